Source: an optimization exercise on an open RTL-to-GDS flow (aim: small area). Production flows keep margins and buffers that such runs may drop.
Function was checked by simulation only, so behaviour that the tests miss may differ from the original.
Runs are listed by start time; runs that overlapped did not see each other's results, and the first one shown may already differ from the original design.
Some runs may be left out. An edit can pass the tests and still lose a function that they never use.
The flow treats the clock pin as an ideal source, which a real chip does not have.

==> flow/design.v <==
package rp_sample_pkg;
  localparam int NUM_CH    = 2;    
  localparam int ADC_RAW_W = 16;   
  localparam int SAMPLE_W  = 14;   
  localparam int SUM_W     = 15;   
  typedef logic        [ADC_RAW_W-1:0] adc_raw_t;    
  typedef logic signed [SAMPLE_W-1:0]  sample_t;     
  typedef logic signed [SUM_W-1:0]     sum_t;        
  typedef logic        [SAMPLE_W-1:0]  dac_code_t;   
  localparam sample_t SAMPLE_MAX = {1'b0, {(SAMPLE_W-1){1'b1}}};   
  localparam sample_t SAMPLE_MIN = {1'b1, {(SAMPLE_W-1){1'b0}}};   
  localparam dac_code_t DAC_ZERO = {1'b0, {(SAMPLE_W-1){1'b1}}};   
endpackage
package rp_ctrl_pkg;
  localparam int GAIN_W    = 16;   
  localparam int PID_SHIFT = 12;   
  localparam int INTEG_W   = 28;   
  localparam int SUM_W     = 15;   
  localparam int PROD_W    = SUM_W + GAIN_W + 1;   
  typedef logic        [GAIN_W-1:0]  gain_t;
  typedef logic signed [INTEG_W-1:0] integ_t;
  localparam integ_t INTEG_MAX = {1'b0, {(INTEG_W-1){1'b1}}};
  localparam integ_t INTEG_MIN = {1'b1, {(INTEG_W-1){1'b0}}};
  typedef struct packed {
    logic                   enable;     
    logic signed [13:0]     setpoint;
    gain_t                  kp;         
    gain_t                  ki;         
  } pid_cfg_t;
  typedef struct packed {
    logic signed [13:0]     offset;   
    logic signed [13:0]     lo;       
    logic signed [13:0]     hi;       
  } limit_cfg_t;
  typedef struct packed {
    logic high;
    logic low;
  } railed_t;
  typedef enum logic {
    PHASE_B = 1'b0,
    PHASE_A = 1'b1
  } dac_phase_e;
endpackage
`timescale 1ns/1ps
module rp_adc_frontend (
  input  logic                                                adc_clk,
  input  logic                                                rst_n_i,
  input  rp_sample_pkg::adc_raw_t [rp_sample_pkg::NUM_CH-1:0] adc_dat_i,       
  input  rp_sample_pkg::sample_t  [rp_sample_pkg::NUM_CH-1:0] loop_dat_i,      
  input  logic                                                digital_loop_i,  
  output rp_sample_pkg::sample_t  [rp_sample_pkg::NUM_CH-1:0] sample_o
);
rp_sample_pkg::sample_t [rp_sample_pkg::NUM_CH-1:0] adc_cnv;    
rp_sample_pkg::sample_t [rp_sample_pkg::NUM_CH-1:0] sample_d;   
rp_sample_pkg::sample_t [rp_sample_pkg::NUM_CH-1:0] sample_q;
always_comb
begin
  for (int ch = 0; ch < rp_sample_pkg::NUM_CH; ch++)
  begin
    adc_cnv[ch]  = {adc_dat_i[ch][rp_sample_pkg::ADC_RAW_W-1],
                    ~adc_dat_i[ch][rp_sample_pkg::ADC_RAW_W-2:2]};
    sample_d[ch] = digital_loop_i ? loop_dat_i[ch] : adc_cnv[ch];   
  end
end
always_ff @(posedge adc_clk or negedge rst_n_i)
begin
  if (!rst_n_i)
  begin
    sample_q <= '0;
  end
  else
  begin
    sample_q <= sample_d;
  end
end
assign sample_o = sample_q;
endmodule
`timescale 1ns/1ps
module rp_pid_channel (
  input  logic                   adc_clk,
  input  logic                   rst_n_i,
  input  rp_sample_pkg::sample_t sample_i,   
  input  rp_ctrl_pkg::pid_cfg_t  cfg_i,
  input  rp_ctrl_pkg::railed_t   railed_i,   
  output rp_sample_pkg::sample_t ctrl_o      
);
rp_sample_pkg::sum_t                       err;         
logic signed [rp_ctrl_pkg::PROD_W-1:0]     p_prod;      
logic signed [rp_ctrl_pkg::PROD_W-1:0]     p_term;      
logic signed [rp_ctrl_pkg::PROD_W-1:0]     i_inc;       
logic signed [rp_ctrl_pkg::PROD_W:0]       integ_sum;   
logic signed [rp_ctrl_pkg::PROD_W-1:0]     ctrl_sum;
logic                                      i_freeze;
rp_ctrl_pkg::integ_t                       integ_d;
rp_ctrl_pkg::integ_t                       integ_q;
rp_sample_pkg::sample_t                    ctrl_d;
rp_sample_pkg::sample_t                    ctrl_q;
assign err = $signed({cfg_i.setpoint[rp_sample_pkg::SAMPLE_W-1], cfg_i.setpoint})
           - $signed({sample_i[rp_sample_pkg::SAMPLE_W-1], sample_i});
assign p_prod = err * $signed({1'b0, cfg_i.kp});
assign i_inc  = err * $signed({1'b0, cfg_i.ki});
assign p_term = p_prod >>> rp_ctrl_pkg::PID_SHIFT;
assign i_freeze = (railed_i.high && !i_inc[rp_ctrl_pkg::PROD_W-1] && (i_inc != '0))
               || (railed_i.low  &&  i_inc[rp_ctrl_pkg::PROD_W-1]);
assign integ_sum = integ_q + i_inc;
always_comb
begin
  if (!cfg_i.enable)
    integ_d = '0;                         
  else if (i_freeze)
    integ_d = integ_q;                    
  else if (integ_sum > rp_ctrl_pkg::INTEG_MAX)
    integ_d = rp_ctrl_pkg::INTEG_MAX;     
  else if (integ_sum < rp_ctrl_pkg::INTEG_MIN)
    integ_d = rp_ctrl_pkg::INTEG_MIN;
  else
    integ_d = integ_sum[rp_ctrl_pkg::INTEG_W-1:0];
end
assign ctrl_sum = p_term + (integ_q >>> rp_ctrl_pkg::PID_SHIFT);
always_comb
begin
  if (!cfg_i.enable)
    ctrl_d = '0;
  else if (ctrl_sum > rp_sample_pkg::SAMPLE_MAX)
    ctrl_d = rp_sample_pkg::SAMPLE_MAX;
  else if (ctrl_sum < rp_sample_pkg::SAMPLE_MIN)
    ctrl_d = rp_sample_pkg::SAMPLE_MIN;
  else
    ctrl_d = ctrl_sum[rp_sample_pkg::SAMPLE_W-1:0];
end
always_ff @(posedge adc_clk or negedge rst_n_i)
begin
  if (!rst_n_i)
  begin
    integ_q <= '0;
    ctrl_q  <= '0;
  end
  else
  begin
    integ_q <= integ_d;
    ctrl_q  <= ctrl_d;    
  end
end
assign ctrl_o = ctrl_q;
endmodule
`timescale 1ns/1ps
module rp_output_limiter (
  input  logic                    adc_clk,
  input  logic                    rst_n_i,
  input  rp_sample_pkg::sample_t  ctrl_i,     
  input  rp_ctrl_pkg::limit_cfg_t cfg_i,
  output rp_sample_pkg::sample_t  lim_o,      
  output rp_ctrl_pkg::railed_t    railed_o    
);
rp_sample_pkg::sum_t    sum;        
rp_sample_pkg::sample_t sat;        
rp_sample_pkg::sample_t clamp;      
rp_ctrl_pkg::railed_t   railed_d;
rp_sample_pkg::sample_t lim_q;
rp_ctrl_pkg::railed_t   railed_q;
assign sum = {ctrl_i[rp_sample_pkg::SAMPLE_W-1], ctrl_i}
           + {cfg_i.offset[rp_sample_pkg::SAMPLE_W-1], cfg_i.offset};
assign sat = (sum[rp_sample_pkg::SUM_W-1] ^ sum[rp_sample_pkg::SUM_W-2])
           ? {sum[rp_sample_pkg::SUM_W-1], {(rp_sample_pkg::SAMPLE_W-1){~sum[rp_sample_pkg::SUM_W-1]}}}
           : sum[rp_sample_pkg::SAMPLE_W-1:0];
always_comb
begin
  if ($signed(sat) >= $signed(cfg_i.hi))
    clamp = cfg_i.hi;       
  else if ($signed(sat) <= $signed(cfg_i.lo))
    clamp = cfg_i.lo;       
  else
    clamp = sat;
end
assign railed_d.high = $signed(clamp) >= $signed(cfg_i.hi);
assign railed_d.low  = $signed(clamp) <= $signed(cfg_i.lo);
always_ff @(posedge adc_clk or negedge rst_n_i)
begin
  if (!rst_n_i)
  begin
    lim_q    <= '0;
    railed_q <= '0;
  end
  else
  begin
    lim_q    <= clamp;
    railed_q <= railed_d;   
  end
end
assign lim_o    = lim_q;
assign railed_o = railed_q;
endmodule
`timescale 1ns/1ps
module rp_dac_formatter (
  input  logic                                               adc_clk,
  input  logic                                               rst_n_i,
  input  rp_sample_pkg::sample_t [rp_sample_pkg::NUM_CH-1:0] lim_i,      
  output rp_sample_pkg::dac_code_t                           dac_dat_o,  
  output logic                                               dac_sel_o   
);
rp_sample_pkg::dac_code_t [rp_sample_pkg::NUM_CH-1:0] code_d;
rp_sample_pkg::dac_code_t [rp_sample_pkg::NUM_CH-1:0] code_q;
rp_ctrl_pkg::dac_phase_e                              phase_q;
always_comb
begin
  for (int ch = 0; ch < rp_sample_pkg::NUM_CH; ch++)
  begin
    code_d[ch] = {lim_i[ch][rp_sample_pkg::SAMPLE_W-1],
                  ~lim_i[ch][rp_sample_pkg::SAMPLE_W-2:0]};
  end
end
always_ff @(posedge adc_clk or negedge rst_n_i)
begin
  if (!rst_n_i)
  begin
    code_q  <= {rp_sample_pkg::NUM_CH{rp_sample_pkg::DAC_ZERO}};   
    phase_q <= rp_ctrl_pkg::PHASE_B;    
  end
  else
  begin
    code_q  <= code_d;    
    phase_q <= (phase_q == rp_ctrl_pkg::PHASE_A) ? rp_ctrl_pkg::PHASE_B
                                                 : rp_ctrl_pkg::PHASE_A;
  end
end
assign dac_sel_o = (phase_q == rp_ctrl_pkg::PHASE_A);
assign dac_dat_o = dac_sel_o ? code_q[0] : code_q[1];
endmodule
`timescale 1ns/1ps
module rp_lock_top (
  input  logic         adc_clk,
  input  logic         rst_n_i,
  input  logic [31:0]  adc_dat_i,
  input  logic         digital_loop_i,
  input  logic [93:0]  pid_cfg_i,
  input  logic [83:0]  limit_cfg_i,
  output logic [13:0]  dac_dat_o,
  output logic         dac_sel_o,
  output logic [3:0]   railed_o
);
rp_sample_pkg::adc_raw_t   [rp_sample_pkg::NUM_CH-1:0] adc_dat;      
assign adc_dat = adc_dat_i;
rp_sample_pkg::sample_t [rp_sample_pkg::NUM_CH-1:0] adc_sample;   
rp_sample_pkg::sample_t [rp_sample_pkg::NUM_CH-1:0] pid_dat;      
rp_sample_pkg::sample_t [rp_sample_pkg::NUM_CH-1:0] lim_dat;      
rp_adc_frontend i_frontend (
  .adc_clk        (adc_clk       ),
  .rst_n_i        (rst_n_i       ),
  .adc_dat_i      (adc_dat       ),
  .loop_dat_i     (lim_dat       ),   
  .digital_loop_i (digital_loop_i),
  .sample_o       (adc_sample    )
);
generate
  for (genvar ch = 0; ch < rp_sample_pkg::NUM_CH; ch++)
  begin : g_ch
    rp_ctrl_pkg::pid_cfg_t   pid_cfg;
    rp_ctrl_pkg::limit_cfg_t limit_cfg;
    rp_ctrl_pkg::railed_t    railed;      
    assign pid_cfg   = pid_cfg_i[ch*47 +: 47];
    assign limit_cfg = limit_cfg_i[ch*42 +: 42];
    assign railed_o[ch*2 +: 2] = railed;
    rp_pid_channel i_pid (
      .adc_clk  (adc_clk       ),
      .rst_n_i  (rst_n_i       ),
      .sample_i (adc_sample[ch]),
      .cfg_i    (pid_cfg       ),
      .railed_i (railed        ),   
      .ctrl_o   (pid_dat[ch]   )
    );
    rp_output_limiter i_limit (
      .adc_clk  (adc_clk        ),
      .rst_n_i  (rst_n_i        ),
      .ctrl_i   (pid_dat[ch]    ),
      .cfg_i    (limit_cfg      ),
      .lim_o    (lim_dat[ch]    ),
      .railed_o (railed         )
    );
  end
endgenerate
rp_dac_formatter i_dac (
  .adc_clk   (adc_clk  ),
  .rst_n_i   (rst_n_i  ),
  .lim_i     (lim_dat  ),
  .dac_dat_o (dac_dat_o),
  .dac_sel_o (dac_sel_o)
);
endmodule
==> flow/run.sh <==
#!/bin/bash
# synth_recipe.tcl (not shown) runs the flow's synth.tcl, then flattens the netlist and writes it again
# the make line also repeats each setting of config.mk as NAME=value (left out here)
make -C /OpenROAD-flow-scripts/flow DESIGN_CONFIG=/design/flow/config.mk WORK_HOME=/design/flow/orfs CLKGATE_MAP_FILE= SYNTH_SCRIPT=/design/flow/synth_recipe.tcl finish
==> flow/config.mk <==
export PLATFORM = sky130hd
export DESIGN_NAME = rp_lock_top
export DESIGN_NICKNAME = rp_lock_top
export VERILOG_FILES = /design/flow/design.v
export SDC_FILE = /design/flow/constraint.sdc
export NUM_CORES = 4
export LEC_CHECK = 0
export CAP_MARGIN = 20
export CORE_MARGIN = 2
export CORE_UTILIZATION = 40
export SLEW_MARGIN = 20
==> flow/constraint.sdc <==
create_clock -name core_clock -period 13.0 [get_ports {adc_clk}]
set_input_delay 2.6000 -clock core_clock [delete_from_list [all_inputs] [get_ports {adc_clk}]]
set_output_delay 2.6000 -clock core_clock [all_outputs]
set_load 0.01 [all_outputs]
==> impl_metrics.toml, run 1 <==
[clock_network]
clock-sinks = 173
cts_root_buffer = "clkbuf_16"
htree_levels = 4
clk_latency_ns = 0.48
cts_tree = "done"
clock_path_buffers = 2
path_clk_slew_ns = 0.07
ctsHoldBuffers = 0
cts_buffers = 17

[worst_setup_path]
cp_top_family = "compound AO/OA/AOI/OAI gates"
crit_type = "primary input to flip-flop"
cp_slowest_cell = "fa_1"
crit_path_max_fanout = 8
reg2reg_from = "i_frontend.sample_q[15]"
reg2reg_slack_ns = 2.32
cp.buffers_inverters = 12
r2r_cells = 48
cp-start-kind = "primary input"
critPathCaptureType = "flip-flop"
cp.required_ns = 13.33
critPathArrivalTime_ns = 12.98
r2r-end = "g_ch[1].i_pid.integ_q[14]"
cpPeakStageDelay_ns = 0.55

[hold_path]
hold_start = "g_ch[0].i_limit.lim_q[4]"
hold_end = "i_dac.code_q[4]"
holdPathStages = 1
hp-class = "flip-flop to flip-flop"

[grt]
globalRouteTotalUtil_pct = 23.3
antenna_found_initial = 27
grt_max_degree = 70
grt_pass1_wl_um = 236000
overflow = 0
grt_pass1_vias = 43823

[floorplan]
core_mm2 = 0.124
ios = 232
die_y_um = 358
dieWidth_um = 358
dieArea_mm2 = 0.128
rows = 129
start_util_pct = 40.4

[yosys]
ys_types = 103
synth_ff_type = "dfrtp_1"
postSynthAreaPerCell_um2 = 8.67
yosysTopAreaCell = "fa_1"
synth-edff-count = 0
ys_seq_area_share_pct = 8.73
netlist_top_cells_area = "fa_1 29%, ha_1 18%, inv_1 8.0%"
synthArstFlopShare_pct = 100
ys_seq_elements = 173
synth_top_area_share_pct = 29.2
syn_inst = 5763
yosysWarnings = 4
syn-cell-area_mm2 = 0.0500

[routing]
via_per_inst = 5.17
drcViolationCount = 0
vias = 41812
drt_first_pass_iters = 7
ant_nets = 0
wl_um = 147000
dr.first_iter.drc_count = 2406
post_drt_wl_per_cell_um = 18.1

[layout]
finalNonFillerCells = 8089
layout-drive-gt1-share_pct = 15.4
fin_area_mm2 = 0.0601
syn_to_final_growth_pct = 20.2
layout.nets = 8093
finish.utilization_pct = 48.6

[sta]
rsz0062_at_grt = "true"
setup_viol_count_final = 0
maxSlewViolCount = 0
worst_pin_slew_ns = 1.02
hold_viol = 0
timing.slew.headroom_pct = 32.0
fin_skew_ns = 0.0231
period_needed_ns = 12.65
max_freq_ghz = 0.0790
fin_crit_sh_pct = 97.3

[place]
port_buffers = 227
placed_cells = 8000
dp_hpwl_um = 122000
routabilityCongestion = 0.934
post_dp_cell_area_mm2 = 0.0582

[run]
drv_cap = 0

[status]
status = "finished clean"
## worst max-delay path by stage
stage,cells past startpoint,slack [ns],start,end
CTS,48,-0.003,pid_cfg_i[32],g_ch[0].i_pid.ctrl_q[0]
finish,49,0.35,pid_cfg_i[79],g_ch[1].i_pid.integ_q[14]
detailed placement,48,-0.97,pid_cfg_i[32],g_ch[0].i_pid.ctrl_q[0]
global placement,46,-0.93,pid_cfg_i[79],g_ch[1].i_pid.integ_q[5]
floorplan,41,0.23,pid_cfg_i[33],g_ch[0].i_pid.integ_q[4]
global route,50,-0.17,pid_cfg_i[79],g_ch[1].i_pid.integ_q[26]
## flip-flops by register name, indices dropped and copies added, names as in the netlist
signal,flops
g_ch.i_limit.lim_q,28
g_ch.i_pid.ctrl_q,28
i_dac.phase_q,1
i_dac.code_q,28
g_ch.i_limit.railed_q,4
i_frontend.sample_q,28
g_ch.i_pid.integ_q,56
## worst register-to-register path, delay by kind of cell, from the launching register on
family	cells	cell delay, ns
AND/OR/NAND/NOR	7	0.85
XOR/XNOR	2	0.38
adder cells (fa/ha/maj)	9	3.78
flip-flops	1	0.39
AO/OA/AOI/OAI	19	3.72
buffers and inverters	11	1.44
## metrics by stage
| stage | hold WS, ns | setup WS, ns | setup TNS, ns |
|---|---|---|---|
| CTS | 0.367 | -0.00270 | -0.00270 |
| floorplan | 0.348 | 0.228 | 0 |
| global placement | 0.350 | -0.926 | -67.40 |
| global route | 0.393 | -0.171 | -8.56 |
| finish | 0.366 | 0.346 | 0 |
| detailed placement | 0.356 | -0.973 | -73.20 |
## logic make-up after synthesis
kind of cell | share of synthesized area (%)
mux | 1.37
simple gates | 16.6
compound gates | 12.4
fa+ha+maj | 47.3
xor+xnor | 3.56
flops | 8.73
buf+inv | 10.0
## layout by cell type (no fill, tap or decap), drive strengths merged, types with 59 or more instances in the layout
| cell type | count |
|---|---|
| dfrtp | 147 |
| ha | 722 |
| nand2b | 103 |
| nor2b | 103 |
| a21o | 95 |
| and2 | 329 |
| o21a | 59 |
| clkdlybuf4s50 | 223 |
| a21oi | 243 |
| fa | 730 |
| o21ai | 172 |
| nor2 | 220 |
| inv | 1073 |
| nand2 | 655 |
| xnor2 | 146 |
| buf | 641 |
## cell type report
cell class | instances | area, µm²
Clock buffer | 19 | 464
Clock inverter | 13 | 103
Sequential cell | 173 | 4360
Timing Repair Buffer | 871 | 7540
Tap cell | 1637 | 2050
Antenna cell | 11 | 27.5
Inverter | 1067 | 4010
Fill cell | 11839 | 63700
Multi-Input combinational cell | 4298 | 41600
## cells in the mapped netlist, types with 12 or more instances
cell type / n
a211oi_1: 35
a21boi_0: 15
a21o_1: 94
a21oi_1: 240
a221oi_2: 20
a31oi_1: 21
and2_1: 327
and3_1: 30
buf_6: 12
clkbuf_1: 200
dfrtp_1: 147
dfstp_2: 26
fa_1: 730
ha_1: 722
inv_1: 1067
mux2_2: 19
mux2i_1: 47
nand2_1: 655
nand2b_1: 103
nand3_1: 52
nand4_1: 31
nor2_1: 220
nor2b_1: 103
nor3_1: 53
nor4_1: 14
o211ai_1: 26
o21a_1: 59
o21ai_0: 170
o21bai_1: 24
o221a_2: 26
or2_2: 27
or3_1: 30
xnor2_1: 146
xor2_1: 57
## per-layer routing
layer,track usage (%),wire (µm),vias to the layer above
li1,-,-,19900
met1,30.1,61200,20741
met2,40.2,71900,947
met3,4.20,9570,198
met4,5.62,3690,26
met5,0,183,-
## timing repair
action / CTS / global route
gates cloned: 1 / 4
setup buffers: 9 / 33
resized for setup: 34 / 194
endpoints found under the setup margin: 82 / 84
pin swaps: 13 / 127
Power of run 1 is left out: the tool's default activity adds up to more than one toggle a clock period on the data nets, which glitch-free logic cannot reach.
--- run 2: outline of the changes from run 1 ---
flow/design.v: 288 -> 3065 lines; modules unchanged: 3
  rp_pid_channel: edited, 67 -> 2832 lines, shown in part
  rp_fa: new, 10 lines
  rp_ha: new, 9 lines
  rp_dac_formatter: edited, 35 -> 28 lines
==> module rp_pid_channel, changes in run 2, first 40 of 2865 lines <==
@@ -6,62 +6,2827 @@
   input  rp_ctrl_pkg::railed_t   railed_i,   
   output rp_sample_pkg::sample_t ctrl_o      
 );
-rp_sample_pkg::sum_t                       err;         
-logic signed [rp_ctrl_pkg::PROD_W-1:0]     p_prod;      
-logic signed [rp_ctrl_pkg::PROD_W-1:0]     p_term;      
-logic signed [rp_ctrl_pkg::PROD_W-1:0]     i_inc;       
-logic signed [rp_ctrl_pkg::PROD_W:0]       integ_sum;   
-logic signed [rp_ctrl_pkg::PROD_W-1:0]     ctrl_sum;
-logic                                      i_freeze;
-rp_ctrl_pkg::integ_t                       integ_d;
-rp_ctrl_pkg::integ_t                       integ_q;
-rp_sample_pkg::sample_t                    ctrl_d;
-rp_sample_pkg::sample_t                    ctrl_q;
-assign err = $signed({cfg_i.setpoint[rp_sample_pkg::SAMPLE_W-1], cfg_i.setpoint})
-           - $signed({sample_i[rp_sample_pkg::SAMPLE_W-1], sample_i});
-assign p_prod = err * $signed({1'b0, cfg_i.kp});
-assign i_inc  = err * $signed({1'b0, cfg_i.ki});
-assign p_term = p_prod >>> rp_ctrl_pkg::PID_SHIFT;
-assign i_freeze = (railed_i.high && !i_inc[rp_ctrl_pkg::PROD_W-1] && (i_inc != '0))
-               || (railed_i.low  &&  i_inc[rp_ctrl_pkg::PROD_W-1]);
-assign integ_sum = integ_q + i_inc;
+logic [14:0]         e;           
+logic [15:0]         kp;
+logic [15:0]         ki;
+logic [31:0]         s_sum;       
+logic [31:0]         t_sum;
+logic                i_freeze;
+logic                e_zero;
+logic                ki_zero;
+rp_ctrl_pkg::integ_t    integ_d;
+rp_ctrl_pkg::integ_t    integ_q;
+rp_ctrl_pkg::integ_t    integ_nq;    
+rp_sample_pkg::sample_t ctrl_d;
+rp_sample_pkg::sample_t ctrl_q;
+assign kp = cfg_i.kp;
+assign ki = cfg_i.ki;
+assign s_sum[11:0] = '0;
+assign e = {cfg_i.setpoint[13], cfg_i.setpoint} - {sample_i[13], sample_i};
==> module rp_fa as of run 2 <==
module rp_fa (
  input  logic a,
  input  logic b,
  input  logic c,
  output logic s,
  output logic co
);
assign s  = a ^ b ^ c;
assign co = (a & b) | (a & c) | (b & c);
endmodule
==> module rp_ha as of run 2 <==
module rp_ha (
  input  logic a,
  input  logic b,
  output logic s,
  output logic co
);
assign s  = a ^ b;
assign co = a & b;
endmodule
==> module rp_dac_formatter as of run 2 <==
module rp_dac_formatter (
  input  logic                                               adc_clk,
  input  logic                                               rst_n_i,
  input  rp_sample_pkg::sample_t [rp_sample_pkg::NUM_CH-1:0] lim_i,      
  output rp_sample_pkg::dac_code_t                           dac_dat_o,  
  output logic                                               dac_sel_o   
);
rp_sample_pkg::sample_t    lim_sel;    
rp_sample_pkg::dac_code_t  code_q;
rp_ctrl_pkg::dac_phase_e   phase_q;
assign lim_sel = (phase_q == rp_ctrl_pkg::PHASE_B) ? lim_i[0] : lim_i[1];
always_ff @(posedge adc_clk or negedge rst_n_i)
begin
  if (!rst_n_i)
  begin
    code_q  <= rp_sample_pkg::DAC_ZERO;   
    phase_q <= rp_ctrl_pkg::PHASE_B;      
  end
  else
  begin
    code_q  <= {lim_sel[rp_sample_pkg::SAMPLE_W-1], ~lim_sel[rp_sample_pkg::SAMPLE_W-2:0]};
    phase_q <= (phase_q == rp_ctrl_pkg::PHASE_A) ? rp_ctrl_pkg::PHASE_B
                                                 : rp_ctrl_pkg::PHASE_A;
  end
end
assign dac_sel_o = (phase_q == rp_ctrl_pkg::PHASE_A);
assign dac_dat_o = code_q;
endmodule
--- a/flow/config.mk
+++ b/flow/config.mk
@@ -9,3 +9,5 @@
 export CORE_MARGIN = 2
 export CORE_UTILIZATION = 40
 export SLEW_MARGIN = 20
+export SYNTH_HIERARCHICAL = 1
+export SYNTH_MINIMUM_KEEP_SIZE = 0
==> impl_metrics.toml, run 2 <==
[status]
status = "finished clean"

[layout]
syn_to_final_growth_pct = 11.6
finalNonFillerCells = 5379
layout.nets = 5472
fin_area_mm2 = 0.0450
top_register = "g_ch.i_pid.integ_nq"
final_cell_mix = "912 x fa_1, 624 x nand2_1, 319 x inv_1"
largest_register_ffs = 56
layout-drive-gt1-share_pct = 9.19
layout_commonest_cell = "fa_1"

[worst_setup_path]
critPathArrivalTime_ns = 12.53
crit_path_max_fanout = 13
cpPeakStageDelay_ns = 0.60
crit_type = "primary input to flip-flop"
cp.required_ns = 13.41
cp_slowest_cell = "fa_1"
cp_common_cell = "fa_1"
reg2reg_slack_ns = 3.09
critPathCaptureType = "flip-flop"
cp-start-kind = "primary input"
reg2reg_from = "i_frontend.sample_q[14]"
r2r_cells = 33
r2r-end = "g_ch[1].i_pid.ctrl_q[3]"

[floorplan]
die_y_um = 322
dieWidth_um = 322
core_mm2 = 0.100
ios = 232
rows = 116
start_util_pct = 40.4
dieArea_mm2 = 0.103

[yosys]
syn-cell-area_mm2 = 0.0404
ys_types = 87
ys_seq_elements = 159
synth-edff-count = 0
yosysTopAreaCell = "fa_1"
synth_common_cells = "912 x fa_1, 624 x nand2_1, 319 x inv_1, 280 x ha_1, 214 x clkbuf_1"
synth_most_common_cell = "fa_1"
syn_inst = 3934
yosysWarnings = 10
ys_seq_area_share_pct = 10.1
synth_ff_type = "dfrtp_1"
synth_top_area_share_pct = 45.2
postSynthAreaPerCell_um2 = 10.3
synthArstFlopShare_pct = 100
netlist_top_cells_area = "fa_1 45%, ha_1 8.7%, nand2_1 5.8%"

[routing]
drcViolationCount = 0
wl_um = 123000
vias = 30746
drt_first_pass_iters = 5
post_drt_wl_per_cell_um = 22.8
via_per_inst = 5.72
dr.first_iter.drc_count = 2227
ant_nets = 0

[place]
routabilityCongestion = 0.908
port_buffers = 227
place_ws_ns = 0.395
placed_cells = 5346
dp_hpwl_um = 96700
post_dp_cell_area_mm2 = 0.0444

[sta]
worst_pin_slew_ns = 1.04
setup_viol_count_final = 0
fin_crit_sh_pct = 93.2
max_freq_ghz = 0.0826
timing.slew.headroom_pct = 30.2
hold_viol = 0
fin_skew_ns = 0.0159
period_needed_ns = 12.11
tns_ns = 0
fin_ws_ns = 0.887
rsz0062_at_grt = "false"
maxSlewViolCount = 0

[grt]
overflow = 0
use_met2_pct = 39.1
met3_usage_pct = 5.32
grt_max_degree = 60
antenna_found_initial = 16
grt_busiest_layer = "met2"
grt_pass1_vias = 33798
grt_pass1_wl_um = 197000
globalRouteTotalUtil_pct = 24.7
met1_usage_pct = 34.4

[clock_network]
clock-sinks = 159
cts_root_buffer = "clkbuf_16"
clock_path_buffers = 2
path_clk_slew_ns = 0.08
htree_levels = 4
ctsHoldBuffers = 0
cts_buffers = 17
cts_resized = 0
clk_latency_ns = 0.51
cts_setup_buffers = 0
cts_tree = "done"

[hold_path]
holdPathStages = 1
hold_end = "i_dac.code_q[3]"
hp-class = "flip-flop to flip-flop"
hold_start = "g_ch[0].i_limit.lim_q[3]"

[run]
drv_cap = 0
[run 2: cell count changes in the layout (fill, tap and decap cells not counted), moves of 56 or more]
cell / change
a21o_1: -56
a21oi_1: -125
and2_1: -198
buf_4: -476
dfrtp_1: -57
fa_1: +192
ha_1: -430
inv_1: -745
nand4_1: +67
nor2_1: -131
nor2b_1: -57
o21ai_0: -88
o31ai_1: +130
xnor2_1: -93
[run 2: final cells by class]
cell class,count,area [µm²]
Sequential cell,159,4070
Clock inverter,13,146
Fill cell,9410,55000
Timing Repair Buffer,362,3410
Multi-Input combinational cell,3206,34100
Inverter,321,1200
Antenna cell,1,2.50
Clock buffer,19,453
Tap cell,1298,1620
[run 2: logic make-up after synthesis]
family / after synthesis / synth area share [%]
buffers and inverters: 569 / 5.84
multiplexers: 56 / 1.55
XOR/XNOR: 78 / 1.69
adder cells (fa/ha/maj): 1192 / 53.9
AO/OA/AOI/OAI: 636 / 11.7
AND/OR/NAND/NOR: 1244 / 15.2
flip-flops: 159 / 10.1
[run 2: how the worst max path moves through the flow]
stage	from	to	slack (ns)	cells after the start
after floorplan	pid_cfg_i[32]	g_ch[0].i_pid.integ_nq[10]	1.23	34
after global placement	pid_cfg_i[32]	g_ch[0].i_pid.integ_nq[0]	0.42	35
after detailed placement	pid_cfg_i[79]	g_ch[1].i_pid.ctrl_q[3]	0.39	35
after CTS	pid_cfg_i[79]	g_ch[1].i_pid.ctrl_q[3]	0.91	35
after global routing	pid_cfg_i[32]	g_ch[0].i_pid.ctrl_q[8]	0.30	36
final	pid_cfg_i[79]	g_ch[1].i_pid.ctrl_q[3]	0.89	35
[run 2: critical path: cells and delay by family]
family / cells / cell delay, ns
and+or+nand+nor: 5 / 1.35
xor gates and xnor gates: 1 / 0.31
adders and majority gates: 12 / 5.00
buffers and inverters: 7 / 1.12
AOI/OAI and AO/OA: 10 / 2.14
[run 2: per-stage QoR]
stage	utilization [%]	hold slack, ns
CTS	45.0	0.420
finish	45.0	0.419
global route	45.0	0.439
floorplan	-	0.389
global placement	44.4	0.397
detailed placement	44.4	0.407
[run 2: routing by layer]
metal  share of wire (%)  vias up
li1                    -    13362
met1                  43    15847
met2                  46     1291
met3                 8.3      218
met4                 2.4       28
met5                0.15        -
[run 2: modules after synthesis, one instance, submodules excluded, excerpt]
module,flip-flops and latches,area [µm²],cells
rp_output_limiter,16,2980,356
rp_ha,0,12.5,1
rp_dac_formatter,15,568,32
rp_pid_channel,42,7270,1095
rp_adc_frontend,28,1100,88
rp_fa,0,20.0,1
Power of run 2 is left out for the same reason.
==> run 3, diff against run 2 <==
--- a/flow/design.v
+++ b/flow/design.v
@@ -100,7 +100,7 @@
 assign kp = cfg_i.kp;
 assign ki = cfg_i.ki;
 assign s_sum[11:0] = '0;
-assign e = {cfg_i.setpoint[13], cfg_i.setpoint} - {sample_i[13], sample_i};
+rp_err u_err (.a(cfg_i.setpoint), .b(sample_i), .d(e));
 logic ps_pp1;
 logic ps_pp2;
 logic ps_pp3;
@@ -2927,6 +2927,13 @@
 assign s  = a ^ b;
 assign co = a & b;
 endmodule
+module rp_err (
+  input  logic [13:0] a,
+  input  logic [13:0] b,
+  output logic [14:0] d
+);
+assign d = {a[13], a} - {b[13], b};
+endmodule
 `timescale 1ns/1ps
 module rp_output_limiter (
   input  logic                    adc_clk,
@@ -2936,28 +2943,67 @@
   output rp_sample_pkg::sample_t  lim_o,      
   output rp_ctrl_pkg::railed_t    railed_o    
 );
-rp_sample_pkg::sum_t    sum;        
+logic [14:0]            sum;        
+logic [14:0]            cy;         
+logic [14:0]            a_u;        
+logic [14:0]            hi_u;       
+logic [14:0]            lo_u;       
+logic [15:0]            ge_c;       
+logic [15:0]            le_c;       
+logic [14:0]            hl_c;       
+logic                   ovf;        
+logic                   ge_h;       
+logic                   le_l;       
+logic                   hl;         
 rp_sample_pkg::sample_t sat;        
 rp_sample_pkg::sample_t clamp;      
 rp_ctrl_pkg::railed_t   railed_d;
 rp_sample_pkg::sample_t lim_q;
 rp_ctrl_pkg::railed_t   railed_q;
-assign sum = {ctrl_i[rp_sample_pkg::SAMPLE_W-1], ctrl_i}
-           + {cfg_i.offset[rp_sample_pkg::SAMPLE_W-1], cfg_i.offset};
-assign sat = (sum[rp_sample_pkg::SUM_W-1] ^ sum[rp_sample_pkg::SUM_W-2])
-           ? {sum[rp_sample_pkg::SUM_W-1], {(rp_sample_pkg::SAMPLE_W-1){~sum[rp_sample_pkg::SUM_W-1]}}}
-           : sum[rp_sample_pkg::SAMPLE_W-1:0];
+rp_ha u_add0 (.a(ctrl_i[0]), .b(cfg_i.offset[0]), .s(sum[0]), .co(cy[1]));
+generate
+  for (genvar i = 1; i < 14; i++)
+  begin : g_add
+    rp_fa u_add (.a(ctrl_i[i]), .b(cfg_i.offset[i]), .c(cy[i]), .s(sum[i]), .co(cy[i+1]));
+  end
+endgenerate
+assign sum[14] = ctrl_i[13] ^ cfg_i.offset[13] ^ cy[14];
+assign a_u  = {~sum[14], sum[13:0]};
+assign hi_u = {~cfg_i.hi[13], cfg_i.hi[13], cfg_i.hi[12:0]};
+assign lo_u = {~cfg_i.lo[13], cfg_i.lo[13], cfg_i.lo[12:0]};
+assign ge_c[0] = 1'b1;
+assign le_c[0] = 1'b1;
+assign hl_c[0] = 1'b1;
+generate
+  for (genvar i = 0; i < 15; i++)
+  begin : g_cmp
+    assign ge_c[i+1] = (a_u[i] & ~hi_u[i]) | (a_u[i] & ge_c[i]) | (~hi_u[i] & ge_c[i]);
+    assign le_c[i+1] = (lo_u[i] & ~a_u[i]) | (lo_u[i] & le_c[i]) | (~a_u[i] & le_c[i]);
+  end
+  for (genvar i = 0; i < 14; i++)
+  begin : g_hl
+    logic lo_b, hi_b;
+    assign lo_b = (i == 13) ? ~cfg_i.lo[i] : cfg_i.lo[i];
+    assign hi_b = (i == 13) ? ~cfg_i.hi[i] : cfg_i.hi[i];
+    assign hl_c[i+1] = (lo_b & ~hi_b) | (lo_b & hl_c[i]) | (~hi_b & hl_c[i]);
+  end
+endgenerate
+assign ge_h = ge_c[15] | (cfg_i.hi == 14'h2000);
+assign le_l = le_c[15] | (cfg_i.lo == 14'h1FFF);
+assign hl   = hl_c[14];
+assign ovf = sum[14] ^ sum[13];
+assign sat = ovf ? {sum[14], {13{~sum[14]}}} : sum[13:0];
 always_comb
 begin
-  if ($signed(sat) >= $signed(cfg_i.hi))
+  if (ge_h)
     clamp = cfg_i.hi;       
-  else if ($signed(sat) <= $signed(cfg_i.lo))
+  else if (le_l)
     clamp = cfg_i.lo;       
   else
     clamp = sat;
 end
-assign railed_d.high = $signed(clamp) >= $signed(cfg_i.hi);
-assign railed_d.low  = $signed(clamp) <= $signed(cfg_i.lo);
+assign railed_d.high = ge_h | (le_l & hl);
+assign railed_d.low  = ge_h ? hl : le_l;
 always_ff @(posedge adc_clk or negedge rst_n_i)
 begin
   if (!rst_n_i)
==> impl_metrics.toml, run 3 <==
[hold_path]
hp-class = "flip-flop to flip-flop"
hold_start = "g_ch[0].i_limit.lim_q[8]"
holdPathStages = 1
hold_end = "i_dac.code_q[8]"

[layout]
layout-drive-gt1-share_pct = 9.45
layout.nets = 5120
top_register = "g_ch.i_pid.integ_nq"
syn_to_final_growth_pct = 12.0
layout_commonest_cell = "fa_1"
largest_register_ffs = 56
final_cell_mix = "936 x fa_1, 888 x nand2_1, 317 x inv_1"

[clock_network]
cts_root_buffer = "clkbuf_16"
clock_path_buffers = 2
cts_resized = 0
clk_latency_ns = 0.50
path_clk_slew_ns = 0.08
cts_tree = "done"
clock-sinks = 159
cts_setup_buffers = 0
ctsHoldBuffers = 0
htree_levels = 4
cts_buffers = 17

[place]
routabilityCongestion = 0.934
dp_hpwl_um = 88100
port_buffers = 227

[worst_setup_path]
cp_slowest_cell = "a2bb2oi_4"
cp_common_cell = "fa_1"
crit_path_max_fanout = 27
cp.required_ns = 13.43
r2r-end = "g_ch[1].i_pid.integ_nq[22]"
reg2reg_from = "i_frontend.sample_q[15]"
critPathCaptureType = "flip-flop"
cp_top_family = "adder cells"
cpPeakStageDelay_ns = 0.61
r2r_cells = 32
cp.buffers_inverters = 5
critPathArrivalTime_ns = 12.92
reg2reg_slack_ns = 2.69
crit_type = "primary input to flip-flop"
cp-start-kind = "primary input"

[routing]
post_drt_wl_per_cell_um = 21.5
vias = 27375
wl_um = 110000
drt_first_pass_iters = 7
ant_nets = 0
drcViolationCount = 0
dr.first_iter.drc_count = 1936
via_per_inst = 5.36

[grt]
grt_pass1_vias = 30400
globalRouteTotalUtil_pct = 24.0
antenna_found_initial = 8
grt_max_degree = 59
overflow = 0
grt_pass1_wl_um = 175000

[sta]
fin_skew_ns = 0.0196
hold_viol = 0
worst_pin_slew_ns = 1.07
setup_viol_count_final = 0
fin_crit_sh_pct = 96.1
maxSlewViolCount = 0
tns_ns = 0
timing.slew.headroom_pct = 28.6
rsz0062_at_grt = "false"
max_freq_ghz = 0.0800
period_needed_ns = 12.49

[run]
drv_cap = 0

[floorplan]
core_mm2 = 0.0930
dieWidth_um = 310
dieArea_mm2 = 0.0962
rows = 112
ios = 232
start_util_pct = 40.3
die_y_um = 310

[status]
status = "finished clean"

[yosys]
syn_inst = 3684
syn-cell-area_mm2 = 0.0375
synth_common_cells = "936 x fa_1, 888 x nand2_1, 317 x inv_1, 178 x clkbuf_1, 160 x and2_1"
synth_most_common_cell = "fa_1"
ys_types = 84
yosysTopAreaCell = "fa_1"
synth-edff-count = 0
synthArstFlopShare_pct = 100
ys_seq_area_share_pct = 10.8
yosysWarnings = 10
netlist_top_cells_area = "fa_1 50%, nand2_1 8.9%, dfrtp_1 6.0%"
synth_ff_type = "dfrtp_1"
postSynthAreaPerCell_um2 = 10.2
synth_top_area_share_pct = 50.0
ys_seq_elements = 159
## run 3: cell types whose count changed in the layout (fill, tap and decap cells not counted), sizes merged, moves of 28 or more
cell,before,now
a21o,38,6
a31o,0,28
and2,128,162
buf,137,106
ha,280,142
nand2,626,888
nand3,80,16
nand4,98,14
o21ai,130,82
o31ai,136,16
## run 3: logic make-up (layout without fill, tap and decap cells)
logic type	Yosys count	in the layout	synth area share [%]
xor gates and xnor gates	92	92	2.15
DFF	159	159	10.8
and+or+nand+nor	1346	1346	16.1
buffers and inverters	523	681	5.76
other	0	7	0
muxes	80	80	2.23
adders and majority gates	1102	1102	55.4
AOI/OAI and AO/OA	382	382	7.50
## run 3: worst max path at each step
| stage | from | to | slack, ns | cells after the start |
|---|---|---|---|---|
| floorplan | pid_cfg_i[32] | g_ch[0].i_pid.integ_nq[12] | 1.29 | 33 |
| finish | pid_cfg_i[79] | g_ch[1].i_pid.integ_nq[22] | 0.51 | 33 |
| CTS | pid_cfg_i[79] | g_ch[1].i_pid.integ_nq[23] | 0.58 | 33 |
| global placement | pid_cfg_i[32] | g_ch[0].i_pid.integ_nq[21] | 0.15 | 35 |
| detailed placement | pid_cfg_i[32] | g_ch[0].i_pid.integ_nq[26] | 0.08 | 35 |
| global route | pid_cfg_i[79] | g_ch[1].i_pid.integ_nq[24] | 0.12 | 33 |
## run 3: through the flow
step / cells / worst slack (ns) / hold slack [ns] / cell area [µm²] / utilization (%)
after floorplan: 3684 / 1.29 / 0.389 / 37500 / -
after global placement: 5064 / 0.153 / 0.404 / 41300 / 44.4
after detailed placement: 5064 / 0.0836 / 0.407 / 41300 / 44.4
after CTS: 5096 / 0.578 / 0.421 / 42000 / 45.1
after global routing: 5101 / 0.124 / 0.440 / 42000 / 45.1
final: 5103 / 0.506 / 0.415 / 42000 / 45.1
## run 3: cell type report
class	count	area, µm²
multi-input cells	3002	31400
fillers	8941	51100
well taps	1254	1570
repair buffers	332	3100
diodes	7	17.5
flip-flops and latches	159	4070
clock inverters	15	206
clock buffers	17	425
inverters	317	1190
## run 3: metal layers
| layer | up-vias | share of wire, % | global-route usage (%) | wire length (µm) |
|---|---|---|---|---|
| met5 | - | 0.031 | 0 | 34 |
| met4 | 4 | 3.2 | 7.75 | 3480 |
| met3 | 185 | 7.1 | 4.18 | 7770 |
| met2 | 997 | 48 | 40.0 | 53100 |
| met1 | 14297 | 41 | 31.7 | 45300 |
| li1 | 11892 | - | - | - |
## run 3: worst register-to-register path, delay by kind of cell, from the launching register on
kind / cells / cell delay [ns]
buffers and inverters: 4 / 0.37
flip-flops: 1 / 0.48
adder cells (fa/ha/maj): 12 / 5.03
AO/OA/AOI/OAI: 8 / 2.04
AND/OR/NAND/NOR: 8 / 2.34
## run 3: per-module statistics from Yosys, one instance, submodules excluded, a selection
module             cells inside  flip-flops and latches  times used  area [µm²]
rp_output_limiter           202                      16           2        1680
rp_dac_formatter             32                      15           1         568
rp_ha                         1                       0          10        12.5
rp_err                      107                       0           2         762
rp_adc_frontend              88                      28           1        1100
rp_pid_channel             1003                      42           2        6090
Power of run 3 is left out for the same reason.
## Run 4: large edit since run 3, in outline
flow/design.v: 3111 -> 2318 lines; modules unchanged: 7
  rp_pid_channel: edited, 2832 -> 2039 lines, shown in part
==> module rp_pid_channel as of run 4, first 49 of 2039 lines <==
module rp_pid_channel (
  input  logic                   adc_clk,
  input  logic                   rst_n_i,
  input  rp_sample_pkg::sample_t sample_i,   
  input  rp_ctrl_pkg::pid_cfg_t  cfg_i,
  input  rp_ctrl_pkg::railed_t   railed_i,   
  output rp_sample_pkg::sample_t ctrl_o      
);
logic [14:0]         e;           
logic [15:0]         kp;
logic [15:0]         ki;
logic [31:0]         s_sum;       
logic [31:0]         t_sum;
logic                i_freeze;
logic                e_zero;
logic                ki_zero;
rp_ctrl_pkg::integ_t    integ_d;
rp_ctrl_pkg::integ_t    integ_q;
rp_ctrl_pkg::integ_t    integ_nq;    
rp_sample_pkg::sample_t ctrl_d;
rp_sample_pkg::sample_t ctrl_q;
assign kp = cfg_i.kp;
assign ki = cfg_i.ki;
assign s_sum[11:0] = '0;
rp_err u_err (.a(cfg_i.setpoint), .b(sample_i), .d(e));
logic [7:0] bo_one, bo_two, bo_neg;
assign bo_one[0] = e[0] ^ 1'b0;
assign bo_two[0] = e[1] ? (~e[0] & ~1'b0) : (e[0] & 1'b0);
assign bo_neg[0] = e[1];
assign bo_one[1] = e[2] ^ e[1];
assign bo_two[1] = e[3] ? (~e[2] & ~e[1]) : (e[2] & e[1]);
assign bo_neg[1] = e[3];
assign bo_one[2] = e[4] ^ e[3];
assign bo_two[2] = e[5] ? (~e[4] & ~e[3]) : (e[4] & e[3]);
assign bo_neg[2] = e[5];
assign bo_one[3] = e[6] ^ e[5];
assign bo_two[3] = e[7] ? (~e[6] & ~e[5]) : (e[6] & e[5]);
assign bo_neg[3] = e[7];
assign bo_one[4] = e[8] ^ e[7];
assign bo_two[4] = e[9] ? (~e[8] & ~e[7]) : (e[8] & e[7]);
assign bo_neg[4] = e[9];
assign bo_one[5] = e[10] ^ e[9];
assign bo_two[5] = e[11] ? (~e[10] & ~e[9]) : (e[10] & e[9]);
assign bo_neg[5] = e[11];
assign bo_one[6] = e[12] ^ e[11];
assign bo_two[6] = e[13] ? (~e[12] & ~e[11]) : (e[12] & e[11]);
assign bo_neg[6] = e[13];
assign bo_one[7] = e[14] ^ e[13];
assign bo_two[7] = e[14] ? (~e[14] & ~e[13]) : (e[14] & e[13]);
==> impl_metrics.toml, run 4 <==
[status]
status = "finished clean"

[worst_setup_path]
cpPeakStageDelay_ns = 0.58
reg2reg_from = "i_frontend.sample_q[1]"
r2r-end = "g_ch[0].i_pid.ctrl_q[0]"
cp.required_ns = 13.42
cp_slowest_cell = "fa_1"
crit_type = "primary input to flip-flop"
crit_path_max_fanout = 13
reg2reg_slack_ns = 2.74
cp-start-kind = "primary input"
critPathArrivalTime_ns = 12.87
cp_common_cell = "fa_1"
critPathCaptureType = "flip-flop"
r2r_cells = 35

[place]
routabilityCongestion = 0.937
port_buffers = 227
dp_hpwl_um = 90000
post_dp_cell_area_mm2 = 0.0404

[sta]
max_freq_ghz = 0.0803
setup_viol_count_final = 0
hold_viol = 0
rsz0062_at_grt = "false"
fin_crit_sh_pct = 95.8
maxSlewViolCount = 0
fin_skew_ns = 0.0350
worst_pin_slew_ns = 1.11
tns_ns = 0
period_needed_ns = 12.45
timing.slew.headroom_pct = 26.0

[routing]
vias = 29467
via_per_inst = 5.76
dr.first_iter.drc_count = 2689
wl_um = 117000
drcViolationCount = 0
drt_first_pass_iters = 6
post_drt_wl_per_cell_um = 22.9
ant_nets = 0

[clock_network]
cts_buffers = 17
cts_root_buffer = "clkbuf_16"
clock_path_buffers = 2
clock-sinks = 159
path_clk_slew_ns = 0.08
cts_setup_buffers = 0
cts_resized = 0
clk_latency_ns = 0.53
cts_tree = "done"
ctsHoldBuffers = 0
htree_levels = 4

[layout]
layout-drive-gt1-share_pct = 9.95
largest_register_ffs = 56
finish.utilization_pct = 44.9
layout.nets = 4904
fin_area_mm2 = 0.0411
final_cell_mix = "580 x fa_1, 494 x xnor2_1, 448 x a22oi_1"
layout_commonest_cell = "fa_1"
syn_to_final_growth_pct = 11.5
top_register = "g_ch.i_pid.integ_nq"

[yosys]
netlist_top_cells_area = "fa_1 32%, xnor2_1 12%, a22oi_1 9.1%"
yosysWarnings = 10
ys_types = 80
syn-cell-area_mm2 = 0.0368
ys_seq_elements = 159
synth_comb_area_leader = "adder cells"
synth_ff_type = "dfrtp_1"
synth_mux_area_share_pct = 2.45
yosysTopAreaCell = "fa_1"
syn_inst = 3844
synth-edff-count = 0
synth_compound_area_share_pct = 17.7
synth_common_cells = "580 x fa_1, 500 x xnor2_1, 448 x a22oi_1, 393 x inv_1, 290 x clkbuf_1"
synthArstFlopShare_pct = 100
synthAdderAreaFrac_pct = 39.1
yosys.area_share.simple_pct = 8.98
synth_xor_area_share_pct = 12.8
synth_top_area_share_pct = 31.5
postSynthAreaPerCell_um2 = 9.58
ys_seq_area_share_pct = 11.0
synth_most_common_cell = "fa_1"

[floorplan]
die_y_um = 307
core_mm2 = 0.0914
dieWidth_um = 307
dieArea_mm2 = 0.0945
ios = 232
start_util_pct = 40.3
rows = 111

[grt]
antenna_found_initial = 10
grt_pass1_wl_um = 183000
overflow = 0
grt_pass1_vias = 29789
globalRouteTotalUtil_pct = 25.2
grt_max_degree = 74

[hold_path]
hp-class = "flip-flop to flip-flop"
hold_start = "g_ch[1].i_limit.lim_q[3]"
hold_end = "i_dac.code_q[3]"
holdPathStages = 1

[run]
drv_cap = 0
-- run 4: cell types whose count changed after synthesis, sizes merged, moves of 34 or more --
cell,change
nand2,-668
xnor2,+444
a22oi,+440
fa,-356
and2,-130
clkbuf,+112
inv,+82
ha,+62
nor2,-56
o21ai,+42
a21o,+36
nand3,+36
a211oi,+34
-- run 4: worst max-delay path: cells and delay by family --
family / cells / cell delay [ns]
XOR/XNOR: 2 / 0.37
adder cells (fa/ha/maj): 11 / 4.14
AO/OA/AOI/OAI: 10 / 2.56
buffers and inverters: 3 / 0.63
AND/OR/NAND/NOR: 9 / 2.55
-- run 4: per-stage QoR --
stage / cells / hold slack [ns] / setup WS, ns
final: 5113 / 0.435 / 0.546
after global routing: 5108 / 0.469 / 0.00217
after CTS: 5106 / 0.433 / 0.632
after detailed placement: 5074 / 0.416 / 0.0955
after global placement: 5074 / 0.420 / 0.197
after floorplan: 3844 / 0.389 / 0.877
-- run 4: layer usage --
metal | global-route usage [%] | wire [µm] | vias to the layer above
met1 | 35.9 | 52200 | 14794
met5 | 0 | 58 | -
li1 | - | - | 13186
met3 | 5.51 | 10100 | 187
met4 | 7.50 | 3090 | 10
met2 | 38.4 | 51800 | 1290
-- run 4: final cells by class --
class,instances,area (µm²)
fill,8711,50300
multi-input combinational,2946,29900
sequential,159,4070
timing repair buffer,380,3440
inverter,403,1510
tap,1186,1480
clock buffer,17,425
clock inverter,15,190
antenna,7,17.5
-- run 4: worst max-delay path by stage --
stage	end	cells past startpoint	start	slack (ns)
global route	g_ch[0].i_pid.ctrl_q[0]	35	pid_cfg_i[33]	0.002
detailed placement	g_ch[1].i_pid.ctrl_q[2]	36	pid_cfg_i[79]	0.1
floorplan	g_ch[0].i_pid.integ_nq[10]	38	pid_cfg_i[35]	0.88
global placement	g_ch[1].i_pid.ctrl_q[2]	34	pid_cfg_i[79]	0.20
CTS	g_ch[0].i_pid.ctrl_q[0]	35	pid_cfg_i[35]	0.63
finish	g_ch[0].i_pid.ctrl_q[0]	35	pid_cfg_i[35]	0.55
-- run 4: logic make-up after synthesis --
kind of cell | count (synthesis)
buffers and inverters | 739
and+or+nand+nor | 612
AOI/OAI and AO/OA | 902
adders and majority gates | 808
muxes | 86
DFF | 159
xor gates and xnor gates | 538
-- run 4: modules after synthesis (local to each module, per instance), excerpt --
module / cells inside / flip-flops and latches / copies in the design / cell area [µm²]
rp_adc_frontend: 88 / 28 / 1 / 1100
rp_err: 107 / 0 / 2 / 762
rp_pid_channel: 1255 / 42 / 2 / 9240
rp_output_limiter: 202 / 16 / 2 / 1680
rp_dac_formatter: 32 / 15 / 1 / 568
rp_ha: 1 / 0 / 18 / 12.5
rp_fa: 1 / 0 / 578 / 20.0
Power of run 4 is left out for the same reason.
## Run 5: large edit since run 4, in outline
flow/design.v: 2318 -> 3215 lines; modules unchanged: 5
  rp_pid_channel: edited, 2039 -> 2790 lines, shown in part
  rp_err: edited, 7 -> 141 lines
  rp_hn: new, 9 lines
  rp_or2: new, 7 lines
  rp_output_limiter: edited, 85 -> 81 lines
==> module rp_pid_channel as of run 5, first 90 of 2790 lines <==
module rp_pid_channel (
  input  logic                   adc_clk,
  input  logic                   rst_n_i,
  input  rp_sample_pkg::sample_t sample_i,   
  input  rp_ctrl_pkg::pid_cfg_t  cfg_i,
  input  rp_ctrl_pkg::railed_t   railed_i,   
  output rp_sample_pkg::sample_t ctrl_o      
);
logic [14:0]         e;           
logic [15:0]         kp;
logic [15:0]         ki;
logic [31:0]         s_sum;       
logic [31:0]         t_sum;
logic                i_freeze;
logic                e_zero;
logic                ki_zero;
rp_ctrl_pkg::integ_t    integ_d;
rp_ctrl_pkg::integ_t    integ_q;
rp_ctrl_pkg::integ_t    integ_nq;    
rp_sample_pkg::sample_t ctrl_d;
rp_sample_pkg::sample_t ctrl_q;
assign kp = cfg_i.kp;
assign ki = cfg_i.ki;
assign s_sum[11:0] = '0;
rp_err u_err (.a(cfg_i.setpoint), .b(sample_i), .d(e));
logic ps_pp1;
logic ps_pp2;
logic ps_pp3;
logic ps_pp4;
logic ps_pp5;
logic ps_pp6;
logic ps_pp7;
logic ps_pp8;
logic ps_pp9;
logic ps_pp10;
logic ps_pp11;
logic ps_pp12;
logic ps_pp13;
logic ps_pp14;
logic ps_pp15;
logic ps_pp16;
logic ps_pp17;
logic ps_pp18;
logic ps_pp19;
logic ps_pp20;
logic ps_pp21;
logic ps_pp22;
logic ps_pp23;
logic ps_pp24;
logic ps_pp25;
logic ps_pp26;
logic ps_pp27;
logic ps_pp28;
logic ps_pp29;
logic ps_pp30;
logic ps_pp31;
logic ps_pp32;
logic ps_pp33;
logic ps_pp34;
logic ps_pp35;
logic ps_pp36;
logic ps_pp37;
logic ps_pp38;
logic ps_pp39;
logic ps_pp40;
logic ps_pp41;
logic ps_pp42;
logic ps_pp43;
logic ps_pp44;
logic ps_pp45;
logic ps_pp46;
logic ps_pp47;
logic ps_pp48;
logic ps_pp49;
logic ps_pp50;
logic ps_pp51;
logic ps_pp52;
logic ps_pp53;
logic ps_pp54;
logic ps_pp55;
logic ps_pp56;
logic ps_pp57;
logic ps_pp58;
logic ps_pp59;
logic ps_pp60;
logic ps_pp61;
logic ps_pp62;
logic ps_pp63;
logic ps_pp64;
logic ps_pp65;
==> module rp_err as of run 5 <==
module rp_err (
  input  logic [13:0] a,
  input  logic [13:0] b,
  output logic [14:0] d
);
logic er_s1;
logic er_c2;
logic er_i3;
logic er_s4;
logic er_c5;
logic er_i6;
logic er_s7;
logic er_c8;
logic er_i9;
logic er_s10;
logic er_c11;
logic er_s12;
logic er_c13;
logic er_i14;
logic er_s15;
logic er_c16;
logic er_i17;
logic er_s18;
logic er_c19;
logic er_x20;
logic er_p21;
logic er_x22;
logic er_p23;
logic er_x24;
logic er_p25;
logic er_k26;
logic er_s27;
logic er_c28;
logic er_i29;
logic er_s30;
logic er_c31;
logic er_i32;
logic er_s33;
logic er_c34;
logic er_x35;
logic er_p36;
logic er_x37;
logic er_p38;
logic er_x39;
logic er_p40;
logic er_k41;
logic er_s42;
logic er_c43;
logic er_i44;
logic er_s45;
logic er_c46;
logic er_i47;
logic er_s48;
logic er_c49;
logic er_x50;
logic er_p51;
logic er_x52;
logic er_p53;
logic er_x54;
logic er_p55;
logic er_k56;
logic er_s57;
logic er_c58;
logic er_i59;
logic er_s60;
logic er_c61;
logic er_x62;
logic er_p63;
logic er_x64;
logic er_p65;
assign er_s1 = a[0] ^ b[0];
assign er_c2 = a[0] | ~b[0];
assign er_i3 = ~b[1];
rp_fa u_er_s4 (.a(er_i3), .b(a[1]), .c(er_c2), .s(er_s4), .co(er_c5));
assign er_i6 = ~b[2];
rp_fa u_er_s7 (.a(er_i6), .b(a[2]), .c(er_c5), .s(er_s7), .co(er_c8));
assign er_i9 = ~b[3];
rp_fa u_er_s10 (.a(er_i9), .b(a[3]), .c(er_c8), .s(er_s10), .co(er_c11));
assign er_s12 = ~(a[4] ^ b[4]);
assign er_c13 = a[4] & ~b[4];
assign er_i14 = ~b[5];
rp_fa u_er_s15 (.a(er_i14), .b(a[5]), .c(er_c13), .s(er_s15), .co(er_c16));
assign er_i17 = ~b[6];
rp_fa u_er_s18 (.a(er_i17), .b(a[6]), .c(er_c16), .s(er_s18), .co(er_c19));
assign er_x20 = er_s12 ^ er_c11;
assign er_p21 = er_s12;
assign er_x22 = er_s15 ^ (er_c11 & er_p21);
assign er_p23 = er_p21 & er_s15;
assign er_x24 = er_s18 ^ (er_c11 & er_p23);
assign er_p25 = er_p23 & er_s18;
assign er_k26 = (er_c19) | (er_c11 & er_p25);
assign er_s27 = ~(a[7] ^ b[7]);
assign er_c28 = a[7] & ~b[7];
assign er_i29 = ~b[8];
rp_fa u_er_s30 (.a(er_i29), .b(a[8]), .c(er_c28), .s(er_s30), .co(er_c31));
assign er_i32 = ~b[9];
rp_fa u_er_s33 (.a(er_i32), .b(a[9]), .c(er_c31), .s(er_s33), .co(er_c34));
assign er_x35 = er_s27 ^ er_k26;
assign er_p36 = er_s27;
assign er_x37 = er_s30 ^ (er_k26 & er_p36);
assign er_p38 = er_p36 & er_s30;
assign er_x39 = er_s33 ^ (er_k26 & er_p38);
assign er_p40 = er_p38 & er_s33;
assign er_k41 = (er_c34) | (er_k26 & er_p40);
assign er_s42 = ~(a[10] ^ b[10]);
assign er_c43 = a[10] & ~b[10];
assign er_i44 = ~b[11];
rp_fa u_er_s45 (.a(er_i44), .b(a[11]), .c(er_c43), .s(er_s45), .co(er_c46));
assign er_i47 = ~b[12];
rp_fa u_er_s48 (.a(er_i47), .b(a[12]), .c(er_c46), .s(er_s48), .co(er_c49));
assign er_x50 = er_s42 ^ er_k41;
assign er_p51 = er_s42;
assign er_x52 = er_s45 ^ (er_k41 & er_p51);
assign er_p53 = er_p51 & er_s45;
assign er_x54 = er_s48 ^ (er_k41 & er_p53);
assign er_p55 = er_p53 & er_s48;
assign er_k56 = (er_c49) | (er_k41 & er_p55);
assign er_s57 = ~(a[13] ^ b[13]);
assign er_c58 = a[13] & ~b[13];
assign er_i59 = ~b[13];
rp_fa u_er_s60 (.a(er_i59), .b(a[13]), .c(er_c58), .s(er_s60), .co(er_c61));
assign er_x62 = er_s57 ^ er_k56;
assign er_p63 = er_s57;
assign er_x64 = er_s60 ^ (er_k56 & er_p63);
assign er_p65 = er_p63 & er_s60;
assign d[0] = er_s1;
assign d[1] = er_s4;
assign d[2] = er_s7;
assign d[3] = er_s10;
assign d[4] = er_x20;
assign d[5] = er_x22;
assign d[6] = er_x24;
assign d[7] = er_x35;
assign d[8] = er_x37;
assign d[9] = er_x39;
assign d[10] = er_x50;
assign d[11] = er_x52;
assign d[12] = er_x54;
assign d[13] = er_x62;
assign d[14] = er_x64;
endmodule
==> module rp_hn as of run 5 <==
module rp_hn (
  input  logic a,
  input  logic b,
  output logic s,
  output logic co
);
rp_or2 u_or (.a(a), .b(b), .y(co));
assign s = (a & b) | ~co;
endmodule
==> module rp_or2 as of run 5 <==
module rp_or2 (
  input  logic a,
  input  logic b,
  output logic y
);
assign y = a | b;
endmodule
==> module rp_output_limiter, changes in run 5 <==
@@ -14,11 +14,9 @@
 logic [15:0]            ge_c;       
 logic [15:0]            le_c;       
 logic [14:0]            hl_c;       
-logic                   ovf;        
 logic                   ge_h;       
 logic                   le_l;       
 logic                   hl;         
-rp_sample_pkg::sample_t sat;        
 rp_sample_pkg::sample_t clamp;      
 rp_ctrl_pkg::railed_t   railed_d;
 rp_sample_pkg::sample_t lim_q;
@@ -52,10 +50,8 @@
   end
 endgenerate
 assign ge_h = ge_c[15] | (cfg_i.hi == 14'h2000);
-assign le_l = le_c[15] | (cfg_i.lo == 14'h1FFF);
+assign le_l = le_c[15];
 assign hl   = hl_c[14];
-assign ovf = sum[14] ^ sum[13];
-assign sat = ovf ? {sum[14], {13{~sum[14]}}} : sum[13:0];
 always_comb
 begin
   if (ge_h)
@@ -63,7 +59,7 @@
   else if (le_l)
     clamp = cfg_i.lo;       
   else
-    clamp = sat;
+    clamp = sum[13:0];
 end
 assign railed_d.high = ge_h | (le_l & hl);
 assign railed_d.low  = ge_h ? hl : le_l;
removed: flow/run.sh
==> flow/flow/run.sh (new file) <==
#!/bin/bash
# Layout flow: the standard ORFS flow (standard.sh, unchanged synthesis), with the
# port buffers that global placement inserts made of the smallest buffer cell.
set -euo pipefail
cd "$(dirname "$0")/.."
bash standard.sh BUFFER_PORTS_ARGS="-buffer_cell sky130_fd_sc_hd__buf_1" finish > flow_make.log 2>&1
==> flow/standard.sh (new file) <==
#!/bin/bash
# synth_recipe.tcl (not shown) runs the flow's synth.tcl, then flattens the netlist and writes it again
# the make line also repeats each setting of config.mk as NAME=value (left out here)
make -C /OpenROAD-flow-scripts/flow DESIGN_CONFIG=/design/flow/config.mk WORK_HOME=/design/flow/orfs CLKGATE_MAP_FILE= SYNTH_SCRIPT=/design/flow/synth_recipe.tcl "${@:-finish}"
==> impl_metrics.toml, run 5 <==
[status]
status = "finished clean"

[hold_path]
holdPathStages = 1
hp-class = "flip-flop to flip-flop"

[floorplan]
die_y_um = 304
start_util_pct = 40.2
rows = 110
ios = 232
dieArea_mm2 = 0.0926
dieWidth_um = 304
core_mm2 = 0.0897

[run]
drv_cap = 0

[layout]
multi_input_area_mm2 = 0.0305
syn_to_final_growth_pct = 7.92
regArea_mm2 = 0.00407
layout_commonest_cell = "nand2_1"
top_register = "g_ch.i_pid.integ_nq"
layout.nets = 4730
layout-drive-gt1-share_pct = 10.5
final.fill_count = 8623
final_cell_mix = "978 x nand2_1, 950 x fa_1, 225 x buf_1"
largest_register_ffs = 56

[sta]
whs_ns = 0.401
maxSlewViolCount = 0
max_freq_ghz = 0.0821
rsz0062_at_grt = "false"
timing.slew.headroom_pct = 23.4
tns_ns = 0
setup_viol_count_final = 0
fin_crit_sh_pct = 93.7
fin_skew_ns = 0.0207
period_needed_ns = 12.18
worst_pin_slew_ns = 1.14
hold_viol = 0

[yosys]
postSynthAreaPerCell_um2 = 10.7
yosysWarnings = 10
syn_inst = 3384
syn-cell-area_mm2 = 0.0361

[routing]
ant_nets = 0
post_drt_wl_per_cell_um = 21.6
drt_first_pass_iters = 7
via_per_inst = 5.48
dr.first_iter.drc_count = 1811
wl_um = 102000
vias = 25836
drcViolationCount = 0

[grt]
grt_max_degree = 75
overflow = 0
globalRouteTotalUtil_pct = 22.9
grt_pass1_wl_um = 164000
antenna_found_initial = 17
grt_pass1_vias = 28691

[worst_setup_path]
cp-start-kind = "primary input"
cp_slowest_cell = "fa_1"
crit_type = "primary input to flip-flop"
cp.required_ns = 13.43
critPathCaptureType = "flip-flop"
crit_path_max_fanout = 15
cp_common_cell = "fa_1"
r2r_cells = 31
critPathArrivalTime_ns = 12.61
cpPeakStageDelay_ns = 0.57

[place]
dp_hpwl_um = 81100
port_buffers = 227
routabilityCongestion = 0.915

[clock_network]
clk_latency_ns = 0.50
cts_root_buffer = "clkbuf_16"
cts_buffers = 17
clock_path_buffers = 2
ctsHoldBuffers = 0
htree_levels = 4
cts_tree = "done"
cts_setup_buffers = 0
path_clk_slew_ns = 0.09
clock-sinks = 159
cts_resized = 0
[run 5: final cells by class]
class,instances,share of cell area (%)
multi-input combinational,2866,78.4
sequential,159,10.4
timing repair buffer,328,4.45
tap,1176,3.78
inverter,141,1.36
clock buffer,18,1.10
clock inverter,14,0.424
antenna,13,0.0836
[run 5: through the flow]
stage | utilization, % | std cells | setup slack, ns | area (µm²)
final | 43.4 | 4715 | 0.818 | 38900
after global routing | 43.4 | 4713 | 0.173 | 38900
after CTS | 43.3 | 4702 | 0.795 | 38900
after detailed placement | 42.7 | 4670 | 0.263 | 38300
after global placement | 42.7 | 4669 | 0.377 | 38300
after floorplan | - | 3384 | 1.10 | 36100
[run 5: worst paths after layout]
kind | startpoint | endpoint | slack [ns]
min in group asynchronous | rst_n_i | g_ch[0].i_pid.ctrl_q[13] | 2.13
max in group asynchronous | rst_n_i | g_ch[1].i_pid.ctrl_q[8] | 9.49
setup / recovery | pid_cfg_i[79] | g_ch[1].i_pid.ctrl_q[0] | 0.82
setup reg to reg | i_frontend.sample_q[15] | g_ch[1].i_pid.ctrl_q[0] | 2.59
hold reg to reg | g_ch[0].i_limit.lim_q[4] | i_dac.code_q[4] | 0.40
hold / removal | g_ch[0].i_limit.lim_q[4] | i_dac.code_q[4] | 0.40
[run 5: layer usage]
| metal | part of all wire, % | up-vias | GRT usage (%) |
|---|---|---|---|
| met4 | 2.6 | 12 | 7.25 |
| met3 | 4.9 | 159 | 2.99 |
| li1 | - | 11063 | - |
| met5 | 0.078 | - | 0 |
| met2 | 51 | 806 | 39.5 |
| met1 | 41 | 13796 | 30.1 |
[run 5: worst max-delay path, delay by kind of cell]
family,cells,cell delay (ns)
and+or+nand+nor,7,1.77
xor gates and xnor gates,2,0.37
AOI/OAI and AO/OA,6,1.78
buffers and inverters,5,0.56
adders and majority gates,14,5.50
Power of run 5 is left out for the same reason.
==> run 6, diff against run 5 <==
--- a/flow/design.v
+++ b/flow/design.v
@@ -773,115 +773,106 @@
 logic ps_i670;
 logic ps_s671;
 logic ps_c672;
-logic ps_s673;
-logic ps_c674;
-logic ps_s675;
-logic ps_c676;
-logic ps_s677;
-logic ps_c678;
-logic ps_s679;
-logic ps_c680;
-logic ps_s681;
-logic ps_c682;
-logic ps_s683;
-logic ps_c684;
-logic ps_s685;
-logic ps_c686;
-logic ps_s687;
-logic ps_c688;
-logic ps_s689;
-logic ps_c690;
-logic ps_s691;
-logic ps_c692;
-logic ps_s693;
-logic ps_c694;
-logic ps_s695;
-logic ps_c696;
-logic ps_s697;
-logic ps_c698;
-logic ps_x699;
-logic ps_p700;
-logic ps_x701;
-logic ps_p702;
-logic ps_x703;
-logic ps_p704;
-logic ps_x705;
-logic ps_p706;
-logic ps_k707;
-logic ps_s708;
-logic ps_c709;
-logic ps_s710;
-logic ps_c711;
-logic ps_s712;
-logic ps_c713;
-logic ps_s714;
-logic ps_c715;
-logic ps_x716;
-logic ps_p717;
-logic ps_x718;
-logic ps_p719;
-logic ps_x720;
-logic ps_p721;
-logic ps_x722;
-logic ps_p723;
-logic ps_k724;
-logic ps_s725;
-logic ps_c726;
-logic ps_s727;
-logic ps_c728;
-logic ps_s729;
-logic ps_c730;
-logic ps_s731;
-logic ps_c732;
-logic ps_x733;
-logic ps_p734;
-logic ps_x735;
-logic ps_p736;
-logic ps_x737;
-logic ps_p738;
-logic ps_x739;
-logic ps_p740;
-logic ps_k741;
-logic ps_s742;
-logic ps_c743;
-logic ps_s744;
-logic ps_c745;
-logic ps_s746;
-logic ps_c747;
-logic ps_s748;
-logic ps_c749;
-logic ps_x750;
-logic ps_p751;
-logic ps_x752;
-logic ps_p753;
-logic ps_x754;
-logic ps_p755;
-logic ps_x756;
-logic ps_p757;
-logic ps_k758;
-logic ps_s759;
-logic ps_c760;
-logic ps_s761;
-logic ps_c762;
-logic ps_s763;
-logic ps_c764;
-logic ps_s765;
-logic ps_c766;
-logic ps_x767;
-logic ps_p768;
+logic ps_m673;
+logic ps_m674;
+logic ps_m675;
+logic ps_m676;
+logic ps_m677;
+logic ps_m678;
+logic ps_m679;
+logic ps_m680;
+logic ps_m681;
+logic ps_s682;
+logic ps_c683;
+logic ps_s684;
+logic ps_c685;
+logic ps_s686;
+logic ps_c687;
+logic ps_s688;
+logic ps_c689;
+logic ps_x690;
+logic ps_p691;
+logic ps_x692;
+logic ps_p693;
+logic ps_x694;
+logic ps_p695;
+logic ps_x696;
+logic ps_p697;
+logic ps_k698;
+logic ps_s699;
+logic ps_c700;
+logic ps_s701;
+logic ps_c702;
+logic ps_s703;
+logic ps_c704;
+logic ps_s705;
+logic ps_c706;
+logic ps_x707;
+logic ps_p708;
+logic ps_x709;
+logic ps_p710;
+logic ps_x711;
+logic ps_p712;
+logic ps_x713;
+logic ps_p714;
+logic ps_k715;
+logic ps_s716;
+logic ps_c717;
+logic ps_s718;
+logic ps_c719;
+logic ps_s720;
+logic ps_c721;
+logic ps_s722;
+logic ps_c723;
+logic ps_x724;
+logic ps_p725;
+logic ps_x726;
+logic ps_p727;
+logic ps_x728;
+logic ps_p729;
+logic ps_x730;
+logic ps_p731;
+logic ps_k732;
+logic ps_s733;
+logic ps_c734;
+logic ps_s735;
+logic ps_c736;
+logic ps_s737;
+logic ps_c738;
+logic ps_s739;
+logic ps_c740;
+logic ps_x741;
+logic ps_p742;
+logic ps_x743;
+logic ps_p744;
+logic ps_x745;
+logic ps_p746;
+logic ps_x747;
+logic ps_p748;
+logic ps_k749;
+logic ps_s750;
+logic ps_c751;
+logic ps_s752;
+logic ps_c753;
+logic ps_s754;
+logic ps_c755;
+logic ps_s756;
+logic ps_c757;
+logic ps_x758;
+logic ps_p759;
+logic ps_x760;
+logic ps_p761;
+logic ps_x762;
+logic ps_p763;
+logic ps_x764;
+logic ps_p765;
+logic ps_k766;
+logic ps_s767;
+logic ps_c768;
 logic ps_x769;
 logic ps_p770;
 logic ps_x771;
 logic ps_p772;
-logic ps_x773;
-logic ps_p774;
-logic ps_k775;
-logic ps_s776;
-logic ps_c777;
-logic ps_x778;
-logic ps_p779;
-logic ps_x780;
-logic ps_p781;
 logic pt_pp1;
 logic pt_pp2;
 logic pt_pp3;
@@ -2146,85 +2137,85 @@
 rp_fa u_ps_s668 (.a(ps_i667), .b(ps_s613), .c(ps_c611), .s(ps_s668), .co(ps_c669));
 assign ps_i670 = ~ps_pp224;
 rp_fa u_ps_s671 (.a(ps_i670), .b(ps_pp240), .c(ps_c614), .s(ps_s671), .co(ps_c672));
-rp_hn u_ps_s673 (.a(ps_pp2), .b(ps_pp17), .s(ps_s673), .co(ps_c674));
-rp_fa u_ps_s675 (.a(ps_pp33), .b(ps_c674), .c(ps_s615), .s(ps_s675), .co(ps_c676));
-rp_fa u_ps_s677 (.a(ps_c616), .b(ps_c676), .c(ps_s617), .s(ps_s677), .co(ps_c678));
-rp_fa u_ps_s679 (.a(ps_c618), .b(ps_s619), .c(ps_c678), .s(ps_s679), .co(ps_c680));
-rp_fa u_ps_s681 (.a(ps_c620), .b(ps_s621), .c(ps_c680), .s(ps_s681), .co(ps_c682));
-rp_fa u_ps_s683 (.a(ps_c622), .b(ps_s623), .c(ps_c682), .s(ps_s683), .co(ps_c684));
-rp_fa u_ps_s685 (.a(ps_c624), .b(ps_s625), .c(ps_c684), .s(ps_s685), .co(ps_c686));
-rp_fa u_ps_s687 (.a(ps_c626), .b(ps_s627), .c(ps_c686), .s(ps_s687), .co(ps_c688));
-rp_fa u_ps_s689 (.a(ps_c628), .b(ps_s629), .c(ps_c688), .s(ps_s689), .co(ps_c690));
-rp_hn u_ps_s691 (.a(ps_c630), .b(ps_s631), .s(ps_s691), .co(ps_c692));
-rp_fa u_ps_s693 (.a(ps_c632), .b(ps_c692), .c(ps_s633), .s(ps_s693), .co(ps_c694));
-rp_fa u_ps_s695 (.a(ps_c634), .b(ps_s635), .c(ps_c694), .s(ps_s695), .co(ps_c696));
-rp_fa u_ps_s697 (.a(ps_c636), .b(ps_s637), .c(ps_c696), .s(ps_s697), .co(ps_c698));
-assign ps_x699 = ps_s691 ^ ps_c690;
-assign ps_p700 = ~ps_s691;
-assign ps_x701 = ps_s693 ^ (~ps_c690 & ps_p700);
-assign ps_p702 = ps_p700 & ~ps_s693;
-assign ps_x703 = ps_s695 ^ (~ps_c690 & ps_p702);
-assign ps_p704 = ps_p702 & ~ps_s695;
-assign ps_x705 = ps_s697 ^ (~ps_c690 & ps_p704);
-assign ps_p706 = ps_p704 & ~ps_s697;
-assign ps_k707 = (~ps_c698) | (~ps_c690 & ps_p706);
-rp_hn u_ps_s708 (.a(ps_c638), .b(ps_s639), .s(ps_s708), .co(ps_c709));
-rp_fa u_ps_s710 (.a(ps_c640), .b(ps_c709), .c(ps_s641), .s(ps_s710), .co(ps_c711));
-rp_fa u_ps_s712 (.a(ps_c642), .b(ps_s643), .c(ps_c711), .s(ps_s712), .co(ps_c713));
-rp_fa u_ps_s714 (.a(ps_c644), .b(ps_s645), .c(ps_c713), .s(ps_s714), .co(ps_c715));
-assign ps_x716 = ps_s708 ^ ps_k707;
-assign ps_p717 = ~ps_s708;
-assign ps_x718 = ps_s710 ^ (ps_k707 & ps_p717);
-assign ps_p719 = ps_p717 & ~ps_s710;
-assign ps_x720 = ps_s712 ^ (ps_k707 & ps_p719);
-assign ps_p721 = ps_p719 & ~ps_s712;
-assign ps_x722 = ps_s714 ^ (ps_k707 & ps_p721);
-assign ps_p723 = ps_p721 & ~ps_s714;
-assign ps_k724 = (~ps_c715) | (ps_k707 & ps_p723);
-rp_hn u_ps_s725 (.a(ps_c646), .b(ps_s647), .s(ps_s725), .co(ps_c726));
-rp_fa u_ps_s727 (.a(ps_c648), .b(ps_s649), .c(ps_c726), .s(ps_s727), .co(ps_c728));
-rp_fa u_ps_s729 (.a(ps_c650), .b(ps_s651), .c(ps_c728), .s(ps_s729), .co(ps_c730));
-rp_fa u_ps_s731 (.a(ps_c652), .b(ps_s653), .c(ps_c730), .s(ps_s731), .co(ps_c732));
-assign ps_x733 = ps_s725 ^ ps_k724;
-assign ps_p734 = ~ps_s725;
-assign ps_x735 = ps_s727 ^ (ps_k724 & ps_p734);
-assign ps_p736 = ps_p734 & ~ps_s727;
-assign ps_x737 = ps_s729 ^ (ps_k724 & ps_p736);
-assign ps_p738 = ps_p736 & ~ps_s729;
-assign ps_x739 = ps_s731 ^ (ps_k724 & ps_p738);
-assign ps_p740 = ps_p738 & ~ps_s731;
-assign ps_k741 = (~ps_c732) | (ps_k724 & ps_p740);
-rp_hn u_ps_s742 (.a(ps_c654), .b(ps_s655), .s(ps_s742), .co(ps_c743));
-rp_fa u_ps_s744 (.a(ps_c656), .b(ps_s657), .c(ps_c743), .s(ps_s744), .co(ps_c745));
-rp_fa u_ps_s746 (.a(ps_c658), .b(ps_s659), .c(ps_c745), .s(ps_s746), .co(ps_c747));
-rp_fa u_ps_s748 (.a(ps_c660), .b(ps_s661), .c(ps_c747), .s(ps_s748), .co(ps_c749));
-assign ps_x750 = ps_s742 ^ ps_k741;
-assign ps_p751 = ~ps_s742;
-assign ps_x752 = ps_s744 ^ (ps_k741 & ps_p751);
-assign ps_p753 = ps_p751 & ~ps_s744;
-assign ps_x754 = ps_s746 ^ (ps_k741 & ps_p753);
-assign ps_p755 = ps_p753 & ~ps_s746;
-assign ps_x756 = ps_s748 ^ (ps_k741 & ps_p755);
-assign ps_p757 = ps_p755 & ~ps_s748;
-assign ps_k758 = (~ps_c749) | (ps_k741 & ps_p757);
-rp_hn u_ps_s759 (.a(ps_c662), .b(ps_s663), .s(ps_s759), .co(ps_c760));
-rp_fa u_ps_s761 (.a(ps_c664), .b(ps_s665), .c(ps_c760), .s(ps_s761), .co(ps_c762));
-rp_fa u_ps_s763 (.a(ps_s668), .b(ps_c666), .c(ps_c762), .s(ps_s763), .co(ps_c764));
-rp_fa u_ps_s765 (.a(ps_s671), .b(ps_c669), .c(ps_c764), .s(ps_s765), .co(ps_c766));
-assign ps_x767 = ps_s759 ^ ps_k758;
-assign ps_p768 = ~ps_s759;
-assign ps_x769 = ps_s761 ^ (ps_k758 & ps_p768);
-assign ps_p770 = ps_p768 & ~ps_s761;
-assign ps_x771 = ps_s763 ^ (ps_k758 & ps_p770);
-assign ps_p772 = ps_p770 & ~ps_s763;
-assign ps_x773 = ps_s765 ^ (ps_k758 & ps_p772);
-assign ps_p774 = ps_p772 & ~ps_s765;
-assign ps_k775 = (~ps_c766) | (ps_k758 & ps_p774);
-rp_hn u_ps_s776 (.a(ps_c672), .b(ps_pp224), .s(ps_s776), .co(ps_c777));
-assign ps_x778 = ps_s776 ^ ps_k775;
-assign ps_p779 = ~ps_s776;
-assign ps_x780 = ps_c777 ^ (ps_k775 & ps_p779);
-assign ps_p781 = ps_p779 & ps_c777;
+assign ps_m673 = ps_pp2 | ps_pp17;
+assign ps_m674 = (ps_s615 & ps_pp33) | (ps_s615 & ps_m673) | (ps_pp33 & ps_m673);
+assign ps_m675 = (ps_c616 & ps_s617) | (ps_c616 & ps_m674) | (ps_s617 & ps_m674);
+assign ps_m676 = (ps_c618 & ps_s619) | (ps_c618 & ps_m675) | (ps_s619 & ps_m675);
+assign ps_m677 = (ps_c620 & ps_s621) | (ps_c620 & ps_m676) | (ps_s621 & ps_m676);
+assign ps_m678 = (ps_c622 & ps_s623) | (ps_c622 & ps_m677) | (ps_s623 & ps_m677);
+assign ps_m679 = (ps_c624 & ps_s625) | (ps_c624 & ps_m678) | (ps_s625 & ps_m678);
+assign ps_m680 = (ps_c626 & ps_s627) | (ps_c626 & ps_m679) | (ps_s627 & ps_m679);
+assign ps_m681 = (ps_c628 & ps_s629) | (ps_c628 & ps_m680) | (ps_s629 & ps_m680);
+rp_hn u_ps_s682 (.a(ps_c630), .b(ps_s631), .s(ps_s682), .co(ps_c683));
+rp_fa u_ps_s684 (.a(ps_c632), .b(ps_c683), .c(ps_s633), .s(ps_s684), .co(ps_c685));
+rp_fa u_ps_s686 (.a(ps_c634), .b(ps_s635), .c(ps_c685), .s(ps_s686), .co(ps_c687));
+rp_fa u_ps_s688 (.a(ps_c636), .b(ps_s637), .c(ps_c687), .s(ps_s688), .co(ps_c689));
+assign ps_x690 = ps_s682 ^ ps_m681;
+assign ps_p691 = ~ps_s682;
+assign ps_x692 = ps_s684 ^ (~ps_m681 & ps_p691);
+assign ps_p693 = ps_p691 & ~ps_s684;
+assign ps_x694 = ps_s686 ^ (~ps_m681 & ps_p693);
+assign ps_p695 = ps_p693 & ~ps_s686;
+assign ps_x696 = ps_s688 ^ (~ps_m681 & ps_p695);
+assign ps_p697 = ps_p695 & ~ps_s688;
+assign ps_k698 = (~ps_c689) | (~ps_m681 & ps_p697);
+rp_hn u_ps_s699 (.a(ps_c638), .b(ps_s639), .s(ps_s699), .co(ps_c700));
+rp_fa u_ps_s701 (.a(ps_c640), .b(ps_c700), .c(ps_s641), .s(ps_s701), .co(ps_c702));
+rp_fa u_ps_s703 (.a(ps_c642), .b(ps_s643), .c(ps_c702), .s(ps_s703), .co(ps_c704));
+rp_fa u_ps_s705 (.a(ps_c644), .b(ps_s645), .c(ps_c704), .s(ps_s705), .co(ps_c706));
+assign ps_x707 = ps_s699 ^ ps_k698;
+assign ps_p708 = ~ps_s699;
+assign ps_x709 = ps_s701 ^ (ps_k698 & ps_p708);
+assign ps_p710 = ps_p708 & ~ps_s701;
+assign ps_x711 = ps_s703 ^ (ps_k698 & ps_p710);
+assign ps_p712 = ps_p710 & ~ps_s703;
+assign ps_x713 = ps_s705 ^ (ps_k698 & ps_p712);
+assign ps_p714 = ps_p712 & ~ps_s705;
+assign ps_k715 = (~ps_c706) | (ps_k698 & ps_p714);
+rp_hn u_ps_s716 (.a(ps_c646), .b(ps_s647), .s(ps_s716), .co(ps_c717));
+rp_fa u_ps_s718 (.a(ps_c648), .b(ps_s649), .c(ps_c717), .s(ps_s718), .co(ps_c719));
+rp_fa u_ps_s720 (.a(ps_c650), .b(ps_s651), .c(ps_c719), .s(ps_s720), .co(ps_c721));
+rp_fa u_ps_s722 (.a(ps_c652), .b(ps_s653), .c(ps_c721), .s(ps_s722), .co(ps_c723));
+assign ps_x724 = ps_s716 ^ ps_k715;
+assign ps_p725 = ~ps_s716;
+assign ps_x726 = ps_s718 ^ (ps_k715 & ps_p725);
+assign ps_p727 = ps_p725 & ~ps_s718;
+assign ps_x728 = ps_s720 ^ (ps_k715 & ps_p727);
+assign ps_p729 = ps_p727 & ~ps_s720;
+assign ps_x730 = ps_s722 ^ (ps_k715 & ps_p729);
+assign ps_p731 = ps_p729 & ~ps_s722;
+assign ps_k732 = (~ps_c723) | (ps_k715 & ps_p731);
+rp_hn u_ps_s733 (.a(ps_c654), .b(ps_s655), .s(ps_s733), .co(ps_c734));
+rp_fa u_ps_s735 (.a(ps_c656), .b(ps_s657), .c(ps_c734), .s(ps_s735), .co(ps_c736));
+rp_fa u_ps_s737 (.a(ps_c658), .b(ps_s659), .c(ps_c736), .s(ps_s737), .co(ps_c738));
+rp_fa u_ps_s739 (.a(ps_c660), .b(ps_s661), .c(ps_c738), .s(ps_s739), .co(ps_c740));
+assign ps_x741 = ps_s733 ^ ps_k732;
+assign ps_p742 = ~ps_s733;
+assign ps_x743 = ps_s735 ^ (ps_k732 & ps_p742);
+assign ps_p744 = ps_p742 & ~ps_s735;
+assign ps_x745 = ps_s737 ^ (ps_k732 & ps_p744);
+assign ps_p746 = ps_p744 & ~ps_s737;
+assign ps_x747 = ps_s739 ^ (ps_k732 & ps_p746);
+assign ps_p748 = ps_p746 & ~ps_s739;
+assign ps_k749 = (~ps_c740) | (ps_k732 & ps_p748);
+rp_hn u_ps_s750 (.a(ps_c662), .b(ps_s663), .s(ps_s750), .co(ps_c751));
+rp_fa u_ps_s752 (.a(ps_c664), .b(ps_s665), .c(ps_c751), .s(ps_s752), .co(ps_c753));
+rp_fa u_ps_s754 (.a(ps_s668), .b(ps_c666), .c(ps_c753), .s(ps_s754), .co(ps_c755));
+rp_fa u_ps_s756 (.a(ps_s671), .b(ps_c669), .c(ps_c755), .s(ps_s756), .co(ps_c757));
+assign ps_x758 = ps_s750 ^ ps_k749;
+assign ps_p759 = ~ps_s750;
+assign ps_x760 = ps_s752 ^ (ps_k749 & ps_p759);
+assign ps_p761 = ps_p759 & ~ps_s752;
+assign ps_x762 = ps_s754 ^ (ps_k749 & ps_p761);
+assign ps_p763 = ps_p761 & ~ps_s754;
+assign ps_x764 = ps_s756 ^ (ps_k749 & ps_p763);
+assign ps_p765 = ps_p763 & ~ps_s756;
+assign ps_k766 = (~ps_c757) | (ps_k749 & ps_p765);
+rp_hn u_ps_s767 (.a(ps_c672), .b(ps_pp224), .s(ps_s767), .co(ps_c768));
+assign ps_x769 = ps_s767 ^ ps_k766;
+assign ps_p770 = ~ps_s767;
+assign ps_x771 = ps_c768 ^ (ps_k766 & ps_p770);
+assign ps_p772 = ps_p770 & ps_c768;
 assign pt_pp1 = ~(e[0] & ki[0]);
 assign pt_pp2 = ~(e[0] & ki[1]);
 assign pt_pp3 = ~(e[0] & ki[2]);
@@ -2775,26 +2766,26 @@
 assign pt_p803 = ~pt_s800;
 assign pt_x804 = pt_c801 ^ (pt_k799 & pt_p803);
 assign pt_p805 = pt_p803 & pt_c801;
-assign s_sum[12] = ~ps_x703;
-assign s_sum[13] = ~ps_x705;
-assign s_sum[14] = ~ps_x716;
-assign s_sum[15] = ~ps_x718;
-assign s_sum[16] = ~ps_x720;
-assign s_sum[17] = ~ps_x722;
-assign s_sum[18] = ~ps_x733;
-assign s_sum[19] = ~ps_x735;
-assign s_sum[20] = ~ps_x737;
-assign s_sum[21] = ~ps_x739;
-assign s_sum[22] = ~ps_x750;
-assign s_sum[23] = ~ps_x752;
-assign s_sum[24] = ~ps_x754;
-assign s_sum[25] = ~ps_x756;
-assign s_sum[26] = ~ps_x767;
-assign s_sum[27] = ~ps_x769;
-assign s_sum[28] = ~ps_x771;
-assign s_sum[29] = ~ps_x773;
-assign s_sum[30] = ~ps_x778;
-assign s_sum[31] = ps_x780;
+assign s_sum[12] = ~ps_x694;
+assign s_sum[13] = ~ps_x696;
+assign s_sum[14] = ~ps_x707;
+assign s_sum[15] = ~ps_x709;
+assign s_sum[16] = ~ps_x711;
+assign s_sum[17] = ~ps_x713;
+assign s_sum[18] = ~ps_x724;
+assign s_sum[19] = ~ps_x726;
+assign s_sum[20] = ~ps_x728;
+assign s_sum[21] = ~ps_x730;
+assign s_sum[22] = ~ps_x741;
+assign s_sum[23] = ~ps_x743;
+assign s_sum[24] = ~ps_x745;
+assign s_sum[25] = ~ps_x747;
+assign s_sum[26] = ~ps_x758;
+assign s_sum[27] = ~ps_x760;
+assign s_sum[28] = ~ps_x762;
+assign s_sum[29] = ~ps_x764;
+assign s_sum[30] = ~ps_x769;
+assign s_sum[31] = ps_x771;
 assign t_sum[0] = ~pt_s695;
 assign t_sum[1] = ~pt_s697;
 assign t_sum[2] = ~pt_s699;
==> flow/flow/run.sh (replaced) <==
#!/bin/bash
# Layout flow: the standard ORFS flow (standard.sh, with its unchanged synthesis), with
#  - the port buffers that global placement inserts made of the smallest buffer cell, and
#  - clock tree synthesis without dummy load cells (ORFS's CTS arguments otherwise).
# make's full output goes to flow_make.log; each ORFS step logs under orfs/logs/.
set -euo pipefail
cd "$(dirname "$0")/.."
bash standard.sh \
  BUFFER_PORTS_ARGS="-buffer_cell sky130_fd_sc_hd__buf_1" \
  CTS_ARGS="-sink_clustering_enable -repair_clock_nets -dont_use_dummy_load" \
  finish > flow_make.log 2>&1
--- a/flow/config.mk
+++ b/flow/config.mk
@@ -8,6 +8,7 @@
 export CAP_MARGIN = 20
 export CORE_MARGIN = 2
 export CORE_UTILIZATION = 40
+export GPL_TIMING_DRIVEN = 0
 export SLEW_MARGIN = 20
 export SYNTH_HIERARCHICAL = 1
 export SYNTH_MINIMUM_KEEP_SIZE = 0
==> impl_metrics.toml, run 6 <==
[status]
status = "finished clean"

[sta]
max_freq_ghz = 0.0796
maxSlewViolCount = 0
setup_viol_count_final = 0
fin_crit_sh_pct = 96.6
fin_skew_ns = 0.0248
timing.slew.headroom_pct = 41.1
worst_pin_slew_ns = 0.879
period_needed_ns = 12.56
fin_ws_ns = 0.441
hold_viol = 0
tns_ns = 0

[yosys]
synth_mux_area_share_pct = 2.17
ys_seq_area_share_pct = 11.3
synth_top_area_share_pct = 51.8
syn-cell-area_mm2 = 0.0361
synthArstFlopShare_pct = 100
synthAdderAreaFrac_pct = 54.3
yosysTopAreaCell = "fa_1"
synth_xor_area_share_pct = 2.37
synth_comb_area_leader = "adder cells"
synth-edff-count = 0
synth_most_common_cell = "nand2_1"
postSynthAreaPerCell_um2 = 10.6
synth_ff_type = "dfrtp_1"
yosysWarnings = 10
ys_types = 90
synth_compound_area_share_pct = 9.06
synth_common_cells = "964 x nand2_1, 934 x fa_1, 162 x clkbuf_1, 157 x inv_1, 90 x dfrtp_1"
netlist_top_cells_area = "fa_1 52%, nand2_1 10%, dfrtp_1 6.2%"
syn_inst = 3416
yosys.area_share.simple_pct = 16.2
ys_seq_elements = 159

[place]
routabilityCongestion = 0.947
post_dp_cell_area_mm2 = 0.0385
port_buffers = 224
dp_hpwl_um = 93300
place_ws_ns = -0.567

[layout]
layout-drive-gt1-share_pct = 7.78
fin_area_mm2 = 0.0390
final.fill_count = 8686
final_cell_mix = "964 x nand2_1, 934 x fa_1, 223 x buf_1"
top_register = "g_ch.i_pid.integ_nq"
layout.nets = 4865
layout_commonest_cell = "nand2_1"
syn_to_final_growth_pct = 8.00
largest_register_ffs = 56

[worst_setup_path]
cp_common_cell = "fa_1"
cp-start-kind = "primary input"
crit_type = "primary input to flip-flop"
cp.buffers_inverters = 7
cp_top_family = "adder cells"
critPathCaptureType = "flip-flop"
cp_slowest_cell = "clkbuf_1"
crit_path_max_fanout = 10
cp.required_ns = 13.40
cpPeakStageDelay_ns = 0.57
critPathArrivalTime_ns = 12.96

[routing]
vias = 26493
drcViolationCount = 0
post_drt_wl_per_cell_um = 22.8
dr.first_iter.drc_count = 1952
via_per_inst = 5.47
ant_nets = 0
wl_um = 110000
drt_first_pass_iters = 5

[grt]
overflow = 0
antenna_found_initial = 9
grt_pass1_wl_um = 173000
grt_pass1_vias = 29092
grt_max_degree = 32
globalRouteTotalUtil_pct = 24.5

[floorplan]
die_y_um = 304
dieWidth_um = 304
core_mm2 = 0.0897
ios = 232
start_util_pct = 40.2
dieArea_mm2 = 0.0926
rows = 110

[run]
drv_cap = 0

[clock_network]
path_clk_slew_ns = 0.07
ctsHoldBuffers = 0
clock-sinks = 159
cts_setup_buffers = 0
cts_root_buffer = "clkbuf_16"
cts_buffers = 17
htree_levels = 4
clock_path_buffers = 2
clk_latency_ns = 0.47
cts_tree = "done"

[hold_path]
hp-class = "flip-flop to flip-flop"
## run 6: Yosys stat by module (local to each module, per instance), a selection
| module | cells inside | cell area, µm² | flops+latches |
|---|---|---|---|
| rp_adc_frontend | 88 | 1100 | 28 |
| rp_dac_formatter | 32 | 568 | 15 |
| rp_err | 59 | 429 | 0 |
| rp_fa | 1 | 20.0 | 0 |
| rp_ha | 1 | 12.5 | 0 |
| rp_hn | 1 | 10.0 | 0 |
| rp_or2 | 1 | 6.26 | 0 |
| rp_output_limiter | 174 | 1510 | 16 |
| rp_pid_channel | 861 | 5190 | 42 |
## run 6: through the flow
stage / cells / utilization, % / hold slack, ns
floorplan: 3416 / - / 0.389
global placement: 4816 / 42.8 / 0.399
detailed placement: 4821 / 42.9 / 0.397
CTS: 4838 / 43.4 / 0.406
global route: 4840 / 43.4 / 0.421
finish: 4844 / 43.4 / 0.406
## run 6: timing repair
| action | in CTS | in global routing |
|---|---|---|
| setup endpoints to repair | 12 | 54 |
| pin swaps | 0 | 0 |
| gates resized for setup | 1 | 15 |
## run 6: worst register-to-register path: cells and delay by family, from the launching register on
family | cells | cell delay (ns)
fa+ha+maj | 14 | 5.50
compound gates | 8 | 2.09
simple gates | 5 | 0.89
xor+xnor | 2 | 0.55
flops | 1 | 0.44
buf+inv | 6 | 1.16
## run 6: path summary, 6_finish.rpt
kind | from | endpoint | slack (ns) | cells after the start
setup reg to reg | i_frontend.sample_q[0] | g_ch[0].i_pid.integ_nq[9] | 2.27 | 35
setup / recovery | pid_cfg_i[79] | g_ch[1].i_pid.integ_nq[9] | 0.44 | 37
hold reg to reg | g_ch[0].i_limit.lim_q[4] | i_dac.code_q[4] | 0.41 | 1
min in group asynchronous | rst_n_i | g_ch[1].i_pid.integ_nq[4] | 2.56 | 1
hold / removal | g_ch[0].i_limit.lim_q[4] | i_dac.code_q[4] | 0.41 | 1
max in group asynchronous | rst_n_i | i_dac.code_q[8] | 9.46 | 5
## run 6: cell type report
cell class              count  area, µm²  area share (%)
diodes                      6       15.0          0.0385
inverters                 157        589            1.51
multi-input cells        2884      30400            77.9
flip-flops and latches    159       4070            10.4
clock buffers              17        425            1.09
plain buffers             216       1110            2.85
repair buffers            229        942            2.42
well taps                1176       1470            3.78
## run 6: kinds of logic (layout without fill, tap and decap cells)
logic type,Yosys count,after routing
flops,159,159
compound gates,362,362
fa+ha+maj,1008,1008
simple gates,1344,1344
mux,74,74
other cells,0,6
buf+inv,373,619
xor+xnor,96,96
## run 6: layer usage
metal	vias to the layer above	global-route usage (%)	share of wire, %	routed length [µm]
met2	1014	40.0	48	52700
li1	11409	-	-	-
met5	-	0	0.0082	9
met1	13927	33.7	42	46700
met3	141	4.56	7.1	7780
met4	2	6.69	2.8	3040
Power of run 6 is left out for the same reason.
==> run 7, diff against run 6 <==
==> flow/config.mk (replaced) <==
export PLATFORM = sky130hd
export DESIGN_NAME = rp_lock_top
export DESIGN_NICKNAME = rp_lock_top
export VERILOG_FILES = /design/flow/design.v
export SDC_FILE = /design/flow/constraint.sdc
export NUM_CORES = 4
export LEC_CHECK = 0
export CAP_MARGIN = 5
export CORE_MARGIN = 2
export CORE_UTILIZATION = 40
export SLEW_MARGIN = 5
export SYNTH_HIERARCHICAL = 1
export SYNTH_MINIMUM_KEEP_SIZE = 0
==> impl_metrics.toml, run 7 <==
[yosys]
ys_seq_area_share_pct = 11.3
synth_common_cells = "964 x nand2_1, 934 x fa_1, 162 x clkbuf_1, 157 x inv_1, 90 x dfrtp_1"
ys_types = 90
yosysWarnings = 10
yosysTopAreaCell = "fa_1"
syn_inst = 3416
synth_ff_type = "dfrtp_1"
netlist_top_cells_area = "fa_1 52%, nand2_1 10%, dfrtp_1 6.2%"
synth_most_common_cell = "nand2_1"
synth_top_area_share_pct = 51.8
synth-edff-count = 0
ys_seq_elements = 159
synthArstFlopShare_pct = 100
syn-cell-area_mm2 = 0.0361
postSynthAreaPerCell_um2 = 10.6

[routing]
drt_first_pass_iters = 5
vias = 26057
ant_nets = 0
wl_um = 101000
dr.first_iter.drc_count = 1990
post_drt_wl_per_cell_um = 21.4
drcViolationCount = 0
via_per_inst = 5.51

[worst_setup_path]
cp_common_cell = "fa_1"
cp-start-kind = "primary input"
reg2reg_from = "i_frontend.sample_q[0]"
cp_slowest_cell = "nor3_2"
crit_start = "pid_cfg_i[32]"
critPathCaptureType = "flip-flop"
crit_type = "primary input to flip-flop"
crit_path_max_fanout = 15
cp.required_ns = 13.35
critPathArrivalTime_ns = 12.56
cpPeakStageDelay_ns = 0.89

[floorplan]
dieArea_mm2 = 0.0926
die_y_um = 304
ios = 232
rows = 110
core_mm2 = 0.0897
dieWidth_um = 304
start_util_pct = 40.2

[sta]
fin_crit_sh_pct = 93.9
timing.slew.headroom_pct = 24.9
tns_ns = 0
max_freq_ghz = 0.0819
worst_pin_slew_ns = 1.12
hold_viol = 0
setup_viol_count_final = 0
rsz0062_at_grt = "false"
period_needed_ns = 12.21
fin_skew_ns = 0.0261
maxSlewViolCount = 0

[status]
status = "finished clean"

[clock_network]
clock-sinks = 159
htree_levels = 4
cts_tree = "done"
ctsHoldBuffers = 0
cts_setup_buffers = 0
path_clk_slew_ns = 0.07
cts_root_buffer = "clkbuf_16"
clk_latency_ns = 0.49
clock_path_buffers = 2
cts_resized = 0
cts_buffers = 17

[layout]
fin_area_mm2 = 0.0387
layout_commonest_cell = "nand2_1"
layout.nets = 4746
layout-drive-gt1-share_pct = 9.43
largest_register_ffs = 56
top_register = "g_ch.i_pid.integ_nq"
syn_to_final_growth_pct = 7.22
final_cell_mix = "964 x nand2_1, 934 x fa_1, 225 x buf_1"

[place]
port_buffers = 227
dp_hpwl_um = 81500
routabilityCongestion = 0.922
post_dp_cell_area_mm2 = 0.0382

[hold_path]
hold_start = "g_ch[0].i_limit.lim_q[8]"
hp-class = "flip-flop to flip-flop"

[grt]
antenna_found_initial = 16
overflow = 0
globalRouteTotalUtil_pct = 22.9
grt_pass1_wl_um = 165000
grt_pass1_vias = 28783
grt_max_degree = 155

[run]
drv_cap = 0
-- run 7: cell families (layout without fill, tap and decap cells) --
kind of cell,Yosys count,after routing,synth area share [%]
and+or+nand+nor,1344,1344,16.2
adders and majority gates,1008,1008,54.3
buffers and inverters,373,500,4.69
AOI/OAI and AO/OA,362,362,9.06
DFF,159,159,11.3
xor gates and xnor gates,96,96,2.37
muxes,74,74,2.17
other,0,8,0
-- run 7: critical path, delay by kind of cell --
kind	cells	cell delay [ns]
AO/OA/AOI/OAI	9	1.94
XOR/XNOR	2	0.73
adder cells (fa/ha/maj)	14	5.33
buffers and inverters	5	0.37
AND/OR/NAND/NOR	5	1.57
-- run 7: modules after synthesis, one instance, submodules excluded, excerpt --
module	flops+latches	times used	area (µm²)	cells inside
rp_adc_frontend	28	1	1100	88
rp_dac_formatter	15	1	568	32
rp_err	0	2	429	59
rp_fa	0	934	20.0	1
rp_ha	0	10	12.5	1
rp_hn	0	82	10.0	1
rp_or2	0	82	6.26	1
rp_output_limiter	16	2	1510	174
rp_pid_channel	42	2	5190	861
-- run 7: worst paths after layout --
check / to / slack (ns) / depth (start not counted)
max: g_ch[0].i_pid.integ_nq[10] / 0.79 / 35
min: i_dac.code_q[8] / 0.41 / 1
max reg2reg: g_ch[0].i_pid.integ_nq[10] / 2.64 / 33
min reg2reg: i_dac.code_q[8] / 0.41 / 1
max in group asynchronous: g_ch[0].i_pid.ctrl_q[8] / 9.81 / 2
min in group asynchronous: g_ch[1].i_pid.integ_nq[7] / 2.12 / 1
-- run 7: per-stage QoR --
stage | std cells | setup WS [ns] | util, % | hold slack, ns
2_1_floorplan | 3416 | 1.20 | - | 0.389
3_3_place_gp | 4702 | 0.416 | 42.6 | 0.400
3_5_place_dp | 4702 | 0.261 | 42.6 | 0.405
4_1_cts | 4719 | 0.803 | 43.1 | 0.410
5_1_grt | 4723 | 0.209 | 43.1 | 0.427
6_report | 4727 | 0.791 | 43.1 | 0.407
-- run 7: routing by layer --
layer / vias up / GRT usage (%) / share of wire, % / wire, µm
li1: 11133 / - / - / -
met1: 13894 / 30.6 / 41 / 41800
met2: 867 / 38.4 / 50 / 50700
met3: 143 / 4.02 / 6.1 / 6170
met4: 20 / 6.39 / 2.2 / 2180
met5: - / 0 / 0.15 / 147
-- run 7: final cells by class --
class / count / area, µm²
Tap cell: 1176 / 1470
Timing Repair Buffer: 326 / 1680
Fill cell: 8629 / 51000
Antenna cell: 8 / 20.0
Inverter: 157 / 589
Sequential cell: 159 / 4070
Multi-Input combinational cell: 2884 / 30400
Clock buffer: 17 / 425
Power of run 7 is left out for the same reason.
==> run 8, diff against run 7 <==
==> flow/flow/run.sh (replaced) <==
#!/bin/bash
# Layout flow: the standard ORFS flow (standard.sh, with its unchanged synthesis), with
#  - the buffers Yosys/ABC inserted removed at floorplan (repair_design later buffers what
#    the placed design needs),
#  - the port buffers that global placement inserts made of the smallest buffer cell, and
#  - clock tree synthesis without dummy load cells (ORFS's CTS arguments otherwise).
# make's full output goes to flow_make.log; each ORFS step logs under orfs/logs/.
set -euo pipefail
cd "$(dirname "$0")/.."
bash standard.sh \
  REMOVE_ABC_BUFFERS=1 \
  BUFFER_PORTS_ARGS="-buffer_cell sky130_fd_sc_hd__buf_1" \
  CTS_ARGS="-sink_clustering_enable -repair_clock_nets -dont_use_dummy_load" \
  finish > flow_make.log 2>&1
--- a/flow/config.mk
+++ b/flow/config.mk
@@ -8,6 +8,7 @@
 export CAP_MARGIN = 5
 export CORE_MARGIN = 2
 export CORE_UTILIZATION = 40
+export GPL_TIMING_DRIVEN = 0
 export SLEW_MARGIN = 5
 export SYNTH_HIERARCHICAL = 1
 export SYNTH_MINIMUM_KEEP_SIZE = 0
==> impl_metrics.toml, run 8 <==
[clock_network]
clock-sinks = 159
htree_levels = 4
path_clk_slew_ns = 0.07
clock_path_buffers = 2
ctsHoldBuffers = 0
clk_latency_ns = 0.50
cts_buffers = 17
cts_tree = "done"
cts_root_buffer = "clkbuf_16"

[sta]
maxSlewViolCount = 0
fin_ws_ns = 0.445
rsz0062_at_grt = "false"
timing.slew.headroom_pct = 11.1
worst_pin_slew_ns = 1.33
max_freq_ghz = 0.0796
hold_viol = 0
setup_viol_count_final = 0
period_needed_ns = 12.56
fin_crit_sh_pct = 96.6
fin_skew_ns = 0.0307

[worst_setup_path]
cpPeakStageDelay_ns = 0.63
cp_top_family = "adder cells"
cp_common_cell = "fa_1"
cp.required_ns = 13.40
crit_path_max_fanout = 32
cp.buffers_inverters = 5
critPathArrivalTime_ns = 12.95
cp-start-kind = "primary input"
r2r_cells = 32
crit_type = "primary input to flip-flop"
critPathCaptureType = "flip-flop"
cp_slowest_cell = "ha_4"
path_depth = 34

[layout]
layout-drive-gt1-share_pct = 8.09
finalNonFillerCells = 4659
final_cell_mix = "964 x nand2_1, 928 x fa_1, 225 x buf_1"
top_register = "g_ch.i_pid.integ_nq"
layout.nets = 4677
layout_commonest_cell = "nand2_1"
largest_register_ffs = 56
final.fill_count = 8618
syn_to_final_growth_pct = 7.04

[place]
dp_hpwl_um = 85000
port_buffers = 227
place_ws_ns = -0.454
placed_cells = 4630
routabilityCongestion = 0.884

[yosys]
netlist_top_cells_area = "fa_1 52%, nand2_1 10%, dfrtp_1 6.2%"
yosysTopAreaCell = "fa_1"
ys_seq_elements = 159
synth-edff-count = 0
synth_common_cells = "964 x nand2_1, 934 x fa_1, 162 x clkbuf_1, 157 x inv_1, 90 x dfrtp_1"
synth_top_area_share_pct = 51.8
synth_ff_type = "dfrtp_1"
synthArstFlopShare_pct = 100
ys_seq_area_share_pct = 11.3
synth_most_common_cell = "nand2_1"
syn_inst = 3416
yosysWarnings = 10
postSynthAreaPerCell_um2 = 10.6
ys_types = 90
syn-cell-area_mm2 = 0.0361

[routing]
vias = 26224
post_drt_wl_per_cell_um = 22.9
ant_nets = 0
via_per_inst = 5.63
dr.first_iter.drc_count = 2037
wl_um = 107000
drt_first_pass_iters = 5
drcViolationCount = 0

[grt]
grt_max_degree = 36
globalRouteTotalUtil_pct = 24.2
grt_pass1_vias = 28975
overflow = 0
grt_pass1_wl_um = 171000
antenna_found_initial = 19

[floorplan]
dieArea_mm2 = 0.0926
core_mm2 = 0.0897
dieWidth_um = 304
rows = 110
die_y_um = 304
ios = 232
start_util_pct = 40.2

[hold_path]
holdPathStages = 1
hp-class = "flip-flop to flip-flop"

[status]
status = "finished clean"

[run]
drv_cap = 0
[run 8: cell counts after synthesis]
No cell type changed its count.
[run 8: logic make-up after synthesis]
family	share of synthesized area, %
simple gates	16.2
fa+ha+maj	54.3
buf+inv	4.69
compound gates	9.06
flops	11.3
xor+xnor	2.37
mux	2.17
[run 8: final cells by class]
| cell class | count | area (µm²) | area share, % |
|---|---|---|---|
| Antenna cell | 9 | 22.5 | 0.0583 |
| Clock buffer | 17 | 425 | 1.10 |
| Inverter | 157 | 589 | 1.53 |
| Multi-Input combinational cell | 2884 | 30700 | 79.4 |
| Sequential cell | 159 | 4070 | 10.5 |
| Tap cell | 1176 | 1470 | 3.81 |
| Timing Repair Buffer | 257 | 1390 | 3.60 |
[run 8: timing repair]
item | 4_1_cts | 5_1_grt
hold endpoints to repair | 0 | 0
setup endpoints to repair | 0 | 56
gates resized for setup | 0 | 8
setup buffers | 0 | 3
[run 8: metrics by stage]
stage          hold WS (ns)  area [µm²]  setup TNS, ns  util [%]
4_1_cts               0.409       38500              0      42.9
5_1_grt               0.435       38600              0      43.0
3_5_place_dp          0.407       38100         -18.57      42.4
2_1_floorplan         0.389       35000              0         -
6_report              0.405       38600              0      43.0
3_3_place_gp          0.399       37300        -184.52      41.6
[run 8: Yosys stat by module (local to each module, per instance), excerpt]
module	cell area, µm²	cells inside	copies in the design
rp_pid_channel	5190	861	2
rp_output_limiter	1510	174	2
rp_adc_frontend	1100	88	1
rp_dac_formatter	568	32	1
rp_err	429	59	2
rp_ha	12.5	1	10
rp_hn	10.0	1	82
rp_or2	6.26	1	82
[run 8: worst paths after layout]
check / from / end / slack (ns)
min reg2reg: g_ch[0].i_limit.lim_q[7] / i_dac.code_q[7] / 0.40
max reg2reg: i_frontend.sample_q[14] / g_ch[1].i_pid.integ_nq[6] / 2.33
min: g_ch[0].i_limit.lim_q[7] / i_dac.code_q[7] / 0.40
min in group asynchronous: rst_n_i / g_ch[1].i_pid.ctrl_q[7] / 2.03
max: pid_cfg_i[79] / g_ch[1].i_pid.integ_nq[6] / 0.44
max in group asynchronous: rst_n_i / g_ch[1].i_pid.integ_nq[6] / 9.91
[run 8: metal layers]
metal / up-vias / GRT usage (%) / part of all wire, % / wire [µm]
met3: 120 / 4.35 / 7.0 / 7520
li1: 11003 / - / - / -
met5: - / 0 / 0.060 / 64
met2: 970 / 37.4 / 46 / 48900
met4: 12 / 6.30 / 2.0 / 2180
met1: 14119 / 35.3 / 45 / 48100
Power of run 8 is left out for the same reason.
==> run 9, diff against run 8 <==
--- a/flow/config.mk
+++ b/flow/config.mk
@@ -7,7 +7,7 @@
 export LEC_CHECK = 0
 export CAP_MARGIN = 5
 export CORE_MARGIN = 2
-export CORE_UTILIZATION = 40
+export CORE_UTILIZATION = 55
 export GPL_TIMING_DRIVEN = 0
 export SLEW_MARGIN = 5
 export SYNTH_HIERARCHICAL = 1
==> impl_metrics.toml, run 9 <==
[status]
status = "finished clean"

[yosys]
yosysTopAreaCell = "fa_1"
synth_ff_type = "dfrtp_1"
postSynthAreaPerCell_um2 = 10.6
synth_most_common_cell = "nand2_1"
ys_seq_elements = 159
synth_common_cells = "964 x nand2_1, 934 x fa_1, 162 x clkbuf_1, 157 x inv_1, 90 x dfrtp_1"
syn-cell-area_mm2 = 0.0361
synth_top_area_share_pct = 51.8
synthArstFlopShare_pct = 100
ys_seq_area_share_pct = 11.3
synth-edff-count = 0
syn_inst = 3416
ys_types = 90
netlist_top_cells_area = "fa_1 52%, nand2_1 10%, dfrtp_1 6.2%"
yosysWarnings = 10

[routing]
drt_first_pass_iters = 6
vias = 26310
ant_nets = 0
via_per_inst = 6.07
drcViolationCount = 0
wl_um = 105000
post_drt_wl_per_cell_um = 24.3
dr.first_iter.drc_count = 2098

[sta]
setup_viol_count_final = 0
maxSlewViolCount = 0
timing.slew.headroom_pct = 11.0
period_needed_ns = 12.55
fin_crit_sh_pct = 96.6
hold_viol = 0
max_freq_ghz = 0.0797
fin_skew_ns = 0.0219
worst_pin_slew_ns = 1.33

[clock_network]
clock-sinks = 159
cts_buffers = 17
cts_tree = "done"
htree_levels = 4
clk_latency_ns = 0.50
cts_root_buffer = "clkbuf_16"
ctsHoldBuffers = 0
clock_path_buffers = 2
path_clk_slew_ns = 0.07

[run]
drv_cap = 0

[floorplan]
die_y_um = 260
ios = 232
dieWidth_um = 260
start_util_pct = 55.8
dieArea_mm2 = 0.0677
rows = 93
core_mm2 = 0.0647

[worst_setup_path]
crit_path_max_fanout = 32
cp_top_family = "adder cells"
cp.required_ns = 13.42
cp_common_cell = "fa_1"
critPathCaptureType = "flip-flop"
cpPeakStageDelay_ns = 0.92
cp_slowest_cell = "ha_2"
crit_type = "primary input to flip-flop"
critPathArrivalTime_ns = 12.97
cp.buffers_inverters = 4
cp-start-kind = "primary input"

[layout]
largest_register_ffs = 56
top_register = "g_ch.i_pid.integ_nq"
syn_to_final_growth_pct = 6.11
layout-drive-gt1-share_pct = 8.14
layout_commonest_cell = "nand2_1"
finish.utilization_pct = 59.2
final_cell_mix = "964 x nand2_1, 928 x fa_1, 225 x buf_1"
layout.nets = 4681

[grt]
grt_pass1_wl_um = 168000
globalRouteTotalUtil_pct = 32.9
antenna_found_initial = 2
grt_pass1_vias = 29965
overflow = 0
grt_max_degree = 43

[place]
dp_hpwl_um = 81400
routabilityCongestion = 0.892
port_buffers = 227

[hold_path]
hp-class = "flip-flop to flip-flop"
## run 9: cell counts after synthesis
Identical to the previous run, type by type.
## run 9: area by class of cell
class	instances	area, µm²
multi-input cells	2884	30600
inverters	157	589
diodes	2	5.00
fillers	5457	26400
well taps	855	1070
repair buffers	261	1510
flip-flops and latches	159	4070
clock buffers	17	425
## run 9: worst register-to-register path, delay by kind of cell, from the launching register on
| family | cells | cell delay [ns] |
|---|---|---|
| flip-flops | 1 | 0.38 |
| XOR/XNOR | 1 | 0.46 |
| adder cells (fa/ha/maj) | 14 | 5.97 |
| AO/OA/AOI/OAI | 10 | 2.59 |
| AND/OR/NAND/NOR | 5 | 1.06 |
| buffers and inverters | 2 | 0.16 |
## run 9: worst paths after layout
kind | slack [ns] | from | depth (start not counted) | to
max | 0.45 | pid_cfg_i[32] | 34 | g_ch[0].i_pid.integ_nq[7]
min | 0.43 | g_ch[0].i_limit.lim_q[12] | 1 | i_dac.code_q[12]
max reg2reg | 2.33 | i_frontend.sample_q[0] | 32 | g_ch[0].i_pid.integ_nq[7]
min reg2reg | 0.43 | g_ch[0].i_limit.lim_q[12] | 1 | i_dac.code_q[12]
max in group asynchronous | 9.59 | rst_n_i | 4 | g_ch[0].i_pid.integ_nq[27]
min in group asynchronous | 2.18 | rst_n_i | 1 | g_ch[0].i_limit.lim_q[6]
## run 9: cell families (layout without fill, tap and decap cells)
kind of cell,after synthesis,count (layout),synth area share (%)
compound gates,362,362,9.06
xor+xnor,96,96,2.37
fa+ha+maj,1008,1008,54.3
buf+inv,373,435,4.69
flops,159,159,11.3
mux,74,74,2.17
other cells,0,2,0
simple gates,1344,1344,16.2
## run 9: what timing repair did
item                                   in CTS  in global routing
setup buffers                               0                  0
setup endpoints to repair                   0                 33
gates resized for setup                     0                  4
endpoints found under the hold margin       0                  0
## run 9: metrics by stage
stage | worst slack [ns] | instances | hold slack, ns | setup TNS [ns] | area [µm²]
after floorplan | 0.429 | 3200 | 0.389 | 0 | 35000
final | 0.445 | 4335 | 0.434 | 0 | 38300
after CTS | 0.278 | 4333 | 0.437 | 0 | 38300
after detailed placement | -0.228 | 4316 | 0.426 | -6.03 | 37800
after global routing | -0.00683 | 4335 | 0.470 | -0.0252 | 38300
after global placement | -2.27 | 4282 | 0.424 | -161.49 | 36900
## run 9: per-layer routing
metal / global-route usage, % / share of wire, %
met1: 46.1 / 42
met3: 5.31 / 7.8
met2: 53.6 / 48
met5: 0 / 0
met4: 9.02 / 2.3
## run 9: Yosys stat by module, one instance, submodules excluded, excerpt
module / flip-flops and latches / cells inside / area [µm²] / copies in the design
rp_pid_channel: 42 / 861 / 5190 / 2
rp_fa: 0 / 1 / 20.0 / 934
rp_ha: 0 / 1 / 12.5 / 10
rp_output_limiter: 16 / 174 / 1510 / 2
rp_dac_formatter: 15 / 32 / 568 / 1
rp_hn: 0 / 1 / 10.0 / 82
rp_err: 0 / 59 / 429 / 2
rp_or2: 0 / 1 / 6.26 / 82
rp_adc_frontend: 28 / 88 / 1100 / 1
Power of run 9 is left out for the same reason.
==> run 10, diff against run 9 <==
--- a/flow/design.v
+++ b/flow/design.v
@@ -3023,8 +3023,15 @@
   output logic s,
   output logic co
 );
-rp_or2 u_or (.a(a), .b(b), .y(co));
-assign s = (a & b) | ~co;
+rp_or2  u_or (.a(a), .b(b), .y(co));
+rp_xn2  u_xn (.a(a), .b(b), .y(s));
+endmodule
+module rp_xn2 (
+  input  logic a,
+  input  logic b,
+  output logic y
+);
+assign y = ~(a ^ b);
 endmodule
 module rp_or2 (
   input  logic a,
--- a/flow/config.mk
+++ b/flow/config.mk
@@ -7,7 +7,7 @@
 export LEC_CHECK = 0
 export CAP_MARGIN = 5
 export CORE_MARGIN = 2
-export CORE_UTILIZATION = 55
+export CORE_UTILIZATION = 40
 export GPL_TIMING_DRIVEN = 0
 export SLEW_MARGIN = 5
 export SYNTH_HIERARCHICAL = 1
==> impl_metrics.toml, run 10 <==
[status]
status = "finished clean"

[floorplan]
dieWidth_um = 304
ios = 232
die_y_um = 304
rows = 110
start_util_pct = 40.2
dieArea_mm2 = 0.0924
core_mm2 = 0.0896

[worst_setup_path]
cp_common_cell = "fa_1"
cpPeakStageDelay_ns = 0.62
crit_type = "primary input to flip-flop"
cp.required_ns = 13.41
cp_slowest_cell = "ha_4"
critPathCaptureType = "flip-flop"
critPathArrivalTime_ns = 12.80
cp_top_family = "adder cells"
cp.buffers_inverters = 5
crit_path_max_fanout = 32
cp-start-kind = "primary input"

[clock_network]
cts_root_buffer = "clkbuf_16"
clock-sinks = 159
ctsHoldBuffers = 0
htree_levels = 4
cts_tree = "done"
path_clk_slew_ns = 0.07
clk_latency_ns = 0.50
clock_path_buffers = 2
cts_buffers = 17

[grt]
antenna_found_initial = 20
grt_pass1_wl_um = 170000
grt_pass1_vias = 28542
overflow = 0
globalRouteTotalUtil_pct = 24.2
grt_max_degree = 41

[routing]
wl_um = 106000
vias = 25807
drt_first_pass_iters = 5
via_per_inst = 5.52
ant_nets = 0
dr.first_iter.drc_count = 1950
drcViolationCount = 0
post_drt_wl_per_cell_um = 22.6

[place]
post_dp_cell_area_mm2 = 0.0380
place_ws_ns = -0.376
routabilityCongestion = 0.880
dp_hpwl_um = 84100
port_buffers = 227

[yosys]
syn_inst = 3416
synth_common_cells = "964 x nand2_1, 934 x fa_1, 162 x clkbuf_1, 157 x inv_1, 138 x xnor2_1"
yosysTopAreaCell = "fa_1"
ys_seq_elements = 159
yosys.area_share.simple_pct = 16.2
synth_ff_type = "dfrtp_1"
synth_xor_area_share_pct = 4.37
synthArstFlopShare_pct = 100
yosysWarnings = 10
synth_comb_area_leader = "adder cells"
syn-cell-area_mm2 = 0.0360
synth_most_common_cell = "nand2_1"
synth_mux_area_share_pct = 2.17
synth_compound_area_share_pct = 6.81
ys_seq_area_share_pct = 11.3
ys_types = 89
netlist_top_cells_area = "fa_1 52%, nand2_1 10%, dfrtp_1 6.3%"
postSynthAreaPerCell_um2 = 10.5
synth_top_area_share_pct = 52.0
synthAdderAreaFrac_pct = 54.4
synth-edff-count = 0

[sta]
timing.slew.headroom_pct = 14.0
worst_pin_slew_ns = 1.29
setup_viol_count_final = 0
maxSlewViolCount = 0
rsz0062_at_grt = "false"
hold_viol = 0
fin_skew_ns = 0.0323
fin_ws_ns = 0.612
period_needed_ns = 12.39
fin_crit_sh_pct = 95.3
tns_ns = 0
max_freq_ghz = 0.0807

[layout]
top_register = "g_ch.i_pid.integ_nq"
final_cell_mix = "964 x nand2_1, 928 x fa_1, 225 x buf_1"
regArea_mm2 = 0.00407
fin_area_mm2 = 0.0386
layout-drive-gt1-share_pct = 8.25
layout_commonest_cell = "nand2_1"
syn_to_final_growth_pct = 7.28
multi_input_area_mm2 = 0.0306
final.fill_count = 8515
layout.nets = 4683
largest_register_ffs = 56

[hold_path]
hp-class = "flip-flop to flip-flop"

[run]
drv_cap = 0
==> run 10: changes by cell type in the layout (fill, tap and decap cells not counted), moves of 2 or more <==
| cell | change |
|---|---|
| buf_12 | -3 |
| xor2_1 | -2 |
| xor2_2 | +2 |
| diode_2 | +15 |
| xnor2_1 | +82 |
| buf_4 | +6 |
| a21bo_1 | -82 |
==> run 10: cells by family after synthesis <==
| group | Yosys count |
|---|---|
| simple gates | 1344 |
| flops | 159 |
| buf+inv | 373 |
| xor+xnor | 178 |
| compound gates | 280 |
| mux | 74 |
| fa+ha+maj | 1008 |
==> run 10: Yosys stat by module, one instance, submodules excluded, excerpt <==
module,copies in the design,cells inside
rp_fa,934,1
rp_xn2,82,1
rp_ha,10,1
rp_or2,82,1
rp_pid_channel,2,861
rp_dac_formatter,1,32
rp_err,2,59
rp_output_limiter,2,174
rp_adc_frontend,1,88
==> run 10: metal layers <==
| metal | up-vias | routed length (µm) | track usage, % |
|---|---|---|---|
| li1 | 10944 | - | - |
| met1 | 13718 | 46900 | 34.7 |
| met2 | 1012 | 48100 | 37.3 |
| met3 | 127 | 7770 | 4.39 |
| met4 | 6 | 2830 | 7.34 |
| met5 | - | 34 | 0 |
==> run 10: what timing repair did <==
| action | 4_1_cts | 5_1_grt |
|---|---|---|
| hold endpoints to repair | 0 | 0 |
| gates resized for setup | 0 | 7 |
| setup buffers | 0 | 7 |
| endpoints found under the setup margin | 0 | 54 |
==> run 10: layout make-up <==
class	instances	share of cell area, %
antenna	17	0.110
multi-input combinational	2884	79.1
tap	1176	3.81
clock buffer	17	1.10
timing repair buffer	263	3.79
inverter	157	1.53
sequential	159	10.5
==> run 10: per-stage QoR <==
| stage | cells | hold slack, ns | util, % |
|---|---|---|---|
| after global routing | 4670 | 0.414 | 43.1 |
| after detailed placement | 4632 | 0.411 | 42.4 |
| after CTS | 4649 | 0.397 | 42.9 |
| final | 4673 | 0.403 | 43.1 |
| after global placement | 4603 | 0.408 | 41.5 |
| after floorplan | 3200 | 0.389 | - |
==> run 10: worst paths after layout <==
check | startpoint | depth (start not counted) | slack, ns | to
worst max-delay path | pid_cfg_i[79] | 34 | 0.61 | g_ch[1].i_pid.integ_nq[9]
worst min-delay path | g_ch[1].i_limit.lim_q[9] | 1 | 0.40 | i_dac.code_q[9]
worst max register to register | i_frontend.sample_q[14] | 32 | 2.50 | g_ch[1].i_pid.integ_nq[9]
worst min register to register | g_ch[1].i_limit.lim_q[9] | 1 | 0.40 | i_dac.code_q[9]
max in group asynchronous | rst_n_i | 5 | 9.59 | g_ch[0].i_pid.integ_nq[27]
min in group asynchronous | rst_n_i | 1 | 2.07 | g_ch[1].i_limit.railed_q[1]
Power of run 10 is left out for the same reason.
## Run 11: large edit since run 10, in outline
flow/design.v: 3213 -> 2221 lines; modules unchanged: 9
  rp_pid_channel: edited, 2781 -> 1923 lines, shown in part
  rp_err: edited, 141 -> 7 lines
==> module rp_pid_channel as of run 11, first 51 of 1923 lines <==
module rp_pid_channel (
  input  logic                   adc_clk,
  input  logic                   rst_n_i,
  input  rp_sample_pkg::sample_t sample_i,   
  input  rp_ctrl_pkg::pid_cfg_t  cfg_i,
  input  rp_ctrl_pkg::railed_t   railed_i,   
  output rp_sample_pkg::sample_t ctrl_o      
);
logic [14:0]         e;           
logic [15:0]         kp;
logic [15:0]         ki;
logic [31:0]         s_sum;       
logic [31:0]         t_sum;
logic                i_freeze;
logic                e_zero;
logic                ki_zero;
rp_ctrl_pkg::integ_t    integ_d;
rp_ctrl_pkg::integ_t    integ_q;
rp_ctrl_pkg::integ_t    integ_nq;    
rp_sample_pkg::sample_t ctrl_d;
rp_sample_pkg::sample_t ctrl_q;
assign kp = cfg_i.kp;
assign ki = cfg_i.ki;
assign s_sum[11:0] = '0;
rp_err u_err (.a(cfg_i.setpoint), .b(sample_i), .d(e));
logic [7:0] bo_one, bo_two, bo_neg, bo_nneg;
assign bo_one[0] = e[0] ^ 1'b0;
assign bo_two[0] = e[1] ? (~e[0] & ~1'b0) : (e[0] & 1'b0);
assign bo_neg[0] = e[1];
assign bo_nneg[0] = ~e[1];
assign bo_one[1] = e[2] ^ e[1];
assign bo_two[1] = e[3] ? (~e[2] & ~e[1]) : (e[2] & e[1]);
assign bo_neg[1] = e[3];
assign bo_nneg[1] = ~e[3];
assign bo_one[2] = e[4] ^ e[3];
assign bo_two[2] = e[5] ? (~e[4] & ~e[3]) : (e[4] & e[3]);
assign bo_neg[2] = e[5];
assign bo_nneg[2] = ~e[5];
assign bo_one[3] = e[6] ^ e[5];
assign bo_two[3] = e[7] ? (~e[6] & ~e[5]) : (e[6] & e[5]);
assign bo_neg[3] = e[7];
assign bo_nneg[3] = ~e[7];
assign bo_one[4] = e[8] ^ e[7];
assign bo_two[4] = e[9] ? (~e[8] & ~e[7]) : (e[8] & e[7]);
assign bo_neg[4] = e[9];
assign bo_nneg[4] = ~e[9];
assign bo_one[5] = e[10] ^ e[9];
assign bo_two[5] = e[11] ? (~e[10] & ~e[9]) : (e[10] & e[9]);
assign bo_neg[5] = e[11];
assign bo_nneg[5] = ~e[11];
assign bo_one[6] = e[12] ^ e[11];
==> module rp_err as of run 11 <==
module rp_err (
  input  logic [13:0] a,
  input  logic [13:0] b,
  output logic [14:0] d
);
assign d = {a[13], a} - {b[13], b};
endmodule
==> impl_metrics.toml, run 11 <==
[layout]
multi_input_area_mm2 = 0.0309
final.fill_count = 8940
largest_register_ffs = 56
top_register = "g_ch.i_pid.integ_nq"
fin_area_mm2 = 0.0389
layout.nets = 4629
finalNonFillerCells = 4940
final_cell_mix = "598 x xnor2_1, 564 x fa_1, 434 x a22oi_1"
layout-drive-gt1-share_pct = 8.43
layout_commonest_cell = "xnor2_1"
syn_to_final_growth_pct = 5.53
regArea_mm2 = 0.00407

[yosys]
synth_top_area_share_pct = 30.7
synth_ff_type = "dfrtp_1"
syn_inst = 3830
netlist_top_cells_area = "fa_1 31%, xnor2_1 14%, a22oi_1 8.8%"
syn-cell-area_mm2 = 0.0368
synthArstFlopShare_pct = 100
ys_seq_elements = 159
yosys.area_share.simple_pct = 10.4
synth_mux_area_share_pct = 2.77
synth_xor_area_share_pct = 15.1
synth_common_cells = "604 x xnor2_1, 564 x fa_1, 434 x a22oi_1, 240 x clkbuf_1, 169 x inv_1"
ys_seq_area_share_pct = 11.0
yosysTopAreaCell = "fa_1"
ys_types = 89
postSynthAreaPerCell_um2 = 9.61
synth_compound_area_share_pct = 20.3
yosysWarnings = 10
synthAdderAreaFrac_pct = 34.5
synth_comb_area_leader = "adder cells"
synth_most_common_cell = "xnor2_1"
synth-edff-count = 0

[routing]
vias = 29744
drt_first_pass_iters = 6
wl_um = 116000
dr.first_iter.drc_count = 2827
via_per_inst = 6.02
post_drt_wl_per_cell_um = 23.5
drcViolationCount = 0
ant_nets = 0

[grt]
grt_max_degree = 92
grt_pass1_wl_um = 180000
globalRouteTotalUtil_pct = 24.5
grt_pass1_vias = 30631
overflow = 0
antenna_found_initial = 10

[sta]
hold_viol = 0
whs_ns = 0.407
maxSlewViolCount = 0
fin_crit_sh_pct = 96.0
worst_pin_slew_ns = 1.29
setup_viol_count_final = 0
timing.slew.headroom_pct = 13.9
fin_skew_ns = 0.0307
period_needed_ns = 12.48
max_freq_ghz = 0.0801

[hold_path]
hp-class = "flip-flop to flip-flop"

[floorplan]
ios = 232
core_mm2 = 0.0914
dieWidth_um = 307
start_util_pct = 40.3
rows = 111
die_y_um = 307
dieArea_mm2 = 0.0945

[worst_setup_path]
cp-start-kind = "primary input"
cp.required_ns = 13.43
critPathArrivalTime_ns = 12.91
crit_path_max_fanout = 35
cp_common_cell = "fa_1"
critPathCaptureType = "flip-flop"
cpPeakStageDelay_ns = 0.58
cp_slowest_cell = "a21o_2"
crit_type = "primary input to flip-flop"

[clock_network]
cts_tree = "done"
clk_latency_ns = 0.51
path_clk_slew_ns = 0.07
clock_path_buffers = 2
htree_levels = 4
clock-sinks = 159
cts_root_buffer = "clkbuf_16"
cts_buffers = 17
ctsHoldBuffers = 0

[run]
drv_cap = 0

[status]
status = "finished clean"

[place]
port_buffers = 227
routabilityCongestion = 0.902
post_dp_cell_area_mm2 = 0.0380
dp_hpwl_um = 82600
placed_cells = 4916
run 11: per-module statistics from Yosys (local to each module, per instance), a selection:
module / flip-flops and latches / cell area, µm² / times used / cells
rp_adc_frontend: 28 / 1100 / 1 / 88
rp_dac_formatter: 15 / 568 / 1 / 32
rp_err: 0 / 762 / 2 / 107
rp_fa: 0 / 20.0 / 562 / 1
rp_ha: 0 / 12.5 / 18 / 1
rp_or2: 0 / 6.26 / 100 / 1
rp_output_limiter: 16 / 1510 / 2 / 174
rp_pid_channel: 42 / 8810 / 2 / 1184
rp_xn2: 0 / 8.76 / 100 / 1
run 11: logic make-up after synthesis:
logic type	count (synthesis)
AND/OR/NAND/NOR	710
multiplexers	96
XOR/XNOR	634
buffers and inverters	529
adder cells (fa/ha/maj)	680
AO/OA/AOI/OAI	1022
flip-flops	159
run 11: through the flow:
| step | worst slack, ns | utilization, % | setup TNS (ns) |
|---|---|---|---|
| after detailed placement | -1.73 | 41.6 | -113.55 |
| after global placement | -2.54 | 41.2 | -183.99 |
| after global routing | -0.0147 | 42.5 | -0.0154 |
| after floorplan | 0.115 | - | 0 |
| final | 0.523 | 42.5 | 0 |
| after CTS | 0.00127 | 42.2 | 0 |
run 11: repair_timing:
item,CTS,global route
setup buffers,0,1
setup endpoints to repair,80,80
resized for setup,35,43
pin swaps,0,1
run 11: path summary, 6_finish.rpt:
path                                           start                    endpoint  slack, ns  cells past startpoint
max                                    pid_cfg_i[32]  g_ch[0].i_pid.integ_nq[13]       0.52                     35
min                        g_ch[1].i_limit.lim_q[12]            i_dac.code_q[12]       0.41                      1
max reg2reg                  i_frontend.sample_q[17]     g_ch[1].i_pid.ctrl_q[6]       2.31                     34
min reg2reg                g_ch[1].i_limit.lim_q[12]            i_dac.code_q[12]       0.41                      1
max in group asynchronous                    rst_n_i            i_dac.code_q[10]       9.95                      4
min in group asynchronous                    rst_n_i    g_ch[1].i_pid.ctrl_q[11]       2.03                      1
run 11: area by class of cell:
| class | instances | area share (%) |
|---|---|---|
| Timing Repair Buffer | 245 | 2.97 |
| Tap cell | 1186 | 3.82 |
| Inverter | 185 | 2.02 |
| Sequential cell | 159 | 10.5 |
| Antenna cell | 6 | 0.0386 |
| Multi-Input combinational cell | 3142 | 79.6 |
| Clock buffer | 17 | 1.09 |
run 11: routing by layer:
| metal | track usage, % | vias up | wire length [µm] |
|---|---|---|---|
| li1 | - | 13277 | - |
| met1 | 33.5 | 15024 | 50300 |
| met2 | 38.6 | 1242 | 53300 |
| met3 | 5.31 | 189 | 9710 |
| met4 | 7.61 | 12 | 2580 |
| met5 | 0 | - | 93 |
run 11: worst max-delay path, delay by kind of cell:
kind / cells / cell delay [ns]
adder cells (fa/ha/maj): 11 / 4.19
AO/OA/AOI/OAI: 11 / 3.00
AND/OR/NAND/NOR: 7 / 1.71
XOR/XNOR: 2 / 0.64
buffers and inverters: 3 / 0.58
multiplexers: 1 / 0.08
Power of run 11 is left out for the same reason.
==> run 12, diff against run 11 <==
==> flow/design.v: back to that of run 10 <==
==> flow/flow/run.sh (replaced) <==
#!/bin/bash
# Layout flow: the standard ORFS flow (standard.sh, with its unchanged synthesis), with
#  - the buffers Yosys/ABC inserted removed at floorplan (repair_design later buffers what
#    the placed design needs),
#  - the port buffers that global placement inserts made of the smallest buffer cell,
#  - after placement repair, cells on paths with spare slack sized down (flow/recover.tcl),
#  - clock tree synthesis without dummy load cells (ORFS's CTS arguments otherwise).
# make's full output goes to flow_make.log; each ORFS step logs under orfs/logs/.
set -euo pipefail
cd "$(dirname "$0")/.."
bash standard.sh \
  REMOVE_ABC_BUFFERS=1 \
  BUFFER_PORTS_ARGS="-buffer_cell sky130_fd_sc_hd__buf_1" \
  POST_RESIZE_TCL="$PWD/flow/recover.tcl" \
  CTS_ARGS="-sink_clustering_enable -repair_clock_nets -dont_use_dummy_load" \
  finish > flow_make.log 2>&1
==> flow/flow/recover.tcl (new file) <==
# After placement repair: downsize cells on paths that have slack to spare (the
# resizer's power recovery), so that cells Yosys/ABC sized up for speed shrink back.
log_cmd estimate_parasitics -placement
log_cmd repair_timing -recover_power 100 -setup_margin 0.5
report_worst_slack
==> impl_metrics.toml, run 12 <==
[grt]
grt_pass1_wl_um = 169000
grt_max_degree = 41
grt_pass1_vias = 28575
overflow = 0
antenna_found_initial = 18
globalRouteTotalUtil_pct = 24.0

[worst_setup_path]
crit_path_max_fanout = 32
r2r-end = "g_ch[1].i_pid.integ_nq[5]"
critPathCaptureType = "flip-flop"
cp_slowest_cell = "ha_4"
crit_type = "primary input to flip-flop"
cp.required_ns = 13.41
cpPeakStageDelay_ns = 0.64
reg2reg_from = "i_frontend.sample_q[14]"
r2r_cells = 32
reg2reg_slack_ns = 2.40
cp-start-kind = "primary input"
critPathArrivalTime_ns = 12.89
cp_common_cell = "fa_1"

[yosys]
synth_xor_area_share_pct = 4.37
syn_inst = 3416
yosysWarnings = 10
ys_seq_area_share_pct = 11.3
synth_most_common_cell = "nand2_1"
synth_ff_type = "dfrtp_1"
synth_comb_area_leader = "adder cells"
netlist_top_cells_area = "fa_1 52%, nand2_1 10%, dfrtp_1 6.3%"
synth_common_cells = "964 x nand2_1, 934 x fa_1, 162 x clkbuf_1, 157 x inv_1, 138 x xnor2_1"
postSynthAreaPerCell_um2 = 10.5
yosysTopAreaCell = "fa_1"
ys_seq_elements = 159
synthAdderAreaFrac_pct = 54.4
synthArstFlopShare_pct = 100
synth_top_area_share_pct = 52.0
syn-cell-area_mm2 = 0.0360
ys_types = 89
synth-edff-count = 0
yosys.area_share.simple_pct = 16.2
synth_mux_area_share_pct = 2.17
synth_compound_area_share_pct = 6.81

[sta]
hold_viol = 0
maxSlewViolCount = 0
rsz0062_at_grt = "false"
setup_viol_count_final = 0
worst_pin_slew_ns = 1.26
max_freq_ghz = 0.0802
fin_skew_ns = 0.0315
timing.slew.headroom_pct = 15.4
fin_crit_sh_pct = 96.0
whs_ns = 0.420
period_needed_ns = 12.47

[hold_path]
holdPathStages = 1
hp-class = "flip-flop to flip-flop"
hold_start = "g_ch[0].i_limit.lim_q[5]"
hold_end = "i_dac.code_q[5]"

[layout]
fin_area_mm2 = 0.0384
syn_to_final_growth_pct = 6.69
layout_commonest_cell = "nand2_1"
largest_register_ffs = 56
top_register = "g_ch.i_pid.integ_nq"
final.fill_count = 8514
finish.utilization_pct = 42.9
final_cell_mix = "964 x nand2_1, 928 x fa_1, 224 x buf_1"
layout.nets = 4684
layout-drive-gt1-share_pct = 7.12

[clock_network]
cts_tree = "done"
clock_path_buffers = 2
cts_root_buffer = "clkbuf_16"
cts_buffers = 17
clock-sinks = 159
ctsHoldBuffers = 0
clk_latency_ns = 0.50
htree_levels = 4
path_clk_slew_ns = 0.08

[floorplan]
core_mm2 = 0.0896
dieWidth_um = 304
ios = 232
dieArea_mm2 = 0.0924
rows = 110
die_y_um = 304
start_util_pct = 40.2

[routing]
ant_nets = 0
wl_um = 105000
dr.first_iter.drc_count = 1726
drcViolationCount = 0
post_drt_wl_per_cell_um = 22.6
drt_first_pass_iters = 5
via_per_inst = 5.54
vias = 25852

[place]
port_buffers = 227
dp_hpwl_um = 84000
post_dp_cell_area_mm2 = 0.0378
routabilityCongestion = 0.880

[run]
drv_cap = 0

[status]
status = "finished clean"
-- run 12: what timing repair did --
item,4_1_cts,5_1_grt
resized for setup,0,8
setup buffers,0,6
setup endpoints to repair,0,67
-- run 12: final cells by class --
type	instances	area (µm²)	area share, %
timing repair buffer	264	1360	3.54
clock buffer	17	425	1.11
tap	1176	1470	3.83
multi-input combinational	2884	30400	79.3
antenna	13	32.5	0.0847
inverter	157	589	1.53
sequential	159	4070	10.6
-- run 12: cells by family (layout without fill, tap and decap cells) --
family / after synthesis / count (layout)
AND/OR/NAND/NOR: 1344 / 1344
other: 0 / 13
flip-flops: 159 / 159
adder cells (fa/ha/maj): 1008 / 1008
AO/OA/AOI/OAI: 280 / 280
buffers and inverters: 373 / 438
XOR/XNOR: 178 / 178
multiplexers: 74 / 74
-- run 12: worst max path at each step --
stage / start / endpoint / slack [ns] / depth (start not counted)
after global placement: pid_cfg_i[79] / g_ch[1].i_pid.integ_nq[0] / -2.40 / 35
after global routing: pid_cfg_i[79] / g_ch[1].i_pid.integ_nq[1] / 0.04 / 34
after floorplan: pid_cfg_i[32] / g_ch[0].i_pid.integ_nq[10] / 0.42 / 34
after CTS: pid_cfg_i[32] / g_ch[0].i_pid.integ_nq[26] / 0.16 / 34
final: pid_cfg_i[79] / g_ch[1].i_pid.integ_nq[5] / 0.53 / 34
after detailed placement: pid_cfg_i[32] / g_ch[0].i_pid.integ_nq[14] / -0.38 / 34
-- run 12: metal layers --
layer / track usage, % / wire (µm) / up-vias
met3: 4.54 / 7680 / 138
li1: - / - / 10929
met1: 34.4 / 46500 / 13833
met4: 7.24 / 2910 / 8
met5: 0 / 53 / -
met2: 37.3 / 48200 / 944
-- run 12: per-stage QoR --
step	TNS (ns)	setup slack [ns]	instances
3_3_place_gp	-176.31	-2.40	4603
4_1_cts	0	0.163	4649
6_report	0	0.526	4670
2_1_floorplan	0	0.423	3200
5_1_grt	0	0.0379	4667
3_5_place_dp	-17.79	-0.379	4632
-- run 12: critical path, delay by kind of cell --
family                   cells  cell delay (ns)
buffers and inverters        5             0.44
adder cells (fa/ha/maj)     14             5.80
AO/OA/AOI/OAI                9             2.54
XOR/XNOR                     1             0.38
AND/OR/NAND/NOR              5             1.09
-- run 12: per-module statistics from Yosys (local to each module, per instance), excerpt --
| module | flops+latches | copies in the design | cells inside | area (µm²) |
|---|---|---|---|---|
| rp_output_limiter | 16 | 2 | 174 | 1510 |
| rp_or2 | 0 | 82 | 1 | 6.26 |
| rp_err | 0 | 2 | 59 | 429 |
| rp_pid_channel | 42 | 2 | 861 | 5190 |
| rp_dac_formatter | 15 | 1 | 32 | 568 |
| rp_fa | 0 | 934 | 1 | 20.0 |
| rp_adc_frontend | 28 | 1 | 88 | 1100 |
| rp_xn2 | 0 | 82 | 1 | 8.76 |
| rp_ha | 0 | 10 | 1 | 12.5 |
Power of run 12 is left out for the same reason.
==> run 13, diff against run 12 <==
--- a/flow/design.v
+++ b/flow/design.v
@@ -2818,7 +2818,7 @@
 assign t_sum[29] = ~pt_x797;
 assign t_sum[30] = ~pt_x802;
 assign t_sum[31] = pt_x804;
-assign e_zero   = (cfg_i.setpoint == sample_i);
+assign e_zero   = (e == 15'd0);
 assign ki_zero  = (ki == '0);
 assign i_freeze = !ki_zero && ((railed_i.high && !e[14] && !e_zero) || (railed_i.low && e[14]));
 always_comb
==> flow/flow/run.sh (replaced) <==
#!/bin/bash
# Layout flow: the standard ORFS flow (standard.sh, with its unchanged synthesis), with
#  - the buffers Yosys/ABC inserted removed at floorplan (repair_design later buffers what
#    the placed design needs),
#  - the port buffers that global placement inserts made of the smallest buffer cell, and
#  - clock tree synthesis without dummy load cells (ORFS's CTS arguments otherwise).
# make's full output goes to flow_make.log; each ORFS step logs under orfs/logs/.
set -euo pipefail
cd "$(dirname "$0")/.."
bash standard.sh \
  REMOVE_ABC_BUFFERS=1 \
  BUFFER_PORTS_ARGS="-buffer_cell sky130_fd_sc_hd__buf_1" \
  CTS_ARGS="-sink_clustering_enable -repair_clock_nets -dont_use_dummy_load" \
  finish > flow_make.log 2>&1
removed: flow/flow/recover.tcl
==> impl_metrics.toml, run 13 <==
[worst_setup_path]
crit_path_max_fanout = 13
critPathCaptureType = "flip-flop"
critPathArrivalTime_ns = 12.93
cp.required_ns = 13.34
cp_common_cell = "fa_1"
r2r_cells = 34
cp-start-kind = "primary input"
cp_slowest_cell = "or4_1"
crit_type = "primary input to flip-flop"
cpPeakStageDelay_ns = 0.62

[sta]
hold_viol = 0
worst_pin_slew_ns = 1.29
maxSlewViolCount = 0
fin_ws_ns = 0.408
fin_crit_sh_pct = 96.9
fin_skew_ns = 0.0299
setup_viol_count_final = 0
max_freq_ghz = 0.0794
period_needed_ns = 12.59
timing.slew.headroom_pct = 13.5

[routing]
vias = 26525
ant_nets = 0
via_per_inst = 5.65
wl_um = 106000
drcViolationCount = 0
post_drt_wl_per_cell_um = 22.6
dr.first_iter.drc_count = 2273
drt_first_pass_iters = 5

[layout]
final.fill_count = 8459
top_register = "g_ch.i_pid.integ_nq"
layout.nets = 4718
final_cell_mix = "972 x nand2_1, 928 x fa_1, 225 x buf_1"
layout_commonest_cell = "nand2_1"
layout-drive-gt1-share_pct = 8.99
syn_to_final_growth_pct = 8.30
largest_register_ffs = 56

[yosys]
postSynthAreaPerCell_um2 = 10.4
synth-edff-count = 0
synthArstFlopShare_pct = 100
syn_inst = 3450
synth_ff_type = "dfrtp_1"
synth_top_area_share_pct = 52.0
yosysWarnings = 10
netlist_top_cells_area = "fa_1 52%, nand2_1 10%, dfrtp_1 6.3%"
ys_seq_area_share_pct = 11.3
synth_common_cells = "972 x nand2_1, 934 x fa_1, 188 x clkbuf_1, 147 x inv_1, 112 x xnor2_1"
ys_types = 82
syn-cell-area_mm2 = 0.0360
yosysTopAreaCell = "fa_1"
synth_most_common_cell = "nand2_1"
ys_seq_elements = 159

[clock_network]
clk_latency_ns = 0.50
ctsHoldBuffers = 0
clock-sinks = 159
cts_tree = "done"
cts_buffers = 17
clock_path_buffers = 2
cts_root_buffer = "clkbuf_16"
path_clk_slew_ns = 0.08
htree_levels = 4

[floorplan]
dieArea_mm2 = 0.0923
core_mm2 = 0.0888
start_util_pct = 40.5
rows = 109
die_y_um = 304
dieWidth_um = 304
ios = 232

[grt]
overflow = 0
grt_pass1_vias = 28850
globalRouteTotalUtil_pct = 24.1
antenna_found_initial = 21
grt_pass1_wl_um = 171000
grt_max_degree = 37

[run]
drv_cap = 0

[place]
place_ws_ns = -1.41
port_buffers = 227
dp_hpwl_um = 81900
routabilityCongestion = 0.895

[hold_path]
hp-class = "flip-flop to flip-flop"
holdPathStages = 1

[status]
status = "finished clean"
run 13: changes by cell type after synthesis, moves of 8 or more:
cell | previous run | this run
a211oi_1 | 52 | 12
a21oi_1 | 14 | 32
buf_2 | 2 | 10
clkbuf_1 | 162 | 188
inv_1 | 157 | 147
nand2_1 | 964 | 972
nor2_1 | 82 | 52
o21ai_0 | 34 | 48
o221a_1 | 0 | 18
o221a_2 | 20 | 34
o31ai_1 | 10 | 18
or4_1 | 2 | 12
xnor2_1 | 138 | 112
run 13: metrics by stage:
| stage | area, µm² | hold slack, ns | std cells | util (%) | setup TNS (ns) |
|---|---|---|---|---|---|
| final | 38900 | 0.388 | 4694 | 43.9 | 0 |
| after floorplan | 34700 | 0.389 | 3204 | - | -19.28 |
| after CTS | 38700 | 0.392 | 4668 | 43.6 | 0 |
| after global placement | 37100 | 0.401 | 4596 | 41.7 | -259.09 |
| after detailed placement | 37900 | 0.403 | 4626 | 42.7 | -93.22 |
| after global routing | 38900 | 0.405 | 4687 | 43.8 | -0.00983 |
run 13: cell type report:
type | instances | area [µm²] | area share (%)
well taps | 1165 | 1460 | 3.74
clock buffers | 17 | 425 | 1.09
inverters | 149 | 559 | 1.44
flip-flops and latches | 159 | 4070 | 10.4
multi-input cells | 2900 | 30700 | 78.7
repair buffers | 290 | 1740 | 4.48
diodes | 14 | 35.0 | 0.0900
run 13: logic make-up after synthesis:
family,synth area share (%)
AO/OA/AOI/OAI,7.44
multiplexers,2.11
flip-flops,11.3
AND/OR/NAND/NOR,16.3
buffers and inverters,4.90
adder cells (fa/ha/maj),54.3
XOR/XNOR,3.61
run 13: final timing paths:
path / slack [ns] / start / to
worst max-delay path: 0.41 / pid_cfg_i[79] / g_ch[1].i_pid.ctrl_q[6]
worst max register to register: 2.31 / i_frontend.sample_q[18] / g_ch[1].i_pid.ctrl_q[6]
worst min register to register: 0.39 / g_ch[0].i_limit.lim_q[8] / i_dac.code_q[8]
max in group asynchronous: 9.53 / rst_n_i / i_dac.code_q[12]
worst min-delay path: 0.39 / g_ch[0].i_limit.lim_q[8] / i_dac.code_q[8]
min in group asynchronous: 2.19 / rst_n_i / i_frontend.sample_q[12]
run 13: what timing repair did:
item / 4_1_cts / 5_1_grt
setup endpoints to repair: 78 / 79
pin swaps: 9 / 11
resized for setup: 13 / 28
cloned: 3 / 2
setup buffers: 22 / 10
run 13: per-module statistics from Yosys (local to each module, per instance), a selection:
module             cells  copies in the design  area, µm²
rp_pid_channel       878                     2       5170
rp_output_limiter    174                     2       1510
rp_adc_frontend       88                     1       1100
rp_dac_formatter      32                     1        568
rp_err                59                     2        429
rp_fa                  1                   934       20.0
rp_ha                  1                    10       12.5
rp_xn2                 1                    82       8.76
rp_or2                 1                    82       6.26
run 13: critical path, delay by kind of cell:
kind	cells	cell delay [ns]
adders and majority gates	14	5.19
buffers and inverters	6	0.64
xor gates and xnor gates	2	0.39
and+or+nand+nor	9	2.09
AOI/OAI and AO/OA	8	2.00
run 13: metal layers:
layer / vias to the layer above / GRT usage, % / part of all wire [%]
li1: 11168 / - / -
met1: 14116 / 36.8 / 46
met2: 1091 / 35.4 / 44
met3: 138 / 4.40 / 7.9
met4: 12 / 6.29 / 2.1
met5: - / 0 / 0.073
Power of run 13 is left out for the same reason.
==> run 14, diff against run 13 <==
--- a/flow/design.v
+++ b/flow/design.v
@@ -2818,7 +2818,7 @@
 assign t_sum[29] = ~pt_x797;
 assign t_sum[30] = ~pt_x802;
 assign t_sum[31] = pt_x804;
-assign e_zero   = (e == 15'd0);
+assign e_zero   = (cfg_i.setpoint == sample_i);
 assign ki_zero  = (ki == '0);
 assign i_freeze = !ki_zero && ((railed_i.high && !e[14] && !e_zero) || (railed_i.low && e[14]));
 always_comb
==> flow/flow/run.sh (replaced) <==
#!/bin/bash
# Layout flow: the standard ORFS flow (standard.sh, with its unchanged synthesis), with
#  - the buffers Yosys/ABC inserted removed at floorplan (repair_design later buffers what
#    the placed design needs),
#  - the port buffers that global placement inserts made of the smallest buffer cell,
#  - after placement repair, cells on paths with spare slack sized down (flow/recover.tcl),
#  - clock tree synthesis without dummy load cells (ORFS's CTS arguments otherwise).
# make's full output goes to flow_make.log; each ORFS step logs under orfs/logs/.
set -euo pipefail
cd "$(dirname "$0")/.."
bash standard.sh \
  REMOVE_ABC_BUFFERS=1 \
  BUFFER_PORTS_ARGS="-buffer_cell sky130_fd_sc_hd__buf_1" \
  POST_RESIZE_TCL="$PWD/flow/recover.tcl" \
  CTS_ARGS="-sink_clustering_enable -repair_clock_nets -dont_use_dummy_load" \
  finish > flow_make.log 2>&1
==> flow/flow/recover.tcl (new file) <==
# After placement repair: downsize cells on paths that have slack to spare (the
# resizer's power recovery), so that cells Yosys/ABC sized up for speed shrink back.
log_cmd estimate_parasitics -placement
log_cmd repair_timing -recover_power 100 -setup_margin 0.1
report_worst_slack
==> impl_metrics.toml, run 14 <==
[status]
status = "finished clean"

[yosys]
synth_most_common_cell = "nand2_1"
ys_types = 89
synth_ff_type = "dfrtp_1"
netlist_top_cells_area = "fa_1 52%, nand2_1 10%, dfrtp_1 6.3%"
synth-edff-count = 0
yosysWarnings = 10
postSynthAreaPerCell_um2 = 10.5
ys_seq_elements = 159
synthArstFlopShare_pct = 100
synth_top_area_share_pct = 52.0
syn_inst = 3416
ys_seq_area_share_pct = 11.3
yosysTopAreaCell = "fa_1"
syn-cell-area_mm2 = 0.0360
synth_common_cells = "964 x nand2_1, 934 x fa_1, 162 x clkbuf_1, 157 x inv_1, 138 x xnor2_1"

[routing]
ant_nets = 0
via_per_inst = 5.54
dr.first_iter.drc_count = 1726
drt_first_pass_iters = 5
vias = 25852
post_drt_wl_per_cell_um = 22.6
wl_um = 105000
drcViolationCount = 0

[layout]
final.fill_count = 8514
top_register = "g_ch.i_pid.integ_nq"
largest_register_ffs = 56
syn_to_final_growth_pct = 6.69
layout-drive-gt1-share_pct = 7.12
layout.nets = 4684
layout_commonest_cell = "nand2_1"
final_cell_mix = "964 x nand2_1, 928 x fa_1, 224 x buf_1"
fin_area_mm2 = 0.0384

[clock_network]
ctsHoldBuffers = 0
cts_buffers = 17
path_clk_slew_ns = 0.08
clock-sinks = 159
cts_tree = "done"
clk_latency_ns = 0.50
htree_levels = 4
cts_root_buffer = "clkbuf_16"
clock_path_buffers = 2

[place]
port_buffers = 227
routabilityCongestion = 0.880
post_dp_cell_area_mm2 = 0.0378
dp_hpwl_um = 84000

[worst_setup_path]
cp_common_cell = "fa_1"
cpPeakStageDelay_ns = 0.64
reg2reg_from = "i_frontend.sample_q[14]"
critPathCaptureType = "flip-flop"
crit_type = "primary input to flip-flop"
r2r_cells = 32
cp-start-kind = "primary input"
r2r-end = "g_ch[1].i_pid.integ_nq[5]"
reg2reg_slack_ns = 2.40
cp_slowest_cell = "ha_4"
critPathArrivalTime_ns = 12.89
cp.required_ns = 13.41
crit_path_max_fanout = 32

[sta]
fin_crit_sh_pct = 96.0
timing.slew.headroom_pct = 15.4
fin_skew_ns = 0.0315
rsz0062_at_grt = "false"
period_needed_ns = 12.47
hold_viol = 0
max_freq_ghz = 0.0802
maxSlewViolCount = 0
tns_ns = 0
setup_viol_count_final = 0
worst_pin_slew_ns = 1.26

[hold_path]
hp-class = "flip-flop to flip-flop"
hold_end = "i_dac.code_q[5]"
hold_start = "g_ch[0].i_limit.lim_q[5]"
holdPathStages = 1

[grt]
grt_max_degree = 41
grt_pass1_wl_um = 169000
globalRouteTotalUtil_pct = 24.0
overflow = 0
antenna_found_initial = 18
grt_pass1_vias = 28575

[floorplan]
dieArea_mm2 = 0.0924
ios = 232
die_y_um = 304
start_util_pct = 40.2
dieWidth_um = 304
rows = 110
core_mm2 = 0.0896

[run]
drv_cap = 0
[run 14: cell families after synthesis]
kind of cell	count (synthesis)	share of synthesized area, %
AND/OR/NAND/NOR	1344	16.2
adder cells (fa/ha/maj)	1008	54.4
buffers and inverters	373	4.70
AO/OA/AOI/OAI	280	6.81
XOR/XNOR	178	4.37
flip-flops	159	11.3
multiplexers	74	2.17
[run 14: worst max-delay path by stage]
stage / start / end / slack [ns] / cells after the start
5_1_grt: pid_cfg_i[79] / g_ch[1].i_pid.integ_nq[1] / 0.04 / 34
4_1_cts: pid_cfg_i[32] / g_ch[0].i_pid.integ_nq[26] / 0.16 / 34
6_report: pid_cfg_i[79] / g_ch[1].i_pid.integ_nq[5] / 0.53 / 34
2_1_floorplan: pid_cfg_i[32] / g_ch[0].i_pid.integ_nq[10] / 0.42 / 34
3_3_place_gp: pid_cfg_i[79] / g_ch[1].i_pid.integ_nq[0] / -2.40 / 35
3_5_place_dp: pid_cfg_i[32] / g_ch[0].i_pid.integ_nq[14] / -0.38 / 34
[run 14: final cells by class]
cell class              count  area, µm²  share of cell area (%)
diodes                     13       32.5                  0.0847
clock buffers              17        425                    1.11
inverters                 157        589                    1.53
multi-input cells        2884      30400                    79.3
flip-flops and latches    159       4070                    10.6
well taps                1176       1470                    3.83
repair buffers            264       1360                    3.54
[run 14: Yosys stat by module, one instance, submodules excluded, excerpt]
module             flip-flops and latches  cell area (µm²)
rp_output_limiter                      16             1510
rp_xn2                                  0             8.76
rp_fa                                   0             20.0
rp_err                                  0              429
rp_ha                                   0             12.5
rp_dac_formatter                       15              568
rp_adc_frontend                        28             1100
rp_pid_channel                         42             5190
rp_or2                                  0             6.26
[run 14: per-stage QoR]
step           utilization [%]  cells  hold slack [ns]  setup slack [ns]
2_1_floorplan                -   3200            0.389             0.423
3_3_place_gp              41.5   4603            0.408             -2.40
3_5_place_dp              42.2   4632            0.416            -0.379
4_1_cts                   42.6   4649            0.417             0.163
5_1_grt                   42.8   4667            0.426            0.0379
6_report                  42.9   4670            0.420             0.526
[run 14: repair_timing]
| action | in CTS | in global routing |
|---|---|---|
| gates resized for setup | 0 | 8 |
| setup endpoints to repair | 0 | 67 |
| setup buffers | 0 | 6 |
[run 14: routing by layer]
| layer | up-vias | track usage, % | wire length, µm |
|---|---|---|---|
| li1 | 10929 | - | - |
| met4 | 8 | 7.24 | 2910 |
| met2 | 944 | 37.3 | 48200 |
| met3 | 138 | 4.54 | 7680 |
| met1 | 13833 | 34.4 | 46500 |
| met5 | - | 0 | 53 |
[run 14: worst max-delay path, delay by kind of cell]
family / cells / cell delay, ns
buffers and inverters: 5 / 0.44
AOI/OAI and AO/OA: 9 / 2.54
xor gates and xnor gates: 1 / 0.38
and+or+nand+nor: 5 / 1.09
adders and majority gates: 14 / 5.80
Power of run 14 is left out for the same reason.
==> run 15, diff against run 14 <==
==> flow/flow/run.sh (replaced) <==
#!/bin/bash
# Layout flow: the standard ORFS flow (standard.sh, with its unchanged synthesis), with
#  - the buffers Yosys/ABC inserted removed at floorplan (repair_design later buffers what
#    the placed design needs),
#  - the port buffers that global placement inserts made of the smallest buffer cell,
#  - after placement repair, cells on paths with spare slack sized down (flow/recover.tcl),
#  - clock tree synthesis without dummy load cells, from clkbuf_8 leaf buffers driving small clusters.
# make's full output goes to flow_make.log; each ORFS step logs under orfs/logs/.
set -euo pipefail
cd "$(dirname "$0")/.."
bash standard.sh \
  REMOVE_ABC_BUFFERS=1 \
  BUFFER_PORTS_ARGS="-buffer_cell sky130_fd_sc_hd__buf_1" \
  POST_RESIZE_TCL="$PWD/flow/recover.tcl" \
  CTS_ARGS="-sink_clustering_enable -repair_clock_nets -dont_use_dummy_load -root_buf sky130_fd_sc_hd__clkbuf_16 -buf_list sky130_fd_sc_hd__clkbuf_8 -sink_clustering_size 10 -sink_clustering_max_diameter 60" \
  finish > flow_make.log 2>&1
==> flow/flow/recover.tcl (replaced) <==
# After placement repair: downsize cells on paths that have slack to spare (the
# resizer's power recovery), so that cells Yosys/ABC sized up for speed shrink back.
log_cmd estimate_parasitics -placement
log_cmd repair_timing -recover_power 100 -setup_margin 0.5
report_worst_slack
==> impl_metrics.toml, run 15 <==
[yosys]
synth_common_cells = "964 x nand2_1, 934 x fa_1, 162 x clkbuf_1, 157 x inv_1, 138 x xnor2_1"
ys_seq_area_share_pct = 11.3
synth_most_common_cell = "nand2_1"
synth-edff-count = 0
yosysTopAreaCell = "fa_1"
ys_seq_elements = 159
netlist_top_cells_area = "fa_1 52%, nand2_1 10%, dfrtp_1 6.3%"
syn-cell-area_mm2 = 0.0360
ys_types = 89
syn_inst = 3416
yosysWarnings = 10
postSynthAreaPerCell_um2 = 10.5
synth_top_area_share_pct = 52.0
synth_ff_type = "dfrtp_1"
synthArstFlopShare_pct = 100

[place]
port_buffers = 227
routabilityCongestion = 0.880
place_ws_ns = -0.379
dp_hpwl_um = 84000

[run]
drv_cap = 0

[worst_setup_path]
cp_slowest_cell = "ha_4"
reg2reg_from = "i_frontend.sample_q[14]"
cp_top_family = "adder cells"
cp-start-kind = "primary input"
crit_type = "primary input to flip-flop"
critPathCaptureType = "flip-flop"
cp.buffers_inverters = 5
cpPeakStageDelay_ns = 0.65
cp.required_ns = 13.37
r2r-end = "g_ch[1].i_pid.integ_nq[1]"
r2r_cells = 32
crit_path_max_fanout = 32
reg2reg_slack_ns = 2.39
critPathArrivalTime_ns = 12.90
cp_common_cell = "fa_1"

[sta]
fin_crit_sh_pct = 96.4
hold_viol = 0
maxSlewViolCount = 0
tns_ns = 0
fin_ws_ns = 0.468
worst_pin_slew_ns = 1.27
timing.slew.headroom_pct = 15.4
max_freq_ghz = 0.0798
fin_skew_ns = 0.0461
setup_viol_count_final = 0
period_needed_ns = 12.53
rsz0062_at_grt = "false"

[layout]
layout-drive-gt1-share_pct = 7.12
syn_to_final_growth_pct = 6.17
largest_register_ffs = 56
final_cell_mix = "964 x nand2_1, 928 x fa_1, 224 x buf_1"
layout.nets = 4684
layout_commonest_cell = "nand2_1"
top_register = "g_ch.i_pid.integ_nq"
final.fill_count = 8538

[grt]
grt_pass1_vias = 28539
antenna_found_initial = 16
grt_max_degree = 41
grt_pass1_wl_um = 169000
globalRouteTotalUtil_pct = 24.0
overflow = 0

[routing]
post_drt_wl_per_cell_um = 22.6
drcViolationCount = 0
vias = 25799
drt_first_pass_iters = 5
ant_nets = 0
wl_um = 105000
dr.first_iter.drc_count = 1776
via_per_inst = 5.53

[clock_network]
clock-sinks = 159
cts_buffers = 17
clk_latency_ns = 0.46
htree_levels = 4
ctsHoldBuffers = 0
path_clk_slew_ns = 0.09
clock_path_buffers = 2
cts_root_buffer = "clkbuf_16"
cts_tree = "done"

[floorplan]
dieArea_mm2 = 0.0924
start_util_pct = 40.2
die_y_um = 304
core_mm2 = 0.0896
dieWidth_um = 304
ios = 232
rows = 110

[hold_path]
hold_end = "i_dac.code_q[9]"
hp-class = "flip-flop to flip-flop"
holdPathStages = 1
hold_start = "g_ch[1].i_limit.lim_q[9]"

[status]
status = "finished clean"
-- run 15: cell counts after synthesis --
Identical to the previous run, type by type.
-- run 15: cell families (layout without fill, tap and decap cells) --
kind of cell	count (synthesis)	in the layout	synth area share [%]
compound gates	280	280	6.81
buf+inv	373	438	4.70
fa+ha+maj	1008	1008	54.4
mux	74	74	2.17
flops	159	159	11.3
other cells	0	11	0
xor+xnor	178	178	4.37
simple gates	1344	1344	16.2
-- run 15: worst max path at each step --
stage | start | to | slack, ns | depth (start not counted)
2_1_floorplan | pid_cfg_i[32] | g_ch[0].i_pid.integ_nq[10] | 0.42 | 34
3_3_place_gp | pid_cfg_i[79] | g_ch[1].i_pid.integ_nq[0] | -2.40 | 35
3_5_place_dp | pid_cfg_i[32] | g_ch[0].i_pid.integ_nq[14] | -0.38 | 34
4_1_cts | pid_cfg_i[32] | g_ch[0].i_pid.integ_nq[26] | 0.12 | 34
5_1_grt | pid_cfg_i[79] | g_ch[1].i_pid.integ_nq[1] | 0.007 | 34
6_report | pid_cfg_i[79] | g_ch[1].i_pid.integ_nq[1] | 0.47 | 34
-- run 15: routing by layer --
metal	global-route usage, %	up-vias	share of wire, %
met2	37.3	897	46
met3	4.81	129	7.2
met1	34.3	13836	44
li1	-	10929	-
met5	0	-	0.050
met4	6.90	8	2.6
-- run 15: final cells by class --
| type | instances | area [µm²] | area share, % |
|---|---|---|---|
| Multi-Input combinational cell | 2884 | 30400 | 79.7 |
| Sequential cell | 159 | 4070 | 10.6 |
| Tap cell | 1176 | 1470 | 3.85 |
| Timing Repair Buffer | 264 | 1360 | 3.56 |
| Inverter | 157 | 589 | 1.54 |
| Clock buffer | 17 | 245 | 0.642 |
| Antenna cell | 11 | 27.5 | 0.0720 |
-- run 15: through the flow --
stage | hold WS, ns | util, % | instances | cell area [µm²]
floorplan | 0.389 | - | 3200 | 34900
global placement | 0.408 | 41.5 | 4603 | 37200
detailed placement | 0.416 | 42.2 | 4632 | 37800
CTS | 0.411 | 42.4 | 4649 | 38000
global route | 0.418 | 42.6 | 4665 | 38200
finish | 0.419 | 42.6 | 4668 | 38200
-- run 15: Yosys stat by module, one instance, submodules excluded, a selection --
module	area, µm²	flip-flops and latches	cells inside
rp_xn2	8.76	0	1
rp_dac_formatter	568	15	32
rp_err	429	0	59
rp_ha	12.5	0	1
rp_or2	6.26	0	1
rp_adc_frontend	1100	28	88
-- run 15: what timing repair did --
item	CTS	global route
endpoints found under the setup margin	0	67
resized for setup	0	8
setup buffers	0	6
Power of run 15 is left out for the same reason.
==> run 16, diff against run 15 <==
--- a/flow/design.v
+++ b/flow/design.v
@@ -48,38 +48,38 @@
   input  rp_sample_pkg::adc_raw_t [rp_sample_pkg::NUM_CH-1:0] adc_dat_i,       
   input  rp_sample_pkg::sample_t  [rp_sample_pkg::NUM_CH-1:0] loop_dat_i,      
   input  logic                                                digital_loop_i,  
-  output rp_sample_pkg::sample_t  [rp_sample_pkg::NUM_CH-1:0] sample_o
+  output rp_sample_pkg::sample_t  [rp_sample_pkg::NUM_CH-1:0] sample_n_o       
 );
-rp_sample_pkg::sample_t [rp_sample_pkg::NUM_CH-1:0] adc_cnv;    
-rp_sample_pkg::sample_t [rp_sample_pkg::NUM_CH-1:0] sample_d;   
-rp_sample_pkg::sample_t [rp_sample_pkg::NUM_CH-1:0] sample_q;
+rp_sample_pkg::sample_t [rp_sample_pkg::NUM_CH-1:0] adc_cnv_n;   
+rp_sample_pkg::sample_t [rp_sample_pkg::NUM_CH-1:0] sample_n_d;  
+rp_sample_pkg::sample_t [rp_sample_pkg::NUM_CH-1:0] sample_n_q;  
 always_comb
 begin
   for (int ch = 0; ch < rp_sample_pkg::NUM_CH; ch++)
   begin
-    adc_cnv[ch]  = {adc_dat_i[ch][rp_sample_pkg::ADC_RAW_W-1],
-                    ~adc_dat_i[ch][rp_sample_pkg::ADC_RAW_W-2:2]};
-    sample_d[ch] = digital_loop_i ? loop_dat_i[ch] : adc_cnv[ch];   
+    adc_cnv_n[ch]  = {~adc_dat_i[ch][rp_sample_pkg::ADC_RAW_W-1],
+                      adc_dat_i[ch][rp_sample_pkg::ADC_RAW_W-2:2]};
+    sample_n_d[ch] = digital_loop_i ? ~loop_dat_i[ch] : adc_cnv_n[ch];   
   end
 end
 always_ff @(posedge adc_clk or negedge rst_n_i)
 begin
   if (!rst_n_i)
   begin
-    sample_q <= '0;
+    sample_n_q <= '1;    
   end
   else
   begin
-    sample_q <= sample_d;
+    sample_n_q <= sample_n_d;
   end
 end
-assign sample_o = sample_q;
+assign sample_n_o = sample_n_q;
 endmodule
 `timescale 1ns/1ps
 module rp_pid_channel (
   input  logic                   adc_clk,
   input  logic                   rst_n_i,
-  input  rp_sample_pkg::sample_t sample_i,   
+  input  rp_sample_pkg::sample_t sample_n_i,  
   input  rp_ctrl_pkg::pid_cfg_t  cfg_i,
   input  rp_ctrl_pkg::railed_t   railed_i,   
   output rp_sample_pkg::sample_t ctrl_o      
@@ -100,7 +100,7 @@
 assign kp = cfg_i.kp;
 assign ki = cfg_i.ki;
 assign s_sum[11:0] = '0;
-rp_err u_err (.a(cfg_i.setpoint), .b(sample_i), .d(e));
+rp_err u_err (.a(cfg_i.setpoint), .b_n(sample_n_i), .d(e));
 logic ps_pp1;
 logic ps_pp2;
 logic ps_pp3;
@@ -2818,7 +2818,7 @@
 assign t_sum[29] = ~pt_x797;
 assign t_sum[30] = ~pt_x802;
 assign t_sum[31] = pt_x804;
-assign e_zero   = (cfg_i.setpoint == sample_i);
+assign e_zero   = (cfg_i.setpoint == ~sample_n_i);
 assign ki_zero  = (ki == '0);
 assign i_freeze = !ki_zero && ((railed_i.high && !e[14] && !e_zero) || (railed_i.low && e[14]));
 always_comb
@@ -2878,144 +2878,120 @@
 endmodule
 module rp_err (
   input  logic [13:0] a,
-  input  logic [13:0] b,
+  input  logic [13:0] b_n,
   output logic [14:0] d
 );
 logic er_s1;
 logic er_c2;
-logic er_i3;
-logic er_s4;
-logic er_c5;
-logic er_i6;
+logic er_s3;
+logic er_c4;
+logic er_s5;
+logic er_c6;
 logic er_s7;
 logic er_c8;
-logic er_i9;
-logic er_s10;
-logic er_c11;
-logic er_s12;
-logic er_c13;
-logic er_i14;
-logic er_s15;
-logic er_c16;
-logic er_i17;
-logic er_s18;
-logic er_c19;
-logic er_x20;
-logic er_p21;
-logic er_x22;
-logic er_p23;
-logic er_x24;
-logic er_p25;
-logic er_k26;
-logic er_s27;
-logic er_c28;
-logic er_i29;
-logic er_s30;
-logic er_c31;
-logic er_i32;
-logic er_s33;
-logic er_c34;
-logic er_x35;
-logic er_p36;
-logic er_x37;
-logic er_p38;
-logic er_x39;
-logic er_p40;
-logic er_k41;
-logic er_s42;
-logic er_c43;
-logic er_i44;
-logic er_s45;
-logic er_c46;
-logic er_i47;
+logic er_s9;
+logic er_c10;
+logic er_s11;
+logic er_c12;
+logic er_s13;
+logic er_c14;
+logic er_x15;
+logic er_p16;
+logic er_x17;
+logic er_p18;
+logic er_x19;
+logic er_p20;
+logic er_k21;
+logic er_s22;
+logic er_c23;
+logic er_s24;
+logic er_c25;
+logic er_s26;
+logic er_c27;
+logic er_x28;
+logic er_p29;
+logic er_x30;
+logic er_p31;
+logic er_x32;
+logic er_p33;
+logic er_k34;
+logic er_s35;
+logic er_c36;
+logic er_s37;
+logic er_c38;
+logic er_s39;
+logic er_c40;
+logic er_x41;
+logic er_p42;
+logic er_x43;
+logic er_p44;
+logic er_x45;
+logic er_p46;
+logic er_k47;
 logic er_s48;
 logic er_c49;
-logic er_x50;
-logic er_p51;
+logic er_s50;
+logic er_c51;
 logic er_x52;
 logic er_p53;
 logic er_x54;
 logic er_p55;
-logic er_k56;
-logic er_s57;
-logic er_c58;
-logic er_i59;
-logic er_s60;
-logic er_c61;
-logic er_x62;
-logic er_p63;
-logic er_x64;
-logic er_p65;
-assign er_s1 = a[0] ^ b[0];
-assign er_c2 = a[0] | ~b[0];
-assign er_i3 = ~b[1];
-rp_fa u_er_s4 (.a(er_i3), .b(a[1]), .c(er_c2), .s(er_s4), .co(er_c5));
-assign er_i6 = ~b[2];
-rp_fa u_er_s7 (.a(er_i6), .b(a[2]), .c(er_c5), .s(er_s7), .co(er_c8));
-assign er_i9 = ~b[3];
-rp_fa u_er_s10 (.a(er_i9), .b(a[3]), .c(er_c8), .s(er_s10), .co(er_c11));
-assign er_s12 = ~(a[4] ^ b[4]);
-assign er_c13 = a[4] & ~b[4];
-assign er_i14 = ~b[5];
-rp_fa u_er_s15 (.a(er_i14), .b(a[5]), .c(er_c13), .s(er_s15), .co(er_c16));
-assign er_i17 = ~b[6];
-rp_fa u_er_s18 (.a(er_i17), .b(a[6]), .c(er_c16), .s(er_s18), .co(er_c19));
-assign er_x20 = er_s12 ^ er_c11;
-assign er_p21 = er_s12;
-assign er_x22 = er_s15 ^ (er_c11 & er_p21);
-assign er_p23 = er_p21 & er_s15;
-assign er_x24 = er_s18 ^ (er_c11 & er_p23);
-assign er_p25 = er_p23 & er_s18;
-assign er_k26 = (er_c19) | (er_c11 & er_p25);
-assign er_s27 = ~(a[7] ^ b[7]);
-assign er_c28 = a[7] & ~b[7];
-assign er_i29 = ~b[8];
-rp_fa u_er_s30 (.a(er_i29), .b(a[8]), .c(er_c28), .s(er_s30), .co(er_c31));
-assign er_i32 = ~b[9];
-rp_fa u_er_s33 (.a(er_i32), .b(a[9]), .c(er_c31), .s(er_s33), .co(er_c34));
-assign er_x35 = er_s27 ^ er_k26;
-assign er_p36 = er_s27;
-assign er_x37 = er_s30 ^ (er_k26 & er_p36);
-assign er_p38 = er_p36 & er_s30;
-assign er_x39 = er_s33 ^ (er_k26 & er_p38);
-assign er_p40 = er_p38 & er_s33;
-assign er_k41 = (er_c34) | (er_k26 & er_p40);
-assign er_s42 = ~(a[10] ^ b[10]);
-assign er_c43 = a[10] & ~b[10];
-assign er_i44 = ~b[11];
-rp_fa u_er_s45 (.a(er_i44), .b(a[11]), .c(er_c43), .s(er_s45), .co(er_c46));
-assign er_i47 = ~b[12];
-rp_fa u_er_s48 (.a(er_i47), .b(a[12]), .c(er_c46), .s(er_s48), .co(er_c49));
-assign er_x50 = er_s42 ^ er_k41;
-assign er_p51 = er_s42;
-assign er_x52 = er_s45 ^ (er_k41 & er_p51);
-assign er_p53 = er_p51 & er_s45;
-assign er_x54 = er_s48 ^ (er_k41 & er_p53);
-assign er_p55 = er_p53 & er_s48;
-assign er_k56 = (er_c49) | (er_k41 & er_p55);
-assign er_s57 = ~(a[13] ^ b[13]);
-assign er_c58 = a[13] & ~b[13];
-assign er_i59 = ~b[13];
-rp_fa u_er_s60 (.a(er_i59), .b(a[13]), .c(er_c58), .s(er_s60), .co(er_c61));
-assign er_x62 = er_s57 ^ er_k56;
-assign er_p63 = er_s57;
-assign er_x64 = er_s60 ^ (er_k56 & er_p63);
-assign er_p65 = er_p63 & er_s60;
+assign er_s1 = ~(a[0] ^ b_n[0]);
+assign er_c2 = a[0] | b_n[0];
+rp_fa u_er_s3 (.a(b_n[1]), .b(a[1]), .c(er_c2), .s(er_s3), .co(er_c4));
+rp_fa u_er_s5 (.a(b_n[2]), .b(a[2]), .c(er_c4), .s(er_s5), .co(er_c6));
+rp_fa u_er_s7 (.a(b_n[3]), .b(a[3]), .c(er_c6), .s(er_s7), .co(er_c8));
+rp_ha u_er_s9 (.a(a[4]), .b(b_n[4]), .s(er_s9), .co(er_c10));
+rp_fa u_er_s11 (.a(b_n[5]), .b(a[5]), .c(er_c10), .s(er_s11), .co(er_c12));
+rp_fa u_er_s13 (.a(b_n[6]), .b(a[6]), .c(er_c12), .s(er_s13), .co(er_c14));
+assign er_x15 = er_s9 ^ er_c8;
+assign er_p16 = er_s9;
+assign er_x17 = er_s11 ^ (er_c8 & er_p16);
+assign er_p18 = er_p16 & er_s11;
+assign er_x19 = er_s13 ^ (er_c8 & er_p18);
+assign er_p20 = er_p18 & er_s13;
+assign er_k21 = (er_c14) | (er_c8 & er_p20);
+rp_ha u_er_s22 (.a(a[7]), .b(b_n[7]), .s(er_s22), .co(er_c23));
+rp_fa u_er_s24 (.a(b_n[8]), .b(a[8]), .c(er_c23), .s(er_s24), .co(er_c25));
+rp_fa u_er_s26 (.a(b_n[9]), .b(a[9]), .c(er_c25), .s(er_s26), .co(er_c27));
+assign er_x28 = er_s22 ^ er_k21;
+assign er_p29 = er_s22;
+assign er_x30 = er_s24 ^ (er_k21 & er_p29);
+assign er_p31 = er_p29 & er_s24;
+assign er_x32 = er_s26 ^ (er_k21 & er_p31);
+assign er_p33 = er_p31 & er_s26;
+assign er_k34 = (er_c27) | (er_k21 & er_p33);
+rp_ha u_er_s35 (.a(a[10]), .b(b_n[10]), .s(er_s35), .co(er_c36));
+rp_fa u_er_s37 (.a(b_n[11]), .b(a[11]), .c(er_c36), .s(er_s37), .co(er_c38));
+rp_fa u_er_s39 (.a(b_n[12]), .b(a[12]), .c(er_c38), .s(er_s39), .co(er_c40));
+assign er_x41 = er_s35 ^ er_k34;
+assign er_p42 = er_s35;
+assign er_x43 = er_s37 ^ (er_k34 & er_p42);
+assign er_p44 = er_p42 & er_s37;
+assign er_x45 = er_s39 ^ (er_k34 & er_p44);
+assign er_p46 = er_p44 & er_s39;
+assign er_k47 = (er_c40) | (er_k34 & er_p46);
+rp_ha u_er_s48 (.a(a[13]), .b(b_n[13]), .s(er_s48), .co(er_c49));
+rp_fa u_er_s50 (.a(b_n[13]), .b(a[13]), .c(er_c49), .s(er_s50), .co(er_c51));
+assign er_x52 = er_s48 ^ er_k47;
+assign er_p53 = er_s48;
+assign er_x54 = er_s50 ^ (er_k47 & er_p53);
+assign er_p55 = er_p53 & er_s50;
 assign d[0] = er_s1;
-assign d[1] = er_s4;
-assign d[2] = er_s7;
-assign d[3] = er_s10;
-assign d[4] = er_x20;
-assign d[5] = er_x22;
-assign d[6] = er_x24;
-assign d[7] = er_x35;
-assign d[8] = er_x37;
-assign d[9] = er_x39;
-assign d[10] = er_x50;
-assign d[11] = er_x52;
-assign d[12] = er_x54;
-assign d[13] = er_x62;
-assign d[14] = er_x64;
+assign d[1] = er_s3;
+assign d[2] = er_s5;
+assign d[3] = er_s7;
+assign d[4] = er_x15;
+assign d[5] = er_x17;
+assign d[6] = er_x19;
+assign d[7] = er_x28;
+assign d[8] = er_x30;
+assign d[9] = er_x32;
+assign d[10] = er_x41;
+assign d[11] = er_x43;
+assign d[12] = er_x45;
+assign d[13] = er_x52;
+assign d[14] = er_x54;
 endmodule
 module rp_hn (
   input  logic a,
@@ -3165,7 +3141,7 @@
 );
 rp_sample_pkg::adc_raw_t   [rp_sample_pkg::NUM_CH-1:0] adc_dat;      
 assign adc_dat = adc_dat_i;
-rp_sample_pkg::sample_t [rp_sample_pkg::NUM_CH-1:0] adc_sample;   
+rp_sample_pkg::sample_t [rp_sample_pkg::NUM_CH-1:0] adc_sample_n;  
 rp_sample_pkg::sample_t [rp_sample_pkg::NUM_CH-1:0] pid_dat;      
 rp_sample_pkg::sample_t [rp_sample_pkg::NUM_CH-1:0] lim_dat;      
 rp_adc_frontend i_frontend (
@@ -3174,7 +3150,7 @@
   .adc_dat_i      (adc_dat       ),
   .loop_dat_i     (lim_dat       ),   
   .digital_loop_i (digital_loop_i),
-  .sample_o       (adc_sample    )
+  .sample_n_o     (adc_sample_n  )
 );
 generate
   for (genvar ch = 0; ch < rp_sample_pkg::NUM_CH; ch++)
@@ -3188,7 +3164,7 @@
     rp_pid_channel i_pid (
       .adc_clk  (adc_clk       ),
       .rst_n_i  (rst_n_i       ),
-      .sample_i (adc_sample[ch]),
+      .sample_n_i (adc_sample_n[ch]),
       .cfg_i    (pid_cfg       ),
       .railed_i (railed        ),   
       .ctrl_o   (pid_dat[ch]   )
==> impl_metrics.toml, run 16 <==
[clock_network]
cts_root_buffer = "clkbuf_16"
ctsHoldBuffers = 0
cts_buffers = 17
clock-sinks = 159
path_clk_slew_ns = 0.12
htree_levels = 4
clk_latency_ns = 0.47
cts_tree = "done"
clock_path_buffers = 2

[layout]
layout.nets = 4651
fin_area_mm2 = 0.0382
multi_input_area_mm2 = 0.0305
regArea_mm2 = 0.00410
layout-drive-gt1-share_pct = 7.60
layout_commonest_cell = "nand2_1"
final_cell_mix = "938 x nand2_1, 928 x fa_1, 225 x buf_1"
top_register = "g_ch.i_pid.integ_nq"
finish.utilization_pct = 43.0
syn_to_final_growth_pct = 6.10
largest_register_ffs = 56
final.fill_count = 8398

[yosys]
synth_top_area_share_pct = 52.0
synth-edff-count = 0
syn_inst = 3389
synth_common_cells = "938 x nand2_1, 934 x fa_1, 162 x clkbuf_1, 159 x inv_1, 126 x xnor2_1"
yosysWarnings = 10
ys_seq_elements = 159
synth_comb_area_leader = "adder cells"
postSynthAreaPerCell_um2 = 10.6
ys_seq_area_share_pct = 11.4
synthAdderAreaFrac_pct = 54.5
synthArstFlopShare_pct = 100
synth_xor_area_share_pct = 4.38
synth_compound_area_share_pct = 6.24
ys_types = 88
yosys.area_share.simple_pct = 15.9
yosysTopAreaCell = "fa_1"
netlist_top_cells_area = "fa_1 52%, nand2_1 9.8%, dfstp_2 7.1%"
synth_ff_type = "dfstp_2"
synth_mux_area_share_pct = 2.87
syn-cell-area_mm2 = 0.0360
synth_most_common_cell = "nand2_1"

[hold_path]
hold_start = "g_ch[1].i_limit.lim_q[5]"
hp-class = "flip-flop to flip-flop"
hold_end = "i_dac.code_q[5]"
holdPathStages = 1

[routing]
post_drt_wl_per_cell_um = 22.6
vias = 25563
wl_um = 104000
via_per_inst = 5.53
ant_nets = 0
dr.first_iter.drc_count = 1820
drcViolationCount = 0
drt_first_pass_iters = 6

[worst_setup_path]
reg2reg_from = "i_frontend.sample_n_q[14]"
cp_common_cell = "fa_1"
cp-start-kind = "primary input"
cp.required_ns = 13.36
r2r_cells = 34
critPathArrivalTime_ns = 12.88
cpPeakStageDelay_ns = 0.55
cp_slowest_cell = "xor2_4"
critPathCaptureType = "flip-flop"
crit_path_max_fanout = 14
r2r-end = "g_ch[1].i_pid.integ_nq[8]"
crit_type = "primary input to flip-flop"
reg2reg_slack_ns = 2.40

[sta]
setup_viol_count_final = 0
fin_skew_ns = 0.0568
worst_pin_slew_ns = 1.50
fin_crit_sh_pct = 96.3
period_needed_ns = 12.51
max_freq_ghz = 0.0799
rsz0062_at_grt = "false"
hold_viol = 0
maxSlewViolCount = 1
timing.slew.headroom_pct = -0.836

[place]
post_dp_cell_area_mm2 = 0.0378
dp_hpwl_um = 83900
port_buffers = 227
routabilityCongestion = 0.888

[status]
status = "complete, but fails checks"
so_faults = "capacitance limit"

[grt]
overflow = 0
grt_max_degree = 33
globalRouteTotalUtil_pct = 23.8
grt_pass1_vias = 28139
antenna_found_initial = 22
grt_pass1_wl_um = 168000

[floorplan]
ios = 232
die_y_um = 304
rows = 109
core_mm2 = 0.0888
dieArea_mm2 = 0.0923
dieWidth_um = 304
start_util_pct = 40.5

[run]
drv_cap = 1
run 16: final cells by class:
class / instances / share of cell area [%]
multi-input combinational: 2858 / 79.9
sequential: 159 / 10.7
tap: 1165 / 3.82
timing repair buffer: 255 / 3.32
inverter: 159 / 1.56
clock buffer: 17 / 0.643
antenna: 6 / 0.0394
run 16: kinds of logic after synthesis:
kind of cell	Yosys count
and+or+nand+nor	1318
adders and majority gates	1008
buffers and inverters	372
AOI/OAI and AO/OA	254
xor gates and xnor gates	178
DFF	159
muxes	100
run 16: critical path: cells and delay by family:
family          cells  cell delay, ns
compound gates      9            2.50
buf+inv             5            0.45
fa+ha+maj          14            5.27
xor+xnor            2            0.94
simple gates        5            1.08
run 16: routing by layer:
metal / up-vias / wire length (µm) / global-route usage [%] / share of wire, %
met4: 24 / 2460 / 6.44 / 2.4
met2: 1032 / 46500 / 35.8 / 45
met1: 13538 / 46000 / 34.1 / 44
met3: 140 / 9250 / 6.14 / 8.9
met5: - / 149 / 0 / 0.14
li1: 10829 / - / - / -
run 16: how the worst max path moves through the flow:
stage          depth (start not counted)  slack (ns)           from                          to
2_1_floorplan                         34        0.42  pid_cfg_i[32]  g_ch[0].i_pid.integ_nq[10]
3_3_place_gp                          35       -2.38  pid_cfg_i[79]  g_ch[1].i_pid.integ_nq[26]
3_5_place_dp                          34       -0.37  pid_cfg_i[79]  g_ch[1].i_pid.integ_nq[14]
4_1_cts                               34        0.12  pid_cfg_i[79]  g_ch[1].i_pid.integ_nq[18]
5_1_grt                               35        0.05  pid_cfg_i[79]   g_ch[1].i_pid.integ_nq[0]
6_report                              35        0.49  pid_cfg_i[79]   g_ch[1].i_pid.integ_nq[8]
run 16: timing repair:
action / CTS / global route
setup buffers: 0 / 1
gates resized for setup: 0 / 9
endpoints found under the setup margin: 0 / 67
run 16: metrics by stage:
step                      std cells  TNS, ns  setup WS [ns]  hold slack [ns]
after global routing           4616        0         0.0463            0.375
after floorplan                3176        0          0.423            0.386
after CTS                      4611        0          0.120            0.359
final                          4619        0          0.485            0.359
after global placement         4568  -169.36          -2.38            0.412
after detailed placement       4594   -17.87         -0.374            0.416
run 16: per-module statistics from Yosys (local to each module, per instance), excerpt:
module,copies in the design,cells inside
rp_or2,82,1
rp_err,2,43
rp_output_limiter,2,174
rp_pid_channel,2,861
rp_adc_frontend,1,85
rp_xn2,82,1
rp_ha,18,1
rp_fa,934,1
rp_dac_formatter,1,32
Power of run 16 is left out for the same reason.
==> run 17, diff against run 16 <==
==> flow/design.v: back to that of run 10 <==
--- a/flow/config.mk
+++ b/flow/config.mk
@@ -9,6 +9,7 @@
 export CORE_MARGIN = 2
 export CORE_UTILIZATION = 40
 export GPL_TIMING_DRIVEN = 0
+export PLACE_DENSITY = 0.7
 export SLEW_MARGIN = 5
 export SYNTH_HIERARCHICAL = 1
 export SYNTH_MINIMUM_KEEP_SIZE = 0
==> impl_metrics.toml, run 17 <==
[worst_setup_path]
cp_slowest_cell = "xor2_4"
cpPeakStageDelay_ns = 0.54
crit_type = "primary input to flip-flop"
cp_common_cell = "fa_1"
critPathCaptureType = "flip-flop"
critPathArrivalTime_ns = 12.88
cp-start-kind = "primary input"
crit_path_max_fanout = 13
cp.required_ns = 13.34

[floorplan]
start_util_pct = 40.2
ios = 232
core_mm2 = 0.0896
die_y_um = 304
dieArea_mm2 = 0.0924
dieWidth_um = 304
rows = 110

[clock_network]
cts_root_buffer = "clkbuf_16"
cts_tree = "done"
clk_latency_ns = 0.43
clock_path_buffers = 2
cts_buffers = 17
path_clk_slew_ns = 0.08
ctsHoldBuffers = 0
clock-sinks = 159
htree_levels = 4

[yosys]
synth_ff_type = "dfrtp_1"
yosysTopAreaCell = "fa_1"
synth_most_common_cell = "nand2_1"
synthArstFlopShare_pct = 100
ys_types = 89
postSynthAreaPerCell_um2 = 10.5
syn-cell-area_mm2 = 0.0360
ys_seq_elements = 159
synth_top_area_share_pct = 52.0
netlist_top_cells_area = "fa_1 52%, nand2_1 10%, dfrtp_1 6.3%"
synth_common_cells = "964 x nand2_1, 934 x fa_1, 162 x clkbuf_1, 157 x inv_1, 138 x xnor2_1"
ys_seq_area_share_pct = 11.3
syn_inst = 3416
synth-edff-count = 0
yosysWarnings = 10

[routing]
vias = 25935
ant_nets = 0
drcViolationCount = 0
highest_layer = "met5"
dr.first_iter.drc_count = 2003
route.met2.wl_um = 47300
post_drt_wl_per_cell_um = 22.1
drt_first_pass_iters = 5
dr_wl_met3_um = 10800
via_per_inst = 5.57
wl_um = 103000
wl_met1_um = 41900

[grt]
antenna_found_initial = 34
globalRouteTotalUtil_pct = 23.1
overflow = 0
grt_pass1_wl_um = 164000
grt_pass1_vias = 28639
grt_max_degree = 38

[layout]
final.fill_count = 8367
syn_to_final_growth_pct = 5.89
layout-drive-gt1-share_pct = 6.94
final_cell_mix = "964 x nand2_1, 928 x fa_1, 224 x buf_1"
layout.nets = 4675
layout_commonest_cell = "nand2_1"
largest_register_ffs = 56
top_register = "g_ch.i_pid.integ_nq"
finalNonFillerCells = 4654

[sta]
fin_crit_sh_pct = 96.4
maxSlewViolCount = 0
hold_viol = 0
max_freq_ghz = 0.0798
rsz0062_at_grt = "false"
fin_ws_ns = 0.464
period_needed_ns = 12.54
tns_ns = 0
worst_pin_slew_ns = 1.29
setup_viol_count_final = 0
fin_skew_ns = 0.0410
timing.slew.headroom_pct = 14.1

[status]
status = "finished clean"

[place]
place_ws_ns = -0.339
routabilityCongestion = 0.924
port_buffers = 227
dp_hpwl_um = 82100
placed_cells = 4629

[hold_path]
hp-class = "flip-flop to flip-flop"

[run]
drv_cap = 0
## run 17: path summary, 6_finish.rpt
kind	startpoint	to	slack [ns]	cells after the start
setup / recovery	pid_cfg_i[32]	g_ch[0].i_pid.integ_nq[8]	0.46	35
hold / removal	g_ch[0].i_limit.lim_q[10]	i_dac.code_q[10]	0.41	1
setup reg to reg	i_frontend.sample_q[0]	g_ch[0].i_pid.integ_nq[8]	2.42	33
hold reg to reg	g_ch[0].i_limit.lim_q[10]	i_dac.code_q[10]	0.41	1
max in group asynchronous	rst_n_i	g_ch[0].i_pid.integ_nq[27]	8.73	5
min in group asynchronous	rst_n_i	g_ch[1].i_limit.lim_q[0]	2.03	1
## run 17: critical path: cells and delay by family
kind	cells	cell delay, ns
adder cells (fa/ha/maj)	14	5.29
AND/OR/NAND/NOR	5	1.07
AO/OA/AOI/OAI	9	2.48
buffers and inverters	5	0.44
XOR/XNOR	2	0.94
## run 17: cell type report
class                      instances  area (µm²)  area share, %
timing repair buffer             255        1270           3.33
antenna                            6        15.0         0.0394
clock buffer                      17         245          0.644
tap                             1176        1470           3.86
sequential                       159        4070           10.7
multi-input combinational       2884       30500           79.9
inverter                         157         589           1.55
## run 17: cell families (layout without fill, tap and decap cells)
kind of cell             Yosys count  count (layout)  share of synthesized area [%]
multiplexers                      74              74                           2.17
AO/OA/AOI/OAI                    280             280                           6.81
flip-flops                       159             159                           11.3
other                              0               6                              0
XOR/XNOR                         178             178                           4.37
adder cells (fa/ha/maj)         1008            1008                           54.4
AND/OR/NAND/NOR                 1344            1344                           16.2
buffers and inverters            373             429                           4.70
## run 17: per-module statistics from Yosys, one instance, submodules excluded, excerpt
| module | area, µm² | flops+latches |
|---|---|---|
| rp_adc_frontend | 1100 | 28 |
| rp_xn2 | 8.76 | 0 |
| rp_err | 429 | 0 |
| rp_pid_channel | 5190 | 42 |
| rp_dac_formatter | 568 | 15 |
| rp_output_limiter | 1510 | 16 |
| rp_fa | 20.0 | 0 |
| rp_ha | 12.5 | 0 |
| rp_or2 | 6.26 | 0 |
## run 17: per-stage QoR
step	util [%]	instance area, µm²	hold WS (ns)
6_report	42.5	38100	0.407
5_1_grt	42.5	38100	0.433
4_1_cts	42.4	38000	0.418
2_1_floorplan	-	34900	0.389
3_3_place_gp	41.5	37200	0.407
3_5_place_dp	42.1	37700	0.418
## run 17: what timing repair did
item / in CTS / in global routing
gates resized for setup: 0 / 10
endpoints found under the hold margin: 0 / 0
endpoints found under the setup margin: 0 / 80
setup buffers: 0 / 0
## run 17: routing by layer
layer / vias up / GRT usage [%]
li1: 10900 / -
met1: 13653 / 31.4
met2: 1137 / 35.9
met3: 191 / 6.96
met4: 54 / 6.70
met5: - / 0
Power of run 17 is left out for the same reason.
==> run 18, diff against run 17 <==
==> flow/design.v: back to that of run 16 <==
==> flow/config.mk (replaced) <==
export PLATFORM = sky130hd
export DESIGN_NAME = rp_lock_top
export DESIGN_NICKNAME = rp_lock_top
export VERILOG_FILES = /design/flow/design.v
export SDC_FILE = /design/flow/constraint.sdc
export NUM_CORES = 4
export LEC_CHECK = 0
export CAP_MARGIN = 15
export CORE_MARGIN = 2
export CORE_UTILIZATION = 40
export GPL_TIMING_DRIVEN = 0
export SLEW_MARGIN = 15
export SYNTH_HIERARCHICAL = 1
export SYNTH_MINIMUM_KEEP_SIZE = 0
==> impl_metrics.toml, run 18 <==
[grt]
globalRouteTotalUtil_pct = 23.7
grt_max_degree = 33
grt_pass1_vias = 28255
antenna_found_initial = 27
overflow = 0
grt_pass1_wl_um = 167000

[worst_setup_path]
critPathArrivalTime_ns = 12.93
critPathCaptureType = "flip-flop"
cp-start-kind = "primary input"
reg2reg_slack_ns = 2.38
cp.required_ns = 13.37
cp_slowest_cell = "clkbuf_2"
crit_type = "primary input to flip-flop"
cp_common_cell = "fa_1"
crit_path_max_fanout = 19
cpPeakStageDelay_ns = 0.60

[clock_network]
clk_latency_ns = 0.47
htree_levels = 4
cts_buffers = 17
ctsHoldBuffers = 0
cts_tree = "done"
clock_path_buffers = 2
clock-sinks = 159
cts_root_buffer = "clkbuf_16"
path_clk_slew_ns = 0.12

[place]
placed_cells = 4605
routabilityCongestion = 0.888
port_buffers = 227
place_ws_ns = -0.373
dp_hpwl_um = 85300

[sta]
timing.slew.headroom_pct = 18.5
fin_ws_ns = 0.435
maxSlewViolCount = 0
fin_crit_sh_pct = 96.7
fin_skew_ns = 0.0586
max_freq_ghz = 0.0796
setup_viol_count_final = 0
hold_viol = 0
tns_ns = 0
worst_pin_slew_ns = 1.22
period_needed_ns = 12.57

[yosys]
synth_xor_area_share_pct = 4.38
synth_top_area_share_pct = 52.0
syn_inst = 3389
yosys.area_share.simple_pct = 15.9
synth_compound_area_share_pct = 6.24
synthArstFlopShare_pct = 100
ys_types = 88
netlist_top_cells_area = "fa_1 52%, nand2_1 9.8%, dfstp_2 7.1%"
synthAdderAreaFrac_pct = 54.5
synth-edff-count = 0
yosysWarnings = 10
ys_seq_elements = 159
synth_common_cells = "938 x nand2_1, 934 x fa_1, 162 x clkbuf_1, 159 x inv_1, 126 x xnor2_1"
postSynthAreaPerCell_um2 = 10.6
syn-cell-area_mm2 = 0.0360
synth_comb_area_leader = "adder cells"
yosysTopAreaCell = "fa_1"
synth_ff_type = "dfstp_2"
synth_most_common_cell = "nand2_1"
ys_seq_area_share_pct = 11.4
synth_mux_area_share_pct = 2.87

[floorplan]
start_util_pct = 40.5
dieArea_mm2 = 0.0923
dieWidth_um = 304
die_y_um = 304
rows = 109
ios = 232
core_mm2 = 0.0888

[layout]
largest_register_ffs = 56
finalNonFillerCells = 4635
final.fill_count = 8417
top_register = "g_ch.i_pid.integ_nq"
layout.nets = 4663
finish.utilization_pct = 43.3
layout_commonest_cell = "nand2_1"
final_cell_mix = "938 x nand2_1, 928 x fa_1, 225 x buf_1"
layout-drive-gt1-share_pct = 8.15
syn_to_final_growth_pct = 6.93

[routing]
vias = 25558
via_per_inst = 5.51
post_drt_wl_per_cell_um = 22.5
drcViolationCount = 0
dr.first_iter.drc_count = 1832
drt_first_pass_iters = 5
wl_um = 104000
ant_nets = 0

[hold_path]
hp-class = "flip-flop to flip-flop"

[run]
drv_cap = 0

[status]
status = "finished clean"
run 18: changes by cell type after synthesis, sizes merged:
cell	before	now
dfrtp	90	62
mux2	27	25
buf	54	51
o21ai	66	40
xor2	38	50
nand2	966	940
dfstp	69	97
xnor2	140	128
mux2i	47	75
inv	157	159
run 18: final cells by class:
| class | count | area [µm²] | share of cell area (%) |
|---|---|---|---|
| multi-input combinational | 2858 | 30500 | 79.3 |
| antenna | 10 | 25.0 | 0.0651 |
| sequential | 159 | 4100 | 10.7 |
| clock buffer | 17 | 245 | 0.638 |
| inverter | 159 | 597 | 1.55 |
| timing repair buffer | 267 | 1540 | 4.00 |
| tap | 1165 | 1460 | 3.79 |
run 18: cell families after synthesis:
group,Yosys count
adders and majority gates,1008
muxes,100
AOI/OAI and AO/OA,254
and+or+nand+nor,1318
DFF,159
xor gates and xnor gates,178
buffers and inverters,372
run 18: critical path, delay by kind of cell:
family	cells	cell delay, ns
fa+ha+maj	14	5.36
compound gates	7	2.08
simple gates	5	1.08
xor+xnor	2	0.90
buf+inv	5	0.89
run 18: timing repair:
| action | in CTS | in global routing |
|---|---|---|
| setup buffers | 0 | 1 |
| resized for setup | 0 | 5 |
| endpoints found under the setup margin | 0 | 54 |
| hold endpoints to repair | 0 | 0 |
run 18: Yosys stat by module, one instance, submodules excluded, a selection:
| module | cells inside | times used | area, µm² | flops+latches |
|---|---|---|---|---|
| rp_ha | 1 | 18 | 12.5 | 0 |
| rp_dac_formatter | 32 | 1 | 568 | 15 |
| rp_fa | 1 | 934 | 20.0 | 0 |
| rp_or2 | 1 | 82 | 6.26 | 0 |
| rp_err | 43 | 2 | 334 | 0 |
| rp_adc_frontend | 85 | 1 | 1160 | 28 |
| rp_output_limiter | 174 | 2 | 1510 | 16 |
| rp_xn2 | 1 | 82 | 8.76 | 0 |
| rp_pid_channel | 861 | 2 | 5190 | 42 |
run 18: path summary, 6_finish.rpt:
kind | from | endpoint | depth (start not counted)
min in group asynchronous | rst_n_i | g_ch[0].i_limit.lim_q[1] | 1
min reg2reg | g_ch[1].i_limit.lim_q[5] | i_dac.code_q[5] | 1
max in group asynchronous | rst_n_i | i_dac.code_q[13] | 4
max reg2reg | i_frontend.sample_n_q[14] | g_ch[1].i_pid.integ_nq[8] | 32
min | g_ch[1].i_limit.lim_q[5] | i_dac.code_q[5] | 1
max | pid_cfg_i[79] | g_ch[1].i_pid.integ_nq[8] | 33
run 18: through the flow:
| step | cell area [µm²] | hold WS (ns) |
|---|---|---|
| floorplan | 34900 | 0.386 |
| global placement | 37200 | 0.412 |
| detailed placement | 38000 | 0.418 |
| CTS | 38300 | 0.359 |
| global route | 38500 | 0.369 |
| finish | 38500 | 0.360 |
run 18: layer usage:
layer,GRT usage [%],wire [µm]
met5,0,187
met3,7.26,9700
met1,33.3,45400
met4,6.70,2710
met2,35.4,46200
Power of run 18 is left out for the same reason.
==> run 19, diff against run 18 <==
==> flow/design.v: back to that of run 10 <==
==> flow/flow/run.sh (replaced) <==
#!/bin/bash
# Layout flow: the standard ORFS flow (standard.sh, with its unchanged synthesis), with
#  - the buffers Yosys/ABC inserted removed at floorplan (repair_design later buffers what
#    the placed design needs),
#  - the port buffers that global placement inserts made of the smallest buffer cell,
#  - after placement repair and again after clock tree synthesis, cells on paths with spare
#    slack sized down (flow/recover.tcl, flow/recover_cts.tcl),
#  - clock tree synthesis without dummy load cells, from clkbuf_8 leaf buffers driving small clusters.
# make's full output goes to flow_make.log; each ORFS step logs under orfs/logs/.
set -euo pipefail
cd "$(dirname "$0")/.."
bash standard.sh \
  REMOVE_ABC_BUFFERS=1 \
  BUFFER_PORTS_ARGS="-buffer_cell sky130_fd_sc_hd__buf_1" \
  POST_RESIZE_TCL="$PWD/flow/recover.tcl" \
  POST_CTS_TCL="$PWD/flow/recover_cts.tcl" \
  CTS_ARGS="-sink_clustering_enable -repair_clock_nets -dont_use_dummy_load -root_buf sky130_fd_sc_hd__clkbuf_16 -buf_list sky130_fd_sc_hd__clkbuf_8 -sink_clustering_size 10 -sink_clustering_max_diameter 60" \
  finish > flow_make.log 2>&1
==> flow/flow/recover_cts.tcl (new file) <==
# After clock tree synthesis and its repair: with the clock tree in place, downsize cells
# on paths with spare slack (the resizer's power recovery); smaller cells keep the
# placement legal. Global routing's repair runs afterwards as usual.
set_propagated_clock [all_clocks]
log_cmd estimate_parasitics -placement
log_cmd repair_timing -recover_power 100 -setup_margin 0.2
report_worst_slack
--- a/flow/config.mk
+++ b/flow/config.mk
@@ -5,10 +5,10 @@
 export SDC_FILE = /design/flow/constraint.sdc
 export NUM_CORES = 4
 export LEC_CHECK = 0
-export CAP_MARGIN = 15
+export CAP_MARGIN = 10
 export CORE_MARGIN = 2
 export CORE_UTILIZATION = 40
 export GPL_TIMING_DRIVEN = 0
-export SLEW_MARGIN = 15
+export SLEW_MARGIN = 10
 export SYNTH_HIERARCHICAL = 1
 export SYNTH_MINIMUM_KEEP_SIZE = 0
==> impl_metrics.toml, run 19 <==
[status]
status = "finished clean"

[clock_network]
clk_latency_ns = 0.47
path_clk_slew_ns = 0.09
clock-sinks = 159
cts_tree = "done"

[yosys]
synth_top_area_share_pct = 52.0
synth_most_common_cell = "nand2_1"
netlist_top_cells_area = "fa_1 52%, nand2_1 10%, dfrtp_1 6.3%"
ys_seq_elements = 159
yosysTopAreaCell = "fa_1"
postSynthAreaPerCell_um2 = 10.5
syn_inst = 3416
yosysWarnings = 10
synth-edff-count = 0
ys_seq_area_share_pct = 11.3
syn-cell-area_mm2 = 0.0360
synth_ff_type = "dfrtp_1"
synthArstFlopShare_pct = 100
synth_common_cells = "964 x nand2_1, 934 x fa_1, 162 x clkbuf_1, 157 x inv_1, 138 x xnor2_1"
ys_types = 89

[grt]
overflow = 0
grt_max_degree = 34
globalRouteTotalUtil_pct = 24.0
grt_pass1_vias = 28465
grt_pass1_wl_um = 170000
antenna_found_initial = 17

[layout]
largest_register_ffs = 56
final_cell_mix = "964 x nand2_1, 929 x fa_1, 224 x buf_1"
layout-drive-gt1-share_pct = 7.02
top_register = "g_ch.i_pid.integ_nq"
layout.nets = 4691
layout_commonest_cell = "nand2_1"
fin_area_mm2 = 0.0383
syn_to_final_growth_pct = 6.39

[floorplan]
dieWidth_um = 304
core_mm2 = 0.0896
dieArea_mm2 = 0.0924
die_y_um = 304
ios = 232
rows = 110
start_util_pct = 40.2

[sta]
hold_viol = 0
fin_skew_ns = 0.0481
maxSlewViolCount = 0
tns_ns = 0
setup_viol_count_final = 0
period_needed_ns = 12.44
fin_ws_ns = 0.557
max_freq_ghz = 0.0804
rsz0062_at_grt = "false"
fin_crit_sh_pct = 95.7
worst_pin_slew_ns = 1.30
timing.slew.headroom_pct = 13.2

[worst_setup_path]
crit_type = "primary input to flip-flop"
cp-endpoint = "g_ch[1].i_pid.integ_nq[9]"
cp_slowest_cell = "fa_1"
crit_start = "pid_cfg_i[79]"
cp-start-kind = "primary input"
cp_common_cell = "fa_1"
r2r-end = "g_ch[1].i_pid.integ_nq[9]"
reg2reg_slack_ns = 2.47
r2r_cells = 33
crit_path_max_fanout = 25
cp.required_ns = 13.38
critPathArrivalTime_ns = 12.82
critPathCaptureType = "flip-flop"
cpPeakStageDelay_ns = 0.54
reg2reg_from = "i_frontend.sample_q[14]"

[routing]
via_per_inst = 5.53
dr.first_iter.drc_count = 1851
ant_nets = 0
vias = 25897
wl_um = 105000
post_drt_wl_per_cell_um = 22.5
drcViolationCount = 0
drt_first_pass_iters = 5

[place]
dp_hpwl_um = 84300
place_ws_ns = -0.300
port_buffers = 227
routabilityCongestion = 0.880
post_dp_cell_area_mm2 = 0.0378

[run]
drv_cap = 0

[hold_path]
hp-class = "flip-flop to flip-flop"
holdPathStages = 1
run 19: changes by cell type in the layout (fill, tap and decap cells not counted), moves of 26 or more:
cell,previous run,this run
dfstp_2,92,66
o21ai_0,33,60
dfrtp_1,62,90
nand2_1,938,964
mux2i_1,75,47
run 19: layout make-up:
cell class	instances	area [µm²]
multi-input combinational	2884	30400
timing repair buffer	271	1490
tap	1176	1470
sequential	159	4070
clock buffer	17	245
fill	8558	51300
antenna	16	40.0
inverter	157	589
run 19: kinds of logic (layout without fill, tap and decap cells):
| logic type | Yosys count | count (layout) | share of synthesized area [%] |
|---|---|---|---|
| multiplexers | 74 | 74 | 2.17 |
| adder cells (fa/ha/maj) | 1008 | 1008 | 54.4 |
| XOR/XNOR | 178 | 178 | 4.37 |
| flip-flops | 159 | 159 | 11.3 |
| AND/OR/NAND/NOR | 1344 | 1344 | 16.2 |
| AO/OA/AOI/OAI | 280 | 280 | 6.81 |
| other | 0 | 16 | 0 |
| buffers and inverters | 373 | 445 | 4.70 |
run 19: per-module statistics from Yosys, one instance, submodules excluded, excerpt:
module             flops+latches  area [µm²]
rp_output_limiter             16        1510
rp_adc_frontend               28        1100
rp_xn2                         0        8.76
rp_pid_channel                42        5190
rp_or2                         0        6.26
rp_fa                          0        20.0
rp_ha                          0        12.5
rp_dac_formatter              15         568
rp_err                         0         429
run 19: stage by stage:
step,util [%],hold slack [ns],instances
after floorplan,-,0.389,3200
after global placement,41.5,0.408,4603
after detailed placement,42.2,0.416,4638
after global routing,42.7,0.407,4674
final,42.7,0.401,4680
run 19: worst min path at each step:
| stage | startpoint | to | slack (ns) |
|---|---|---|---|
| after floorplan | g_ch[0].i_limit.lim_q[0] | i_dac.code_q[0] | 0.39 |
| after global placement | g_ch[0].i_limit.lim_q[6] | i_dac.code_q[6] | 0.41 |
| after detailed placement | g_ch[1].i_limit.lim_q[9] | i_dac.code_q[9] | 0.42 |
| after global routing | g_ch[1].i_limit.lim_q[9] | i_dac.code_q[9] | 0.41 |
| final | g_ch[1].i_limit.lim_q[9] | i_dac.code_q[9] | 0.40 |
run 19: layer usage:
metal,share of wire [%],vias up,global-route usage (%)
met2,46,1012,37.4
li1,-,10937,-
met4,2.0,4,6.10
met1,44,13847,34.4
met3,8.4,97,5.13
met5,0.022,-,0
run 19: critical path, delay by kind of cell:
kind,cells,cell delay [ns]
AOI/OAI and AO/OA,9,2.52
buffers and inverters,6,0.63
and+or+nand+nor,5,1.03
adders and majority gates,14,5.64
xor gates and xnor gates,1,0.37
Power of run 19 is left out for the same reason.
==> run 20, diff against run 19 <==
==> flow/flow/run.sh (replaced) <==
#!/bin/bash
# Layout flow: the standard ORFS flow (standard.sh, with its unchanged synthesis), with
#  - the buffers Yosys/ABC inserted removed at floorplan (repair_design later buffers what
#    the placed design needs),
#  - the port buffers that global placement inserts made of the smallest buffer cell,
#  - after placement repair, cells on paths with spare slack sized down (flow/recover.tcl),
#  - clock tree synthesis without dummy load cells, from clkbuf_8 leaf buffers driving small clusters.
# make's full output goes to flow_make.log; each ORFS step logs under orfs/logs/.
set -euo pipefail
cd "$(dirname "$0")/.."
bash standard.sh \
  REMOVE_ABC_BUFFERS=1 \
  BUFFER_PORTS_ARGS="-buffer_cell sky130_fd_sc_hd__buf_1" \
  POST_RESIZE_TCL="$PWD/flow/recover.tcl" \
  CTS_ARGS="-sink_clustering_enable -repair_clock_nets -dont_use_dummy_load -root_buf sky130_fd_sc_hd__clkbuf_16 -buf_list sky130_fd_sc_hd__clkbuf_8 -sink_clustering_size 10 -sink_clustering_max_diameter 60" \
  finish > flow_make.log 2>&1
--- a/flow/config.mk
+++ b/flow/config.mk
@@ -5,10 +5,11 @@
 export SDC_FILE = /design/flow/constraint.sdc
 export NUM_CORES = 4
 export LEC_CHECK = 0
-export CAP_MARGIN = 10
+export CAP_MARGIN = 5
 export CORE_MARGIN = 2
 export CORE_UTILIZATION = 40
 export GPL_TIMING_DRIVEN = 0
-export SLEW_MARGIN = 10
+export PLACE_DENSITY = 0.85
+export SLEW_MARGIN = 5
 export SYNTH_HIERARCHICAL = 1
 export SYNTH_MINIMUM_KEEP_SIZE = 0
removed: flow/flow/recover_cts.tcl
==> impl_metrics.toml, run 20 <==
[worst_setup_path]
reg2reg_slack_ns = 2.34
cp.buffers_inverters = 6
crit_type = "primary input to flip-flop"
crit_path_max_fanout = 24
critPathArrivalTime_ns = 12.94
cpPeakStageDelay_ns = 0.57
cp_top_family = "adder cells"
cp_common_cell = "fa_1"
cp-start-kind = "primary input"
critPathCaptureType = "flip-flop"
cp.required_ns = 13.37
cp_slowest_cell = "fa_1"

[clock_network]
cts_setup_buffers = 0
clock_path_buffers = 2
htree_levels = 4
path_clk_slew_ns = 0.09
clock-sinks = 159
cts_buffers = 17
cts_root_buffer = "clkbuf_16"
clk_latency_ns = 0.45
cts_tree = "done"

[grt]
grt_pass1_wl_um = 166000
grt_pass1_vias = 30219
grt_max_degree = 37
antenna_found_initial = 23
overflow = 0
globalRouteTotalUtil_pct = 23.1

[floorplan]
core_mm2 = 0.0896
start_util_pct = 40.2
ios = 232
dieWidth_um = 304
dieArea_mm2 = 0.0924
die_y_um = 304
rows = 110

[yosys]
synthArstFlopShare_pct = 100
synth-edff-count = 0
yosysTopAreaCell = "fa_1"
yosysWarnings = 10
synth_ff_type = "dfrtp_1"
ys_seq_elements = 159
synth_most_common_cell = "nand2_1"
netlist_top_cells_area = "fa_1 52%, nand2_1 10%, dfrtp_1 6.3%"
syn_inst = 3416
syn-cell-area_mm2 = 0.0360
ys_types = 89
synth_common_cells = "964 x nand2_1, 934 x fa_1, 162 x clkbuf_1, 157 x inv_1, 138 x xnor2_1"
ys_seq_area_share_pct = 11.3
synth_top_area_share_pct = 52.0
postSynthAreaPerCell_um2 = 10.5

[layout]
top_register = "g_ch.i_pid.integ_nq"
finalNonFillerCells = 4656
largest_register_ffs = 56
final_cell_mix = "964 x nand2_1, 928 x fa_1, 222 x buf_1"
syn_to_final_growth_pct = 5.91
layout_commonest_cell = "nand2_1"
regArea_mm2 = 0.00407
multi_input_area_mm2 = 0.0305
layout-drive-gt1-share_pct = 7.23
layout.nets = 4674
final.fill_count = 8088

[sta]
whs_ns = 0.421
setup_viol_count_final = 0
rsz0062_at_grt = "false"
period_needed_ns = 12.57
fin_crit_sh_pct = 96.7
max_freq_ghz = 0.0796
hold_viol = 0
maxSlewViolCount = 0
timing.slew.headroom_pct = 16.2
tns_ns = 0
worst_pin_slew_ns = 1.25
fin_skew_ns = 0.0272

[routing]
wl_um = 102000
via_per_inst = 5.75
drcViolationCount = 0
drt_first_pass_iters = 5
vias = 26777
dr.first_iter.drc_count = 2256
ant_nets = 0
post_drt_wl_per_cell_um = 22.0

[place]
dp_hpwl_um = 81300
routabilityCongestion = 0.957
placed_cells = 4628
port_buffers = 227

[hold_path]
hp-class = "flip-flop to flip-flop"

[status]
status = "finished clean"

[run]
drv_cap = 0
-- run 20: modules after synthesis (local to each module, per instance), a selection --
module             flops+latches  cells inside  cell area [µm²]  times used
rp_err                         0            59              429           2
rp_xn2                         0             1             8.76          82
rp_fa                          0             1             20.0         934
rp_or2                         0             1             6.26          82
rp_output_limiter             16           174             1510           2
rp_dac_formatter              15            32              568           1
rp_ha                          0             1             12.5          10
rp_pid_channel                42           861             5190           2
rp_adc_frontend               28            88             1100           1
-- run 20: layer usage --
metal	global-route usage [%]	share of wire (%)
met5	0	0.15
met4	10.2	3.9
met3	7.57	12
met2	35.7	46
met1	29.7	37
-- run 20: per-stage QoR --
step | worst slack, ns | util, % | instance area (µm²)
2_1_floorplan | 0.423 | - | 34900
3_3_place_gp | -1.80 | 41.5 | 37200
3_5_place_dp | -0.662 | 42.1 | 37700
4_1_cts | 0.180 | 42.4 | 38000
5_1_grt | 0.0635 | 42.5 | 38100
6_report | 0.432 | 42.5 | 38100
-- run 20: cells by family after synthesis --
group	share of synthesized area, %
simple gates	16.2
compound gates	6.81
xor+xnor	4.37
mux	2.17
buf+inv	4.70
flops	11.3
fa+ha+maj	54.4
-- run 20: cell type report --
type	instances	share of cell area, %
flip-flops and latches	159	10.7
clock buffers	17	0.643
well taps	1176	3.86
inverters	157	1.55
diodes	9	0.0591
repair buffers	254	3.31
multi-input cells	2884	79.9
-- run 20: timing repair --
item                       in CTS  in global routing
hold buffers                    0                  0
resized for setup               4                  8
setup endpoints to repair      51                 52
-- run 20: path summary, 6_finish.rpt --
path / endpoint / depth (start not counted) / start
max: g_ch[1].i_pid.integ_nq[6] / 36 / pid_cfg_i[79]
min: i_dac.code_q[1] / 1 / g_ch[0].i_limit.lim_q[1]
max reg2reg: g_ch[1].i_pid.integ_nq[6] / 34 / i_frontend.sample_q[14]
min reg2reg: i_dac.code_q[1] / 1 / g_ch[0].i_limit.lim_q[1]
max in group asynchronous: g_ch[0].i_pid.integ_nq[22] / 5 / rst_n_i
min in group asynchronous: g_ch[1].i_limit.lim_q[0] / 1 / rst_n_i
Power of run 20 is left out for the same reason.
==> run 21, diff against run 20 <==
--- a/flow/config.mk
+++ b/flow/config.mk
@@ -9,7 +9,7 @@
 export CORE_MARGIN = 2
 export CORE_UTILIZATION = 40
 export GPL_TIMING_DRIVEN = 0
-export PLACE_DENSITY = 0.85
+export PLACE_DENSITY = 0.6
 export SLEW_MARGIN = 5
 export SYNTH_HIERARCHICAL = 1
 export SYNTH_MINIMUM_KEEP_SIZE = 0
==> impl_metrics.toml, run 21 <==
[status]
status = "finished clean"

[layout]
fin_area_mm2 = 0.0382
top_register = "g_ch.i_pid.integ_nq"
final_cell_mix = "964 x nand2_1, 928 x fa_1, 224 x buf_1"
regArea_mm2 = 0.00407
final.fill_count = 8538
largest_register_ffs = 56
layout_commonest_cell = "nand2_1"
multi_input_area_mm2 = 0.0304
layout.nets = 4684
syn_to_final_growth_pct = 6.17
layout-drive-gt1-share_pct = 7.12

[yosys]
synth_most_common_cell = "nand2_1"
synth_top_area_share_pct = 52.0
yosysTopAreaCell = "fa_1"
postSynthAreaPerCell_um2 = 10.5
netlist_top_cells_area = "fa_1 52%, nand2_1 10%, dfrtp_1 6.3%"
ys_seq_elements = 159
yosysWarnings = 10
synth_common_cells = "964 x nand2_1, 934 x fa_1, 162 x clkbuf_1, 157 x inv_1, 138 x xnor2_1"
synth_ff_type = "dfrtp_1"
ys_seq_area_share_pct = 11.3
syn_inst = 3416
syn-cell-area_mm2 = 0.0360
synth-edff-count = 0
ys_types = 89
synthArstFlopShare_pct = 100

[routing]
dr.first_iter.drc_count = 1776
wl_um = 105000
via_per_inst = 5.53
post_drt_wl_per_cell_um = 22.6
drt_first_pass_iters = 5
ant_nets = 0
vias = 25799
drcViolationCount = 0

[place]
dp_hpwl_um = 84000
post_dp_cell_area_mm2 = 0.0378
routabilityCongestion = 0.880
port_buffers = 227

[floorplan]
die_y_um = 304
ios = 232
dieArea_mm2 = 0.0924
core_mm2 = 0.0896
dieWidth_um = 304
rows = 110
start_util_pct = 40.2

[clock_network]
cts_tree = "done"
clock-sinks = 159
ctsHoldBuffers = 0
cts_root_buffer = "clkbuf_16"
htree_levels = 4
path_clk_slew_ns = 0.09
clock_path_buffers = 2
clk_latency_ns = 0.46
cts_buffers = 17

[worst_setup_path]
reg2reg_slack_ns = 2.39
cp_slowest_cell = "ha_4"
critPathCaptureType = "flip-flop"
cpPeakStageDelay_ns = 0.65
crit_path_max_fanout = 32
cp_common_cell = "fa_1"
cp.required_ns = 13.37
crit_type = "primary input to flip-flop"
cp-start-kind = "primary input"
critPathArrivalTime_ns = 12.90

[sta]
period_needed_ns = 12.53
hold_viol = 0
fin_skew_ns = 0.0461
timing.slew.headroom_pct = 15.4
tns_ns = 0
maxSlewViolCount = 0
worst_pin_slew_ns = 1.27
rsz0062_at_grt = "false"
setup_viol_count_final = 0
fin_crit_sh_pct = 96.4
max_freq_ghz = 0.0798

[grt]
grt_pass1_wl_um = 169000
grt_max_degree = 41
globalRouteTotalUtil_pct = 24.0
antenna_found_initial = 16
overflow = 0
grt_pass1_vias = 28539

[hold_path]
hp-class = "flip-flop to flip-flop"

[run]
drv_cap = 0
run 21: changes by cell type in the layout (fill, tap and decap cells not counted), moves of 2 or more:
cell	previous run	this run
mux2_1	2	10
mux2_2	25	17
buf_4	0	5
buf_12	8	12
buf_6	7	4
dfstp_1	0	3
dfstp_2	69	66
buf_1	222	224
buf_8	2	4
diode_2	9	11
run 21: per-stage QoR:
stage	cells	util (%)	worst slack (ns)	hold slack, ns
global placement	4603	41.5	-2.40	0.408
detailed placement	4632	42.2	-0.379	0.416
finish	4668	42.6	0.468	0.419
CTS	4649	42.4	0.115	0.411
floorplan	3200	-	0.423	0.389
global route	4665	42.6	0.00655	0.418
run 21: routing by layer:
layer	part of all wire [%]	wire [µm]	track usage, %
met1	44	46600	34.3
met2	46	48300	37.3
met3	7.2	7550	4.81
met4	2.6	2770	6.90
met5	0.050	53	0
run 21: Yosys stat by module, one instance, submodules excluded, excerpt:
module	cells inside	area [µm²]	copies in the design	flops+latches
rp_err	59	429	2	0
rp_adc_frontend	88	1100	1	28
rp_pid_channel	861	5190	2	42
rp_fa	1	20.0	934	0
rp_dac_formatter	32	568	1	15
rp_xn2	1	8.76	82	0
rp_or2	1	6.26	82	0
rp_output_limiter	174	1510	2	16
rp_ha	1	12.5	10	0
run 21: path summary, 6_finish.rpt:
kind                       cells after the start                          end                      from
min in group asynchronous                      1  g_ch[1].i_limit.railed_q[1]                   rst_n_i
max                                           34    g_ch[1].i_pid.integ_nq[1]             pid_cfg_i[79]
max in group asynchronous                      6       i_frontend.sample_q[9]                   rst_n_i
min                                            1              i_dac.code_q[9]  g_ch[1].i_limit.lim_q[9]
min reg2reg                                    1              i_dac.code_q[9]  g_ch[1].i_limit.lim_q[9]
max reg2reg                                   32    g_ch[1].i_pid.integ_nq[1]   i_frontend.sample_q[14]
run 21: critical path: cells and delay by family:
kind,cells,cell delay (ns)
buffers and inverters,5,0.44
and+or+nand+nor,5,1.10
xor gates and xnor gates,1,0.38
AOI/OAI and AO/OA,9,2.53
adders and majority gates,14,5.81
run 21: layout make-up:
cell class / count / share of cell area (%)
Tap cell: 1176 / 3.85
Sequential cell: 159 / 10.6
Clock buffer: 17 / 0.642
Timing Repair Buffer: 264 / 3.56
Antenna cell: 11 / 0.0720
Multi-Input combinational cell: 2884 / 79.7
Inverter: 157 / 1.54
run 21: timing repair:
item                                    CTS  global route
gates resized for setup                   0             8
endpoints found under the setup margin    0            67
setup buffers                             0             6
hold endpoints to repair                  0             0
run 21: cells by family after synthesis:
| family | Yosys count | share of synthesized area (%) |
|---|---|---|
| adders and majority gates | 1008 | 54.4 |
| xor gates and xnor gates | 178 | 4.37 |
| AOI/OAI and AO/OA | 280 | 6.81 |
| muxes | 74 | 2.17 |
| buffers and inverters | 373 | 4.70 |
| DFF | 159 | 11.3 |
| and+or+nand+nor | 1344 | 16.2 |
Power of run 21 is left out for the same reason.
==> run 22, diff against run 21 <==
==> flow/design.v: back to that of run 16 <==
--- a/flow/config.mk
+++ b/flow/config.mk
@@ -9,7 +9,7 @@
 export CORE_MARGIN = 2
 export CORE_UTILIZATION = 40
 export GPL_TIMING_DRIVEN = 0
-export PLACE_DENSITY = 0.6
+export PLACE_DENSITY = 0.7
 export SLEW_MARGIN = 5
 export SYNTH_HIERARCHICAL = 1
 export SYNTH_MINIMUM_KEEP_SIZE = 0
==> impl_metrics.toml, run 22 <==
[layout]
final_cell_mix = "938 x nand2_1, 928 x fa_1, 225 x buf_1"
layout_commonest_cell = "nand2_1"
layout-drive-gt1-share_pct = 7.77
layout.nets = 4651
top_register = "g_ch.i_pid.integ_nq"
syn_to_final_growth_pct = 6.12
largest_register_ffs = 56

[floorplan]
rows = 109
dieWidth_um = 304
die_y_um = 304
start_util_pct = 40.5
core_mm2 = 0.0888
dieArea_mm2 = 0.0923
ios = 232

[clock_network]
cts_tree = "done"
path_clk_slew_ns = 0.08
cts_setup_buffers = 0
cts_root_buffer = "clkbuf_16"
clk_latency_ns = 0.42
cts_buffers = 17
clock_path_buffers = 2
clock-sinks = 159
htree_levels = 4

[sta]
period_needed_ns = 12.58
rsz0062_at_grt = "false"
hold_viol = 0
timing.slew.headroom_pct = 17.6
fin_crit_sh_pct = 96.8
whs_ns = 0.422
worst_pin_slew_ns = 1.24
max_freq_ghz = 0.0795
fin_skew_ns = 0.0376
maxSlewViolCount = 0
setup_viol_count_final = 0

[routing]
drcViolationCount = 0
dr.first_iter.drc_count = 2453
ant_nets = 0
post_drt_wl_per_cell_um = 22.2
via_per_inst = 5.62
drt_first_pass_iters = 8
vias = 26017
wl_um = 103000

[yosys]
yosysTopAreaCell = "fa_1"
netlist_top_cells_area = "fa_1 52%, nand2_1 9.8%, dfstp_2 7.1%"
synth-edff-count = 0
ys_seq_area_share_pct = 11.4
ys_seq_elements = 159
synth_common_cells = "938 x nand2_1, 934 x fa_1, 162 x clkbuf_1, 159 x inv_1, 126 x xnor2_1"
postSynthAreaPerCell_um2 = 10.6
synth_most_common_cell = "nand2_1"
synthArstFlopShare_pct = 100
syn-cell-area_mm2 = 0.0360
ys_types = 88
yosysWarnings = 10
synth_ff_type = "dfstp_2"
syn_inst = 3389
synth_top_area_share_pct = 52.0

[grt]
globalRouteTotalUtil_pct = 23.1
antenna_found_initial = 31
overflow = 0
grt_max_degree = 37
grt_pass1_vias = 28859
grt_pass1_wl_um = 164000

[worst_setup_path]
crit_type = "primary input to flip-flop"
cp.buffers_inverters = 6
cpPeakStageDelay_ns = 0.54
cp_top_family = "adder cells"
cp_slowest_cell = "fa_1"
cp.required_ns = 13.34
cp_common_cell = "fa_1"
cp-start-kind = "primary input"
reg2reg_slack_ns = 2.34
critPathCaptureType = "flip-flop"
crit_path_max_fanout = 24
critPathArrivalTime_ns = 12.92

[hold_path]
hp-class = "flip-flop to flip-flop"

[place]
dp_hpwl_um = 81200
routabilityCongestion = 0.884
port_buffers = 227

[status]
status = "finished clean"

[run]
drv_cap = 0
==> run 22: cell types whose count changed in the layout (fill, tap and decap cells not counted), sizes merged, moves of 3 or more <==
cell,change
xnor2,-12
buf,-6
mux2i,+28
dfrtp,-28
xor2,+12
clkbuf,-3
dfstp,+28
o21ai,-26
nand2,-26
==> run 22: worst paths after layout <==
| kind | endpoint | from | cells past startpoint |
|---|---|---|---|
| min in group asynchronous | g_ch[1].i_limit.lim_q[11] | rst_n_i | 1 |
| setup / recovery | g_ch[1].i_pid.integ_nq[6] | pid_cfg_i[79] | 36 |
| setup reg to reg | g_ch[1].i_pid.integ_nq[6] | i_frontend.sample_n_q[14] | 35 |
| max in group asynchronous | g_ch[0].i_pid.integ_nq[27] | rst_n_i | 4 |
| hold / removal | i_dac.code_q[12] | g_ch[0].i_limit.lim_q[12] | 1 |
| hold reg to reg | i_dac.code_q[12] | g_ch[0].i_limit.lim_q[12] | 1 |
==> run 22: metal layers <==
metal	vias up	global-route usage, %	routed length (µm)
met1	13747	32.3	43100
met5	-	0	220
met2	1203	35.9	46900
li1	10823	-	-
met3	212	5.18	9560
met4	32	7.30	2970
==> run 22: worst reg2reg max path: cells and delay by family, from the launching register on <==
family / cells / cell delay (ns)
adders and majority gates: 14 / 5.29
AOI/OAI and AO/OA: 9 / 2.49
and+or+nand+nor: 5 / 1.01
xor gates and xnor gates: 2 / 0.81
buffers and inverters: 5 / 0.58
DFF: 1 / 0.38
==> run 22: final cells by class <==
| type | count | area, µm² |
|---|---|---|
| antenna | 13 | 32.5 |
| clock buffer | 17 | 245 |
| fill | 8252 | 50600 |
| inverter | 159 | 597 |
| multi-input combinational | 2858 | 30500 |
| sequential | 159 | 4100 |
| tap | 1165 | 1460 |
| timing repair buffer | 255 | 1240 |
==> run 22: per-stage QoR <==
stage / util (%) / instances / TNS [ns] / cell area (µm²) / setup WS, ns
floorplan: - / 3176 / 0 / 34900 / 0.423
global placement: 41.9 / 4568 / -156.70 / 37200 / -2.13
detailed placement: 42.6 / 4595 / -34.83 / 37800 / -0.646
CTS: 42.8 / 4612 / 0 / 38000 / 0.177
global route: 43.0 / 4622 / 0 / 38200 / 0.0604
finish: 43.0 / 4626 / 0 / 38200 / 0.415
==> run 22: cell families after synthesis <==
family,after synthesis,share of synthesized area (%)
AO/OA/AOI/OAI,254,6.24
flip-flops,159,11.4
buffers and inverters,372,4.68
AND/OR/NAND/NOR,1318,15.9
XOR/XNOR,178,4.38
multiplexers,100,2.87
adder cells (fa/ha/maj),1008,54.5
==> run 22: per-module statistics from Yosys, one instance, submodules excluded, excerpt <==
module             cells inside  flops+latches  times used
rp_err                       43              0           2
rp_xn2                        1              0          82
rp_pid_channel              861             42           2
rp_fa                         1              0         934
rp_ha                         1              0          18
rp_or2                        1              0          82
rp_dac_formatter             32             15           1
rp_adc_frontend              85             28           1
rp_output_limiter           174             16           2
==> run 22: what timing repair did <==
item	4_1_cts	5_1_grt
setup endpoints to repair	51	64
resized for setup	2	8
gates cloned	0	0
hold buffers	0	0
Power of run 22 is left out for the same reason.
==> run 23, diff against run 22 <==
--- a/flow/config.mk
+++ b/flow/config.mk
@@ -5,11 +5,11 @@
 export SDC_FILE = /design/flow/constraint.sdc
 export NUM_CORES = 4
 export LEC_CHECK = 0
-export CAP_MARGIN = 5
+export CAP_MARGIN = 8
 export CORE_MARGIN = 2
 export CORE_UTILIZATION = 40
 export GPL_TIMING_DRIVEN = 0
 export PLACE_DENSITY = 0.7
-export SLEW_MARGIN = 5
+export SLEW_MARGIN = 8
 export SYNTH_HIERARCHICAL = 1
 export SYNTH_MINIMUM_KEEP_SIZE = 0
==> impl_metrics.toml, run 23 <==
[status]
status = "finished clean"

[floorplan]
core_mm2 = 0.0888
dieWidth_um = 304
die_y_um = 304
ios = 232
start_util_pct = 40.5
dieArea_mm2 = 0.0923
rows = 109

[worst_setup_path]
r2r_cells = 35
critPathCaptureType = "flip-flop"
cpPeakStageDelay_ns = 0.54
reg2reg_from = "i_frontend.sample_n_q[0]"
r2r-end = "g_ch[0].i_pid.integ_nq[6]"
cp.required_ns = 13.36
crit_path_max_fanout = 27
cp_common_cell = "fa_1"
cp-endpoint = "g_ch[0].i_pid.integ_nq[6]"
cp_slowest_cell = "fa_1"
crit_type = "primary input to flip-flop"
cp-start-kind = "primary input"
reg2reg_slack_ns = 2.41
critPathArrivalTime_ns = 12.85
crit_start = "pid_cfg_i[32]"

[grt]
overflow = 0
grt_pass1_wl_um = 164000
grt_pass1_vias = 28904
globalRouteTotalUtil_pct = 23.0
grt_max_degree = 36
antenna_found_initial = 29

[hold_path]
hp-class = "flip-flop to flip-flop"

[yosys]
synth-edff-count = 0
netlist_top_cells_area = "fa_1 52%, nand2_1 9.8%, dfstp_2 7.1%"
ys_seq_elements = 159
synth_most_common_cell = "nand2_1"
synth_common_cells = "938 x nand2_1, 934 x fa_1, 162 x clkbuf_1, 159 x inv_1, 126 x xnor2_1"
ys_seq_area_share_pct = 11.4
syn_inst = 3389
yosysTopAreaCell = "fa_1"
yosysWarnings = 10
synthArstFlopShare_pct = 100
synth_ff_type = "dfstp_2"
postSynthAreaPerCell_um2 = 10.6
syn-cell-area_mm2 = 0.0360
synth_top_area_share_pct = 52.0
ys_types = 88

[sta]
period_needed_ns = 12.49
fin_skew_ns = 0.0334
whs_ns = 0.425
hold_viol = 0
fin_crit_sh_pct = 96.1
timing.slew.headroom_pct = 16.5
max_freq_ghz = 0.0800
rsz0062_at_grt = "false"
maxSlewViolCount = 0
worst_pin_slew_ns = 1.25
setup_viol_count_final = 0

[place]
placed_cells = 4596
port_buffers = 227
routabilityCongestion = 0.884
dp_hpwl_um = 81200

[layout]
final.fill_count = 8236
largest_register_ffs = 56
syn_to_final_growth_pct = 6.25
finalNonFillerCells = 4628
top_register = "g_ch.i_pid.integ_nq"
layout.nets = 4655
layout-drive-gt1-share_pct = 7.79
layout_commonest_cell = "nand2_1"
final_cell_mix = "938 x nand2_1, 928 x fa_1, 225 x buf_1"
finish.utilization_pct = 43.0

[clock_network]
cts_buffers = 17
path_clk_slew_ns = 0.09
htree_levels = 4
clock-sinks = 159
clock_path_buffers = 2
cts_root_buffer = "clkbuf_16"
cts_tree = "done"
clk_latency_ns = 0.43
cts_setup_buffers = 0

[routing]
via_per_inst = 5.60
vias = 25904
ant_nets = 0
drt_first_pass_iters = 5
post_drt_wl_per_cell_um = 22.1
wl_um = 102000
drcViolationCount = 0
dr.first_iter.drc_count = 2044

[run]
drv_cap = 0
==> run 23: cell count changes in the layout (fill, tap and decap cells not counted), sizes merged <==
cell / change
buf: +4
diode: -2
==> run 23: worst min-delay path by stage <==
stage,slack [ns],to,depth (start not counted),from
final,0.43,i_frontend.sample_n_q[24],1,g_ch[1].i_limit.lim_q[10]
after floorplan,0.39,i_frontend.sample_n_q[27],1,g_ch[1].i_limit.lim_q[13]
after detailed placement,0.42,i_frontend.sample_n_q[4],1,g_ch[0].i_limit.lim_q[4]
after global placement,0.40,i_dac.code_q[12],1,g_ch[0].i_limit.lim_q[12]
after global routing,0.45,i_frontend.sample_n_q[26],1,g_ch[1].i_limit.lim_q[12]
after CTS,0.43,i_frontend.sample_n_q[26],1,g_ch[1].i_limit.lim_q[12]
==> run 23: what timing repair did <==
item / 4_1_cts / 5_1_grt
setup endpoints to repair: 0 / 53
hold buffers: 0 / 0
gates resized for setup: 0 / 8
==> run 23: through the flow <==
stage / area [µm²] / setup TNS (ns) / worst slack [ns]
after floorplan: 34900 / 0 / 0.423
after global placement: 37200 / -156.70 / -2.13
after detailed placement: 37800 / -11.73 / -0.267
after CTS: 38000 / 0 / 0.201
after global routing: 38200 / 0 / 0.116
final: 38200 / 0 / 0.507
==> run 23: cells by family (layout without fill, tap and decap cells) <==
family,Yosys count,in the layout,share of synthesized area (%)
AND/OR/NAND/NOR,1318,1318,15.9
adder cells (fa/ha/maj),1008,1008,54.5
buffers and inverters,372,435,4.68
AO/OA/AOI/OAI,254,254,6.24
XOR/XNOR,178,178,4.38
flip-flops,159,159,11.4
multiplexers,100,100,2.87
other,0,11,0
==> run 23: per-layer routing <==
metal  track usage [%]  wire length (µm)  share of wire, %  vias to the layer above
met4              7.44              3000               2.9                       32
li1                  -                 -                 -                    10845
met3              5.60              9460               9.3                      210
met2              35.7             46600                46                     1133
met1              32.0             43000                42                    13684
met5                 0               214              0.21                        -
==> run 23: final cells by class <==
cell class	instances	area, µm²	area share (%)
Antenna cell	11	27.5	0.0720
Clock buffer	17	245	0.642
Inverter	159	597	1.56
Multi-Input combinational cell	2858	30500	79.7
Sequential cell	159	4100	10.7
Tap cell	1165	1460	3.81
Timing Repair Buffer	259	1320	3.44
==> run 23: per-module statistics from Yosys (local to each module, per instance), a selection <==
module / cells / copies in the design / cell area (µm²)
rp_output_limiter: 174 / 2 / 1510
rp_fa: 1 / 934 / 20.0
rp_err: 43 / 2 / 334
rp_xn2: 1 / 82 / 8.76
rp_adc_frontend: 85 / 1 / 1160
rp_pid_channel: 861 / 2 / 5190
rp_dac_formatter: 32 / 1 / 568
rp_or2: 1 / 82 / 6.26
rp_ha: 1 / 18 / 12.5
==> run 23: critical path, delay by kind of cell <==
family | cells | cell delay (ns)
AOI/OAI and AO/OA | 9 | 2.47
xor gates and xnor gates | 2 | 0.79
adders and majority gates | 14 | 5.25
buffers and inverters | 6 | 0.69
and+or+nand+nor | 5 | 1.00
Power of run 23 is left out for the same reason.
==> run 24, diff against run 23 <==
==> flow/design.v: back to that of run 10 <==
==> flow/flow/run.sh (replaced) <==
#!/bin/bash
# Layout flow: the standard ORFS flow (standard.sh, with its unchanged synthesis), with
#  - the buffers Yosys/ABC inserted removed at floorplan (repair_design later buffers what
#    the placed design needs),
#  - the port buffers that global placement inserts made of the smallest buffer cell,
#  - after floorplan and again after placement repair, cells on paths with spare slack sized
#    down (flow/recover_fp.tcl, flow/recover.tcl),
#  - clock tree synthesis without dummy load cells, from clkbuf_8 leaf buffers driving small clusters.
# make's full output goes to flow_make.log; each ORFS step logs under orfs/logs/.
set -euo pipefail
cd "$(dirname "$0")/.."
bash standard.sh \
  REMOVE_ABC_BUFFERS=1 \
  BUFFER_PORTS_ARGS="-buffer_cell sky130_fd_sc_hd__buf_1" \
  POST_FLOORPLAN_TCL="$PWD/flow/recover_fp.tcl" \
  POST_RESIZE_TCL="$PWD/flow/recover.tcl" \
  CTS_ARGS="-sink_clustering_enable -repair_clock_nets -dont_use_dummy_load -root_buf sky130_fd_sc_hd__clkbuf_16 -buf_list sky130_fd_sc_hd__clkbuf_8 -sink_clustering_size 10 -sink_clustering_max_diameter 60" \
  finish > flow_make.log 2>&1
==> flow/flow/recover_fp.tcl (new file) <==
# After floorplan (before placement, so with ideal wires): downsize cells that synthesis
# sized up for speed, keeping 1.0 ns of setup slack for the wires; placement and the
# later repair steps size up or buffer again wherever the placed design needs it.
log_cmd repair_timing -recover_power 100 -setup_margin 1.0
report_worst_slack
--- a/flow/config.mk
+++ b/flow/config.mk
@@ -5,11 +5,11 @@
 export SDC_FILE = /design/flow/constraint.sdc
 export NUM_CORES = 4
 export LEC_CHECK = 0
-export CAP_MARGIN = 8
+export CAP_MARGIN = 5
 export CORE_MARGIN = 2
 export CORE_UTILIZATION = 40
 export GPL_TIMING_DRIVEN = 0
 export PLACE_DENSITY = 0.7
-export SLEW_MARGIN = 8
+export SLEW_MARGIN = 5
 export SYNTH_HIERARCHICAL = 1
 export SYNTH_MINIMUM_KEEP_SIZE = 0
==> impl_metrics.toml, run 24 <==
[worst_setup_path]
cp.required_ns = 13.22
reg2reg_slack_ns = 2.45
path_depth = 36
reg2reg_from = "i_frontend.sample_q[0]"
r2r-end = "g_ch[0].i_pid.ctrl_q[2]"
crit_path_max_fanout = 23
critPathArrivalTime_ns = 12.71
cp-endpoint = "g_ch[0].i_pid.ctrl_q[2]"
cp_slowest_cell = "a31oi_1"
cp_top_family = "adder cells"
r2r_cells = 34
crit_start = "pid_cfg_i[32]"
cp_common_cell = "fa_1"
crit_type = "primary input to flip-flop"
critPathCaptureType = "flip-flop"
cp-start-kind = "primary input"
cp.buffers_inverters = 6
cpPeakStageDelay_ns = 0.91

[place]
place_ws_ns = -0.717
routabilityCongestion = 0.928
post_dp_cell_area_mm2 = 0.0377
port_buffers = 227
placed_cells = 4631
dp_hpwl_um = 82200

[yosys]
yosysWarnings = 10
netlist_top_cells_area = "fa_1 52%, nand2_1 10%, dfrtp_1 6.3%"
ys_seq_area_share_pct = 11.3
synth_mux_area_share_pct = 2.17
yosys.area_share.simple_pct = 16.2
synthAdderAreaFrac_pct = 54.4
synth_ff_type = "dfrtp_1"
syn-cell-area_mm2 = 0.0360
synth_compound_area_share_pct = 6.81
ys_types = 89
postSynthAreaPerCell_um2 = 10.5
synth_common_cells = "964 x nand2_1, 934 x fa_1, 162 x clkbuf_1, 157 x inv_1, 138 x xnor2_1"
synth_most_common_cell = "nand2_1"
synthArstFlopShare_pct = 100
syn_inst = 3416
synth_xor_area_share_pct = 4.37
synth_comb_area_leader = "adder cells"
synth_top_area_share_pct = 52.0
synth-edff-count = 0
ys_seq_elements = 159
yosysTopAreaCell = "fa_1"

[floorplan]
ios = 232
start_util_pct = 40.2
core_mm2 = 0.0896
rows = 110
die_y_um = 304
dieWidth_um = 304
dieArea_mm2 = 0.0924

[layout]
top_register = "g_ch.i_pid.integ_nq"
syn_to_final_growth_pct = 6.17
finalNonFillerCells = 4662
fin_area_mm2 = 0.0382
layout_commonest_cell = "nand2_1"
final.fill_count = 8447
final_cell_mix = "966 x nand2_1, 928 x fa_1, 223 x buf_1"
layout-drive-gt1-share_pct = 6.58
largest_register_ffs = 56
layout.nets = 4681

[hold_path]
hp-class = "flip-flop to flip-flop"

[clock_network]
path_clk_slew_ns = 0.09
ctsHoldBuffers = 0
htree_levels = 4
cts_tree = "done"
clock_path_buffers = 2
cts_root_buffer = "clkbuf_16"
clock-sinks = 159
cts_buffers = 17
clk_latency_ns = 0.43

[grt]
overflow = 0
grt_pass1_vias = 29177
grt_busiest_layer = "met2"
met3_usage_pct = 6.49
grt_pass1_wl_um = 166000
grt_max_degree = 43
use_met2_pct = 36.5
met1_usage_pct = 31.5
globalRouteTotalUtil_pct = 23.4
antenna_found_initial = 35

[routing]
vias = 26160
drcViolationCount = 0
post_drt_wl_per_cell_um = 22.3
via_per_inst = 5.61
wl_um = 104000
ant_nets = 0
dr.first_iter.drc_count = 2089
drt_first_pass_iters = 5

[sta]
hold_viol = 0
max_freq_ghz = 0.0801
tns_ns = 0
worst_pin_slew_ns = 1.34
timing.slew.headroom_pct = 10.6
period_needed_ns = 12.49
setup_viol_count_final = 0
maxSlewViolCount = 0
fin_crit_sh_pct = 96.1
rsz0062_at_grt = "false"
fin_ws_ns = 0.512
fin_skew_ns = 0.0269

[status]
status = "finished clean"

[run]
drv_cap = 0
-- run 24: worst min path at each step --
stage / startpoint / end / slack, ns / cells after the start
finish: g_ch[0].i_limit.lim_q[7] / i_dac.code_q[7] / 0.45 / 1
global route: g_ch[0].i_limit.lim_q[12] / i_dac.code_q[12] / 0.46 / 1
CTS: g_ch[0].i_limit.lim_q[11] / i_dac.code_q[11] / 0.45 / 1
detailed placement: g_ch[1].i_limit.lim_q[12] / i_dac.code_q[12] / 0.43 / 1
global placement: g_ch[0].i_limit.lim_q[10] / i_dac.code_q[10] / 0.41 / 1
floorplan: g_ch[0].i_limit.lim_q[0] / i_dac.code_q[0] / 0.39 / 1
-- run 24: Yosys stat by module (local to each module, per instance), a selection --
module | cells inside | times used
rp_xn2 | 1 | 82
rp_output_limiter | 174 | 2
rp_fa | 1 | 934
rp_adc_frontend | 88 | 1
rp_err | 59 | 2
rp_or2 | 1 | 82
rp_dac_formatter | 32 | 1
rp_pid_channel | 861 | 2
rp_ha | 1 | 10
-- run 24: layer usage --
layer / up-vias / share of wire (%) / routed length, µm
li1: 10910 / - / -
met1: 13856 / 41 / 42900
met2: 1101 / 46 / 47600
met3: 247 / 9.5 / 9930
met4: 46 / 3.3 / 3390
met5: - / 0.26 / 267
-- run 24: through the flow --
stage	util, %	hold WS (ns)
after global routing	42.6	0.461
final	42.6	0.446
after detailed placement	42.1	0.430
after global placement	41.5	0.410
after CTS	42.4	0.445
after floorplan	-	0.389
-- run 24: area by class of cell --
cell class	instances	area, µm²	area share, %
multi-input combinational	2884	30400	79.6
clock buffer	17	245	0.642
tap	1176	1470	3.85
inverter	157	589	1.54
antenna	8	20.0	0.0524
timing repair buffer	261	1390	3.63
sequential	159	4070	10.6
-- run 24: logic make-up (layout without fill, tap and decap cells) --
family          count (synthesis)  in the layout
compound gates                280            280
xor+xnor                      178            178
fa+ha+maj                    1008           1008
buf+inv                       373            435
flops                         159            159
mux                            74             74
other cells                     0              8
simple gates                 1344           1344
-- run 24: what timing repair did --
action,in CTS,in global routing
pin swaps,0,2
resized for setup,5,8
setup buffers,0,4
endpoints found under the setup margin,22,80
Power of run 24 is left out for the same reason.
==> run 25, diff against run 24 <==
==> flow/flow/recover_fp.tcl (replaced) <==
# After floorplan (before placement, so with ideal wires): downsize cells that synthesis
# sized up for speed, keeping 0.6 ns of setup slack for the wires; placement and the
# later repair steps size up or buffer again wherever the placed design needs it.
log_cmd repair_timing -recover_power 100 -setup_margin 0.6
report_worst_slack
==> impl_metrics.toml, run 25 <==
[yosys]
synth_common_cells = "964 x nand2_1, 934 x fa_1, 162 x clkbuf_1, 157 x inv_1, 138 x xnor2_1"
syn-cell-area_mm2 = 0.0360
postSynthAreaPerCell_um2 = 10.5
ys_seq_area_share_pct = 11.3
synth_most_common_cell = "nand2_1"
ys_types = 89
synth_top_area_share_pct = 52.0
syn_inst = 3416
ys_seq_elements = 159
netlist_top_cells_area = "fa_1 52%, nand2_1 10%, dfrtp_1 6.3%"
synthArstFlopShare_pct = 100
synth_ff_type = "dfrtp_1"
yosysTopAreaCell = "fa_1"
synth-edff-count = 0
yosysWarnings = 10

[sta]
rsz0062_at_grt = "false"
hold_viol = 0
setup_viol_count_final = 0
max_freq_ghz = 0.0801
worst_pin_slew_ns = 1.34
fin_crit_sh_pct = 96.1
period_needed_ns = 12.49
timing.slew.headroom_pct = 10.6
fin_skew_ns = 0.0269
maxSlewViolCount = 0

[worst_setup_path]
critPathArrivalTime_ns = 12.71
r2r_cells = 34
crit_type = "primary input to flip-flop"
reg2reg_slack_ns = 2.45
cp_slowest_cell = "a31oi_1"
critPathCaptureType = "flip-flop"
cp_top_family = "adder cells"
crit_path_max_fanout = 23
cpPeakStageDelay_ns = 0.91
cp.buffers_inverters = 6
crit_start = "pid_cfg_i[32]"
r2r-end = "g_ch[0].i_pid.ctrl_q[2]"
reg2reg_from = "i_frontend.sample_q[0]"
cp-start-kind = "primary input"
cp_common_cell = "fa_1"
cp.required_ns = 13.22

[layout]
final_cell_mix = "966 x nand2_1, 928 x fa_1, 223 x buf_1"
syn_to_final_growth_pct = 6.17
largest_register_ffs = 56
finalNonFillerCells = 4662
layout-drive-gt1-share_pct = 6.58
top_register = "g_ch.i_pid.integ_nq"
layout_commonest_cell = "nand2_1"
layout.nets = 4681

[routing]
dr.first_iter.drc_count = 2089
via_per_inst = 5.61
wl_um = 104000
ant_nets = 0
drt_first_pass_iters = 5
drcViolationCount = 0
post_drt_wl_per_cell_um = 22.3
vias = 26160

[hold_path]
holdPathStages = 1
hold_start = "g_ch[0].i_limit.lim_q[7]"
hold_end = "i_dac.code_q[7]"
hp-class = "flip-flop to flip-flop"

[clock_network]
cts_buffers = 17
path_clk_slew_ns = 0.09
clock_path_buffers = 2
clock-sinks = 159
cts_root_buffer = "clkbuf_16"
clk_latency_ns = 0.43
cts_tree = "done"
htree_levels = 4
ctsHoldBuffers = 0

[grt]
overflow = 0
grt_pass1_wl_um = 166000
antenna_found_initial = 35
grt_max_degree = 43
globalRouteTotalUtil_pct = 23.4
grt_pass1_vias = 29177

[floorplan]
rows = 110
dieArea_mm2 = 0.0924
ios = 232
core_mm2 = 0.0896
dieWidth_um = 304
die_y_um = 304
start_util_pct = 40.2

[place]
routabilityCongestion = 0.928
placed_cells = 4631
port_buffers = 227
dp_hpwl_um = 82200

[status]
status = "finished clean"

[run]
drv_cap = 0
## run 25: logic make-up (layout without fill, tap and decap cells)
logic type / Yosys count / count (layout) / synth area share [%]
AO/OA/AOI/OAI: 280 / 280 / 6.81
multiplexers: 74 / 74 / 2.17
XOR/XNOR: 178 / 178 / 4.37
other: 0 / 8 / 0
adder cells (fa/ha/maj): 1008 / 1008 / 54.4
buffers and inverters: 373 / 435 / 4.70
AND/OR/NAND/NOR: 1344 / 1344 / 16.2
flip-flops: 159 / 159 / 11.3
## run 25: layer usage
metal  track usage, %  part of all wire, %
met2             36.5                   46
met1             31.5                   41
met4             7.99                  3.3
met3             6.49                  9.5
met5                0                 0.26
## run 25: worst register-to-register path, delay by kind of cell (launching register included)
| kind | cells | cell delay [ns] |
|---|---|---|
| adder cells (fa/ha/maj) | 14 | 5.29 |
| AO/OA/AOI/OAI | 6 | 2.56 |
| AND/OR/NAND/NOR | 8 | 1.16 |
| buffers and inverters | 4 | 0.54 |
| XOR/XNOR | 2 | 0.42 |
| flip-flops | 1 | 0.39 |
## run 25: how the worst max path moves through the flow
stage | end | slack (ns) | cells past startpoint
3_3_place_gp | g_ch[1].i_pid.integ_nq[0] | -2.40 | 35
5_1_grt | g_ch[1].i_pid.ctrl_q[1] | 0.03 | 34
3_5_place_dp | g_ch[1].i_pid.integ_nq[2] | -0.72 | 34
2_1_floorplan | g_ch[0].i_pid.integ_nq[10] | 0.42 | 34
6_report | g_ch[0].i_pid.ctrl_q[2] | 0.51 | 36
4_1_cts | g_ch[0].i_pid.integ_nq[9] | 0.15 | 35
## run 25: modules after synthesis, one instance, submodules excluded, excerpt
module,flops+latches,area (µm²)
rp_dac_formatter,15,568
rp_output_limiter,16,1510
rp_or2,0,6.26
rp_pid_channel,42,5190
rp_ha,0,12.5
rp_adc_frontend,28,1100
rp_fa,0,20.0
rp_xn2,0,8.76
rp_err,0,429
## run 25: layout make-up
class | count | area [µm²]
antenna | 8 | 20.0
clock buffer | 17 | 245
fill | 8447 | 51400
inverter | 157 | 589
multi-input combinational | 2884 | 30400
sequential | 159 | 4070
tap | 1176 | 1470
timing repair buffer | 261 | 1390
## run 25: timing repair
item | 4_1_cts | 5_1_grt
setup endpoints to repair | 22 | 80
hold endpoints to repair | 0 | 0
setup buffers | 0 | 4
resized for setup | 5 | 8
pin swaps | 0 | 2
## run 25: stage by stage
stage          worst slack (ns)  util, %  cell area [µm²]  setup TNS [ns]  hold WS (ns)
6_report                  0.512     42.6            38200               0         0.446
3_3_place_gp              -2.40     41.5            37200         -170.56         0.410
2_1_floorplan             0.423        -            34900               0         0.389
5_1_grt                  0.0288     42.6            38200               0         0.461
3_5_place_dp             -0.717     42.1            37700          -27.51         0.430
4_1_cts                   0.150     42.4            38000               0         0.445
Power of run 25 is left out for the same reason.

## static timing again, ports no longer ideal
How much do the figures lean on ideal ports? The routed layouts below were timed once more, with nothing changed but the port constraints.
Step 1, drivers: a clkbuf_16 drives adc_clk and a buf_2 each remaining input, both assumed.
Step 2, shift: input delay + t, output delay - t, t = (earliest + latest rising clock arrival at the registers) / 2. This alone moves slack from input paths to output paths.
Slacks: ideal / step 1 / step 2; pairs: ideal / step 1.
| run | t, ns | setup WS [ns] | worst slew at a driven data input, ns |
|---|---|---|---|
| run 1 | 0.544 | 0.346 / 0.361 / -0.182 | 0.19 |
| run 2 | 0.568 | 0.887 / 0.910 / 0.342 | 0.11 |
| run 3 | 0.554 | 0.506 / 0.543 / -0.011 | 0.12 |
| run 4 | 0.588 | 0.546 / 0.578 / -0.010 | 0.20 |
| run 5 | 0.554 | 0.818 / 0.863 / 0.309 | 0.12 |
| run 6 | 0.528 | 0.441 / 0.486 / -0.042 | 0.17 |
| run 7 | 0.552 | 0.791 / 0.781 / 0.228 | 0.15 |
| run 8 | 0.540 | 0.445 / 0.473 / -0.067 | 0.21 |
| run 9 | 0.537 | 0.445 / 0.480 / -0.057 | 0.08 |
| run 10 | 0.546 | 0.612 / 0.643 / 0.098 | 0.17 |
| run 11 | 0.565 | 0.523 / 0.504 / -0.061 | 0.10 |
| run 12 | 0.544 | 0.526 / 0.551 / 0.007 | 0.17 |
| run 13 | 0.557 | 0.408 / 0.452 / -0.105 | 0.16 |
| run 14 | 0.544 | 0.526 / 0.551 / 0.007 | 0.17 |
| run 15 | 0.494 | 0.468 / 0.492 / -0.002 | 0.17 |
| run 16 | 0.510 | 0.485 / 0.508 / -0.003 | 0.20 |
| run 17 | 0.461 | 0.464 / 0.494 / 0.033 | 0.19 |
| run 18 | 0.498 | 0.435 / 0.458 / -0.040 | 0.19 |
| run 19 | 0.503 | 0.557 / 0.579 / 0.076 | 0.19 |
| run 20 | 0.495 | 0.432 / 0.436 / -0.060 | 0.20 |
| run 21 | 0.494 | 0.468 / 0.492 / -0.002 | 0.17 |
| run 22 | 0.456 | 0.415 / 0.431 / -0.025 | 0.19 |
| run 23 | 0.468 | 0.507 / 0.529 / 0.061 | 0.19 |
| run 24 | 0.468 | 0.512 / 0.536 / 0.068 | 0.19 |
| run 25 | 0.468 | 0.512 / 0.536 / 0.068 | 0.19 |
For run 11, which loses most, drivers alone change the setup slack by -0.019 ns; drivers and shift together by -0.584 ns.
